From an optimization exercise on the open Yosys and OpenROAD flow, aimed at small area, a short achievable clock period and few clock cycles per item; shortcuts taken in it are not production practice.
RTL that was checked went through simulation tests only; none was proved equivalent to the original.
Runs are listed by start time; runs that overlapped did not see each other's results, and the first one shown may already differ from the original design.
Not every run is shown, and edits may drop behaviour that the tests do not exercise.
Only the layout flow was run in runs 2 to 4; the RTL was not checked for function there.
The clock cells of runs 10 to 18 come from the design's own scripts or RTL, not from TritonCTS.
The clock input has no modelled driver; a real chip could not lean on it and would need a root buffer or a full tree.
Power is estimated from default activity; no workload was simulated.

==> flow/design.v <==
package serpent_pkg;
    localparam int SERPENT_BLK_W  = 128;
    localparam int SERPENT_WORD_W = 32;
    typedef enum logic [1:0] {
        IDLE  = 2'd0,
        ROUND = 2'd1,
        FINAL = 2'd2,
        DONE  = 2'd3
    } state_t;
    function automatic logic [31:0] rotl32(
        input logic [31:0]               x,
        input int unsigned               n
    );
        rotl32 = (x << n) | (x >> (32 - n));
    endfunction
endpackage
module s_box (
    input  logic [2:0]   i_sel,
    input  logic [127:0] i_data,
    output logic [127:0] o_data
);
    localparam logic [511:0] SBOX = {
        64'h6539AC47B28E0FD1,
        64'h0A3DF19EB6485C27,
        64'h176D8E30C9A4B25F,
        64'hD7E9A4526B0C38F1,
        64'hE57A421D369C8BF0,
        64'h25B04E1DFAC39768,
        64'h43D68EB1A50972CF,
        64'hC90724DEB56A1F83
    };
    for (genvar b = 0; b < 32; b++) begin : g_col
        logic [3:0] w_nib;
        assign w_nib = SBOX[{i_sel, i_data[96+b], i_data[64+b], i_data[32+b], i_data[b]}*4 +: 4];
        assign o_data[b]    = w_nib[0];
        assign o_data[32+b] = w_nib[1];
        assign o_data[64+b] = w_nib[2];
        assign o_data[96+b] = w_nib[3];
    end
endmodule
import serpent_pkg::*;
module serpent_lt
(
    input  logic [SERPENT_BLK_W-1:0] i_data,
    output logic [SERPENT_BLK_W-1:0] o_data
);
    logic [31:0] w_x0a, w_x2a, w_x1b, w_x3b, w_x1c, w_x3c, w_x0d, w_x2d, w_x0e, w_x2e;
    assign w_x0a = serpent_pkg::rotl32(i_data[31:0], 13);
    assign w_x2a = serpent_pkg::rotl32(i_data[95:64], 3);
    assign w_x1b = i_data[63:32] ^ w_x0a ^ w_x2a;
    assign w_x3b = i_data[127:96] ^ w_x2a ^ (w_x0a << 3);
    assign w_x1c = serpent_pkg::rotl32(w_x1b, 1);
    assign w_x3c = serpent_pkg::rotl32(w_x3b, 7);
    assign w_x0d = w_x0a ^ w_x1c ^ w_x3c;
    assign w_x2d = w_x2a ^ w_x3c ^ (w_x1c << 7);
    assign w_x0e = serpent_pkg::rotl32(w_x0d, 5);
    assign w_x2e = serpent_pkg::rotl32(w_x2d, 22);
    assign o_data = {w_x3c, w_x2e, w_x1c, w_x0e};
endmodule
import serpent_pkg::*;
module serpent_round_ctrl
#(
    parameter int NUM_ROUNDS = 32,
    parameter int KIDX_W     = 6
) (
    input  logic                     clk,
    input  logic                     rst,
    input  logic                     in_valid,
    output logic                     in_ready,
    input  logic [SERPENT_BLK_W-1:0] in_data,
    output logic [KIDX_W-1:0]        key_idx,
    input  logic [SERPENT_BLK_W-1:0] key_in,
    output logic                     out_valid,
    input  logic                     out_ready,
    output logic [SERPENT_BLK_W-1:0] out_data
);
    localparam logic [KIDX_W-1:0] LAST_RND  = KIDX_W'(NUM_ROUNDS - 1);
    localparam logic [KIDX_W-1:0] FINAL_IDX = KIDX_W'(NUM_ROUNDS);
    serpent_pkg::state_t      r_state;
    serpent_pkg::state_t      w_state_n;
    logic [SERPENT_BLK_W-1:0] r_blk, w_blk_n;
    logic [KIDX_W-1:0]        r_rnd, w_rnd_n;
    logic [SERPENT_BLK_W-1:0] r_out_data, w_out_data_n;
    logic                     r_out_valid, w_out_valid_n;
    logic [SERPENT_BLK_W-1:0] w_mix, w_sub, w_lt;
    assign w_mix = r_blk ^ key_in;
    s_box u_s_box (
        .i_sel  (r_rnd[2:0]),
        .i_data (w_mix),
        .o_data (w_sub)
    );
    serpent_lt u_lt (
        .i_data (w_sub),
        .o_data (w_lt)
    );
    always_comb begin
        w_state_n     = r_state;
        w_blk_n       = r_blk;
        w_rnd_n       = r_rnd;
        w_out_data_n  = r_out_data;
        w_out_valid_n = r_out_valid;
        case (r_state)
            IDLE: begin
                if (in_valid) begin
                    w_blk_n   = in_data;
                    w_rnd_n   = '0;
                    w_state_n = ROUND;
                end
            end
            ROUND: begin
                if (r_rnd < LAST_RND) begin
                    w_blk_n = w_lt;
                    w_rnd_n = r_rnd + 1'b1;
                end else begin
                    w_blk_n   = w_sub;
                    w_rnd_n   = FINAL_IDX;
                    w_state_n = FINAL;
                end
            end
            FINAL: begin
                w_out_data_n  = w_mix;
                w_out_valid_n = 1'b1;
                w_state_n     = DONE;
            end
            DONE: begin
                if (out_ready) begin
                    w_out_valid_n = 1'b0;
                    w_rnd_n       = '0;
                    w_state_n     = IDLE;
                end
            end
            default: begin
                w_out_valid_n = 1'b0;
                w_rnd_n       = '0;
                w_state_n     = IDLE;
            end
        endcase
    end
    always_ff @(posedge clk) begin
        if (rst) begin
            r_state     <= IDLE;
            r_blk       <= '0;
            r_rnd       <= '0;
            r_out_data  <= '0;
            r_out_valid <= 1'b0;
        end else begin
            r_state     <= w_state_n;
            r_blk       <= w_blk_n;
            r_rnd       <= w_rnd_n;
            r_out_data  <= w_out_data_n;
            r_out_valid <= w_out_valid_n;
        end
    end
    assign in_ready  = (r_state == IDLE);
    assign key_idx   = r_rnd;
    assign out_valid = r_out_valid;
    assign out_data  = r_out_data;
endmodule
==> flow/run.sh <==
#!/bin/bash
# synth_recipe.tcl (not shown) runs the flow's synth.tcl, then flattens the netlist and writes it again
# the make line also repeats each setting of config.mk as NAME=value (left out here)
make -C /OpenROAD-flow-scripts/flow DESIGN_CONFIG=/design/flow/config.mk WORK_HOME=/design/flow/orfs CLKGATE_MAP_FILE= SYNTH_SCRIPT=/design/flow/synth_recipe.tcl finish
==> flow/config.mk <==
export PLATFORM = sky130hd
export DESIGN_NAME = serpent_round_ctrl
export DESIGN_NICKNAME = serpent_round_ctrl
export VERILOG_FILES = /design/flow/design.v
export SDC_FILE = /design/flow/constraint.sdc
export NUM_CORES = 4
export LEC_CHECK = 0
export CAP_MARGIN = 20
export CORE_MARGIN = 2
export CORE_UTILIZATION = 30
export SLEW_MARGIN = 20
==> flow/constraint.sdc <==
create_clock -name core_clock -period 6.0 [get_ports {clk}]
set_input_delay 1.2000 -clock core_clock [delete_from_list [all_inputs] [get_ports {clk}]]
set_output_delay 1.2000 -clock core_clock [all_outputs]
set_load 0.01 [all_outputs]
==> results.cfg, run 1 <==
[outcome]
status = finished clean

[global_routing]
grt_pass1_wl_um = 365800
grt_pass1_vias = 51600
grt-ovfl-total = 0
antenna_found_initial = 16
grt_use_total = 0.2983
grt_max_degree = 147

[run]
drv_cap = 0

[sta]
setup_viol = 0
timing.final.crit_share = 0.9355
hold_viol_final = 0
skew_ns = 0.04775
setup_ws_ns = 0.3869
fin_crit_ns = 5.613
max_freq_ghz = 0.1782
slew_viol_final = 0
slew_headroom = 0.1931
whs_ns = 0.4776
tightestPinTransition_ns = 1.201
rsz0062_at_grt = false

[clock_tree]
numCtsBuffers = 44
cts_setup_buffers = 0
htreeDepth = 2
clk_pin_slew_ns = 0.06
cts-root-buf = clkbuf_16
clock-sinks = 265
clkLatencyLatePin_ns = 0.68
ctsHoldBuffers = 0
cts_tree = built
cts_buffer_depth = 3
cts_resized = 0

[logic_synthesis]
ys_ff_latch = 265
synth_mux_area_frac = 0.1269
async_reset_ff_frac = 0
synthAdderAreaFrac = 0.07016
synth_comb_area_leader = compound AO/OA/AOI/OAI gates
synth_nets = 6987
synth-xor-area-share = 0.1057
ys_seq_area_frac = 0.1123
synth_area_mm2 = 0.04726
avgSynthCellArea_um2 = 7.313
synth_warnings = 2
synth-simple-area-share = 0.1702
synthDistinctLibCells = 107
ys.flop_type = dfxtp_1
synth_edf_count = 0
synth_compound_area_frac = 0.3398
synthCells = 6462

[route]
viasPerCell = 6.388
drt_iter0_markers = 8986
drt-total-wl_um = 253100
remaining_drc_errors = 0
antenna_left = 0
dr_total_vias = 56560
drt-wirelength-per-cell_um = 28.58
firstDrtPassIters = 9

[placement]
io_buffers = 395
place_ws_ns = -0.05065
gp_congestion = 1.021
dp_hpwl_um = 185800
dpl_cell_area_mm2 = 0.05575

[layout]
synthToLayoutAreaGrowth_pct = 21.34
fin_area_mm2 = 0.05734
nets = 7287
utilization = 0.3667
layout-drive-gt1-share = 0.1451

[die]
coreArea_mm2 = 0.1564
rows = 145
io_pins = 396
dieHeight_um = 400.9
die_w_um = 400.9
start_util = 0.3022
dieArea_mm2 = 0.1607

[critical_path]
worstPathRequired_ns = 6.49
crit_type = input port to flip-flop
cp-end-kind = flip-flop
crit_arrival_ns = 6.11
start_kind = input port
cp_max_fo = 14

[hold_path]
min_path_type = flip-flop to flip-flop
[layout by cell type (no fill, tap or decap), types with 45 or more instances in the layout]
cell / Yosys / layout
nor2_1: 701 / 694
nand2_1: 595 / 595
buf_4: 20 / 496
a21oi_1: 468 / 468
o21ai_0: 463 / 463
clkdlybuf4s50_1: 0 / 394
a211oi_1: 349 / 349
xnor2_1: 326 / 270
o211ai_1: 263 / 263
ha_1: 265 / 263
dfxtp_1: 265 / 262
nand3_1: 176 / 176
mux2i_1: 174 / 174
mux4_2: 174 / 174
nor3_1: 173 / 172
inv_1: 169 / 166
a31oi_1: 122 / 122
xor2_1: 115 / 83
xnor2_2: 16 / 72
o311ai_0: 70 / 70
a311oi_1: 65 / 65
a221oi_1: 50 / 50
o31ai_1: 47 / 47
xor2_2: 13 / 45
[critical path, stage by stage]
cell	delay, ns
clkdlybuf4s50_1	0.42
xor2_1	0.16
buf_4	0.19
ha_1	0.64
inv_1	0.28
nor2_1	0.28
o31ai_1	0.13
mux4_2	0.46
o21ai_0	0.78
buf_4	0.26
xor2_1	0.45
xor2_1	0.15
xnor2_1	0.19
a21oi_1	0.40
nor4_1	0.09
[metal layers]
layer	up-vias	track usage	wire length (um)	share of wire
li1	24920	-	-	-
met1	27230	0.3990	103200	0.41
met2	3743	0.4244	102600	0.41
met3	653	0.09232	30850	0.12
met4	18	0.1602	16300	0.064
met5	-	0	122	0.00048
[cell usage after synthesis (all sizes together) (44+ instances only)]
cell type  instances  area (um^2)
dfxtp            265         5305
clkbuf           384         1468
o211ai           263         1974
xor2             129         1246
o31ai             47        352.8
a211oi           353         2678
nor2             701         2631
a21oi            468         2342
a211o             44        385.4
mux4             177         3996
nand2            595         2233
inv              177        664.4
mux2i            175         1764
a31oi            122        763.2
a2111oi           45        400.4
buf              264         1331
a311oi            66        584.3
ha               265         3316
nor3             174        875.8
a221oi            53        483.0
nand3            176        880.8
o21ai            468         2346
o311ai            71        629.4
xnor2            344         3171
[metrics by stage]
step                 TNS, ns  std cells
detailed placement  -0.05065       8774
finish                     0       8854
global placement     -0.1013       8774
global route               0       8852
floorplan                  0       6462
CTS                        0       8852
[worst paths after layout]
path                            startpoint   endpoint  cells past startpoint  slack [ns]
worst max-delay path            key_in[43]  r_blk[73]                     15        0.39
worst min register to register   r_blk[39]  r_blk[39]                      2        0.48
worst max register to register    r_rnd[1]  r_blk[68]                     13        0.60
worst min-delay path             r_blk[39]  r_blk[39]                      2        0.48
[layout make-up]
| type | instances | area [um^2] |
|---|---|---|
| fillers | 16390 | 99050 |
| multi-input cells | 5354 | 39180 |
| repair buffers | 904 | 7941 |
| flip-flops and latches | 265 | 5316 |
| well taps | 2058 | 2575 |
| clock buffers | 54 | 1219 |
| inverters | 193 | 735.7 |
| clock inverters | 24 | 369.1 |
| diodes | 2 | 5.005 |
[logic make-up after synthesis]
family	count (synthesis)
buffers and inverters	843
multiplexers	373
AO/OA/AOI/OAI	2355
AND/OR/NAND/NOR	1863
XOR/XNOR	498
flip-flops	265
adder cells (fa/ha/maj)	265
[state kept, by name (all words and copies together) (netlist names)]
signal,flops
r_blk,128
r_out_data,128
r_out_valid,1
r_rnd,6
r_state,2
Testbench counts, summed over its fixed seeds: cycles 13,440, blocks 384.
Power of run 1 is not shown: the default activity estimate is doubtful for this run.
==> run 2, diff against run 1 <==
==> flow/design.v (replaced) <==
package serpent_pkg;
    localparam int SERPENT_BLK_W  = 128;
    localparam int SERPENT_WORD_W = 32;
    typedef enum logic [1:0] {
        IDLE  = 2'd0,
        ROUND = 2'd1,
        FINAL = 2'd2,
        DONE  = 2'd3
    } state_t;
    function automatic logic [31:0] rotl32(
        input logic [31:0]               x,
        input int unsigned               n
    );
        rotl32 = (x << n) | (x >> (32 - n));
    endfunction
endpackage
module s_box (
    input  logic [2:0]   i_sel,
    input  logic [127:0] i_data,
    output logic [127:0] o_data
);
    logic [63:0] w_tab;
    always_comb begin
        case (i_sel)
            3'd0: w_tab = 64'h1cb6c716a9d47187;    
            3'd1: w_tab = 64'hc396976419b552cd;    
            3'd2: w_tab = 64'h2e93b44b568d6359;    
            3'd3: w_tab = 64'h25e94da6a4d6639c;    
            3'd4: w_tab = 64'h913ee952b4c663a6;    
            3'd5: w_tab = 64'hb856e69269cad24b;    
            3'd6: w_tab = 64'h1ce97493662dd24b;    
            3'd7: w_tab = 64'h5b94196d69c33e89;    
            default: w_tab = 'x;
        endcase
    end
    for (genvar b = 0; b < 32; b++) begin : g_col
        logic [3:0] w_nib;
        assign w_nib = {i_data[96+b], i_data[64+b], i_data[32+b], i_data[b]};
        assign o_data[b]    = w_tab[w_nib];
        assign o_data[32+b] = w_tab[16 + w_nib];
        assign o_data[64+b] = w_tab[32 + w_nib];
        assign o_data[96+b] = w_tab[48 + w_nib];
    end
endmodule
import serpent_pkg::*;
module serpent_lt
(
    input  logic [SERPENT_BLK_W-1:0] i_data,
    output logic [SERPENT_BLK_W-1:0] o_data
);
    logic [31:0] w_x0a, w_x2a, w_x1b, w_x3b, w_x1c, w_x3c, w_x0d, w_x2d, w_x0e, w_x2e;
    assign w_x0a = serpent_pkg::rotl32(i_data[31:0], 13);
    assign w_x2a = serpent_pkg::rotl32(i_data[95:64], 3);
    assign w_x1b = i_data[63:32] ^ w_x0a ^ w_x2a;
    assign w_x3b = i_data[127:96] ^ w_x2a ^ (w_x0a << 3);
    assign w_x1c = serpent_pkg::rotl32(w_x1b, 1);
    assign w_x3c = serpent_pkg::rotl32(w_x3b, 7);
    assign w_x0d = w_x0a ^ w_x1c ^ w_x3c;
    assign w_x2d = w_x2a ^ w_x3c ^ (w_x1c << 7);
    assign w_x0e = serpent_pkg::rotl32(w_x0d, 5);
    assign w_x2e = serpent_pkg::rotl32(w_x2d, 22);
    assign o_data = {w_x3c, w_x2e, w_x1c, w_x0e};
endmodule
import serpent_pkg::*;
module serpent_round_ctrl
#(
    parameter int NUM_ROUNDS = 32,
    parameter int KIDX_W     = 6
) (
    input  logic                     clk,
    input  logic                     rst,
    input  logic                     in_valid,
    output logic                     in_ready,
    input  logic [SERPENT_BLK_W-1:0] in_data,
    output logic [KIDX_W-1:0]        key_idx,
    input  logic [SERPENT_BLK_W-1:0] key_in,
    output logic                     out_valid,
    input  logic                     out_ready,
    output logic [SERPENT_BLK_W-1:0] out_data
);
    localparam logic [KIDX_W-1:0] FINAL_IDX = KIDX_W'(NUM_ROUNDS);
    logic [SERPENT_BLK_W-1:0] r_blk;         
    logic [KIDX_W-1:0]        r_rnd;         
    logic                     r_run;         
    logic                     r_out_valid;   
    logic [SERPENT_BLK_W-1:0] w_sub, w_lt, w_pre;
    logic                     w_last, w_hold, w_load;
    s_box u_s_box (
        .i_sel  (r_rnd[2:0]),
        .i_data (r_blk),
        .o_data (w_sub)
    );
    serpent_lt u_lt (
        .i_data (w_sub),
        .o_data (w_lt)
    );
    assign w_last = r_rnd[5];                        
    assign w_hold = r_out_valid & ~out_ready;
    assign w_load = ~r_run;
    assign w_pre  = w_load ? in_data : (w_last ? w_sub : w_lt);
    always_ff @(posedge clk) begin
        if (!w_hold) r_blk <= w_pre ^ key_in;
    end
    always_ff @(posedge clk) begin
        if (rst) begin
            r_rnd       <= '0;
            r_run       <= 1'b0;
            r_out_valid <= 1'b0;
        end else if (r_run) begin
            if (w_last) begin
                r_rnd       <= '0;
                r_run       <= 1'b0;
                r_out_valid <= 1'b1;
            end else begin
                r_rnd       <= r_rnd + 1'b1;
            end
        end else if (!w_hold) begin
            r_out_valid <= 1'b0;
            if (in_valid) begin
                r_rnd <= KIDX_W'(1);
                r_run <= 1'b1;
            end
        end
    end
    assign in_ready  = ~r_run & ~w_hold;
    assign key_idx   = r_rnd;
    assign out_valid = r_out_valid;
    assign out_data  = r_blk;
endmodule
==> run 2 against run 1 <==
Against the previous run: critical path type is now flip-flop to flip-flop; worst hold slack better by 0.034 ns; first-iteration DRC count is 41% lower; sequential cell count down 72; via count decreased by 50%; critical endpoint is now r_blk[65].
==> results.cfg, run 2 <==
[clock_tree]
cts-root-buf = clkbuf_16
cts_buffer_depth = 2
htreeDepth = 4
clkLatencyLatePin_ns = 0.53
cts_resized = 0
clk_pin_slew_ns = 0.09
cts_tree = built
numCtsBuffers = 17
cts_setup_buffers = 0
ctsHoldBuffers = 0
clock-sinks = 193

[critical_path]
cp_top_family = XOR/XNOR gates
worstPathRequired_ns = 6.22
cp_max_fo = 15
critPathBufInv = 1
crit_arrival_ns = 5.03
critical_path.cell_chain = buf_4 -> mux4_2 -> mux2i_1 -> mux2i_2 -> xor2_1 -> xnor2_1 -> xnor2_1 -> a21oi_1 -> xor2_1
max_stage_delay_ns = 1.15
cp-end-kind = flip-flop
start_kind = flip-flop
crit_type = flip-flop to flip-flop
r2r_slack_ns = 1.19
crit_slowest_cell = dfxtp_1

[logic_synthesis]
netlist_top_cells_count = 446 x mux4_2, 253 x clkbuf_1, 251 x mux2i_1
synthDistinctLibCells = 73
yosysMostFrequentCell = mux4_2
async_reset_ff_frac = 0
synthCells = 2586
ys.flop_type = edfxtp_1
synth_nets = 2855
synth_area_mm2 = 0.02916
synth_edf_count = 128
synth_top_cell_area_share = 0.3445
netlist.top_cell.by_area = mux4_2
synth_area_leaders = mux4_2 34%, edfxtp_1 13%, mux2i_1 8.6%, xnor2_1 4.7%, dfxtp_1 4.5%
avgSynthCellArea_um2 = 11.27
ys_seq_area_frac = 0.1765
ys_ff_latch = 193
synth_warnings = 3

[sta]
slew_headroom = 0.09000
tightestPinTransition_ns = 1.363
max_freq_ghz = 0.2077
timing.final.crit_share = 0.8025
setup_viol = 0
rsz0062_at_grt = false
fin_crit_ns = 4.815
hold_viol_final = 0
skew_ns = 0.02886
slew_viol_final = 0
fin_setup_tns_ns = 0
setup_ws_ns = 1.185

[placement]
dpl.cell_count = 3951
dp_hpwl_um = 108600
gp_congestion = 1.064
io_buffers = 395
place_ws_ns = 1.605

[die]
coreArea_mm2 = 0.09657
rows = 114
start_util = 0.3019
io_pins = 396
dieArea_mm2 = 0.09970
die_w_um = 315.8
dieHeight_um = 315.8

[global_routing]
gr-max-usage-layer = met2
grt-ovfl-total = 0
grt_pass1_vias = 25850
use_met1 = 0.3704
grt_max_degree = 64
grt_util_met2 = 0.4354
grt_util_met3 = 0.1640
antenna_found_initial = 8
grt_use_total = 0.3087
grt_pass1_wl_um = 214200

[route]
antenna_left = 0
viasPerCell = 7.034
drt-total-wl_um = 159400
remaining_drc_errors = 0
drt-wirelength-per-cell_um = 39.87
drt_iter0_markers = 5320
dr_total_vias = 28120
firstDrtPassIters = 7

[layout]
largest_reg_flops = 128
final_common_cell = mux4_2
nets = 2967
fin_cells = 3998
layout-drive-gt1-share = 0.2479
layout_common_cells = 446 x mux4_2, 395 x clkdlybuf4s50_1, 251 x mux2i_1, 156 x xnor2_1, 148 x xor2_1
synthToLayoutAreaGrowth_pct = 18.06
top_register = r_blk
n_fill_cell = 9471

[run]
drv_cap = 0

[hold_path]
min_path_type = flip-flop to flip-flop

[outcome]
status = finished clean
run 2: changes by cell type in the layout (fill, tap and decap cells not counted), sizes merged, moves of 336 or more:
cell    change
nor2      -609
nand2     -475
buf       -397
o21ai     -383
a21oi     -344
a211oi    -336
run 2: worst paths after layout:
| kind | start | to | cells after the start |
|---|---|---|---|
| min | r_rnd[4] | r_rnd[4] | 1 |
| max reg2reg | u_s_box.w_tab[46] | r_blk[65] | 9 |
| max | u_s_box.w_tab[46] | r_blk[65] | 9 |
| min reg2reg | r_rnd[4] | r_rnd[4] | 1 |
run 2: logic make-up (layout without fill, tap and decap cells):
kind of cell	count (synthesis)	after routing	share of synthesized area
compound gates	433	433	0.09548
xor+xnor	361	361	0.1346
fa+ha+maj	9	9	0.003862
buf+inv	446	571	0.06969
flops	193	193	0.1765
mux	732	732	0.4529
other cells	0	11	0
simple gates	412	412	0.06703
run 2: metal layers:
layer | routed length (um) | up-vias | share of wire
met1 | 52390 | 13910 | 0.33
met4 | 13230 | 8 | 0.083
met5 | 47 | - | 0.00029
met2 | 65090 | 3131 | 0.41
met3 | 28630 | 814 | 0.18
li1 | - | 10260 | -
run 2: through the flow:
step                  util  cell area, um^2  hold slack [ns]
floorplan                -            29160           0.5179
global placement    0.3491            33710           0.4893
detailed placement  0.3491            33710           0.4944
CTS                 0.3555            34330           0.5129
global route        0.3563            34400           0.5533
finish              0.3565            34420           0.5117
run 2: final cells by class:
| class | instances | area (um^2) | share of cell area |
|---|---|---|---|
| multi-input combinational | 1947 | 22010 | 0.6393 |
| sequential | 193 | 5186 | 0.1507 |
| timing repair buffer | 507 | 4862 | 0.1413 |
| tap | 1276 | 1597 | 0.04638 |
| clock buffer | 18 | 450.4 | 0.01309 |
| clock inverter | 14 | 172.7 | 0.005016 |
| inverter | 32 | 120.1 | 0.003490 |
| antenna | 11 | 27.53 | 0.0007997 |
run 2: worst register-to-register path: cells and delay by family, from the launching register on:
family / cells / cell delay, ns
AOI/OAI and AO/OA: 1 / 0.19
xor gates and xnor gates: 4 / 1.51
DFF: 1 / 1.15
buffers and inverters: 1 / 0.34
muxes: 3 / 1.32
Power of run 2 is not shown: default switching activity piles up to over one toggle a cycle in this logic, so the estimate is an artifact.
==> run 3, diff against run 2 <==
==> flow/design.v (replaced) <==
package serpent_pkg;
    localparam int SERPENT_BLK_W  = 128;
    localparam int SERPENT_WORD_W = 32;
    typedef enum logic [1:0] {
        IDLE  = 2'd0,
        ROUND = 2'd1,
        FINAL = 2'd2,
        DONE  = 2'd3
    } state_t;
    function automatic logic [31:0] rotl32(
        input logic [31:0]               x,
        input int unsigned               n
    );
        rotl32 = (x << n) | (x >> (32 - n));
    endfunction
endpackage
module s_box (
    input  logic [2:0]   i_sel,
    input  logic [127:0] i_data,
    output logic [127:0] o_data
);
    logic [63:0] w_tab;
    assign w_tab =
        ({64{i_sel == 3'd0}} & 64'hc396976419b552cd) |    
        ({64{i_sel == 3'd1}} & 64'h2e93b44b568d6359) |    
        ({64{i_sel == 3'd2}} & 64'h25e94da6a4d6639c) |    
        ({64{i_sel == 3'd3}} & 64'h913ee952b4c663a6) |    
        ({64{i_sel == 3'd4}} & 64'hb856e69269cad24b) |    
        ({64{i_sel == 3'd5}} & 64'h1ce97493662dd24b) |    
        ({64{i_sel == 3'd6}} & 64'h5b94196d69c33e89) |    
        ({64{i_sel == 3'd7}} & 64'h1cb6c716a9d47187);    
    for (genvar b = 0; b < 32; b++) begin : g_col
        s_box_col u_col (
            .i_tab (w_tab),
            .i_nib ({i_data[96+b], i_data[64+b], i_data[32+b], i_data[b]}),
            .o_nib ({o_data[96+b], o_data[64+b], o_data[32+b], o_data[b]})
        );
    end
endmodule
module s_box_col (
    input  logic [63:0] i_tab,
    input  logic [3:0]  i_nib,
    output logic [3:0]  o_nib
);
    for (genvar k = 0; k < 4; k++) begin : g_bit
        assign o_nib[k] = i_tab[16*k + i_nib];
    end
endmodule
import serpent_pkg::*;
module serpent_lt
(
    input  logic [SERPENT_BLK_W-1:0] i_data,
    output logic [SERPENT_BLK_W-1:0] o_data
);
    logic [31:0] w_x0a, w_x2a, w_x1b, w_x3b, w_x1c, w_x3c, w_x0d, w_x2d, w_x0e, w_x2e;
    assign w_x0a = serpent_pkg::rotl32(i_data[31:0], 13);
    assign w_x2a = serpent_pkg::rotl32(i_data[95:64], 3);
    assign w_x1b = i_data[63:32] ^ w_x0a ^ w_x2a;
    assign w_x3b = i_data[127:96] ^ w_x2a ^ (w_x0a << 3);
    assign w_x1c = serpent_pkg::rotl32(w_x1b, 1);
    assign w_x3c = serpent_pkg::rotl32(w_x3b, 7);
    assign w_x0d = w_x0a ^ w_x1c ^ w_x3c;
    assign w_x2d = w_x2a ^ w_x3c ^ (w_x1c << 7);
    assign w_x0e = serpent_pkg::rotl32(w_x0d, 5);
    assign w_x2e = serpent_pkg::rotl32(w_x2d, 22);
    assign o_data = {w_x3c, w_x2e, w_x1c, w_x0e};
endmodule
import serpent_pkg::*;
module serpent_round_ctrl
#(
    parameter int NUM_ROUNDS = 32,
    parameter int KIDX_W     = 6
) (
    input  logic                     clk,
    input  logic                     rst,
    input  logic                     in_valid,
    output logic                     in_ready,
    input  logic [SERPENT_BLK_W-1:0] in_data,
    output logic [KIDX_W-1:0]        key_idx,
    input  logic [SERPENT_BLK_W-1:0] key_in,
    output logic                     out_valid,
    input  logic                     out_ready,
    output logic [SERPENT_BLK_W-1:0] out_data
);
    localparam logic [KIDX_W-1:0] FINAL_IDX = KIDX_W'(NUM_ROUNDS);
    logic [SERPENT_BLK_W-1:0] r_p;           
    logic [SERPENT_BLK_W-1:0] r_q;           
    logic [KIDX_W-1:0]        r_p_idx;       
    logic [KIDX_W-1:0]        r_q_idx;       
    logic                     r_p_vld, r_q_vld;
    logic [KIDX_W-1:0]        r_key_idx;     
    logic [SERPENT_BLK_W-1:0] w_sub, w_lt, w_pre;
    logic                     w_p_done, w_stall, w_q_last;
    logic                     w_p_vld_n, w_q_vld_n;
    logic [KIDX_W-1:0]        w_p_idx_n, w_q_idx_n;
    s_box u_s_box (
        .i_sel  (r_p_idx[2:0]),
        .i_data (r_p),
        .o_data (w_sub)
    );
    serpent_lt u_lt (
        .i_data (r_q),
        .o_data (w_lt)
    );
    assign w_p_done = r_p_vld & r_p_idx[5];           
    assign w_stall  = w_p_done & ~out_ready;
    assign w_q_last = r_q_idx[5];                     
    assign w_pre    = ~r_q_vld ? in_data : (w_q_last ? r_q : w_lt);
    always_ff @(posedge clk) begin
        if (!w_stall) begin
            r_p <= w_pre ^ key_in;
            r_q <= w_sub;
        end
    end
    always_comb begin
        w_q_vld_n = r_p_vld & ~w_p_done;
        w_q_idx_n = r_p_idx + 1'b1;
        w_p_vld_n = r_q_vld | (in_valid & in_ready);
        w_p_idx_n = r_q_vld ? r_q_idx : '0;
    end
    always_ff @(posedge clk) begin
        if (rst) begin
            r_p_vld   <= 1'b0;
            r_q_vld   <= 1'b0;
            r_p_idx   <= '0;
            r_q_idx   <= '0;
            r_key_idx <= '0;
        end else if (!w_stall) begin
            r_p_vld   <= w_p_vld_n;
            r_q_vld   <= w_q_vld_n;
            r_p_idx   <= w_p_idx_n;
            r_q_idx   <= w_q_idx_n;
            r_key_idx <= w_q_vld_n ? w_q_idx_n : '0;
        end
    end
    assign in_ready  = ~r_q_vld & ~w_stall;
    assign key_idx   = r_key_idx;
    assign out_valid = w_p_done;
    assign out_data  = r_p;
endmodule
==> run 3 against run 2 <==
Against the previous run: sequential share of layout area is 5.8 points higher; first-iteration DRC count is 7.5% higher; sequential cell count is 83 higher; clock skew is 0.00096 ns higher; routed wire length is 11% higher; synthesized area is 11% higher; setup slack better by 0.16 ns; largest cell class unchanged; synthesized cell count is 37% higher; still clean on timing, DRC and antenna; cell count is 26% higher; highest routed layer unchanged.
==> results.cfg, run 3 <==
[outcome]
status = finished clean

[clock_tree]
htreeDepth = 2
ctsHoldBuffers = 0
cts-root-buf = clkbuf_16
cts_setup_buffers = 0
numCtsBuffers = 39
cts_tree = built
cts_resized = 0
clk_pin_slew_ns = 0.06
clkLatencyLatePin_ns = 0.62
cts_buffer_depth = 3
clock-sinks = 276

[pwr]
leakage_nw = 12.98
combPwrFrac = 0.605
power_density_mw_per_mm2 = 540.4
internal-power_mw = 10.39
power_frac_seq = 0.267
power.switching_mw = 10.56
p_clk_frac = 0.129
swShare = 0.5041
power_mw = 20.96
peakVddDrop_mv = 0.3070

[logic_synthesis]
synth_nets = 3813
synth_top_cell_area_share = 0.2378
async_reset_ff_frac = 0
synth_edf_count = 256
netlist_top_cells_count = 446 x clkbuf_1, 316 x o21ai_0, 296 x nand2_1
synthDistinctLibCells = 75
synthCells = 3541
ys.flop_type = edfxtp_1
ys_seq_area_frac = 0.2502
netlist.top_cell.by_area = edfxtp_1
synth_warnings = 2
synth_area_mm2 = 0.03232
yosysMostFrequentCell = clkbuf_1
ys_ff_latch = 276
avgSynthCellArea_um2 = 9.129
synth_area_leaders = edfxtp_1 24%, mux4_2 20%, xnor2_1 7.5%, clkbuf_1 5.2%, o21ai_0 4.9%

[sta]
slew_viol_final = 0
fin_crit_ns = 4.653
setup_viol = 0
skew_ns = 0.02982
slew_headroom = 0.1599
fin_setup_tns_ns = 0
setup_ws_ns = 1.347
max_freq_ghz = 0.2149
timing.final.crit_share = 0.7754
rsz0062_at_grt = false
hold_viol_final = 0
tightestPinTransition_ns = 1.260
whs_ns = 0.4585

[route]
viasPerCell = 6.611
dr_total_vias = 33370
remaining_drc_errors = 0
antenna_left = 0
firstDrtPassIters = 8
drt_iter0_markers = 5718
drt-total-wl_um = 176400
drt-wirelength-per-cell_um = 34.95

[layout]
regArea_mm2 = 0.008097
nets = 3877
fin_cells = 5047
n_fill_cell = 10770
final_common_cell = clkdlybuf4s50_1
synthToLayoutAreaGrowth_pct = 19.99
layout-drive-gt1-share = 0.1540
multi_input_area_mm2 = 0.02225
layout_common_cells = 395 x clkdlybuf4s50_1, 315 x o21ai_0, 292 x nand2_1, 288 x mux4_2, 276 x xnor2_1

[die]
rows = 120
dieArea_mm2 = 0.1104
io_pins = 396
dieHeight_um = 332.3
start_util = 0.3024
die_w_um = 332.3
coreArea_mm2 = 0.1069

[run]
drv_cap = 0

[global_routing]
antenna_found_initial = 11
grt_pass1_vias = 30380
grt_max_degree = 168
grt-ovfl-total = 0
grt_use_total = 0.3081
grt_pass1_wl_um = 243600

[placement]
dp_hpwl_um = 121300
gp_congestion = 1.014
io_buffers = 395
place_ws_ns = 1.464
dpl.cell_count = 4965

[critical_path]
crit_arrival_ns = 5.02
crit_type = flip-flop to flip-flop
cp-end-kind = flip-flop
worstPathRequired_ns = 6.37
cp_max_fo = 35
start_kind = flip-flop

[hold_path]
min_path_type = flip-flop to flip-flop
## run 3: changes by cell type after synthesis, moves of 107 or more
cell,before,now
edfxtp_1,128,256
o21ai_0,84,316
a21oi_1,123,230
mux4_2,446,288
o211ai_1,25,210
nand2_1,120,296
nor2_1,92,241
mux2i_1,251,72
clkbuf_1,253,446
xnor2_1,156,278
## run 3: worst paths after layout
path	from	to	slack (ns)	cells past startpoint
worst min register to register	r_q_idx[1]	r_q_idx[1]	0.46	2
worst max-delay path	r_p_idx[0]	r_q[82]	1.35	11
worst min-delay path	r_q_idx[1]	r_q_idx[1]	0.46	2
worst max register to register	r_p_idx[0]	r_q[82]	1.35	11
## run 3: worst max-delay path, stage by stage, from the launching register on
cell and delay, ns:
dfxtp_1 0.86, inv_1 0.30, ha_1 0.61, buf_4 0.33, nand2_1 0.09, buf_4 0.48, nand2_1 0.39, buf_4 0.36
mux4_2 0.48, nor2_1 0.10, a21oi_1 0.06, a211o_1 0.33
## run 3: stage by stage
step	utilization	instance area, um^2
2_1_floorplan	-	32330
3_3_place_gp	0.3487	37280
3_5_place_dp	0.3490	37310
4_1_cts	0.3621	38710
5_1_grt	0.3627	38770
6_report	0.3628	38790
## run 3: power groups by stage
stage | combinational, mW | sequential [mW] | clock [mW]
after floorplan | 8.58 | 3.95 | 0
after global placement | 12.0 | 5.39 | 0
after detailed placement | 12.1 | 5.38 | 0
after CTS | 12.2 | 5.36 | 2.68
after global routing | 13.3 | 5.51 | 2.74
final | 12.7 | 5.59 | 2.69
## run 3: area by class of cell
class	count	share of cell area
Sequential cell	276	0.2087
Inverter	48	0.004839
Clock buffer	45	0.02629
Antenna cell	8	0.0005161
Tap cell	1403	0.04526
Timing Repair Buffer	536	0.1308
Clock inverter	27	0.009904
Multi-Input combinational cell	2704	0.5737
## run 3: cell families (layout without fill, tap and decap cells)
kind of cell,count (synthesis),count (layout),synth area share
adders and majority gates,12,12,0.004645
xor gates and xnor gates,406,406,0.1114
buffers and inverters,561,656,0.06704
muxes,380,380,0.2350
and+or+nand+nor,811,811,0.1128
AOI/OAI and AO/OA,1095,1095,0.2189
DFF,276,276,0.2502
other,0,8,0
## run 3: routing by layer
layer / vias up / part of all wire / track usage
li1: 13500 / - / -
met1: 15930 / 0.34 / 0.3734
met2: 3195 / 0.41 / 0.4429
met3: 734 / 0.16 / 0.1188
met4: 6 / 0.093 / 0.2248
met5: - / 0.00057 / 0.004776
==> run 4, diff against run 3 <==
--- a/flow/design.v
+++ b/flow/design.v
@@ -14,13 +14,11 @@
         rotl32 = (x << n) | (x >> (32 - n));
     endfunction
 endpackage
-module s_box (
-    input  logic [2:0]   i_sel,
-    input  logic [127:0] i_data,
-    output logic [127:0] o_data
+module s_box_tab (
+    input  logic [2:0]  i_sel,
+    output logic [63:0] o_tab
 );
-    logic [63:0] w_tab;
-    assign w_tab =
+    assign o_tab =
         ({64{i_sel == 3'd0}} & 64'hc396976419b552cd) |    
         ({64{i_sel == 3'd1}} & 64'h2e93b44b568d6359) |    
         ({64{i_sel == 3'd2}} & 64'h25e94da6a4d6639c) |    
@@ -29,21 +27,19 @@
         ({64{i_sel == 3'd5}} & 64'h1ce97493662dd24b) |    
         ({64{i_sel == 3'd6}} & 64'h5b94196d69c33e89) |    
         ({64{i_sel == 3'd7}} & 64'h1cb6c716a9d47187);    
+endmodule
+module s_box (
+    input  logic [63:0]  i_tab,
+    input  logic [127:0] i_data,
+    output logic [127:0] o_data
+);
     for (genvar b = 0; b < 32; b++) begin : g_col
-        s_box_col u_col (
-            .i_tab (w_tab),
-            .i_nib ({i_data[96+b], i_data[64+b], i_data[32+b], i_data[b]}),
-            .o_nib ({o_data[96+b], o_data[64+b], o_data[32+b], o_data[b]})
-        );
-    end
-endmodule
-module s_box_col (
-    input  logic [63:0] i_tab,
-    input  logic [3:0]  i_nib,
-    output logic [3:0]  o_nib
-);
-    for (genvar k = 0; k < 4; k++) begin : g_bit
-        assign o_nib[k] = i_tab[16*k + i_nib];
+        logic [3:0] w_nib;
+        assign w_nib = {i_data[96+b], i_data[64+b], i_data[32+b], i_data[b]};
+        assign o_data[b]    = i_tab[w_nib];
+        assign o_data[32+b] = i_tab[16 + w_nib];
+        assign o_data[64+b] = i_tab[32 + w_nib];
+        assign o_data[96+b] = i_tab[48 + w_nib];
     end
 endmodule
 import serpent_pkg::*;
@@ -93,8 +89,13 @@
     logic                     w_p_done, w_stall, w_q_last;
     logic                     w_p_vld_n, w_q_vld_n;
     logic [KIDX_W-1:0]        w_p_idx_n, w_q_idx_n;
+    logic [63:0] r_tab, w_tab_n;
+    s_box_tab u_s_box_tab (
+        .i_sel (w_p_idx_n[2:0]),
+        .o_tab (w_tab_n)
+    );
     s_box u_s_box (
-        .i_sel  (r_p_idx[2:0]),
+        .i_tab  (r_tab),
         .i_data (r_p),
         .o_data (w_sub)
     );
@@ -108,8 +109,9 @@
     assign w_pre    = ~r_q_vld ? in_data : (w_q_last ? r_q : w_lt);
     always_ff @(posedge clk) begin
         if (!w_stall) begin
-            r_p <= w_pre ^ key_in;
-            r_q <= w_sub;
+            r_p   <= w_pre ^ key_in;
+            r_q   <= w_sub;
+            r_tab <= w_tab_n;
         end
     end
     always_comb begin
@@ -133,7 +135,7 @@
             r_key_idx <= w_q_vld_n ? w_q_idx_n : '0;
         end
     end
-    assign in_ready  = ~r_q_vld & ~w_stall;
+    assign in_ready  = ~r_q_vld & ~w_p_done;
     assign key_idx   = r_key_idx;
     assign out_valid = w_p_done;
     assign out_data  = r_p;
==> flow/flow/run.sh (new file) <==
#!/bin/bash
# Own layout flow: the standard ORFS flow (standard.sh), with two changes to how cells are
# chosen: the port buffers are plain buffers (buf_2) rather than the delay buffers buffer_ports
# picks on its own, and timing repair may resize cells across footprints.
# Each tool's full output goes to standard.log in the work folder.
set -uo pipefail
export BUFFER_PORTS_ARGS="-buffer_cell sky130_fd_sc_hd__buf_2"
export MATCH_CELL_FOOTPRINT=0
bash standard.sh "BUFFER_PORTS_ARGS=$BUFFER_PORTS_ARGS" MATCH_CELL_FOOTPRINT=0 finish > standard.log 2>&1
status=$?
tail -5 standard.log
exit $status
==> flow/standard.sh (new file) <==
#!/bin/bash
# synth_recipe.tcl (not shown) runs the flow's synth.tcl, then flattens the netlist and writes it again
# the make line also repeats each setting of config.mk as NAME=value (left out here)
make -C /OpenROAD-flow-scripts/flow DESIGN_CONFIG=/design/flow/config.mk WORK_HOME=/design/flow/orfs CLKGATE_MAP_FILE= SYNTH_SCRIPT=/design/flow/synth_recipe.tcl "${@:-finish}"
--- a/flow/config.mk
+++ b/flow/config.mk
@@ -7,5 +7,6 @@
 export LEC_CHECK = 0
 export CAP_MARGIN = 20
 export CORE_MARGIN = 2
-export CORE_UTILIZATION = 30
+export CORE_UTILIZATION = 35
+export SETUP_SLACK_MARGIN = 4.0
 export SLEW_MARGIN = 20
removed: flow/run.sh
==> run 4 against run 3 <==
Against the previous run: still clean on timing, DRC and antenna; clock skew grew 0.018 ns; sequential share of layout area grew 1.7 points; setup slack gained 2.1 ns; global-route usage grew 5.1 points; clock power shrank 3%; power grew 23%; critical path depth shrank 10; non-clock buffer count grew 501; worst hold slack gained 0.022 ns; sequential cell count grew 57; synthesized area grew 2.7%; via count grew 1.3%; critical path type is now flip-flop to output port; largest cell class unchanged; largest power group unchanged.
==> results.cfg, run 4 <==
[clock_tree]
clkLatencyLatePin_ns = 0.62
clock-sinks = 333
cts_tree = built
clk_pin_slew_ns = 0.07
cts-root-buf = clkbuf_16
htreeDepth = 2
cts_buffer_depth = 3
numCtsBuffers = 41

[critical_path]
critPathBufInv = 1
r2r_cells = 4
max_stage_delay_ns = 0.55
start_kind = flip-flop
crit_type = flip-flop to output port
r2r_slack_ns = 3.59
cp-end-kind = output port
worstPathRequired_ns = 4.80
crit_arrival_ns = 1.37
cp_max_fo = 2
crit_slowest_cell = edfxtp_1
critical_path.cell_chain = buf_2
cp_top_family = flip-flops
regToRegEndpoint = r_p[11]
r2r_start = r_q[66]

[logic_synthesis]
synth_area_mm2 = 0.03320
synth_area_leaders = mux4_2 31%, edfxtp_1 28%, xnor3_1 6.4%, clkbuf_1 3.5%, xnor2_1 2.6%
avgSynthCellArea_um2 = 12.25
netlist_top_cells_count = 457 x mux4_2, 313 x clkbuf_1, 313 x edfxtp_1
async_reset_ff_frac = 0
ys.flop_type = edfxtp_1
ys_seq_area_frac = 0.2952
synth-simple-area-share = 0.08935
synth_edf_count = 313
synth_comb_area_leader = multiplexers
netlist.top_cell.by_area = mux4_2
synth_nets = 2971
synthDistinctLibCells = 46
synthCells = 2710
synth_mux_area_frac = 0.3358
synthAdderAreaFrac = 0.0003769
synth_warnings = 2
yosysMostFrequentCell = mux4_2
synth_compound_area_frac = 0.09723
ys_ff_latch = 333
synth_top_cell_area_share = 0.3100
synth-xor-area-share = 0.1298

[layout]
final_common_cell = buf_4
synthToLayoutAreaGrowth_pct = 31.08
fin_cells = 4666
layout_common_cells = 472 x buf_4, 457 x mux4_2, 347 x buf_2, 313 x edfxtp_1, 214 x nand2_1
layout-drive-gt1-share = 0.5068
nets = 3633
fin_area_mm2 = 0.04352

[die]
coreArea_mm2 = 0.09361
dieHeight_um = 312.0
die_w_um = 312.0
dieArea_mm2 = 0.09734
start_util = 0.3547
rows = 112
io_pins = 396

[sta]
fin_setup_tns_ns = 0
timing.final.crit_share = 0.4281
hold_viol_final = 0
setup_viol = 0
skew_ns = 0.04803
rsz0062_at_grt = true
tightestPinTransition_ns = 0.8747
slew_viol_final = 0
slew_headroom = 0.4169
max_freq_ghz = 0.3893
fin_crit_ns = 2.569

[global_routing]
grt_max_degree = 93
grt_pass1_vias = 30180
grt_pass1_wl_um = 243900
grt-ovfl-total = 0
grt_use_total = 0.3588
antenna_found_initial = 13

[pwr]
power.switching_mw = 11.02
internal-power_mw = 14.66
combPwrFrac = 0.722
swShare = 0.4292
p_clk_frac = 0.101
power_mw = 25.68
power_frac_seq = 0.176
leakage_nw = 17.17
peakVddDrop_mv = 0.4326
power_density_mw_per_mm2 = 590.0

[hold_path]
hold-path-endpoint = r_p_idx[4]
holdCritStartpoint = r_q_idx[4]
min_path_type = flip-flop to flip-flop
worstHoldPathCells = 2

[placement]
gp_congestion = 0.9983
dp_hpwl_um = 101500
dpl.cell_count = 4023
io_buffers = 395
dpl_cell_area_mm2 = 0.03582

[route]
drt_iter0_markers = 7379
remaining_drc_errors = 0
viasPerCell = 7.244
drt-wirelength-per-cell_um = 39.80
drt-total-wl_um = 185700
antenna_left = 0
firstDrtPassIters = 10
dr_total_vias = 33800

[run]
drv_cap = 0

[outcome]
status = finished clean
## run 4: area by class of cell
| cell class | instances | area [um^2] |
|---|---|---|
| Inverter | 16 | 92.59 |
| Multi-Input combinational cell | 1940 | 22050 |
| Timing Repair inverter | 3 | 52.55 |
| Antenna cell | 10 | 25.02 |
| Clock buffer | 46 | 1066 |
| Fill cell | 8266 | 50090 |
| Tap cell | 1254 | 1569 |
| Timing Repair Buffer | 1037 | 8605 |
| Sequential cell | 333 | 9821 |
| Clock inverter | 27 | 244.0 |
## run 4: layer usage
metal,GRT usage,routed length (um),share of wire,vias to the layer above
li1,-,-,-,12100
met1,0.4045,54520,0.29,16090
met2,0.5006,72420,0.39,4287
met3,0.2073,37170,0.20,1309
met4,0.2666,21380,0.12,14
met5,0.006286,224,0.0012,-
## run 4: how the worst max path moves through the flow
stage | from | to | slack [ns] | depth (start not counted)
3_3_place_gp | out_ready | r_p[60] | 2.74 | 4
5_1_grt | r_p[11] | out_data[11] | 3.44 | 2
3_5_place_dp | out_ready | r_p[60] | 2.71 | 4
2_1_floorplan | out_ready | r_p[0] | 3.41 | 3
4_1_cts | r_p[11] | out_data[11] | 3.45 | 2
6_report | r_p[79] | out_data[79] | 3.43 | 1
## run 4: logic make-up (layout without fill, tap and decap cells)
logic type | Yosys count | after routing
compound gates | 499 | 499
xor+xnor | 291 | 291
fa+ha+maj | 1 | 1
buf+inv | 439 | 1129
flops | 333 | 333
mux | 539 | 539
other cells | 0 | 10
simple gates | 608 | 610
## run 4: power by group through the flow
stage,logic [mW],clock network (mW),registers (mW)
final,18.5,2.60,4.53
after global routing,18.5,2.65,4.47
after CTS,15.6,2.58,4.45
after detailed placement,11.3,0,5.99
after global placement,11.2,0,6.00
after floorplan,8.90,0,4.29
## run 4: repair_timing
action,4_1_cts,5_1_grt
setup buffers,352,185
pin swaps,127,77
hold buffers,0,0
gates cloned,9,14
resized for setup,329,180
setup endpoints to repair,650,356
## run 4: metrics by stage
stage          hold slack (ns)  utilization  worst slack (ns)
5_1_grt                 0.5142       0.4647             3.440
6_report                0.4807       0.4649             3.431
3_3_place_gp            0.4662       0.3823             2.739
4_1_cts                 0.4813       0.4392             3.451
3_5_place_dp            0.4731       0.3826             2.709
2_1_floorplan           0.4442            -             3.407
## run 4: worst min-delay path, delay by kind of cell, from the launching register on
| kind | cells | cell delay (ns) |
|---|---|---|
| compound gates | 1 | 0.06 |
| simple gates | 1 | 0.06 |
| flops | 1 | 0.31 |
==> run 5, diff against run 4 <==
--- a/flow/design.v
+++ b/flow/design.v
@@ -85,6 +85,8 @@
     logic [KIDX_W-1:0]        r_q_idx;       
     logic                     r_p_vld, r_q_vld;
     logic [KIDX_W-1:0]        r_key_idx;     
+    logic                     r_done;        
+    logic                     r_in_ready;    
     logic [SERPENT_BLK_W-1:0] w_sub, w_lt, w_pre;
     logic                     w_p_done, w_stall, w_q_last;
     logic                     w_p_vld_n, w_q_vld_n;
@@ -103,7 +105,7 @@
         .i_data (r_q),
         .o_data (w_lt)
     );
-    assign w_p_done = r_p_vld & r_p_idx[5];           
+    assign w_p_done = r_done;                         
     assign w_stall  = w_p_done & ~out_ready;
     assign w_q_last = r_q_idx[5];                     
     assign w_pre    = ~r_q_vld ? in_data : (w_q_last ? r_q : w_lt);
@@ -111,8 +113,10 @@
         if (!w_stall) begin
             r_p   <= w_pre ^ key_in;
             r_q   <= w_sub;
-            r_tab <= w_tab_n;
         end
+    end
+    always_ff @(posedge clk) begin
+        r_tab <= w_tab_n;
     end
     always_comb begin
         w_q_vld_n = r_p_vld & ~w_p_done;
@@ -127,15 +131,19 @@
             r_p_idx   <= '0;
             r_q_idx   <= '0;
             r_key_idx <= '0;
+            r_done    <= 1'b0;
+            r_in_ready <= 1'b1;
         end else if (!w_stall) begin
             r_p_vld   <= w_p_vld_n;
             r_q_vld   <= w_q_vld_n;
             r_p_idx   <= w_p_idx_n;
             r_q_idx   <= w_q_idx_n;
             r_key_idx <= w_q_vld_n ? w_q_idx_n : '0;
+            r_done    <= r_q_vld & r_q_idx[5];
+            r_in_ready <= ~w_q_vld_n & ~(r_q_vld & r_q_idx[5]);
         end
     end
-    assign in_ready  = ~r_q_vld & ~w_p_done;
+    assign in_ready  = r_in_ready;
     assign key_idx   = r_key_idx;
     assign out_valid = w_p_done;
     assign out_data  = r_p;
==> flow/flow/run.sh (replaced) <==
#!/bin/bash
# Own layout flow: the standard ORFS flow (standard.sh), with two changes to how cells are
# chosen: the port buffers are plain buffers (buf_1) rather than the delay buffers buffer_ports
# picks on its own, and timing repair may resize cells across footprints.
# Each tool's full output goes to standard.log in the work folder.
set -uo pipefail
export BUFFER_PORTS_ARGS="-buffer_cell sky130_fd_sc_hd__buf_1"
export MATCH_CELL_FOOTPRINT=0
bash standard.sh "BUFFER_PORTS_ARGS=$BUFFER_PORTS_ARGS" MATCH_CELL_FOOTPRINT=0 finish > standard.log 2>&1
status=$?
tail -5 standard.log
exit $status
--- a/flow/config.mk
+++ b/flow/config.mk
@@ -8,5 +8,5 @@
 export CAP_MARGIN = 20
 export CORE_MARGIN = 2
 export CORE_UTILIZATION = 35
-export SETUP_SLACK_MARGIN = 4.0
+export SETUP_SLACK_MARGIN = 3.6
 export SLEW_MARGIN = 20
==> run 5 against run 4 <==
Against the previous run: maximum frequency is 1.2% lower; worst hold slack worse by 0.0028 ns; critical path depth stayed put; die area is 2.5% lower; synthesized area is 2.6% lower; via count is 8.0% lower; combinational power is 27% lower; clock power is 3% lower.
==> results.cfg, run 5 <==
[critical_path]
r2r_start = r_q[5]
crit_arrival_ns = 1.40
regToRegEndpoint = r_p[80]
critical_path.cell_chain = buf_6
start_kind = flip-flop
crit_type = flip-flop to output port
r2r_slack_ns = 3.47
worstPathRequired_ns = 4.80
cp_top_family = flip-flops
r2r_cells = 5
cp_max_fo = 2
crit_slowest_cell = edfxtp_1
critPathBufInv = 1
max_stage_delay_ns = 0.56
cp-end-kind = output port

[logic_synthesis]
ys.flop_type = edfxtp_1
synth-xor-area-share = 0.1207
synth_mux_area_frac = 0.3419
synth-simple-area-share = 0.09648
ys_ff_latch = 334
synth_compound_area_frac = 0.1002
synth_nets = 3101
synth_comb_area_leader = multiplexers
synth_edf_count = 256
async_reset_ff_frac = 0
synth_area_leaders = mux4_2 32%, edfxtp_1 24%, xnor2_1 5.4%, dfxtp_1 4.8%, clkbuf_1 3.8%
synth_warnings = 2
netlist_top_cells_count = 454 x mux4_2, 326 x clkbuf_1, 256 x edfxtp_1
synthCells = 2840
synthAdderAreaFrac = 0.0003868
netlist.top_cell.by_area = mux4_2
synthDistinctLibCells = 55
yosysMostFrequentCell = mux4_2
synth_area_mm2 = 0.03234
synth_top_cell_area_share = 0.3161
ys_seq_area_frac = 0.2860
avgSynthCellArea_um2 = 11.39

[hold_path]
hold-path-endpoint = r_p_idx[3]
min_path_type = flip-flop to flip-flop
worstHoldPathCells = 2
holdCritStartpoint = r_q_idx[3]

[placement]
dpl_cell_area_mm2 = 0.03414
io_buffers = 395
dp_hpwl_um = 97390
gp_congestion = 1.022

[die]
dieArea_mm2 = 0.09486
rows = 111
dieHeight_um = 308.0
die_w_um = 308.0
start_util = 0.3529
coreArea_mm2 = 0.09166
io_pins = 396

[clock_tree]
ctsHoldBuffers = 0
clk_pin_slew_ns = 0.07
htreeDepth = 2
clock-sinks = 334
clkLatencyLatePin_ns = 0.61
cts-root-buf = clkbuf_16
cts_tree = built
numCtsBuffers = 39
cts_buffer_depth = 3

[pwr]
leakage_nw = 13.05
power_density_mw_per_mm2 = 554.8
peakVddDrop_mv = 0.4514

[sta]
slew_viol_final = 0
skew_ns = 0.04395
max_freq_ghz = 0.3845
fin_crit_ns = 2.601
setup_viol = 0
tightestPinTransition_ns = 1.331
hold_viol_final = 0
rsz0062_at_grt = true
timing.final.crit_share = 0.4334
slew_headroom = 0.1125
fin_setup_tns_ns = 0

[layout]
nets = 3366
fin_area_mm2 = 0.03768
layout-drive-gt1-share = 0.2956
final_common_cell = mux4_2
layout_common_cells = 454 x mux4_2, 345 x buf_1, 256 x edfxtp_1, 239 x nand2_1, 223 x buf_4
multi_input_area_mm2 = 0.02151
regArea_mm2 = 0.009335
n_fill_cell = 8603
synthToLayoutAreaGrowth_pct = 16.49

[run]
drv_cap = 0

[global_routing]
grt-ovfl-total = 0
antenna_found_initial = 7
grt_pass1_wl_um = 223200
grt_max_degree = 106
grt_use_total = 0.3361
grt_pass1_vias = 27770

[outcome]
status = finished clean

[route]
dr_total_vias = 31110
firstDrtPassIters = 22
antenna_left = 0
remaining_drc_errors = 0
drt-wirelength-per-cell_um = 38.12
viasPerCell = 7.186
drt-total-wl_um = 165000
drt_iter0_markers = 7000
==> run 5: cell types whose count changed after synthesis, moves of 22 or more <==
cell      previous run  this run
xnor2_1             98       201
dfxtp_1             20        78
edfxtp_1           313       256
xnor3_1             94        43
xor2_1              68       116
nor2_1              69       103
xor3_1              29         4
nand2_1            218       240
==> run 5: power by group <==
group | total [mW] | switching [mW] | internal [mW] | leakage [nW]
Clock | 2.53 | 1.12 | 1.41 | 0.613
Combinational | 13.5 | 7.24 | 6.26 | 9.06
Sequential | 4.87 | 1.37 | 3.51 | 3.37
Total | 20.9 | 9.72 | 11.2 | 13.0
==> run 5: worst max path at each step <==
stage                          from  slack, ns  depth (start not counted)           end
after floorplan           out_ready       3.44                          4        r_p[0]
after global placement    out_ready       2.67                          4       r_p[44]
after detailed placement  out_ready       2.62                          4       r_p[44]
after CTS                   r_p[72]       3.45                          1  out_data[72]
after global routing        r_p[69]       3.43                          1  out_data[69]
final                       r_p[32]       3.40                          1  out_data[32]
==> run 5: what timing repair did <==
item                                    in CTS  in global routing
setup buffers                              168                 32
gates resized for setup                    178                 41
gates cloned                                 2                  0
endpoints found under the setup margin     391                191
pin swaps                                    1                  2
==> run 5: routing by layer <==
layer / vias up / track usage / share of wire
li1: 11530 / - / -
met1: 14960 / 0.4016 / 0.31
met2: 3667 / 0.4754 / 0.40
met3: 951 / 0.1557 / 0.19
met4: 6 / 0.2393 / 0.10
met5: - / 0 / 0.00070
==> run 5: final cells by class <==
class	count	share of cell area
well taps	1186	0.03938
diodes	7	0.0004649
clock inverters	19	0.005114
flip-flops and latches	334	0.2478
multi-input cells	2064	0.5710
repair buffers	649	0.1049
clock buffers	53	0.02896
inverters	17	0.002391
==> run 5: cells by family (layout without fill, tap and decap cells) <==
family,count (synthesis),in the layout
buffers and inverters,443,738
AND/OR/NAND/NOR,662,663
XOR/XNOR,367,367
adder cells (fa/ha/maj),1,1
flip-flops,334,334
multiplexers,534,534
AO/OA/AOI/OAI,499,499
other,0,7
==> run 5: metrics by stage <==
stage                 util  power (mW)  instances  setup slack (ns)  hold slack, ns
floorplan                -       12.58       2840             3.438          0.4483
global placement    0.3724       16.41       4048             2.672          0.4547
detailed placement  0.3724       16.43       4048             2.625          0.4630
CTS                 0.4062       19.78       4290             3.453          0.4732
global route        0.4109       21.21       4323             3.427          0.5131
finish              0.4110       20.90       4329             3.399          0.4780
Testbench counts for the RTL of run 5, summed over its fixed seeds: cycles 12,864, blocks 384.
==> run 6, diff against run 5 <==
--- a/flow/config.mk
+++ b/flow/config.mk
@@ -7,6 +7,8 @@
 export LEC_CHECK = 0
 export CAP_MARGIN = 20
 export CORE_MARGIN = 2
-export CORE_UTILIZATION = 35
-export SETUP_SLACK_MARGIN = 3.6
+export CORE_UTILIZATION = 40
+export CTS_CLUSTER_DIAMETER = 120
+export CTS_CLUSTER_SIZE = 25
+export SETUP_SLACK_MARGIN = 3.45
 export SLEW_MARGIN = 20
==> run 6 against run 5 <==
Against the previous run: critical path type is now flip-flop to flip-flop; register-to-register slack worse by 0.15 ns; sequential cell count is the same; routed wire length is 1.4% higher; worst hold slack improved by 0.0060 ns; global-route usage rose by 5.6 points; clock skew grew 0.0044 ns; combinational power shrank 5%; synthesized area did not move; still clean.
==> results.cfg, run 6 <==
[route]
remaining_drc_errors = 0
dr_total_vias = 30770
firstDrtPassIters = 13
antenna_left = 0
viasPerCell = 7.460
drt-total-wl_um = 167300
drt-wirelength-per-cell_um = 40.56
drt_iter0_markers = 6158

[layout]
n_fill_cell = 7412
final_common_cell = mux4_2
synthToLayoutAreaGrowth_pct = 11.79
nets = 3311
utilization = 0.4504
fin_area_mm2 = 0.03616
layout-drive-gt1-share = 0.2641
layout_common_cells = 454 x mux4_2, 377 x buf_1, 256 x edfxtp_1, 239 x nand2_1, 194 x xnor2_1

[die]
start_util = 0.4028
die_w_um = 288.4
io_pins = 396
dieArea_mm2 = 0.08315
dieHeight_um = 288.4
rows = 104
coreArea_mm2 = 0.08029

[sta]
fin_crit_ns = 2.680
max_freq_ghz = 0.3732
setup_viol = 0
tightestPinTransition_ns = 1.436
hold_viol_final = 0
fin_setup_tns_ns = 0
skew_ns = 0.04834
whs_ns = 0.4840
slew_viol_final = 0
slew_headroom = 0.04291
timing.final.crit_share = 0.4466
rsz0062_at_grt = true

[pwr]
leakage_nw = 12.31
power_density_mw_per_mm2 = 530.9
power_mw = 19.20
peakVddDrop_mv = 0.2869

[critical_path]
crit_arrival_ns = 3.06
cp_top_family = compound AO/OA/AOI/OAI gates
start_kind = flip-flop
crit_slowest_cell = o211ai_1
worstPathRequired_ns = 6.38
crit_type = flip-flop to flip-flop
max_stage_delay_ns = 0.67
cp_max_fo = 4
critPathBufInv = 0
cp-end-kind = flip-flop
critical_path.cell_chain = xnor3_1 -> o211ai_1 -> o21ai_0 -> xnor2_1
r2r_slack_ns = 3.32

[logic_synthesis]
synth_area_leaders = mux4_2 32%, edfxtp_1 24%, xnor2_1 5.4%, dfxtp_1 4.8%, clkbuf_1 3.8%
synth_warnings = 2
synth_area_mm2 = 0.03234
synth_top_cell_area_share = 0.3161
async_reset_ff_frac = 0
ys_ff_latch = 334
avgSynthCellArea_um2 = 11.39
netlist_top_cells_count = 454 x mux4_2, 326 x clkbuf_1, 256 x edfxtp_1
yosysMostFrequentCell = mux4_2
ys.flop_type = edfxtp_1
ys_seq_area_frac = 0.2860
synthDistinctLibCells = 55
synthCells = 2840
synth_edf_count = 256
synth_nets = 3101
netlist.top_cell.by_area = mux4_2

[placement]
dpl_cell_area_mm2 = 0.03396
dp_hpwl_um = 98750
gp_congestion = 1.022
io_buffers = 395

[clock_tree]
cts_tree = built
clock-sinks = 334
htreeDepth = 1
numCtsBuffers = 17
cts_buffer_depth = 3
clk_pin_slew_ns = 0.12
clkLatencyLatePin_ns = 0.61
cts-root-buf = clkbuf_16

[global_routing]
grt_pass1_vias = 27590
grt_pass1_wl_um = 225500
grt_max_degree = 127
grt-ovfl-total = 0
grt_use_total = 0.3923
antenna_found_initial = 8

[run]
drv_cap = 0

[outcome]
status = finished clean

[hold_path]
min_path_type = flip-flop to flip-flop
run 6: where the power goes:
part	switching (mW)	internal (mW)
registers	1.53	3.50
clock network	0.881	0.537
logic	6.79	5.96
run 6: metal layers:
metal	part of all wire	up-vias	track usage	wire (um)
met4	0.10	8	0.2839	16700
li1	-	11380	-	-
met1	0.31	14900	0.4742	51950
met3	0.19	913	0.1870	31640
met5	0.0017	-	0.02330	282
met2	0.40	3577	0.5426	66720
run 6: worst register-to-register path, cell delays in order, from the launching register on:
cell and delay (ns):
edfxtp_1 0.65, xnor3_1 0.49, o211ai_1 0.67, o21ai_0 0.31
xnor2_1 0.33
run 6: cell type report:
cell class	count	area [um^2]	share of cell area
Timing Repair Buffer	616	3483	0.09634
Tap cell	1060	1326	0.03668
Inverter	17	90.09	0.002491
Clock buffer	22	444.2	0.01228
Antenna cell	9	22.52	0.0006229
Multi-Input combinational cell	2064	21440	0.5930
Clock inverter	3	28.78	0.0007959
Sequential cell	334	9323	0.2578
run 6: cells by family (layout without fill, tap and decap cells):
kind of cell / Yosys count / after routing / synth area share
buffers and inverters: 443 / 658 / 0.05443
muxes: 534 / 534 / 0.3419
other: 0 / 9 / 0
xor gates and xnor gates: 367 / 367 / 0.1207
AOI/OAI and AO/OA: 499 / 499 / 0.1002
and+or+nand+nor: 662 / 663 / 0.09648
DFF: 334 / 334 / 0.2860
adders and majority gates: 1 / 1 / 0.0003868
run 6: through the flow:
stage,std cells,setup slack (ns)
finish,4125,3.320
global placement,3913,2.731
floorplan,2840,3.438
CTS,4090,3.439
detailed placement,3914,2.664
global route,4118,3.369
run 6: path summary, 6_finish.rpt:
path	end	startpoint	cells past startpoint
worst max-delay path	r_p[44]	r_q[72]	4
worst min-delay path	r_p_idx[4]	r_q_idx[4]	2
worst max register to register	r_p[44]	r_q[72]	4
worst min register to register	r_p_idx[4]	r_q_idx[4]	2
run 6: repair_timing:
action / in CTS / in global routing
gates resized for setup: 60 / 25
hold buffers: 0 / 0
setup buffers: 150 / 25
setup endpoints to repair: 352 / 152
gates cloned: 1 / 0
pin swaps: 2 / 1
==> run 7, diff against run 6 <==
--- a/flow/config.mk
+++ b/flow/config.mk
@@ -7,8 +7,9 @@
 export LEC_CHECK = 0
 export CAP_MARGIN = 20
 export CORE_MARGIN = 2
-export CORE_UTILIZATION = 40
-export CTS_CLUSTER_DIAMETER = 120
-export CTS_CLUSTER_SIZE = 25
-export SETUP_SLACK_MARGIN = 3.45
+export CORE_UTILIZATION = 45
+export CTS_CLUSTER_DIAMETER = 100
+export CTS_CLUSTER_SIZE = 20
+export PLACE_DENSITY = 0.7
+export SETUP_SLACK_MARGIN = 3.6
 export SLEW_MARGIN = 20
==> run 7 against run 6 <==
Against the previous run: still clean; routed wire length decreased by 6.1%; critical path type unchanged; sequential power decreased by 2%; clock power increased by 8%; combinational power increased by 4%; highest routed layer unchanged; synthesized cell count unchanged; cell area increased by 1.7%; setup slack got worse by 0.057 ns; register-to-register slack got worse by 0.06 ns; clock skew decreased by 0.020 ns.
==> results.cfg, run 7 <==
[clock_tree]
numCtsBuffers = 21
cts_buffer_depth = 3
clkLatencyLatePin_ns = 0.60
cts-root-buf = clkbuf_16
cts_tree = built
htreeDepth = 1
clock-sinks = 334
clk_pin_slew_ns = 0.10

[logic_synthesis]
yosysMostFrequentCell = mux4_2
synth_area_mm2 = 0.03234
ys_ff_latch = 334
synth_top_cell_area_share = 0.3161
ys.flop_type = edfxtp_1
async_reset_ff_frac = 0
netlist.top_cell.by_area = mux4_2
synth_nets = 3101
avgSynthCellArea_um2 = 11.39
synth_area_leaders = mux4_2 32%, edfxtp_1 24%, xnor2_1 5.4%, dfxtp_1 4.8%, clkbuf_1 3.8%
synth_warnings = 2
ys_seq_area_frac = 0.2860
netlist_top_cells_count = 454 x mux4_2, 326 x clkbuf_1, 256 x edfxtp_1
synthDistinctLibCells = 55
synth_edf_count = 256
synthCells = 2840

[sta]
fin_crit_ns = 2.736
tightestPinTransition_ns = 1.265
setup_viol = 0
slew_viol_final = 0
whs_ns = 0.4924
timing.final.crit_share = 0.4561
slew_headroom = 0.1568
skew_ns = 0.02856
fin_setup_tns_ns = 0
hold_viol_final = 0
rsz0062_at_grt = true
max_freq_ghz = 0.3655

[route]
firstDrtPassIters = 10
viasPerCell = 7.611
drt-wirelength-per-cell_um = 38.81
antenna_left = 0
remaining_drc_errors = 0
drt_iter0_markers = 6946
dr_total_vias = 30820
drt-total-wl_um = 157200

[die]
die_w_um = 272.1
rows = 98
dieArea_mm2 = 0.07404
dieHeight_um = 272.1
coreArea_mm2 = 0.07136
start_util = 0.4532
io_pins = 396

[global_routing]
antenna_found_initial = 5
grt-ovfl-total = 0
grt_use_total = 0.4133
grt_pass1_wl_um = 216100
grt_pass1_vias = 28190
grt_max_degree = 107

[pwr]
power_density_mw_per_mm2 = 536.2
leakage_nw = 12.75
peakVddDrop_mv = 0.5684

[run]
drv_cap = 0

[layout]
nets = 3347
layout-drive-gt1-share = 0.2883
n_fill_cell = 6061
final_common_cell = mux4_2
layout_common_cells = 454 x mux4_2, 344 x buf_1, 256 x edfxtp_1, 240 x nand2_1, 211 x buf_4
regArea_mm2 = 0.009349
multi_input_area_mm2 = 0.02145
synthToLayoutAreaGrowth_pct = 13.70

[critical_path]
crit_type = flip-flop to flip-flop
worstPathRequired_ns = 6.27
max_stage_delay_ns = 1.10
critPathBufInv = 0
cp_max_fo = 32
crit_slowest_cell = dfxtp_2
start_kind = flip-flop
cp-end-kind = flip-flop
crit_arrival_ns = 3.00
cp_top_family = flip-flops
critical_path.cell_chain = mux4_2 -> nor3_1 -> a211oi_1

[outcome]
status = finished clean

[placement]
io_buffers = 395
dp_hpwl_um = 95330
gp_congestion = 1.019

[hold_path]
min_path_type = flip-flop to flip-flop
-- run 7: stage by stage --
stage	worst slack [ns]	instance area (um^2)	util	std cells	power, mW
final	3.264	36780	0.5153	4049	19.72
after global routing	3.406	36770	0.5152	4045	20.00
after CTS	3.463	36290	0.5085	4004	18.65
after detailed placement	2.617	33800	0.4737	3806	16.20
after global placement	2.702	33780	0.4733	3805	16.08
after floorplan	3.438	32380	-	2840	12.58
-- run 7: per-layer routing --
layer,routed length (um),vias up,part of all wire,global-route usage
met5,154,-,0.00098,0.02118
met4,17240,10,0.11,0.3008
met3,31320,1078,0.20,0.2141
met2,61870,3760,0.39,0.5748
met1,46570,14530,0.30,0.4860
li1,-,11450,-,-
-- run 7: timing repair --
| item | 4_1_cts | 5_1_grt |
|---|---|---|
| hold endpoints to repair | 0 | 0 |
| setup endpoints to repair | 373 | 253 |
| setup buffers | 166 | 39 |
| hold buffers | 0 | 0 |
| cloned | 1 | 0 |
| pin swaps | 1 | 6 |
| gates resized for setup | 197 | 47 |
-- run 7: kinds of logic (layout without fill, tap and decap cells) --
kind of cell               Yosys count  count (layout)  synth area share
muxes                              534             534            0.3419
AOI/OAI and AO/OA                  499             499            0.1002
adders and majority gates            1               1         0.0003868
xor gates and xnor gates           367             367            0.1207
and+or+nand+nor                    662             662           0.09648
other                                0               5                 0
DFF                                334             334            0.2860
buffers and inverters              443             697           0.05443
-- run 7: worst min-delay path, cell delays in order (launching register included) --
cell,delay [ns]
dfxtp_1,0.32
nand3_1,0.07
a21oi_1,0.06
-- run 7: cell type report --
class                   count  area share
multi-input cells        2063      0.5833
flip-flops and latches    334      0.2542
repair buffers            649      0.1114
well taps                 950     0.03232
clock buffers              27     0.01490
inverters                  17    0.002450
clock inverters             4    0.001123
diodes                      5   0.0003402
-- run 7: worst paths after layout --
path / startpoint / to / slack, ns / cells past startpoint
setup / recovery: r_tab[19] / r_q[41] / 3.26 / 3
hold / removal: r_q_idx[3] / r_p_idx[3] / 0.49 / 2
setup reg to reg: r_tab[19] / r_q[41] / 3.26 / 3
hold reg to reg: r_q_idx[3] / r_p_idx[3] / 0.49 / 2
-- run 7: power by group --
| part | internal (mW) | switching [mW] | leakage, nW | total, mW |
|---|---|---|---|---|
| clock network | 0.656 | 0.887 | 0.286 | 1.54 |
| registers | 3.50 | 1.43 | 3.38 | 4.92 |
| logic | 6.30 | 6.95 | 9.09 | 13.3 |
| total | 10.5 | 9.26 | 12.8 | 19.7 |
==> run 8, diff against run 7 <==
--- a/flow/config.mk
+++ b/flow/config.mk
@@ -7,9 +7,8 @@
 export LEC_CHECK = 0
 export CAP_MARGIN = 20
 export CORE_MARGIN = 2
-export CORE_UTILIZATION = 45
+export CORE_UTILIZATION = 40
 export CTS_CLUSTER_DIAMETER = 100
 export CTS_CLUSTER_SIZE = 20
-export PLACE_DENSITY = 0.7
-export SETUP_SLACK_MARGIN = 3.6
+export SETUP_SLACK_MARGIN = 3.75
 export SLEW_MARGIN = 20
==> run 8 against run 7 <==
Against the previous run: cell count rose by 5.3%; register-to-register slack better by 0.28 ns; power grew 6.1%; highest routed layer unchanged; via count rose by 2.3%; largest cell class unchanged; non-clock buffer count up 96; setup slack gained 0.14 ns; still clean on timing, DRC and antenna; global-route usage fell by 1.9 points; largest power group unchanged; maximum frequency grew 5.5%; clock skew grew 0.0096 ns; critical path depth shrank 2.
==> results.cfg, run 8 <==
[outcome]
status = finished clean

[placement]
gp_congestion = 1.006
io_buffers = 395
place_ws_ns = 2.699
dpl_cell_area_mm2 = 0.03398
dpl.cell_count = 3919
dp_hpwl_um = 98740

[global_routing]
antenna_found_initial = 11
grt_use_total = 0.3939
grt_pass1_vias = 28260
grt_max_degree = 134
grt-ovfl-total = 0
grt_pass1_wl_um = 227400

[logic_synthesis]
synthDistinctLibCells = 55
ys.flop_type = edfxtp_1
synth_nets = 3101
synth_warnings = 2
synthCells = 2840
async_reset_ff_frac = 0
netlist_top_cells_count = 454 x mux4_2, 326 x clkbuf_1, 256 x edfxtp_1
synth_edf_count = 256
synth_area_mm2 = 0.03234
avgSynthCellArea_um2 = 11.39
synth_top_cell_area_share = 0.3161
yosysMostFrequentCell = mux4_2
synth_area_leaders = mux4_2 32%, edfxtp_1 24%, xnor2_1 5.4%, dfxtp_1 4.8%, clkbuf_1 3.8%
netlist.top_cell.by_area = mux4_2
ys_seq_area_frac = 0.2860
ys_ff_latch = 334

[route]
dr_total_vias = 31540
remaining_drc_errors = 0
drt-wirelength-per-cell_um = 39.89
drt_iter0_markers = 6753
firstDrtPassIters = 10
drt-total-wl_um = 170100
antenna_left = 0
viasPerCell = 7.397

[sta]
tightestPinTransition_ns = 1.314
max_freq_ghz = 0.3854
rsz0062_at_grt = true
hold_viol_final = 0
timing.final.crit_share = 0.4324
slew_viol_final = 0
skew_ns = 0.03814
fin_crit_ns = 2.595
whs_ns = 0.4822
setup_ws_ns = 3.405
slew_headroom = 0.1237
fin_setup_tns_ns = 0
setup_viol = 0

[layout]
layout-drive-gt1-share = 0.3439
utilization = 0.4765
synthToLayoutAreaGrowth_pct = 18.29
nets = 3443
final_common_cell = mux4_2
layout_common_cells = 454 x mux4_2, 282 x buf_4, 265 x buf_1, 256 x edfxtp_1, 239 x nand2_1
fin_cells = 4263
fin_area_mm2 = 0.03826

[clock_tree]
ctsHoldBuffers = 0
cts_tree = built
numCtsBuffers = 20
clkLatencyLatePin_ns = 0.60
htreeDepth = 1
cts_buffer_depth = 3
cts-root-buf = clkbuf_16
clock-sinks = 334
clk_pin_slew_ns = 0.10

[critical_path]
crit_slowest_cell = edfxtp_1
cp_top_family = flip-flops
critPathBufInv = 1
cp_max_fo = 2
r2r_start = r_tab[58]
crit_type = flip-flop to output port
crit_path_start = r_p[70]
critical_path.cell_chain = buf_6
worstPathRequired_ns = 4.80
cp-end-kind = output port
start_kind = flip-flop
max_stage_delay_ns = 0.58
crit_arrival_ns = 1.39

[hold_path]
holdCritStartpoint = r_q_idx[3]
min_path_type = flip-flop to flip-flop

[pwr]
internal-power_mw = 11.08
power_density_mw_per_mm2 = 546.7
p_clk_frac = 0.077
swShare = 0.4701
power_frac_seq = 0.225
power.switching_mw = 9.833
peakVddDrop_mv = 0.2989
power_mw = 20.92
combPwrFrac = 0.698
leakage_nw = 13.67

[die]
io_pins = 396
coreArea_mm2 = 0.08029
die_w_um = 288.4
rows = 104
dieArea_mm2 = 0.08315
start_util = 0.4028
dieHeight_um = 288.4

[run]
drv_cap = 0
## run 8: changes by cell type in the layout (fill, tap and decap cells not counted), sizes merged
cell / before / now
bufinv: 0 / 1
diode: 5 / 13
clkbuf: 45 / 117
buf: 631 / 657
inv: 18 / 16
nor2: 103 / 104
clkinv: 3 / 1
## run 8: final cells by class
type,count,area (um^2)
fillers,7118,42030
multi-input cells,2064,21590
flip-flops and latches,334,9387
repair buffers,745,5231
well taps,1060,1326
clock buffers,29,565.5
inverters,17,95.09
diodes,13,32.53
clock inverters,1,30.03
## run 8: power by group through the flow
stage,Sequential (mW),Clock [mW],Combinational (mW)
after floorplan,4.23,0,8.35
after global placement,5.95,0,10.5
after detailed placement,5.95,0,10.5
after CTS,4.65,1.57,13.2
after global routing,4.63,1.64,14.9
final,4.71,1.61,14.6
## run 8: cells by family after synthesis
kind of cell | count (synthesis) | synth area share
DFF | 334 | 0.2860
AOI/OAI and AO/OA | 499 | 0.1002
muxes | 534 | 0.3419
adders and majority gates | 1 | 0.0003868
xor gates and xnor gates | 367 | 0.1207
buffers and inverters | 443 | 0.05443
and+or+nand+nor | 662 | 0.09648
## run 8: path summary, 6_finish.rpt
check,to,slack (ns),cells after the start
setup / recovery,out_data[70],3.41,1
hold reg to reg,r_p_idx[3],0.48,2
hold / removal,r_p_idx[3],0.48,2
setup reg to reg,r_q[104],3.54,3
## run 8: repair_timing
action | 4_1_cts | 5_1_grt
hold endpoints to repair | 0 | 0
endpoints found under the setup margin | 435 | 271
setup buffers | 215 | 82
gates resized for setup | 320 | 107
gates cloned | 3 | 1
pin swaps | 3 | 19
## run 8: routing by layer
| layer | vias to the layer above | share of wire | track usage |
|---|---|---|---|
| li1 | 11660 | - | - |
| met2 | 3831 | 0.39 | 0.5405 |
| met1 | 15030 | 0.31 | 0.4697 |
| met5 | - | 0.00086 | 0.01364 |
| met3 | 1006 | 0.20 | 0.2095 |
| met4 | 10 | 0.10 | 0.2768 |
## run 8: worst reg2reg max path, stage by stage, from the launching register on
cell     delay [ns]
dfxtp_2        1.19
mux4_2         0.45
nor2b_1        0.04
nor3_1         0.52
==> run 9, diff against run 8 <==
--- a/flow/design.v
+++ b/flow/design.v
@@ -110,10 +110,11 @@
     assign w_q_last = r_q_idx[5];                     
     assign w_pre    = ~r_q_vld ? in_data : (w_q_last ? r_q : w_lt);
     always_ff @(posedge clk) begin
-        if (!w_stall) begin
-            r_p   <= w_pre ^ key_in;
-            r_q   <= w_sub;
-        end
+        if (rst)           r_p <= '0;
+        else if (!w_stall) r_p <= w_pre ^ key_in;
+    end
+    always_ff @(posedge clk) begin
+        if (!w_stall) r_q <= w_sub;
     end
     always_ff @(posedge clk) begin
         r_tab <= w_tab_n;
--- a/flow/config.mk
+++ b/flow/config.mk
@@ -10,5 +10,5 @@
 export CORE_UTILIZATION = 40
 export CTS_CLUSTER_DIAMETER = 100
 export CTS_CLUSTER_SIZE = 20
-export SETUP_SLACK_MARGIN = 3.75
+export SETUP_SLACK_MARGIN = 3.7
 export SLEW_MARGIN = 20
==> run 9 against run 8 <==
Against the previous run: routed wire length is 4.3% lower; clock power is 5% higher; still clean on timing, DRC and antenna; sequential share of layout area is 2.6 points lower; critical path type unchanged; largest power group unchanged; die area is 2.0% higher; highest routed layer unchanged; sequential power is about 20% lower; clock skew is 0.011 ns lower.
==> results.cfg, run 9 <==
[global_routing]
grt_max_degree = 145
grt_use_total = 0.3726
grt-ovfl-total = 0
grt_pass1_vias = 28780
antenna_found_initial = 13
grt_pass1_wl_um = 224600

[critical_path]
critical_path.cell_chain = buf_12 -> buf_8
crit_slowest_cell = dfxtp_4
r2r_start = r_q[13]
crit_type = flip-flop to output port
cp_top_family = flip-flops
worstPathRequired_ns = 4.80
r2r_cells = 6
regToRegEndpoint = r_p[90]
crit_arrival_ns = 1.24
critPathBufInv = 2
cp_max_fo = 2
max_stage_delay_ns = 0.37
r2r_slack_ns = 3.64
crit_path_start = r_p[40]
cp-end-kind = output port
start_kind = flip-flop

[pwr]
internal-power_mw = 8.277
power_density_mw_per_mm2 = 364.0
leakage_nw = 13.58
p_clk_frac = 0.120
swShare = 0.4108
combPwrFrac = 0.611
peakVddDrop_mv = 0.2250
power_frac_seq = 0.269
power_mw = 14.05
power.switching_mw = 5.771

[die]
start_util = 0.4031
die_w_um = 291.2
dieHeight_um = 291.2
rows = 105
coreArea_mm2 = 0.08185
dieArea_mm2 = 0.08479
io_pins = 396

[layout]
layout-drive-gt1-share = 0.4108
utilization = 0.4716
n_fill_cell = 7234
fin_area_mm2 = 0.03860
final_common_cell = mux4_2
nets = 3212
layout_common_cells = 576 x mux4_2, 274 x buf_1, 217 x buf_4, 181 x nor2_1, 147 x nand2_1
synthToLayoutAreaGrowth_pct = 16.99

[logic_synthesis]
synthCells = 2728
async_reset_ff_frac = 0
netlist.top_cell.by_area = mux4_2
netlist_top_cells_count = 576 x mux4_2, 351 x clkbuf_1, 206 x dfxtp_1
ys_ff_latch = 334
synthDistinctLibCells = 47
synth_top_cell_area_share = 0.3932
synth_area_leaders = mux4_2 39%, dfxtp_1 13%, edfxtp_1 12%, xnor3_1 7.6%, clkbuf_1 4.0%
synth_edf_count = 128
ys_seq_area_frac = 0.2415
yosysMostFrequentCell = mux4_2
ys.flop_type = dfxtp_1
synth_warnings = 2
synth_nets = 2989
avgSynthCellArea_um2 = 12.09
synth_area_mm2 = 0.03299

[clock_tree]
ctsHoldBuffers = 0
cts_tree = built
clk_pin_slew_ns = 0.11
clkLatencyLatePin_ns = 0.60
cts-root-buf = clkbuf_16
htreeDepth = 1
clock-sinks = 334
numCtsBuffers = 22
cts_buffer_depth = 3

[sta]
hold_viol_final = 0
tightestPinTransition_ns = 1.166
setup_viol = 0
max_freq_ghz = 0.4101
rsz0062_at_grt = true
skew_ns = 0.02726
slew_viol_final = 0
fin_crit_ns = 2.438
fin_setup_tns_ns = 0
slew_headroom = 0.2227
timing.final.crit_share = 0.4064

[route]
antenna_left = 0
firstDrtPassIters = 6
drt-total-wl_um = 162800
drt-wirelength-per-cell_um = 40.28
viasPerCell = 7.527
dr_total_vias = 30420
remaining_drc_errors = 0
drt_iter0_markers = 5564

[run]
drv_cap = 0

[placement]
io_buffers = 395
gp_congestion = 0.9724
dpl_cell_area_mm2 = 0.03447
dp_hpwl_um = 100200

[hold_path]
holdCritStartpoint = r_in_ready
hold-path-endpoint = r_in_ready
worstHoldPathCells = 2
min_path_type = flip-flop to flip-flop

[outcome]
status = finished clean
-- run 9: layer usage --
metal  routed length [um]  track usage  vias to the layer above  part of all wire
met5                  129     0.007374                        -           0.00079
met4                13320       0.2112                       10             0.082
met3                30190       0.1762                      814              0.19
met2                67930       0.5400                     3449              0.42
met1                51190       0.4547                    14890              0.31
li1                     -            -                    11250                 -
-- run 9: kinds of logic (layout without fill, tap and decap cells) --
group	Yosys count	count (layout)	share of synthesized area
and+or+nand+nor	547	547	0.08112
AOI/OAI and AO/OA	488	488	0.09451
muxes	644	644	0.4139
buffers and inverters	489	726	0.05848
xor gates and xnor gates	225	225	0.1101
adders and majority gates	1	1	0.0003792
other	0	6	0
DFF	334	334	0.2415
-- run 9: timing repair --
item,4_1_cts,5_1_grt
cloned,8,1
endpoints found under the hold margin,0,0
setup endpoints to repair,363,94
setup buffers,208,10
pin swaps,5,2
resized for setup,575,48
-- run 9: final cells by class --
cell class / instances / area [um^2] / area share
Antenna cell: 6 / 15.01 / 0.0003890
Clock inverter: 6 / 56.30 / 0.001459
Multi-Input combinational cell: 1905 / 23160 / 0.6002
Sequential cell: 334 / 8482 / 0.2198
Clock buffer: 32 / 619.3 / 0.01605
Tap cell: 1070 / 1339 / 0.03469
Inverter: 14 / 82.58 / 0.002140
Timing Repair inverter: 1 / 11.26 / 0.0002918
Timing Repair Buffer: 673 / 4827 / 0.1251
-- run 9: worst max-delay path by stage --
stage,endpoint,slack (ns),depth (start not counted)
3_3_place_gp,r_p[21],2.71,7
4_1_cts,out_data[41],3.57,2
2_1_floorplan,r_q[0],3.63,5
5_1_grt,out_data[40],3.56,2
6_report,out_data[40],3.56,2
3_5_place_dp,r_p[19],2.69,7
-- run 9: power groups by stage --
| stage | Sequential [mW] | Combinational, mW | Clock, mW |
|---|---|---|---|
| CTS | 3.73 | 8.15 | 1.68 |
| floorplan | 3.37 | 5.34 | 0 |
| finish | 3.78 | 8.58 | 1.69 |
| global route | 3.75 | 8.68 | 1.74 |
| detailed placement | 4.43 | 6.70 | 0 |
| global placement | 4.40 | 6.61 | 0 |
-- run 9: worst reg2reg max path, cell delays in order, from the launching register on --
cell	delay, ns
edfxtp_1	0.56
buf_4	0.22
xnor3_1	0.27
or3_1	0.33
a31oi_1	0.50
xnor2_1	0.13
a211oi_1	0.26
-- run 9: metrics by stage --
stage	setup WS (ns)	hold WS, ns	instances
2_1_floorplan	3.628	0.4378	2728
3_3_place_gp	2.706	0.4640	3770
3_5_place_dp	2.693	0.4908	3770
4_1_cts	3.569	0.4908	4024
5_1_grt	3.564	0.5117	4035
6_report	3.562	0.4941	4041
Testbench counts for the RTL of run 9, summed over its fixed seeds: cycles 12,864, blocks 384.
==> run 10, diff against run 9 <==
==> flow/flow/run.sh (replaced) <==
#!/bin/bash
# Own layout flow: the standard ORFS flow (standard.sh) with three changes to how the
# layout is built:
#  - the port buffers are plain buffers (buf_1, sized up later by repair where timing needs it)
#    rather than the delay buffers buffer_ports picks on its own;
#  - timing repair may resize cells across footprints;
#  - the clock tree is built by flow/manual_cts.tcl (two buffer levels: 4 root buffers on the
#    clock port, leaf buffers of at most 16 flip-flops) in place of TritonCTS's three levels.
# Each tool's full output goes to standard.log in the work folder.
set -uo pipefail
here=$(pwd)
export BUFFER_PORTS_ARGS="-buffer_cell sky130_fd_sc_hd__buf_1"
export MATCH_CELL_FOOTPRINT=0
export PRE_CTS_TCL="$here/flow/manual_cts.tcl"
export MANUAL_CTS_ROOTS=4
export MANUAL_CTS_LEAF_SIZE=16
bash standard.sh "BUFFER_PORTS_ARGS=$BUFFER_PORTS_ARGS" MATCH_CELL_FOOTPRINT=0 \
  "PRE_CTS_TCL=$PRE_CTS_TCL" MANUAL_CTS_ROOTS=4 MANUAL_CTS_LEAF_SIZE=16 finish > standard.log 2>&1
status=$?
tail -5 standard.log
exit $status
==> flow/flow/manual_cts.tcl (new file) <==
# Sourced before CTS (PRE_CTS_TCL). Replaces TritonCTS with a two-level clock tree: the clock
# port drives a few root buffers, each root drives the leaf buffers of its part of the die, and
# each leaf drives one cluster of nearby flip-flops. Every flip-flop sees the same two buffers, so the tree adds no
# intended skew; it only has one buffer level fewer than TritonCTS builds here.
proc manual_cts_build {args} {
  set leaf_size 24
  if {[info exists ::env(MANUAL_CTS_LEAF_SIZE)]} { set leaf_size $::env(MANUAL_CTS_LEAF_SIZE) }
  set buf_cell sky130_fd_sc_hd__clkbuf_16
  set block [ord::get_db_block]
  set db [ord::get_db]
  set master [$db findMaster $buf_cell]
  set clk_net [$block findNet clk]
  # Sinks: every instance terminal on clk except the port.
  set sinks {}
  foreach it [$clk_net getITerms] {
    if {[$it isInputSignal]} { lappend sinks $it }
  }
  set n [llength $sinks]
  set k [expr {max(1, int(ceil(double($n) / $leaf_size)))}]
  # Sink locations.
  set xs {}; set ys {}
  foreach it $sinks {
    set bb [[$it getInst] getBBox]
    lappend xs [expr {([$bb xMin] + [$bb xMax]) / 2}]
    lappend ys [expr {([$bb yMin] + [$bb yMax]) / 2}]
  }
  # Balanced k-means: seeds from sinks sorted by x then y; assignment capped at leaf_size.
  set order [lsort -integer -indices $xs]
  set cx {}; set cy {}
  for {set c 0} {$c < $k} {incr c} {
    set i [lindex $order [expr {int(($c + 0.5) * $n / $k)}]]
    lappend cx [lindex $xs $i]; lappend cy [lindex $ys $i]
  }
  for {set iter 0} {$iter < 30} {incr iter} {
    # All (distance, sink, cluster) pairs, greedily assigned with a size cap.
    set pairs {}
    for {set i 0} {$i < $n} {incr i} {
      for {set c 0} {$c < $k} {incr c} {
        set d [expr {abs([lindex $xs $i] - [lindex $cx $c]) + abs([lindex $ys $i] - [lindex $cy $c])}]
        lappend pairs [list $d $i $c]
      }
    }
    set pairs [lsort -integer -index 0 $pairs]
    set assign [lrepeat $n -1]
    set cnt [lrepeat $k 0]
    set left $n
    foreach p $pairs {
      lassign $p d i c
      if {[lindex $assign $i] >= 0} continue
      if {[lindex $cnt $c] >= $leaf_size} continue
      lset assign $i $c
      lset cnt $c [expr {[lindex $cnt $c] + 1}]
      incr left -1
      if {$left == 0} break
    }
    set sx [lrepeat $k 0]; set sy [lrepeat $k 0]
    for {set i 0} {$i < $n} {incr i} {
      set c [lindex $assign $i]
      lset sx $c [expr {[lindex $sx $c] + [lindex $xs $i]}]
      lset sy $c [expr {[lindex $sy $c] + [lindex $ys $i]}]
    }
    for {set c 0} {$c < $k} {incr c} {
      if {[lindex $cnt $c] > 0} {
        lset cx $c [expr {[lindex $sx $c] / [lindex $cnt $c]}]
        lset cy $c [expr {[lindex $sy $c] / [lindex $cnt $c]}]
      }
    }
  }
  # Root buffers: the leaf buffers are split into n_roots groups by position (k-means on x then
  # y), and each group's root buffer sits at the group's centre, fed by the clock port.
  set n_roots 2
  if {[info exists ::env(MANUAL_CTS_ROOTS)]} { set n_roots $::env(MANUAL_CTS_ROOTS) }
  set n_roots [expr {min($n_roots, $k)}]
  set lorder [lsort -integer -indices $cx]
  set rx {}; set ry {}
  for {set r 0} {$r < $n_roots} {incr r} {
    set c [lindex $lorder [expr {int(($r + 0.5) * $k / $n_roots)}]]
    lappend rx [lindex $cx $c]; lappend ry [lindex $cy $c]
  }
  set lroot [lrepeat $k 0]
  for {set iter 0} {$iter < 20} {incr iter} {
    for {set c 0} {$c < $k} {incr c} {
      set best 0; set bd 1e18
      for {set r 0} {$r < $n_roots} {incr r} {
        set d [expr {abs([lindex $cx $c] - [lindex $rx $r]) + abs([lindex $cy $c] - [lindex $ry $r])}]
        if {$d < $bd} { set bd $d; set best $r }
      }
      lset lroot $c $best
    }
    for {set r 0} {$r < $n_roots} {incr r} {
      set sx 0; set sy 0; set m 0
      for {set c 0} {$c < $k} {incr c} {
        if {[lindex $lroot $c] == $r} { set sx [expr {$sx + [lindex $cx $c]}]; set sy [expr {$sy + [lindex $cy $c]}]; incr m }
      }
      if {$m > 0} { lset rx $r [expr {$sx / $m}]; lset ry $r [expr {$sy / $m}] }
    }
  }
  $clk_net setSigType CLOCK
  set root_nets {}
  for {set r 0} {$r < $n_roots} {incr r} {
    set root [odb::dbInst_create $block $master clkbuf_root_$r]
    $root setLocation [expr {int([lindex $rx $r])}] [expr {int([lindex $ry $r])}]
    $root setPlacementStatus PLACED
    set rnet [odb::dbNet_create $block clknet_root_$r]
    $rnet setSigType CLOCK
    [$root findITerm A] connect $clk_net
    [$root findITerm X] connect $rnet
    lappend root_nets $rnet
  }
  set leaves {}
  for {set c 0} {$c < $k} {incr c} {
    set leaf [odb::dbInst_create $block $master clkbuf_leaf_$c]
    $leaf setLocation [expr {int([lindex $cx $c])}] [expr {int([lindex $cy $c])}]
    $leaf setPlacementStatus PLACED
    set lnet [odb::dbNet_create $block clknet_leaf_$c]
    $lnet setSigType CLOCK
    [$leaf findITerm A] connect [lindex $root_nets [lindex $lroot $c]]
    [$leaf findITerm X] connect $lnet
    lappend leaves $lnet
  }
  for {set i 0} {$i < $n} {incr i} {
    set it [lindex $sinks $i]
    $it disconnect
    $it connect [lindex $leaves [lindex $assign $i]]
  }
  puts "manual CTS: $n sinks, $k leaf buffers of at most $leaf_size sinks, $n_roots root buffers"
  set_propagated_clock [all_clocks]
}
rename clock_tree_synthesis tritoncts_clock_tree_synthesis
proc clock_tree_synthesis {args} { manual_cts_build }
--- a/flow/config.mk
+++ b/flow/config.mk
@@ -8,7 +8,5 @@
 export CAP_MARGIN = 20
 export CORE_MARGIN = 2
 export CORE_UTILIZATION = 40
-export CTS_CLUSTER_DIAMETER = 100
-export CTS_CLUSTER_SIZE = 20
 export SETUP_SLACK_MARGIN = 3.7
 export SLEW_MARGIN = 20
==> run 10 against run 9 <==
Against the previous run: cell area fell by 2.8%; die area did not move; global-route usage fell by 1.6 points; setup slack improved by 0.076 ns; synthesized area did not move.
==> results.cfg, run 10 <==
[outcome]
status = finished clean

[critical_path]
cp_max_fo = 4
crit_type = flip-flop to flip-flop
r2r_slack_ns = 3.64
crit_path_start = r_q[7]
cp_top_family = XOR/XNOR gates
crit_slowest_cell = edfxtp_1
start_kind = flip-flop
worstPathRequired_ns = 6.17
cp.depth = 5
r2r_start = r_q[7]
r2r_cells = 5
critPathBufInv = 0
crit_end = r_p[53]
crit_arrival_ns = 2.54
regToRegEndpoint = r_p[53]
cp-end-kind = flip-flop
max_stage_delay_ns = 0.56
critical_path.cell_chain = xnor3_2 -> o211ai_1 -> o21ai_0 -> xor2_1 -> a211oi_1

[global_routing]
grt-ovfl-total = 0
grt_pass1_wl_um = 216400
grt_max_degree = 96
antenna_found_initial = 5
grt_pass1_vias = 27740
grt_use_total = 0.3562

[die]
dieArea_mm2 = 0.08479
start_util = 0.4031
coreArea_mm2 = 0.08185
rows = 105
dieHeight_um = 291.2
die_w_um = 291.2
io_pins = 396

[run]
drv_cap = 0

[logic_synthesis]
yosysMostFrequentCell = mux4_2
synth_area_mm2 = 0.03299
avgSynthCellArea_um2 = 12.09
netlist.top_cell.by_area = mux4_2
synth_top_cell_area_share = 0.3932
synth_warnings = 2
netlist_top_cells_count = 576 x mux4_2, 351 x clkbuf_1, 206 x dfxtp_1
ys.flop_type = dfxtp_1
synth_area_leaders = mux4_2 39%, dfxtp_1 13%, edfxtp_1 12%, xnor3_1 7.6%, clkbuf_1 4.0%
synthDistinctLibCells = 47
synth_nets = 2989
ys_seq_area_frac = 0.2415
ys_ff_latch = 334
synth_edf_count = 128
synthCells = 2728
async_reset_ff_frac = 0

[sta]
setup_ws_ns = 3.637
fin_setup_tns_ns = 0
fin_crit_ns = 2.363
slew_headroom = 0.2297
setup_viol = 0
rsz0062_at_grt = true
tightestPinTransition_ns = 1.155
max_freq_ghz = 0.4232
skew_ns = 0.08006
timing.final.crit_share = 0.3938
slew_viol_final = 0
hold_viol_final = 0

[pwr]
power_density_mw_per_mm2 = 365.4
power_mw = 13.71
leakage_nw = 12.77
combPwrFrac = 0.580
internal-power_mw = 8.136
p_clk_frac = 0.118
power_frac_seq = 0.303
power.switching_mw = 5.575
swShare = 0.4066
peakVddDrop_mv = 0.2142

[layout]
layout-drive-gt1-share = 0.3510
fin_cells = 3941
final_common_cell = mux4_2
layout_common_cells = 576 x mux4_2, 373 x buf_1, 181 x nor2_1, 147 x nand2_1, 128 x edfxtp_1
synthToLayoutAreaGrowth_pct = 13.73
nets = 3132

[route]
remaining_drc_errors = 0
drt-wirelength-per-cell_um = 40.37
viasPerCell = 7.505
drt_iter0_markers = 5572
dr_total_vias = 29580
antenna_left = 0
firstDrtPassIters = 6
drt-total-wl_um = 159100

[clock_tree]
ctsHoldBuffers = 0
clk_pin_slew_ns = 0.07
clkLatencyLatePin_ns = 0.38

[placement]
gp_congestion = 0.9724
io_buffers = 395
dpl.cell_count = 3770
place_ws_ns = 2.693
dp_hpwl_um = 100200

[hold_path]
min_path_type = flip-flop to flip-flop
holdCritStartpoint = r_p_idx[4]
-- run 10: cell counts after synthesis --
Identical to the previous run, type by type.
-- run 10: layer usage --
metal  vias up  part of all wire  track usage  wire length (um)
met5         -           0.00031            0                49
met4         8             0.088       0.2054             14060
met3       802              0.18       0.1494             28940
met2      3274              0.41       0.5186             65270
met1     14420              0.32       0.4444             50770
li1      11070                 -            -                 -
-- run 10: cells by family (layout without fill, tap and decap cells) --
kind of cell,after synthesis,after routing,synth area share
DFF,334,334,0.2415
muxes,644,644,0.4139
adders and majority gates,1,1,0.0003792
other,0,2,0
buffers and inverters,489,630,0.05848
and+or+nand+nor,547,547,0.08112
AOI/OAI and AO/OA,488,488,0.09451
xor gates and xnor gates,225,225,0.1101
-- run 10: power groups by stage --
stage          clock network, mW  registers [mW]  logic, mW
2_1_floorplan                  0            3.37       5.34
3_3_place_gp                   0            4.40       6.61
3_5_place_dp                   0            4.43       6.70
4_1_cts                     1.61            4.10       7.48
5_1_grt                     1.67            4.12       8.08
6_report                    1.62            4.15       7.95
-- run 10: worst register-to-register path, delay by kind of cell (launching register included) --
family                    cells  cell delay [ns]
xor gates and xnor gates      2             1.02
DFF                           1             0.56
AOI/OAI and AO/OA             3             0.62
-- run 10: worst min-delay path by stage --
stage,to,depth (start not counted)
2_1_floorplan,r_tab[6],1
3_3_place_gp,r_p_idx[4],2
3_5_place_dp,r_p_idx[4],2
4_1_cts,r_p_idx[4],2
5_1_grt,r_p_idx[4],2
6_report,r_p_idx[4],2
-- run 10: metrics by stage --
step           instance area [um^2]  hold WS [ns]    util
2_1_floorplan                 33030        0.4378       -
3_3_place_gp                  34470        0.4640  0.4212
3_5_place_dp                  34470        0.4908  0.4212
4_1_cts                       36760        0.5006  0.4491
5_1_grt                       37510        0.5255  0.4583
6_report                      37520        0.5067  0.4584
-- run 10: timing repair --
action                                  in CTS  in global routing
endpoints found under the setup margin     462                148
pin swaps                                    4                  1
resized for setup                          281                 45
gates cloned                                 3                  9
setup buffers                               89                 43
endpoints found under the hold margin        0                  0
-- run 10: layout make-up --
type	count	area (um^2)
timing repair buffer	589	3936
timing repair inverter	2	31.28
fill	7323	44330
antenna	2	5.005
buffer	25	625.6
sequential	334	8346
inverter	14	82.58
multi-input combinational	1905	23150
tap	1070	1339
==> run 11, diff against run 10 <==
--- a/flow/flow/manual_cts.tcl
+++ b/flow/flow/manual_cts.tcl
@@ -16,7 +16,9 @@
     if {[$it isInputSignal]} { lappend sinks $it }
   }
   set n [llength $sinks]
-  set k [expr {max(1, int(ceil(double($n) / $leaf_size)))}]
+  # A quarter more clusters than strictly needed, so that no flip-flop is pushed into a far
+  # cluster because the near ones are full.
+  set k [expr {max(1, int(ceil(1.25 * $n / $leaf_size)))}]
   # Sink locations.
   set xs {}; set ys {}
   foreach it $sinks {
--- a/flow/config.mk
+++ b/flow/config.mk
@@ -8,5 +8,5 @@
 export CAP_MARGIN = 20
 export CORE_MARGIN = 2
 export CORE_UTILIZATION = 40
-export SETUP_SLACK_MARGIN = 3.7
+export SETUP_SLACK_MARGIN = 3.85
 export SLEW_MARGIN = 20
==> run 11 against run 10 <==
Against the previous run: clock skew shrank 0.014 ns; core utilization increased by 2.8 points; synthesized area unchanged; maximum frequency shrank 3.0%; clock power rose by 12%; critical endpoint is now r_p[44]; setup slack got worse by 0.074 ns; critical path depth rose by 1; largest cell class unchanged; first-iteration DRC count grew 1.1%; cell count increased by 4.5%.
==> results.cfg, run 11 <==
[clock_tree]
ctsHoldBuffers = 0
clk_pin_slew_ns = 0.07
clkLatencyLatePin_ns = 0.38

[sta]
hold_viol_final = 0
tightestPinTransition_ns = 1.220
timing.final.crit_share = 0.4061
slew_viol_final = 0
max_freq_ghz = 0.4104
rsz0062_at_grt = true
slew_headroom = 0.1869
setup_ws_ns = 3.564
fin_crit_ns = 2.436
setup_viol = 0
skew_ns = 0.06589
fin_setup_tns_ns = 0

[route]
drt-total-wl_um = 170400
remaining_drc_errors = 0
viasPerCell = 7.657
dr_total_vias = 31540
antenna_left = 0
drt_iter0_markers = 5632
drt-wirelength-per-cell_um = 41.37
firstDrtPassIters = 9

[critical_path]
crit_arrival_ns = 2.64
r2r_start = r_q[72]
crit_path_start = r_q[72]
crit_type = flip-flop to flip-flop
start_kind = flip-flop
cp-end-kind = flip-flop
worstPathRequired_ns = 6.21
cp_max_fo = 3
r2r_cells = 6

[global_routing]
grt-ovfl-total = 0
grt_pass1_vias = 29570
grt_use_total = 0.3849
grt_pass1_wl_um = 231900
grt_max_degree = 99
antenna_found_initial = 8

[die]
dieArea_mm2 = 0.08479
io_pins = 396
start_util = 0.4031
coreArea_mm2 = 0.08185
dieHeight_um = 291.2
rows = 105
die_w_um = 291.2

[logic_synthesis]
synth_nets = 2989
synthDistinctLibCells = 47
netlist_top_cells_count = 576 x mux4_2, 351 x clkbuf_1, 206 x dfxtp_1
synthCells = 2728
synth_top_cell_area_share = 0.3932
ys_seq_area_frac = 0.2415
ys.flop_type = dfxtp_1
yosysMostFrequentCell = mux4_2
netlist.top_cell.by_area = mux4_2
synth_area_mm2 = 0.03299
ys_ff_latch = 334
synth_area_leaders = mux4_2 39%, dfxtp_1 13%, edfxtp_1 12%, xnor3_1 7.6%, clkbuf_1 4.0%
async_reset_ff_frac = 0
synth_edf_count = 128
avgSynthCellArea_um2 = 12.09
synth_warnings = 2

[layout]
final_common_cell = mux4_2
fin_area_mm2 = 0.03984
synthToLayoutAreaGrowth_pct = 20.77
layout_common_cells = 576 x mux4_2, 345 x buf_1, 249 x buf_4, 177 x nor2_1, 147 x nand2_1
n_fill_cell = 7067
multi_input_area_mm2 = 0.02353
layout-drive-gt1-share = 0.4315
regArea_mm2 = 0.008482
nets = 3301

[pwr]
power_density_mw_per_mm2 = 370.0
peakVddDrop_mv = 0.2270
leakage_nw = 13.98

[placement]
io_buffers = 395
gp_congestion = 0.9638
dp_hpwl_um = 99080
dpl_cell_area_mm2 = 0.03441
place_ws_ns = 2.513

[hold_path]
holdCritStartpoint = r_q_idx[3]
worstHoldPathCells = 2
min_path_type = flip-flop to flip-flop

[run]
drv_cap = 0

[outcome]
status = finished clean
-- run 11: worst paths after layout --
path	slack, ns	endpoint
worst max-delay path	3.56	r_p[44]
worst min-delay path	0.49	r_p_idx[3]
worst min register to register	0.49	r_p_idx[3]
worst max register to register	3.56	r_p[44]
-- run 11: repair_timing --
action / in CTS / in global routing
cloned: 19 / 7
gates resized for setup: 481 / 118
endpoints found under the setup margin: 475 / 162
setup buffers: 247 / 42
endpoints found under the hold margin: 0 / 0
pin swaps: 42 / 65
-- run 11: layer usage --
layer,up-vias,track usage,share of wire
met5,-,0,0.00048
met2,3765,0.5517,0.40
li1,11430,-,-
met3,1014,0.2041,0.20
met4,8,0.2347,0.10
met1,15330,0.4543,0.30
-- run 11: kinds of logic (layout without fill, tap and decap cells) --
group / after synthesis / in the layout / synth area share
multiplexers: 644 / 644 / 0.4139
other: 0 / 11 / 0
adder cells (fa/ha/maj): 1 / 1 / 0.0003792
AND/OR/NAND/NOR: 547 / 548 / 0.08112
flip-flops: 334 / 334 / 0.2415
buffers and inverters: 489 / 798 / 0.05848
XOR/XNOR: 225 / 225 / 0.1101
AO/OA/AOI/OAI: 488 / 488 / 0.09451
-- run 11: critical path, cell delays in order (launching register included) --
cell and delay (ns):
edfxtp_1 0.41, buf_12 0.16, xnor3_2 0.38, o211ai_1 0.66
o21ai_1 0.20, xor2_1 0.33, a211oi_1 0.11
-- run 11: final cells by class --
cell class                 count  share of cell area
antenna                       11           0.0006909
buffer                        31             0.01947
inverter                      14            0.002073
multi-input combinational   1906              0.5906
sequential                   334              0.2129
tap                         1070             0.03360
timing repair buffer         750              0.1395
timing repair inverter         3            0.001193
-- run 11: where the power goes --
group	switching (mW)	internal [mW]	leakage [nW]
clock network	0.891	0.915	0.382
registers	0.734	2.96	3.09
logic	4.35	4.89	10.5
-- run 11: stage by stage --
stage / power [mW] / std cells / hold slack, ns / utilization
floorplan: 8.726 / 2728 / 0.4378 / -
global placement: 10.94 / 3762 / 0.4756 / 0.4204
detailed placement: 11.05 / 3762 / 0.4840 / 0.4205
CTS: 13.90 / 4059 / 0.4985 / 0.4752
global route: 14.85 / 4109 / 0.5133 / 0.4865
finish: 14.74 / 4119 / 0.4931 / 0.4868
==> run 12, diff against run 11 <==
--- a/flow/config.mk
+++ b/flow/config.mk
@@ -8,5 +8,5 @@
 export CAP_MARGIN = 20
 export CORE_MARGIN = 2
 export CORE_UTILIZATION = 40
-export SETUP_SLACK_MARGIN = 3.85
+export SETUP_SLACK_MARGIN = 3.7
 export SLEW_MARGIN = 20
==> run 12 against run 11 <==
Against the previous run: still clean on timing, DRC and antenna; synthesized area is the same; power shrank 5.4%; global-route usage shrank 2.7 points; core utilization shrank 2.7 points; routed wire length shrank 6.6%; via count shrank 4.7%; critical path type unchanged; highest routed layer unchanged.
==> results.cfg, run 12 <==
[outcome]
status = finished clean

[hold_path]
holdCritStartpoint = r_p_idx[4]
worstHoldPathCells = 2
hold-path-endpoint = r_p_idx[4]
min_path_type = flip-flop to flip-flop

[sta]
hold_viol_final = 0
max_freq_ghz = 0.4271
fin_crit_ns = 2.341
fin_setup_tns_ns = 0
tightestPinTransition_ns = 1.127
rsz0062_at_grt = true
slew_viol_final = 0
timing.final.crit_share = 0.3902
skew_ns = 0.08270
setup_viol = 0
slew_headroom = 0.2484
setup_ws_ns = 3.659

[route]
dr_total_vias = 30040
drt_iter0_markers = 5182
antenna_left = 0
remaining_drc_errors = 0
drt-total-wl_um = 159200
viasPerCell = 7.588
drt-wirelength-per-cell_um = 40.22
firstDrtPassIters = 8

[logic_synthesis]
ys.flop_type = dfxtp_1
ys_seq_area_frac = 0.2415
synth_top_cell_area_share = 0.3932
synth_nets = 2989
ys_ff_latch = 334
async_reset_ff_frac = 0
netlist_top_cells_count = 576 x mux4_2, 351 x clkbuf_1, 206 x dfxtp_1
synthCells = 2728
synth_area_leaders = mux4_2 39%, dfxtp_1 13%, edfxtp_1 12%, xnor3_1 7.6%, clkbuf_1 4.0%
synth_edf_count = 128
synth_area_mm2 = 0.03299
yosysMostFrequentCell = mux4_2
synth_warnings = 2
avgSynthCellArea_um2 = 12.09
netlist.top_cell.by_area = mux4_2
synthDistinctLibCells = 47

[layout]
n_fill_cell = 7321
layout-drive-gt1-share = 0.3526
nets = 3142
final_common_cell = mux4_2
synthToLayoutAreaGrowth_pct = 14.08
layout_common_cells = 576 x mux4_2, 371 x buf_1, 181 x nor2_1, 147 x nand2_1, 134 x buf_4

[placement]
dp_hpwl_um = 100200
place_ws_ns = 2.693
io_buffers = 395
gp_congestion = 0.9724

[pwr]
p_clk_frac = 0.129
combPwrFrac = 0.577
internal-power_mw = 8.328
power_density_mw_per_mm2 = 370.5
leakage_nw = 12.85
peakVddDrop_mv = 0.2153
swShare = 0.4027
power_frac_seq = 0.294
power.switching_mw = 5.614

[critical_path]
cp_top_family = XOR/XNOR gates
critPathBufInv = 0
r2r_slack_ns = 3.66
max_stage_delay_ns = 0.76
cp-end-kind = flip-flop
crit_slowest_cell = edfxtp_1
worstPathRequired_ns = 6.22
r2r_start = r_q[16]
crit_top_cell = xnor3_1
critical_path.cell_chain = xnor3_1 -> xnor3_1 -> nor2_1 -> mux2i_1 -> nand2_1
crit_type = flip-flop to flip-flop
crit_arrival_ns = 2.56
cp_max_fo = 3
start_kind = flip-flop
r2r_cells = 5
regToRegEndpoint = r_p[3]

[clock_tree]
ctsHoldBuffers = 0
clkLatencyLatePin_ns = 0.40
clk_pin_slew_ns = 0.08

[global_routing]
grt_use_total = 0.3578
grt_pass1_vias = 27790
grt_max_degree = 96
grt_pass1_wl_um = 217300
grt-ovfl-total = 0
antenna_found_initial = 13

[die]
coreArea_mm2 = 0.08185
dieHeight_um = 291.2
die_w_um = 291.2
start_util = 0.4031
rows = 105
dieArea_mm2 = 0.08479
io_pins = 396

[run]
drv_cap = 0
run 12: cell counts after synthesis:
Identical to the previous run, type by type.
run 12: routing by layer:
| metal | global-route usage | up-vias | part of all wire |
|---|---|---|---|
| met5 | 0 | - | 0.00086 |
| met4 | 0.2027 | 16 | 0.082 |
| met3 | 0.1591 | 802 | 0.18 |
| met2 | 0.5213 | 3364 | 0.42 |
| met1 | 0.4415 | 14750 | 0.32 |
| li1 | - | 11110 | - |
run 12: worst min-delay path, stage by stage, from the launching register on:
cell and delay, ns:
dfxtp_1 0.34, nand2_1 0.07, a21oi_1 0.05
run 12: final cells by class:
type                       instances  area [um^2]  share of cell area
multi-input combinational       1905        23160              0.6154
sequential                       334         8364              0.2222
timing repair buffer             594         3871              0.1029
tap                             1070         1339             0.03557
buffer                            31        775.7             0.02061
inverter                          14        78.83            0.002094
antenna                           10        25.02           0.0006649
timing repair inverter             1        20.02           0.0005319
run 12: repair_timing:
| item | 4_1_cts | 5_1_grt |
|---|---|---|
| setup endpoints to repair | 462 | 132 |
| pin swaps | 2 | 7 |
| cloned | 4 | 5 |
| resized for setup | 283 | 52 |
| setup buffers | 82 | 57 |
run 12: through the flow:
step / total power [mW] / cell area [um^2] / cells / util / hold WS, ns
floorplan: 8.706 / 33030 / 2728 / - / 0.4378
global placement: 11.01 / 34470 / 3770 / 0.4212 / 0.4640
detailed placement: 11.13 / 34470 / 3770 / 0.4212 / 0.4908
CTS: 13.34 / 36790 / 3887 / 0.4495 / 0.5004
global route: 14.10 / 37610 / 3949 / 0.4595 / 0.5361
finish: 13.94 / 37630 / 3959 / 0.4598 / 0.5058
run 12: worst max-delay path by stage:
stage,slack (ns),endpoint,start,depth (start not counted)
4_1_cts,3.62,out_data[22],r_p[22],1
3_3_place_gp,2.71,r_p[21],out_ready,7
2_1_floorplan,3.63,r_q[0],out_ready,5
5_1_grt,3.66,r_p[24],out_ready,8
6_report,3.66,r_p[3],r_q[16],5
3_5_place_dp,2.69,r_p[19],out_ready,7
run 12: logic make-up after synthesis:
family	Yosys count	synth area share
muxes	644	0.4139
buffers and inverters	489	0.05848
and+or+nand+nor	547	0.08112
DFF	334	0.2415
AOI/OAI and AO/OA	488	0.09451
xor gates and xnor gates	225	0.1101
adders and majority gates	1	0.0003792
run 12: power groups by stage:
stage	sequential, mW	clock, mW	combinational, mW
after global placement	4.40	0	6.61
after CTS	4.10	1.79	7.45
final	4.10	1.80	8.04
after floorplan	3.37	0	5.34
after detailed placement	4.43	0	6.70
after global routing	4.08	1.87	8.16
==> run 13, diff against run 12 <==
--- a/flow/config.mk
+++ b/flow/config.mk
@@ -8,5 +8,5 @@
 export CAP_MARGIN = 20
 export CORE_MARGIN = 2
 export CORE_UTILIZATION = 40
-export SETUP_SLACK_MARGIN = 3.7
+export SETUP_SLACK_MARGIN = 3.55
 export SLEW_MARGIN = 20
==> run 13 against run 12 <==
Against the previous run: setup slack got worse by 0.13 ns; still clean on timing, DRC and antenna; via count decreased by 3.1%; clock skew increased by 0.00062 ns; critical endpoint is now r_p[68]; critical path type unchanged; combinational power decreased by 8.8%.
==> results.cfg, run 13 <==
[run]
drv_cap = 0

[logic_synthesis]
synthAdderAreaFrac = 0.0003793
async_reset_ff_frac = 0
synth_compound_area_frac = 0.09451
synth_nets = 2989
synthDistinctLibCells = 47
synthCells = 2728
synth_comb_area_leader = multiplexers
ys_seq_area_frac = 0.2415
synth_area_mm2 = 0.03299
synth_warnings = 2
ys_ff_latch = 334
yosysMostFrequentCell = mux4_2
netlist.top_cell.by_area = mux4_2
synth-xor-area-share = 0.1101
synth_edf_count = 128
ys.flop_type = dfxtp_1
avgSynthCellArea_um2 = 12.09
synth_area_leaders = mux4_2 39%, dfxtp_1 13%, edfxtp_1 12%, xnor3_1 7.6%, clkbuf_1 4.0%
synth_mux_area_frac = 0.4139
synth_top_cell_area_share = 0.3932
synth-simple-area-share = 0.08112
netlist_top_cells_count = 576 x mux4_2, 351 x clkbuf_1, 206 x dfxtp_1

[critical_path]
critical_path.cell_chain = xnor3_2 -> xnor3_1 -> a21oi_1 -> xnor2_1 -> a211oi_1
critPathBufInv = 0
worstPathRequired_ns = 6.28
cp_top_family = XOR/XNOR gates
crit_slowest_cell = xnor3_2
cp_max_fo = 3
start_kind = flip-flop
crit_arrival_ns = 2.75
cp-end-kind = flip-flop
crit_type = flip-flop to flip-flop
r2r_cells = 5
cp.depth = 5
max_stage_delay_ns = 0.63

[pwr]
power_density_mw_per_mm2 = 373.7
peakVddDrop_mv = 0.2758
leakage_nw = 12.05

[layout]
nets = 3033
synthToLayoutAreaGrowth_pct = 9.417
final_common_cell = mux4_2
regArea_mm2 = 0.008212
layout_common_cells = 576 x mux4_2, 388 x buf_1, 181 x nor2_1, 146 x nand2_1, 128 x edfxtp_1
layout-drive-gt1-share = 0.3137
n_fill_cell = 7427
multi_input_area_mm2 = 0.02314
fin_cells = 3845

[global_routing]
grt_pass1_vias = 27590
use_met1 = 0.4317
grt_util_met3 = 0.1336
gr-max-usage-layer = met2
grt_pass1_wl_um = 213900
grt-ovfl-total = 0
grt_max_degree = 145
grt_use_total = 0.3501
grt_util_met2 = 0.5247
antenna_found_initial = 5

[placement]
io_buffers = 395
gp_congestion = 0.9814
dpl.cell_count = 3771
dp_hpwl_um = 100100

[sta]
hold_viol_final = 0
fin_crit_ns = 2.476
skew_ns = 0.08333
setup_viol = 0
slew_headroom = 0.1644
slew_viol_final = 0
timing.final.crit_share = 0.4126
max_freq_ghz = 0.4039
tightestPinTransition_ns = 1.240
whs_ns = 0.5036
fin_setup_tns_ns = 0
rsz0062_at_grt = true

[hold_path]
min_path_type = flip-flop to flip-flop
worstHoldPathCells = 2

[die]
dieHeight_um = 291.2
coreArea_mm2 = 0.08185
io_pins = 396
rows = 105
die_w_um = 291.2
dieArea_mm2 = 0.08479
start_util = 0.4031

[route]
drt-wirelength-per-cell_um = 39.92
viasPerCell = 7.573
firstDrtPassIters = 8
drt_iter0_markers = 5039
drt-total-wl_um = 153500
dr_total_vias = 29120
antenna_left = 0
remaining_drc_errors = 0

[clock_tree]
clk_pin_slew_ns = 0.07
clkLatencyLatePin_ns = 0.42
ctsHoldBuffers = 0

[outcome]
status = finished clean
==> run 13: power by group <==
part | leakage (nW) | total [mW] | internal [mW] | switching, mW
logic | 8.61 | 7.33 | 4.14 | 3.19
clock network | 0.382 | 1.78 | 0.913 | 0.870
registers | 3.06 | 4.38 | 2.96 | 1.43
==> run 13: per-stage QoR <==
step | instance area [um^2] | setup WS (ns) | total power [mW] | util
6_report | 36100 | 3.524 | 13.49 | 0.4410
5_1_grt | 36080 | 3.500 | 13.67 | 0.4409
4_1_cts | 35710 | 3.379 | 13.05 | 0.4363
3_5_place_dp | 34470 | 2.715 | 11.15 | 0.4211
3_3_place_gp | 34470 | 2.836 | 11.05 | 0.4211
2_1_floorplan | 33020 | 3.561 | 8.706 | -
==> run 13: worst min-delay path, stage by stage (launching register included) <==
cell and delay [ns]:
dfxtp_1 0.32, nand3_1 0.08, a21oi_1 0.06
==> run 13: timing repair <==
| action | 4_1_cts | 5_1_grt |
|---|---|---|
| resized for setup | 111 | 48 |
| setup buffers | 19 | 17 |
| gates cloned | 1 | 1 |
| pin swaps | 0 | 2 |
| setup endpoints to repair | 323 | 81 |
==> run 13: logic make-up (layout without fill, tap and decap cells) <==
logic type,count (synthesis),count (layout)
mux,644,644
xor+xnor,225,225
buf+inv,489,531
flops,334,334
fa+ha+maj,1,1
simple gates,547,547
compound gates,488,488
other cells,0,5
==> run 13: metal layers <==
metal / up-vias / part of all wire
met1: 14320 / 0.32
met4: 4 / 0.084
li1: 10860 / -
met5: - / 0.00031
met2: 3220 / 0.43
met3: 718 / 0.17
==> run 13: cell type report <==
type                            count  area share
Multi-Input combinational cell   1905      0.6412
Sequential cell                   334      0.2275
Timing Repair Buffer              485     0.06981
Tap cell                         1070     0.03709
Buffer                             31     0.02149
Inverter                           14    0.002288
Antenna cell                        5   0.0003466
Timing Repair inverter              1   0.0003120
==> run 13: path summary, 6_finish.rpt <==
kind	startpoint	end	slack (ns)
worst max-delay path	r_q[23]	r_p[68]	3.52
worst min-delay path	r_q_idx[3]	r_p_idx[3]	0.50
worst max register to register	r_q[23]	r_p[68]	3.52
worst min register to register	r_q_idx[3]	r_p_idx[3]	0.50
==> run 14, diff against run 13 <==
--- a/flow/config.mk
+++ b/flow/config.mk
@@ -8,5 +8,5 @@
 export CAP_MARGIN = 20
 export CORE_MARGIN = 2
 export CORE_UTILIZATION = 40
-export SETUP_SLACK_MARGIN = 3.55
+export SETUP_SLACK_MARGIN = 3.4
 export SLEW_MARGIN = 20
==> run 14 against run 13 <==
Against the previous run: largest power group unchanged; sequential share of layout area fell by 0.065 points; worst hold slack lost 0.018 ns; global-route usage shrank 0.22 points; register-to-register slack got worse by 0.15 ns; cell area fell by 0.90%; power fell by 2.2%; clock skew shrank 0.014 ns; clock power is essentially flat; critical endpoint unchanged; synthesized cell count stayed put; sequential cell count stayed put.
==> results.cfg, run 14 <==
[global_routing]
grt-ovfl-total = 0
grt_pass1_wl_um = 212500
antenna_found_initial = 7
grt_use_total = 0.3479
grt_max_degree = 176
grt_pass1_vias = 27170

[route]
firstDrtPassIters = 6
drt-total-wl_um = 154900
drt_iter0_markers = 5521
dr_total_vias = 29190
antenna_left = 0
drt-wirelength-per-cell_um = 40.44
remaining_drc_errors = 0
viasPerCell = 7.622

[clock_tree]
ctsHoldBuffers = 0
clk_pin_slew_ns = 0.07
clkLatencyLatePin_ns = 0.39

[logic_synthesis]
ys_ff_latch = 334
synth_area_leaders = mux4_2 39%, dfxtp_1 13%, edfxtp_1 12%, xnor3_1 7.6%, clkbuf_1 4.0%
synth_area_mm2 = 0.03299
netlist_top_cells_count = 576 x mux4_2, 351 x clkbuf_1, 206 x dfxtp_1
synth_edf_count = 128
ys_seq_area_frac = 0.2415
synthDistinctLibCells = 47
async_reset_ff_frac = 0
synthCells = 2728
ys.flop_type = dfxtp_1
synth_nets = 2989
synth_top_cell_area_share = 0.3932
synth_warnings = 2
yosysMostFrequentCell = mux4_2
avgSynthCellArea_um2 = 12.09
netlist.top_cell.by_area = mux4_2

[die]
die_w_um = 291.2
dieArea_mm2 = 0.08479
dieHeight_um = 291.2
rows = 105
coreArea_mm2 = 0.08185
start_util = 0.4031
io_pins = 396

[placement]
io_buffers = 395
gp_congestion = 0.9873
dp_hpwl_um = 97920

[critical_path]
cp_max_fo = 4
cp-end-kind = flip-flop
start_kind = flip-flop
crit_arrival_ns = 2.88
crit_type = flip-flop to flip-flop
worstPathRequired_ns = 6.25

[outcome]
status = finished clean

[layout]
layout_common_cells = 576 x mux4_2, 393 x buf_1, 181 x nor2_1, 147 x nand2_1, 128 x edfxtp_1
regArea_mm2 = 0.008114
final_common_cell = mux4_2
nets = 3019
synthToLayoutAreaGrowth_pct = 8.427
layout-drive-gt1-share = 0.2903
n_fill_cell = 7428
utilization = 0.4370
multi_input_area_mm2 = 0.02312

[sta]
slew_headroom = 0.1822
timing.final.crit_share = 0.4381
fin_setup_tns_ns = 0
setup_viol = 0
rsz0062_at_grt = false
max_freq_ghz = 0.3804
fin_crit_ns = 2.629
slew_viol_final = 0
skew_ns = 0.06937
hold_viol_final = 0
tightestPinTransition_ns = 1.227

[run]
drv_cap = 0

[pwr]
leakage_nw = 11.91
power_density_mw_per_mm2 = 368.9
peakVddDrop_mv = 0.2363

[hold_path]
min_path_type = flip-flop to flip-flop
==> run 14: cell types whose count changed in the layout (fill, tap and decap cells not counted), moves of 2 or more <==
cell,delta
buf_8,-3
diode_2,-2
clkbuf_16,+3
buf_6,-9
buf_1,+5
dfxtp_2,-27
inv_8,+2
clkbuf_2,-5
dfxtp_1,+44
dfxtp_4,-17
xor2_2,-3
buf_12,-13
xor2_1,+3
buf_16,+4
==> run 14: cells by family (layout without fill, tap and decap cells) <==
kind of cell / count (synthesis) / in the layout / share of synthesized area
buffers and inverters: 489 / 516 / 0.05848
xor gates and xnor gates: 225 / 225 / 0.1101
adders and majority gates: 1 / 1 / 0.0003792
and+or+nand+nor: 547 / 548 / 0.08112
AOI/OAI and AO/OA: 488 / 488 / 0.09451
muxes: 644 / 644 / 0.4139
DFF: 334 / 334 / 0.2415
other: 0 / 3 / 0
==> run 14: metal layers <==
metal  routed length, um  vias to the layer above  GRT usage
met5                  54                        -          0
met1               49520                    14370     0.4379
li1                    -                    10850          -
met2               65030                     3232     0.5135
met3               26640                      722     0.1342
met4               13610                        8     0.1947
==> run 14: cell type report <==
type / instances / area share
diodes: 3 / 0.0002099
plain buffers: 31 / 0.02169
inverters: 14 / 0.002204
multi-input cells: 1906 / 0.6464
flip-flops and latches: 334 / 0.2268
well taps: 1070 / 0.03743
repair buffers: 468 / 0.06429
repair inverters: 3 / 0.0009444
==> run 14: repair_timing <==
action / CTS / global route
setup endpoints to repair: 269 / 77
cloned: 2 / 6
endpoints found under the hold margin: 0 / 0
pin swaps: 0 / 0
gates resized for setup: 47 / 20
setup buffers: 11 / 10
==> run 14: path summary, 6_finish.rpt <==
| kind | depth (start not counted) | slack (ns) | from | end |
|---|---|---|---|---|
| setup / recovery | 5 | 3.37 | r_q[23] | r_p[68] |
| hold / removal | 2 | 0.49 | r_p_idx[4] | r_p_idx[4] |
| setup reg to reg | 5 | 3.37 | r_q[23] | r_p[68] |
| hold reg to reg | 2 | 0.49 | r_p_idx[4] | r_p_idx[4] |
==> run 14: power breakdown <==
group / switching, mW / internal (mW)
registers: 1.61 / 2.94
clock network: 0.873 / 0.914
logic: 2.85 / 4.01
total: 5.33 / 7.86
==> run 14: worst max-delay path, stage by stage (launching register included) <==
cell and delay (ns):
edfxtp_1 0.78, xnor3_2 0.69, xnor3_1 0.39, a21oi_1 0.33
xnor2_1 0.10, a211oi_1 0.22
==> run 14: stage by stage <==
stage / hold slack [ns] / instance area [um^2] / cells / total power, mW / setup slack (ns)
final: 0.4856 / 35770 / 3829 / 13.20 / 3.371
after CTS: 0.4890 / 35450 / 3810 / 12.83 / 3.405
after detailed placement: 0.4800 / 34450 / 3766 / 11.01 / 2.595
after floorplan: 0.4378 / 33010 / 2728 / 8.706 / 3.528
after global placement: 0.4723 / 34440 / 3766 / 10.92 / 2.646
after global routing: 0.5162 / 35760 / 3826 / 13.38 / 3.402
==> run 15, diff against run 14 <==
--- a/flow/design.v
+++ b/flow/design.v
@@ -110,11 +110,13 @@
     assign w_q_last = r_q_idx[5];                     
     assign w_pre    = ~r_q_vld ? in_data : (w_q_last ? r_q : w_lt);
     always_ff @(posedge clk) begin
-        if (rst)           r_p <= '0;
-        else if (!w_stall) r_p <= w_pre ^ key_in;
-    end
-    always_ff @(posedge clk) begin
-        if (!w_stall) r_q <= w_sub;
+        if (rst) begin
+            r_p <= '0;
+            r_q <= '0;
+        end else if (!w_stall) begin
+            r_p <= w_pre ^ key_in;
+            r_q <= w_sub;
+        end
     end
     always_ff @(posedge clk) begin
         r_tab <= w_tab_n;
--- a/flow/config.mk
+++ b/flow/config.mk
@@ -8,5 +8,5 @@
 export CAP_MARGIN = 20
 export CORE_MARGIN = 2
 export CORE_UTILIZATION = 40
-export SETUP_SLACK_MARGIN = 3.4
+export SETUP_SLACK_MARGIN = 3.7
 export SLEW_MARGIN = 20
==> run 15 against run 14 <==
Against the previous run: core utilization grew 2.0 points; critical path depth is the same; worst hold slack gained 0.011 ns; routed wire length grew 11%; largest cell class unchanged; global-route usage grew 2.2 points; register-to-register slack gained 0.18 ns; via count grew 16%; cell count grew 23%; largest power group unchanged; critical endpoint is now r_p[115]; cell area grew 8.7%.
==> results.cfg, run 15 <==
[logic_synthesis]
synthCells = 3438
synth_mux_area_frac = 0.3733
synth-xor-area-share = 0.1080
synth_edf_count = 0
ys_ff_latch = 334
synthAdderAreaFrac = 0.0003643
netlist_top_cells_count = 499 x mux4_2, 362 x clkbuf_1, 334 x dfxtp_1
synth_comb_area_leader = multiplexers
ys_seq_area_frac = 0.1947
async_reset_ff_frac = 0
netlist.top_cell.by_area = mux4_2
synth_area_mm2 = 0.03434
synth-simple-area-share = 0.1181
synth_area_leaders = mux4_2 33%, dfxtp_1 19%, xnor3_1 6.0%, mux2i_1 4.6%, clkbuf_1 4.0%
yosysMostFrequentCell = mux4_2
synth_top_cell_area_share = 0.3272
synth_nets = 3699
synthDistinctLibCells = 51
avgSynthCellArea_um2 = 9.989
ys.flop_type = dfxtp_1
synth_warnings = 2
synth_compound_area_frac = 0.1368

[global_routing]
gr-max-usage-layer = met2
antenna_found_initial = 10
grt_use_total = 0.3702
use_met1 = 0.4696
grt-ovfl-total = 0
grt_pass1_vias = 30270
grt_util_met3 = 0.2000
grt_util_met2 = 0.5135
grt_max_degree = 98
grt_pass1_wl_um = 236700

[sta]
skew_ns = 0.06218
slew_headroom = 0.2019
timing.final.crit_share = 0.4081
fin_setup_tns_ns = 0
max_freq_ghz = 0.4084
fin_crit_ns = 2.449
hold_viol_final = 0
tightestPinTransition_ns = 1.185
rsz0062_at_grt = true
setup_viol = 0
slew_viol_final = 0
whs_ns = 0.4965

[route]
drt-total-wl_um = 172400
drt-wirelength-per-cell_um = 36.55
dr_total_vias = 33720
firstDrtPassIters = 7
antenna_left = 0
remaining_drc_errors = 0
drt_iter0_markers = 5921
viasPerCell = 7.150

[die]
start_util = 0.4033
rows = 107
coreArea_mm2 = 0.08515
io_pins = 396
dieArea_mm2 = 0.08821
dieHeight_um = 297.0
die_w_um = 297.0

[clock_tree]
ctsHoldBuffers = 0
clkLatencyLatePin_ns = 0.40
clk_pin_slew_ns = 0.06

[pwr]
peakVddDrop_mv = 0.1699
power_density_mw_per_mm2 = 267.8
power_mw = 10.42
leakage_nw = 13.73

[layout]
layout-drive-gt1-share = 0.2945
nets = 3832
layout_common_cells = 499 x mux4_2, 349 x buf_1, 297 x nor2_1, 273 x nand2_1, 257 x a21oi_1
final_common_cell = mux4_2
synthToLayoutAreaGrowth_pct = 13.26

[placement]
gp_congestion = 0.9925
io_buffers = 395
dp_hpwl_um = 108900

[critical_path]
crit_path_start = r_q[108]
worstPathRequired_ns = 6.25
r2r_start = r_q[108]
r2r_slack_ns = 3.55
crit_type = flip-flop to flip-flop
start_kind = flip-flop
cp_max_fo = 3
regToRegEndpoint = r_p[115]
crit_end = r_p[115]
cp-end-kind = flip-flop
r2r_cells = 5
crit_arrival_ns = 2.70

[outcome]
status = finished clean

[hold_path]
min_path_type = flip-flop to flip-flop
holdCritStartpoint = r_q_idx[3]

[run]
drv_cap = 0
[run 15: report_power, final]
part	total, mW	switching (mW)	internal, mW
combinational	5.24	2.49	2.76
sequential	3.36	0.854	2.51
clock	1.81	0.897	0.914
total	10.4	4.24	6.18
[run 15: through the flow]
step           cell area [um^2]  setup slack, ns    util  std cells
2_1_floorplan             34350            3.621       -       3438
3_3_place_gp              35690            2.964  0.4191       4518
3_5_place_dp              35690            2.949  0.4192       4518
4_1_cts                   37820            3.611  0.4442       4612
5_1_grt                   38890            3.694  0.4568       4715
6_report                  38900            3.551  0.4568       4716
[run 15: kinds of logic after synthesis]
group / Yosys count
AND/OR/NAND/NOR: 887
AO/OA/AOI/OAI: 788
multiplexers: 657
buffers and inverters: 550
flip-flops: 334
XOR/XNOR: 221
adder cells (fa/ha/maj): 1
[run 15: per-layer routing]
layer,wire length (um),vias to the layer above
met5,397,-
met4,12120,14
met3,33830,751
li1,-,13280
met2,67990,3401
met1,58040,16280
[run 15: final cells by class]
class | instances | area (um^2)
buffer | 31 | 775.7
tap | 1144 | 1431
sequential | 334 | 7089
multi-input combinational | 2557 | 25450
inverter | 17 | 76.32
fill | 8042 | 46250
antenna | 3 | 7.507
timing repair buffer | 630 | 4065
[run 15: worst min path at each step]
| stage | cells after the start | slack (ns) | to |
|---|---|---|---|
| 2_1_floorplan | 1 | 0.45 | r_tab[6] |
| 3_3_place_gp | 2 | 0.47 | r_key_idx[0] |
| 3_5_place_dp | 2 | 0.48 | r_q[18] |
| 4_1_cts | 2 | 0.49 | r_p_idx[3] |
| 5_1_grt | 2 | 0.52 | r_p_idx[3] |
| 6_report | 2 | 0.50 | r_p_idx[3] |
[run 15: timing repair]
action                                  in CTS  in global routing
setup buffers                               56                100
pin swaps                                    6                 11
gates resized for setup                    328                 88
gates cloned                                 7                  1
endpoints found under the setup margin     422                134
[run 15: critical path, stage by stage, from the launching register on]
cell,delay [ns]
dfxtp_1,0.66
xnor3_2,0.42
o211ai_1,0.49
o21ai_1,0.23
xor2_1,0.41
a21oi_1,0.12
Testbench counts for the RTL of run 15, summed over its fixed seeds: cycles 12,864, blocks 384.
==> run 16, diff against run 15 <==
--- a/flow/design.v
+++ b/flow/design.v
@@ -110,13 +110,11 @@
     assign w_q_last = r_q_idx[5];                     
     assign w_pre    = ~r_q_vld ? in_data : (w_q_last ? r_q : w_lt);
     always_ff @(posedge clk) begin
-        if (rst) begin
-            r_p <= '0;
-            r_q <= '0;
-        end else if (!w_stall) begin
-            r_p <= w_pre ^ key_in;
-            r_q <= w_sub;
-        end
+        if (rst)           r_p <= '0;
+        else if (!w_stall) r_p <= w_pre ^ key_in;
+    end
+    always_ff @(posedge clk) begin
+        if (!w_stall) r_q <= w_sub;
     end
     always_ff @(posedge clk) begin
         r_tab <= w_tab_n;
--- a/flow/config.mk
+++ b/flow/config.mk
@@ -7,6 +7,6 @@
 export LEC_CHECK = 0
 export CAP_MARGIN = 20
 export CORE_MARGIN = 2
-export CORE_UTILIZATION = 40
+export CORE_UTILIZATION = 45
 export SETUP_SLACK_MARGIN = 3.7
 export SLEW_MARGIN = 20
==> run 16 against run 15 <==
Against the previous run: still clean; power increased by 35%; cell area decreased by 3.4%; routed wire length shrank 8.7%; worst hold slack got worse by 0.015 ns; die area decreased by 14%; clock power decreased by 2%; combinational power increased by 58%; sequential power grew 21%; register-to-register slack is essentially flat; synthesized area shrank 3.9%; critical path type unchanged; largest cell class unchanged.
==> results.cfg, run 16 <==
[logic_synthesis]
ys.flop_type = dfxtp_1
yosysMostFrequentCell = mux4_2
synth_nets = 2989
synthCells = 2728
synth_area_leaders = mux4_2 39%, dfxtp_1 13%, edfxtp_1 12%, xnor3_1 7.6%, clkbuf_1 4.0%
async_reset_ff_frac = 0
netlist.top_cell.by_area = mux4_2
avgSynthCellArea_um2 = 12.09
ys_ff_latch = 334
netlist_top_cells_count = 576 x mux4_2, 351 x clkbuf_1, 206 x dfxtp_1
ys_seq_area_frac = 0.2415
synth_area_mm2 = 0.03299
synth_warnings = 2
synth_top_cell_area_share = 0.3932
synthDistinctLibCells = 47
synth_edf_count = 128

[global_routing]
grt_pass1_wl_um = 213300
grt_pass1_vias = 27670
grt_use_total = 0.3992
grt-ovfl-total = 0
grt_max_degree = 78
antenna_found_initial = 8

[sta]
skew_ns = 0.1035
max_freq_ghz = 0.4093
rsz0062_at_grt = true
whs_ns = 0.4818
hold_viol_final = 0
fin_setup_tns_ns = 0
setup_ws_ns = 3.557
slew_headroom = 0.2157
timing.final.crit_share = 0.4072
setup_viol = 0
tightestPinTransition_ns = 1.176
slew_viol_final = 0
fin_crit_ns = 2.443

[placement]
io_buffers = 395
dp_hpwl_um = 98730
place_ws_ns = 2.689
dpl_cell_area_mm2 = 0.03437
dpl.cell_count = 3669
gp_congestion = 0.9888

[route]
drt-wirelength-per-cell_um = 40.73
drt_iter0_markers = 5720
antenna_left = 0
firstDrtPassIters = 7
dr_total_vias = 29930
viasPerCell = 7.749
remaining_drc_errors = 0
drt-total-wl_um = 157300

[critical_path]
critPathBufInv = 0
cp_max_fo = 4
crit_type = flip-flop to flip-flop
crit_arrival_ns = 2.64
crit_slowest_cell = edfxtp_1
cp_top_family = XOR/XNOR gates
max_stage_delay_ns = 0.59
critical_path.cell_chain = xnor3_1 -> o211ai_1 -> o21ai_0 -> xor2_1 -> a211oi_1
cp.depth = 5
r2r_cells = 5
r2r_start = r_q[7]
start_kind = flip-flop
worstPathRequired_ns = 6.20
crit_path_start = r_q[7]
cp-end-kind = flip-flop

[die]
io_pins = 396
die_w_um = 274.8
rows = 99
dieArea_mm2 = 0.07549
coreArea_mm2 = 0.07271
start_util = 0.4537
dieHeight_um = 274.8

[layout]
fin_cells = 3863
final_common_cell = mux4_2
layout-drive-gt1-share = 0.3559
synthToLayoutAreaGrowth_pct = 13.84
nets = 3157
layout_common_cells = 576 x mux4_2, 371 x buf_1, 181 x nor2_1, 145 x nand2_1, 145 x buf_4
utilization = 0.5165
fin_area_mm2 = 0.03756

[clock_tree]
clk_pin_slew_ns = 0.07
ctsHoldBuffers = 0
clkLatencyLatePin_ns = 0.41

[hold_path]
min_path_type = flip-flop to flip-flop
worstHoldPathCells = 2
holdCritStartpoint = r_q_idx[3]

[run]
drv_cap = 0

[outcome]
status = finished clean

[pwr]
leakage_nw = 12.91
power_mw = 14.10
power_density_mw_per_mm2 = 375.5
peakVddDrop_mv = 0.2565
-- run 16: kinds of logic after synthesis --
kind of cell | synth area share
XOR/XNOR | 0.1101
AND/OR/NAND/NOR | 0.08112
AO/OA/AOI/OAI | 0.09451
flip-flops | 0.2415
adder cells (fa/ha/maj) | 0.0003792
buffers and inverters | 0.05848
multiplexers | 0.4139
-- run 16: final timing paths --
kind,to,slack (ns)
worst max-delay path,r_p[53],3.56
worst min-delay path,r_p_idx[3],0.48
worst max register to register,r_p[53],3.56
worst min register to register,r_p_idx[3],0.48
-- run 16: timing repair --
action                                  in CTS  in global routing
pin swaps                                    8                 14
setup buffers                               99                 42
cloned                                       6                  6
resized for setup                          256                 59
endpoints found under the setup margin     414                 98
-- run 16: layout make-up --
type | count | area, um^2
Fill cell | 6183 | 35160
Sequential cell | 334 | 8335
Antenna cell | 10 | 25.02
Inverter | 14 | 78.83
Multi-Input combinational cell | 1906 | 23200
Timing Repair Buffer | 608 | 3930
Timing Repair inverter | 1 | 11.26
Buffer | 31 | 775.7
Tap cell | 959 | 1200
-- run 16: power breakdown --
part | switching [mW] | internal [mW] | leakage (nW)
Combinational | 3.83 | 4.43 | 9.45
Sequential | 1.10 | 2.96 | 3.08
Clock | 0.861 | 0.912 | 0.382
Total | 5.80 | 8.30 | 12.9
-- run 16: worst register-to-register path, stage by stage (launching register included) --
cell and delay, ns:
edfxtp_1 0.59, xnor3_1 0.58, o211ai_1 0.37, o21ai_0 0.23, xor2_1 0.35, a211oi_1 0.13
-- run 16: per-layer routing --
layer / vias to the layer above / GRT usage / routed length [um]
met5: - / 0 / 54
met3: 691 / 0.1716 / 28570
li1: 11140 / - / -
met1: 14950 / 0.5190 / 51770
met4: 10 / 0.1753 / 10710
met2: 3141 / 0.5819 / 66230
Testbench counts for the RTL of run 16, summed over its fixed seeds: cycles 12,864, blocks 384.
==> run 17, diff against run 16 <==
--- a/flow/config.mk
+++ b/flow/config.mk
@@ -7,6 +7,7 @@
 export LEC_CHECK = 0
 export CAP_MARGIN = 20
 export CORE_MARGIN = 2
-export CORE_UTILIZATION = 45
+export CORE_UTILIZATION = 40
 export SETUP_SLACK_MARGIN = 3.7
 export SLEW_MARGIN = 20
+export TNS_END_PERCENT = 30
==> run 17 against run 16 <==
Against the previous run: setup slack worse by 0.056 ns; clock power hardly changed; cell area is 1.3% lower; still clean; first-iteration DRC count is 10% lower; maximum frequency is 2.2% lower.
==> results.cfg, run 17 <==
[sta]
skew_ns = 0.05787
setup_viol = 0
max_freq_ghz = 0.4001
slew_headroom = 0.2058
hold_viol_final = 0
slew_viol_final = 0
fin_setup_tns_ns = 0
whs_ns = 0.4923
rsz0062_at_grt = true
fin_crit_ns = 2.499
tightestPinTransition_ns = 1.191
timing.final.crit_share = 0.4165

[layout]
layout-drive-gt1-share = 0.3242
fin_cells = 3928
synthToLayoutAreaGrowth_pct = 12.38
nets = 3110
layout_common_cells = 576 x mux4_2, 382 x buf_1, 181 x nor2_1, 146 x nand2_1, 128 x edfxtp_1
utilization = 0.4530
final_common_cell = mux4_2

[global_routing]
grt_pass1_wl_um = 215600
antenna_found_initial = 10
grt_use_total = 0.3549
grt-ovfl-total = 0
grt_pass1_vias = 27860
grt_max_degree = 96

[die]
die_w_um = 291.2
start_util = 0.4031
dieArea_mm2 = 0.08479
coreArea_mm2 = 0.08185
io_pins = 396
rows = 105
dieHeight_um = 291.2

[route]
dr_total_vias = 29480
drt_iter0_markers = 5135
remaining_drc_errors = 0
drt-total-wl_um = 156900
viasPerCell = 7.505
firstDrtPassIters = 7
drt-wirelength-per-cell_um = 39.93
antenna_left = 0

[pwr]
swShare = 0.4010
p_clk_frac = 0.130
power_density_mw_per_mm2 = 368.8
power_mw = 13.67
power_frac_seq = 0.301
internal-power_mw = 8.188
peakVddDrop_mv = 0.2190
leakage_nw = 12.58
combPwrFrac = 0.569
power.switching_mw = 5.483

[critical_path]
crit_arrival_ns = 2.77
start_kind = flip-flop
cp_max_fo = 4
cp-end-kind = flip-flop
crit_type = flip-flop to flip-flop
worstPathRequired_ns = 6.27

[logic_synthesis]
synth-xor-area-share = 0.1101
synth_warnings = 2
synth_area_mm2 = 0.03299
netlist.top_cell.by_area = mux4_2
async_reset_ff_frac = 0
synthCells = 2728
yosysMostFrequentCell = mux4_2
synth_top_cell_area_share = 0.3932
ys_ff_latch = 334
ys.flop_type = dfxtp_1
synth-simple-area-share = 0.08112
synth_nets = 2989
ys_seq_area_frac = 0.2415
synth_compound_area_frac = 0.09451
synth_comb_area_leader = multiplexers
synth_mux_area_frac = 0.4139
netlist_top_cells_count = 576 x mux4_2, 351 x clkbuf_1, 206 x dfxtp_1
synthDistinctLibCells = 47
synth_edf_count = 128
avgSynthCellArea_um2 = 12.09
synth_area_leaders = mux4_2 39%, dfxtp_1 13%, edfxtp_1 12%, xnor3_1 7.6%, clkbuf_1 4.0%
synthAdderAreaFrac = 0.0003793

[clock_tree]
ctsHoldBuffers = 0
clkLatencyLatePin_ns = 0.37
clk_pin_slew_ns = 0.07

[placement]
dpl.cell_count = 3788
io_buffers = 395
gp_congestion = 0.9674
dp_hpwl_um = 101900

[run]
drv_cap = 0

[outcome]
status = finished clean

[hold_path]
min_path_type = flip-flop to flip-flop
-- run 17: repair_timing --
action	4_1_cts	5_1_grt
gates cloned	3	6
resized for setup	84	133
setup endpoints to repair	406	205
setup buffers	46	43
-- run 17: critical path: stages (launching register included) --
cell,delay (ns)
edfxtp_1,0.65
xnor3_2,0.65
o211ai_1,0.36
o21ai_0,0.28
xor2_1,0.21
a211oi_1,0.26
-- run 17: final timing paths --
check	start	endpoint	slack, ns	cells past startpoint
setup reg to reg	r_q[22]	r_p[109]	3.50	5
hold / removal	r_p_idx[4]	r_p_idx[4]	0.49	2
setup / recovery	r_q[22]	r_p[109]	3.50	5
hold reg to reg	r_p_idx[4]	r_p_idx[4]	0.49	2
-- run 17: layout make-up --
type / count / area (um^2)
Fill cell: 7397 / 44770
Multi-Input combinational cell: 1905 / 23120
Sequential cell: 334 / 8197
Timing Repair Buffer: 561 / 3505
Tap cell: 1070 / 1339
Buffer: 31 / 775.7
Inverter: 14 / 85.08
Antenna cell: 11 / 27.53
Timing Repair inverter: 2 / 22.52
-- run 17: kinds of logic after synthesis --
group	after synthesis
multiplexers	644
buffers and inverters	489
adder cells (fa/ha/maj)	1
AO/OA/AOI/OAI	488
flip-flops	334
AND/OR/NAND/NOR	547
XOR/XNOR	225
-- run 17: routing by layer --
layer	GRT usage	share of wire	vias up
met5	0	0.00073	-
met4	0.1843	0.082	6
met3	0.1389	0.17	732
met2	0.5381	0.43	3008
met1	0.4390	0.32	14710
li1	-	-	11020
-- run 17: per-stage QoR --
step / instance area, um^2 / setup slack, ns
2_1_floorplan: 33030 / 3.628
3_3_place_gp: 34580 / 2.774
3_5_place_dp: 34580 / 2.707
4_1_cts: 36160 / 3.472
5_1_grt: 37050 / 3.508
6_report: 37070 / 3.501
-- run 17: power by group through the flow --
stage	combinational (mW)	sequential (mW)	clock (mW)
2_1_floorplan	5.34	3.37	0
3_3_place_gp	6.73	4.30	0
3_5_place_dp	6.79	4.32	0
4_1_cts	7.36	4.05	1.76
5_1_grt	7.94	4.10	1.84
6_report	7.78	4.12	1.77
==> run 18, diff against run 17 <==
--- a/flow/config.mk
+++ b/flow/config.mk
@@ -8,6 +8,6 @@
 export CAP_MARGIN = 20
 export CORE_MARGIN = 2
 export CORE_UTILIZATION = 40
-export SETUP_SLACK_MARGIN = 3.7
+export SETUP_SLACK_MARGIN = 3.8
 export SLEW_MARGIN = 20
-export TNS_END_PERCENT = 30
+export TNS_END_PERCENT = 5
==> run 18 against run 17 <==
Against the previous run: cell count down 0.43%; clock power about the same; global-route usage down 0.14 points; synthesized area unchanged; sequential share of layout area up 0.22 points; worst hold slack worse by 0.0045 ns; critical path depth up 1; critical endpoint is now r_p[66].
==> results.cfg, run 18 <==
[hold_path]
hold-path-endpoint = r_p_idx[4]
worstHoldPathCells = 2
min_path_type = flip-flop to flip-flop
holdCritStartpoint = r_p_idx[4]

[sta]
slew_headroom = 0.1968
setup_viol = 0
timing.final.crit_share = 0.4004
skew_ns = 0.07365
fin_crit_ns = 2.402
slew_viol_final = 0
rsz0062_at_grt = true
max_freq_ghz = 0.4162
tightestPinTransition_ns = 1.205
setup_ws_ns = 3.598
hold_viol_final = 0
fin_setup_tns_ns = 0

[route]
drt-total-wl_um = 155500
dr_total_vias = 29300
antenna_left = 0
drt-wirelength-per-cell_um = 39.76
remaining_drc_errors = 0
drt_iter0_markers = 5072
viasPerCell = 7.492
firstDrtPassIters = 7

[pwr]
power_mw = 13.62
power_density_mw_per_mm2 = 368.4
leakage_nw = 12.48
peakVddDrop_mv = 0.2154

[logic_synthesis]
yosysMostFrequentCell = mux4_2
avgSynthCellArea_um2 = 12.09
synth_warnings = 2
ys_ff_latch = 334
synthCells = 2728
netlist_top_cells_count = 576 x mux4_2, 351 x clkbuf_1, 206 x dfxtp_1
async_reset_ff_frac = 0
synth_edf_count = 128
netlist.top_cell.by_area = mux4_2
synthDistinctLibCells = 47
synth_area_leaders = mux4_2 39%, dfxtp_1 13%, edfxtp_1 12%, xnor3_1 7.6%, clkbuf_1 4.0%
synth_nets = 2989
synth_area_mm2 = 0.03299
ys_seq_area_frac = 0.2415
synth_top_cell_area_share = 0.3932
ys.flop_type = dfxtp_1

[die]
start_util = 0.4031
die_w_um = 291.2
io_pins = 396
dieHeight_um = 291.2
rows = 105
coreArea_mm2 = 0.08185
dieArea_mm2 = 0.08479

[critical_path]
regToRegEndpoint = r_p[66]
r2r_cells = 6
r2r_slack_ns = 3.60
crit_type = flip-flop to flip-flop
start_kind = flip-flop
cp-end-kind = flip-flop
max_stage_delay_ns = 0.54
critical_path.cell_chain = nand2_1 -> buf_4 -> o22ai_1 -> a21oi_1 -> xnor2_1 -> a211oi_1
crit_arrival_ns = 2.67
r2r_start = r_q_idx[5]
worstPathRequired_ns = 6.27
crit_slowest_cell = nand2_1
cp_max_fo = 15

[layout]
layout_common_cells = 576 x mux4_2, 386 x buf_1, 181 x nor2_1, 147 x nand2_1, 128 x edfxtp_1
final_common_cell = mux4_2
layout-drive-gt1-share = 0.3265
synthToLayoutAreaGrowth_pct = 12.09
nets = 3096
n_fill_cell = 7398

[placement]
dp_hpwl_um = 101900
gp_congestion = 0.9674
place_ws_ns = 2.707
io_buffers = 395

[global_routing]
grt-ovfl-total = 0
grt_pass1_wl_um = 214800
grt_pass1_vias = 27800
antenna_found_initial = 13
grt_use_total = 0.3535
grt_max_degree = 96

[run]
drv_cap = 0

[clock_tree]
clkLatencyLatePin_ns = 0.37
ctsHoldBuffers = 0
clk_pin_slew_ns = 0.07

[outcome]
status = finished clean
## run 18: changes by cell type in the layout (fill, tap and decap cells not counted), moves of 2 or more
cell       change
dfxtp_1       -21
buf_4         -14
dfxtp_4       +14
buf_8          +8
dfxtp_2        +7
buf_1          +4
buf_12         -4
clkbuf_4       -3
diode_2        -3
buf_6          -2
clkbuf_16      -2
clkbuf_2       -2
## run 18: cell type report
type / instances / area (um^2) / area share
well taps: 1070 / 1339 / 0.03620
inverters: 14 / 85.08 / 0.002301
diodes: 8 / 20.02 / 0.0005414
flip-flops and latches: 334 / 8258 / 0.2233
repair inverters: 2 / 22.52 / 0.0006091
repair buffers: 547 / 3363 / 0.09095
multi-input cells: 1905 / 23110 / 0.6251
plain buffers: 31 / 775.7 / 0.02098
## run 18: worst max-delay path, delay by kind of cell (launching register included)
family / cells / cell delay [ns]
and+or+nand+nor: 1 / 0.54
AOI/OAI and AO/OA: 3 / 0.68
DFF: 1 / 0.44
xor gates and xnor gates: 1 / 0.19
buffers and inverters: 1 / 0.43
## run 18: per-stage QoR
| stage | instances | instance area (um^2) | utilization | hold slack, ns |
|---|---|---|---|---|
| 2_1_floorplan | 2728 | 33030 | - | 0.4378 |
| 3_3_place_gp | 3788 | 34580 | 0.4224 | 0.4689 |
| 3_5_place_dp | 3788 | 34580 | 0.4224 | 0.4797 |
| 4_1_cts | 3858 | 35990 | 0.4398 | 0.4876 |
| 5_1_grt | 3904 | 36960 | 0.4516 | 0.5177 |
| 6_report | 3911 | 36980 | 0.4518 | 0.4878 |
## run 18: worst max-delay path by stage
| stage | slack (ns) | cells after the start | endpoint | start |
|---|---|---|---|---|
| after floorplan | 3.63 | 5 | r_q[0] | out_ready |
| after global placement | 2.77 | 7 | r_p[26] | out_ready |
| after detailed placement | 2.71 | 6 | r_p[123] | out_ready |
| after CTS | 3.47 | 1 | out_data[84] | r_p[84] |
| after global routing | 3.63 | 1 | out_data[109] | r_p[109] |
| final | 3.60 | 6 | r_p[66] | r_q_idx[5] |
## run 18: metal layers
layer  GRT usage  vias up  share of wire
met5           0        -        0.00041
met4      0.1961       10          0.082
met1      0.4362    14580           0.32
li1            -    11010              -
met3      0.1374      727           0.17
met2      0.5322     2977           0.43
## run 18: report_power, final
part           switching, mW  internal, mW  leakage [nW]  total (mW)
clock network          0.852         0.913         0.382        1.77
registers               1.14          2.96          3.06        4.09
logic                   3.46          4.30          9.04        7.77
## run 18: cell families after synthesis
group / after synthesis / share of synthesized area
buffers and inverters: 489 / 0.05848
flip-flops: 334 / 0.2415
AND/OR/NAND/NOR: 547 / 0.08112
multiplexers: 644 / 0.4139
XOR/XNOR: 225 / 0.1101
adder cells (fa/ha/maj): 1 / 0.0003792
AO/OA/AOI/OAI: 488 / 0.09451
## run 18: timing repair
item                       4_1_cts  5_1_grt
setup endpoints to repair      450      269
pin swaps                        0        1
gates cloned                     6        3
setup buffers                   33       42
gates resized for setup         80      181

-- re-timing with driven ports --
No port has a modelled driver above. Below, the same layouts with a new extraction and two added sets of constraints. Step 1 (the two cells are an assumption about what drives the block):
set clk [get_ports {clk}]
set_driving_cell -lib_cell sky130_fd_sc_hd__clkbuf_16 $clk
set_driving_cell -lib_cell sky130_fd_sc_hd__buf_2 [delete_from_list [all_inputs] $clk]
Step 2, shift: input delay + t, output delay - t, t = (earliest + latest rising clock arrival at the registers) / 2. This alone moves slack from input paths to output paths. a / b / c = ideal / step 1 / step 2; a / b = the first two.
run | t (ns) | setup slack, ns | worst data-port slew with drivers (ns) | cell pins on the clock port's net
run 1 | 0.737 | 0.387 / 0.437 / -0.300 | 0.14 | 1
run 2 | 0.580 | 1.185 / 1.185 / 1.185 | 0.12 | 1
run 3 | 0.669 | 1.347 / 1.347 / 1.347 | 0.11 | 1
run 4 | 0.664 | 3.431 / 3.362 / 3.405 | 0.15 | 1
run 5 | 0.660 | 3.399 / 3.328 / 3.015 | 0.07 | 1
run 6 | 0.653 | 3.320 / 3.320 / 3.013 | 0.14 | 1
run 7 | 0.651 | 3.264 / 3.264 / 3.056 | 0.15 | 1
run 8 | 0.646 | 3.405 / 3.339 / 3.226 | 0.13 | 1
run 9 | 0.655 | 3.562 / 3.494 / 3.206 | 0.07 | 1
run 10 | 0.492 | 3.637 / 3.542 / 3.372 | 0.07 | 4
run 11 | 0.511 | 3.564 / 3.564 / 3.454 | 0.08 | 4
run 12 | 0.518 | 3.659 / 3.537 / 3.319 | 0.06 | 4
run 13 | 0.516 | 3.524 / 3.420 / 3.137 | 0.09 | 4
run 14 | 0.510 | 3.371 / 3.248 / 3.072 | 0.07 | 4
run 15 | 0.541 | 3.551 / 3.511 / 3.264 | 0.17 | 4
run 16 | 0.515 | 3.557 / 3.549 / 3.328 | 0.10 | 4
run 17 | 0.504 | 3.501 / 3.353 / 3.275 | 0.08 | 4
run 18 | 0.497 | 3.598 / 3.484 / 3.306 | 0.08 | 4
Met with ideal ports but missed after step 2: setup timing in run 1. For run 1, which loses most, drivers alone change the setup slack by +0.050 ns; drivers and shift together by -0.687 ns.
